This is an optimization exercise on Yosys and OpenROAD, whose aim is small area and a short achievable clock period, not a production implementation.
At most, simulation tests tie the RTL to the original design; equivalence was not proved.
The runs stand in the order in which they began. Some may have run side by side, so a run need not build on the results above it, and the first need not be the original design.
The series may have gaps, and a smaller design here may also do less where the tests do not look.
Function not checked in runs 1 to 4, 6, 9, 21 and 22: the RTL went through the layout flow alone.
Power and IR drop assume default switching activity.

## flow/run.sh

```bash
#!/bin/bash
# synth_recipe.tcl (not shown) runs the flow's synth.tcl, then flattens the netlist and writes it again
# the make line also repeats each setting of config.mk as NAME=value (left out here)
make -C /OpenROAD-flow-scripts/flow DESIGN_CONFIG=/design/flow/config.mk WORK_HOME=/design/flow/orfs CLKGATE_MAP_FILE= SYNTH_SCRIPT=/design/flow/synth_recipe.tcl finish
```

## flow/config.mk

```make
export PLATFORM = sky130hd
export DESIGN_NAME = branch_unit_top
export DESIGN_NICKNAME = branch_unit_top
export VERILOG_FILES = /design/flow/design.v
export SDC_FILE = /design/flow/constraint.sdc
export NUM_CORES = 4
export LEC_CHECK = 0
export CAP_MARGIN = 20
export CORE_MARGIN = 2
export CORE_UTILIZATION = 40
export SLEW_MARGIN = 20
```

## flow/constraint.sdc

```tcl
create_clock -name core_clock -period 4.5 [get_ports {clk}]
set_input_delay 0.9000 -clock core_clock [delete_from_list [all_inputs] [get_ports {clk}]]
set_output_delay 0.9000 -clock core_clock [all_outputs]
set_load 0.01 [all_outputs]
```

## flow/design.v

```verilog
package bpu_pkg;
   typedef enum logic [1:0] {
      TGT_NONE   = 2'd0,
      TGT_CALL   = 2'd1,
      TGT_RETURN = 2'd2,
      TGT_IMM    = 2'd3
   } target_type_e;
   typedef enum logic [3:0] {
      CMP_NEVER  = 4'b0000,
      CMP_LTU    = 4'b0010,
      CMP_LT     = 4'b0011,
      CMP_EQ     = 4'b0100,
      CMP_NE     = 4'b1010,
      CMP_GEU    = 4'b1100,
      CMP_GE     = 4'b1101,
      CMP_ALWAYS = 4'b1110
   } cmp_op_e;
endpackage
module branch_unit_top (
   input  logic                          clk,
   input  logic                          reset_i,
   input  logic                          issue_valid_i,
   input  logic [31:0]                   pc_i,
   input  logic [31:0]                   target_i,
   input  bpu_pkg::target_type_e         target_type_i,
   input  bpu_pkg::cmp_op_e              cmp_type_i,
   input  logic [31:0]                   r0_i,
   input  logic [31:0]                   r1_i,
   output logic                          flush_o,
   output logic [31:0]                   redirect_pc_o,
   output logic                          taken_o,
   output logic                          resolve_valid_o,
   output logic [16-1:0] miss_count_o
);
   localparam int PHT_N = 1 << 6;
   localparam int HB    = 6;
   localparam int PB    = 3;
   logic [1:0]    pht_q [PHT_N];
   logic [HB-1:0] ghr_q;
   logic [31:0]   ras_q [8];
   logic [PB-1:0] ptr_q;
   logic [3:0]    cmp;
   logic [1:0]    tt;
   logic          is_call, is_ret, call_v, ret_v;
   logic [HB-1:0] idx0;
   logic [PB-1:0] top0;
   logic [31:0]   ras_top;
   logic          pred_taken, target_ok;
   logic [31:0]   a, b;
   logic          lt, eq, gt, taken0, miss0;
   logic [PB-1:0] rest0;
   logic [31:0]   pc_p4;
   assign cmp     = cmp_type_i;
   assign tt      = target_type_i;
   assign is_call = tt == bpu_pkg::TGT_CALL;
   assign is_ret  = tt == bpu_pkg::TGT_RETURN;
   assign call_v  = issue_valid_i && is_call;
   assign ret_v   = issue_valid_i && is_ret;
   assign idx0       = pc_i[2 +: HB] ^ ghr_q;
   assign pred_taken = is_call || is_ret || cmp == bpu_pkg::CMP_ALWAYS || pht_q[idx0][1];
   assign top0      = ptr_q - 1'b1;
   assign ras_top   = ras_q[top0];
   assign target_ok = !is_ret || ras_top == target_i;
   assign a  = {r0_i[31] ^ cmp[0], r0_i[30:0]};
   assign b  = {r1_i[31] ^ cmp[0], r1_i[30:0]};
   assign lt = b < a;
   assign eq = b == a;
   assign gt = !lt && !eq;
   assign taken0 = (cmp[3] && gt) || (cmp[2] && eq) || (cmp[1] && lt);
   assign miss0 = (pred_taken || taken0) && (pred_taken != taken0 || !target_ok);
   always_comb begin
      case (tt)
         bpu_pkg::TGT_CALL:   rest0 = ptr_q + 1'b1;
         bpu_pkg::TGT_RETURN: rest0 = top0;
         default:             rest0 = ptr_q;
      endcase
   end
   assign pc_p4 = pc_i + 32'd4;
   logic          va_q, miss_a_q, taken_a_q;
   logic [31:0]   tgt_a_q, pcp4_a_q;
   logic [HB-1:0] idx_a_q;
   logic [HB-2:0] hist_a_q;
   logic [PB-1:0] rest_a_q;
   always_ff @(posedge clk) begin
      if (reset_i) va_q <= 1'b0;
      else         va_q <= issue_valid_i;
   end
   always_ff @(posedge clk) begin
      miss_a_q  <= miss0;
      taken_a_q <= taken0;
      tgt_a_q   <= target_i;
      pcp4_a_q  <= pc_p4;
      idx_a_q   <= idx0;
      hist_a_q  <= ghr_q[HB-2:0];
      rest_a_q  <= rest0;
   end
   logic [HB-1:0] idx_b_q;
   logic [HB-2:0] hist_b_q;
   logic [PB-1:0] rest_b_q;
   always_ff @(posedge clk) begin
      if (reset_i) begin
         resolve_valid_o <= 1'b0;
         flush_o         <= 1'b0;
         miss_count_o    <= '0;
      end else begin
         resolve_valid_o <= va_q;
         flush_o         <= va_q && miss_a_q;
         if (va_q && miss_a_q && !(&miss_count_o))
            miss_count_o <= miss_count_o + 1'b1;
      end
   end
   always_ff @(posedge clk) begin
      taken_o       <= taken_a_q;
      redirect_pc_o <= taken_a_q ? tgt_a_q : pcp4_a_q;
      idx_b_q       <= idx_a_q;
      hist_b_q      <= hist_a_q;
      rest_b_q      <= rest_a_q;
   end
   always_ff @(posedge clk) begin
      for (int i = 0; i < PHT_N; i++) begin
         if (reset_i) begin
            pht_q[i] <= 2'b01;
         end else if (resolve_valid_o && idx_b_q == i[HB-1:0]) begin
            pht_q[i][1] <= (pht_q[i][1] & pht_q[i][0]) | (taken_o & (pht_q[i][1] | pht_q[i][0]));
            pht_q[i][0] <= (pht_q[i][1] & !pht_q[i][0]) | (taken_o & (pht_q[i][1] | !pht_q[i][0]));
         end
      end
   end
   always_ff @(posedge clk) begin
      if (reset_i)
         ghr_q <= '0;
      else if (resolve_valid_o)
         ghr_q <= {flush_o ? hist_b_q : ghr_q[HB-2:0], taken_o};
   end
   always_ff @(posedge clk) begin
      if (reset_i)
         ptr_q <= '0;
      else if (resolve_valid_o && flush_o)
         ptr_q <= rest_b_q;
      else if (call_v)
         ptr_q <= ptr_q + 1'b1;
      else if (ret_v)
         ptr_q <= top0;
   end
   always_ff @(posedge clk) begin
      if (call_v)
         ras_q[ptr_q] <= pc_p4;
   end
endmodule
```

==> results of run 1 <==
==> cells by family (layout without fill, tap and decap cells) <==
kind of cell | count (synthesis) | in the layout | share of synthesized area [%]
XOR/XNOR | 111 | 111 | 4.31
buffers and inverters | 190 | 482 | 3.32
multiplexers | 114 | 114 | 8.59
flip-flops | 539 | 539 | 57.4
AO/OA/AOI/OAI | 386 | 386 | 11.0
adder cells (fa/ha/maj) | 39 | 39 | 2.10
AND/OR/NAND/NOR | 655 | 655 | 13.3
==> path summary, 6_finish.rpt <==
check	from	end	cells past startpoint	slack, ps
setup / recovery	pc_i[2]	miss_a_q$_DFF_P_	16	360
hold / removal	rest_a_q[0]$_DFF_P_	rest_b_q[0]$_DFF_P_	0	330
setup reg to reg	ghr_q[1]$_SDFFE_PP0P_	miss_a_q$_DFF_P_	14	830
hold reg to reg	rest_a_q[0]$_DFF_P_	rest_b_q[0]$_DFF_P_	0	330
==> registers in the layout, summed over array words and instances (netlist names), 3 cells and up <==
name,cells
rest_b_q,3
hist_a_q,5
idx_a_q,6
idx_b_q,6
ras_q,256
pcp4_a_q,32
rest_a_q,3
ghr_q,6
pht_q,128
miss_count_o,16
redirect_pc_o,32
ptr_q,3
tgt_a_q,32
hist_b_q,5
==> cell usage after synthesis, types with 39 or more instances <==
library cell	n
a21oi_1	103
clkbuf_1	58
dfxtp_1	283
edfxtp_1	256
ha_1	39
inv_1	99
mux4_2	60
nand2_1	131
nand2b_1	68
nand3_1	47
nor2_1	254
o21ai_0	82
o221ai_1	64
o31ai_1	61
or2_2	53
xnor2_1	75
==> power groups by stage <==
stage	Clock [mW]	Sequential, mW	Combinational, mW
detailed placement	0	5.51	1.53
global route	4.87	5.43	1.64
global placement	0	5.51	1.51
finish	4.57	5.41	1.51
floorplan	0	5.47	0.891
CTS	4.69	5.41	1.53
==> area by class of cell <==
type,count,area [um^2],area share (%)
clock buffers,89,1640,5.79
well taps,765,957,3.38
inverters,101,379,1.34
multi-input cells,1305,9200,32.5
clock inverters,18,208,0.733
repair buffers,274,2580,9.12
flip-flops and latches,539,13400,47.2
==> through the flow <==
step	setup WS (ps)	cell area (um^2)	setup TNS, ps
6_report	360	28300	0
5_1_grt	33.8	28300	0
4_1_cts	303	28300	0
3_5_place_dp	-352	26500	-352
3_3_place_gp	-316	26500	-316
2_1_floorplan	332	23200	0
==> repair_timing <==
action | 4_1_cts | 5_1_grt
setup endpoints to repair | 0 | 1
hold buffers | 0 | 0
resized for setup | 0 | 1
==> per-layer routing <==
| layer | up-vias | global-route usage (%) | wire length, um |
|---|---|---|---|
| li1 | 7893 | - | - |
| met5 | - | 0 | 11 |
| met1 | 8180 | 25.8 | 26500 |
| met3 | 98 | 2.77 | 2610 |
| met2 | 389 | 36.0 | 30700 |
| met4 | 2 | 6.99 | 1680 |
==> flow_metrics.py, run 1 <==
metrics = {
    "synth": {
        "syn_area_um2": 23200,
        "yosysTopAreaCellShare_pct": 33.1,
        "syn_inst": 2034,
        "ys.flop_type": "dfxtp_1",
        "synth.area.top_cells": "edfxtp_1 (33%), dfxtp_1 (24%), mux4_2 (5.8%)",
        "synth_nets": 2210,
        "synthArstFlopShare_pct": 0,
        "ys_ff_latch": 539,
        "synth_edf_count": 256,
        "ys_seq_area_share_pct": 57.4,
        "syn_avg_cell_area_um2": 11.4,
        "ys_types": 65,
        "synth_top_cell_by_area": "edfxtp_1",
        "yosysWarnings": 2,
    },
    "place": {
        "dp_hpwl_um": 41900,
        "io_buffers": 187,
        "post-place-cells": 2984,
        "gp_congestion": 0.916,
    },
    "setup_path": {
        "critical-path-top-delay-family": "simple AND/OR/NAND/NOR gates",
        "crit_required_ps": 4990,
        "slowest_stage": "clkdlybuf4s50_1",
        "max_stage_delay_ps": 560,
        "critPathMostFrequentCell": "buf_4",
        "crit_buf_inv": 4,
        "critPathKind": "primary input to flop",
        "start_kind": "primary input",
        "cp_max_fo": 7,
        "crit_path_end_kind": "flop",
        "path_cells": "clkdlybuf4s50_1, xnor2_2, inv_2, buf_4, nor2_1, buf_4, a32oi_1, a311oi_1, nor4_1, nand3_1, nor4b_2, ha_1, a2111oi_1, nand4_1, nor4_2, nor3_1",
        "arrival_ps": 4630,
    },
    "clocking": {
        "clk_latency_ps": 640,
        "cts_max_level": 2,
        "clkSinkCount": 539,
        "cts_made_buffers": 57,
        "postCtsSetupRepairBufs": 0,
        "clockRootBuffer": "clkbuf_16",
        "clkTransAtPathRegs_ps": 60,
        "cts_tree": "built",
        "clk_path_buf_depth": 3,
    },
    "finish": {
        "layout_commonest_cell": "dfxtp_1",
        "nets": 2454,
        "area_growth_pct": 21.9,
        "final_cells": 3091,
        "final_cell_mix": "dfxtp_1 (280), edfxtp_1 (256), nor2_1 (248)",
        "fin_util_pct": 49.2,
        "fill_cells": 5164,
        "drive_gt1_share_pct": 14.4,
        "diodes": 0,
    },
    "floorplan": {
        "io_pins": 188,
        "die_w_um": 245,
        "core_um2": 57600,
        "start_util_pct": 40.4,
        "dieArea_um2": 60100,
        "die_h_um": 245,
        "rows": 88,
    },
    "timing": {
        "finalSetupViolations": 0,
        "final-hold-violation-count": 0,
        "fin_hold_ws_ps": 326,
        "rsz0062_at_grt": "false",
        "slew_headroom_pct": 34.4,
        "max_freq_ghz": 0.242,
        "period_share_pct": 92.0,
        "fin_worst_skew_ps": 33.0,
        "period_needed_ps": 4140,
        "worst_slew_pin_slew_ps": 984,
        "maxSlewViolCount": 0,
    },
    "pwr": {
        "max-vdd-ir-drop_mv": 0.374,
        "leakagePower_nw": 10.1,
        "clockPowerShare_pct": 39.8,
        "finalPower_mw": 11.5,
        "swShare_pct": 24.9,
        "pwr-share-comb_pct": 13.2,
        "power_frac_seq_pct": 47.0,
        "power_density_nw_per_um2": 406,
        "p_int_mw": 8.64,
        "power.switching_mw": 2.86,
    },
    "drt": {
        "wl_um": 61400,
        "drtIter0Drc": 1126,
        "wire_per_inst_um": 19.9,
        "drtPass1Iterations": 5,
        "drt-vias-per-instance": 5.36,
        "ant_nets": 0,
        "drcViolationCount": 0,
        "dr_total_vias": 16600,
    },
    "global_routing": {
        "grt_pass1_vias": 16900,
        "grt.overflow.total": 0,
        "antenna_found_initial": 1,
        "grt_max_degree": 108,
        "grt_usage_pct": 20.5,
        "grt_first_pass_wirelength_um": 95200,
    },
    "status": {
        "status": "finished clean",
    },
    "run": {
        "max-cap-violations": 0,
    },
    "worst_hold_path": {
        "hp-class": "flop to flop",
    },
}
==> run 2: changes to the inputs <==
--- a/flow/design.v
+++ b/flow/design.v
@@ -61,13 +61,38 @@
    assign top0      = ptr_q - 1'b1;
    assign ras_top   = ras_q[top0];
    assign target_ok = !is_ret || ras_top == target_i;
-   assign a  = {r0_i[31] ^ cmp[0], r0_i[30:0]};
-   assign b  = {r1_i[31] ^ cmp[0], r1_i[30:0]};
-   assign lt = b < a;
-   assign eq = b == a;
+   assign a = {r0_i[31] ^ cmp[0], r0_i[30:0]};
+   assign b = {r1_i[31] ^ cmp[0], r1_i[30:0]};
+   logic [31:0] l_0, e_0;
+   logic [15:0] l_1, e_1;
+   logic [7:0]  l_2, e_2;
+   logic [3:0]  l_3, e_3;
+   logic [1:0]  l_4, e_4;
+   assign l_0 = ~b & a;
+   assign e_0 = ~(b ^ a);
+   always_comb begin
+      for (int i = 0; i < 16; i++) begin
+         l_1[i] = l_0[2*i+1] | (e_0[2*i+1] & l_0[2*i]);
+         e_1[i] = e_0[2*i+1] & e_0[2*i];
+      end
+      for (int i = 0; i < 8; i++) begin
+         l_2[i] = l_1[2*i+1] | (e_1[2*i+1] & l_1[2*i]);
+         e_2[i] = e_1[2*i+1] & e_1[2*i];
+      end
+      for (int i = 0; i < 4; i++) begin
+         l_3[i] = l_2[2*i+1] | (e_2[2*i+1] & l_2[2*i]);
+         e_3[i] = e_2[2*i+1] & e_2[2*i];
+      end
+      for (int i = 0; i < 2; i++) begin
+         l_4[i] = l_3[2*i+1] | (e_3[2*i+1] & l_3[2*i]);
+         e_4[i] = e_3[2*i+1] & e_3[2*i];
+      end
+   end
+   assign lt = l_4[1] | (e_4[1] & l_4[0]);
+   assign eq = e_4[1] & e_4[0];
    assign gt = !lt && !eq;
-   assign taken0 = (cmp[3] && gt) || (cmp[2] && eq) || (cmp[1] && lt);
-   assign miss0 = (pred_taken || taken0) && (pred_taken != taken0 || !target_ok);
+   assign taken0 = eq ? cmp[2] : (lt ? cmp[1] : cmp[3]);
+   assign miss0 = taken0 ? !(pred_taken && target_ok) : pred_taken;
    always_comb begin
       case (tt)
          bpu_pkg::TGT_CALL:   rest0 = ptr_q + 1'b1;
@@ -116,14 +141,20 @@
       hist_b_q      <= hist_a_q;
       rest_b_q      <= rest_a_q;
    end
+   logic [1:0] cnt_b, cnt_nx, cnt_d;
+   assign cnt_b = pht_q[idx_b_q];
+   always_comb begin
+      cnt_nx = cnt_b;
+      if (taken_o && cnt_b != 2'b11)
+         cnt_nx = cnt_b + 2'd1;
+      else if (!taken_o && cnt_b != 2'b00)
+         cnt_nx = cnt_b - 2'd1;
+   end
+   assign cnt_d = reset_i ? 2'b01 : cnt_nx;
    always_ff @(posedge clk) begin
       for (int i = 0; i < PHT_N; i++) begin
-         if (reset_i) begin
-            pht_q[i] <= 2'b01;
-         end else if (resolve_valid_o && idx_b_q == i[HB-1:0]) begin
-            pht_q[i][1] <= (pht_q[i][1] & pht_q[i][0]) | (taken_o & (pht_q[i][1] | pht_q[i][0]));
-            pht_q[i][0] <= (pht_q[i][1] & !pht_q[i][0]) | (taken_o & (pht_q[i][1] | !pht_q[i][0]));
-         end
+         if (reset_i || (resolve_valid_o && idx_b_q == i[HB-1:0]))
+            pht_q[i] <= cnt_d;
       end
    end
    always_ff @(posedge clk) begin
--- a/flow/config.mk
+++ b/flow/config.mk
@@ -8,4 +8,5 @@
 export CAP_MARGIN = 20
 export CORE_MARGIN = 2
 export CORE_UTILIZATION = 40
+export SETUP_SLACK_MARGIN = 2.3
 export SLEW_MARGIN = 20
==> run 2 against run 1 <==
  * Via count down 11%
  * Global-route usage grew 2.1 points
  * Sequential power is 16% higher
  * Wire length rose by 7.8%
  * Worst hold slack worse by 35 ps
  * Register-to-register slack worse by 120 ps
  * Maximum frequency increased by 9.2%
==> flow_metrics.py, run 2 <==
metrics = {
    "status": {
        "status": "finished clean",
    },
    "timing": {
        "period_needed_ps": 3790,
        "max_freq_ghz": 0.264,
        "fin_tns_setup_ps": 0,
        "slew_headroom_pct": 43.0,
        "final-hold-violation-count": 0,
        "finalSetupViolations": 0,
        "fin_worst_skew_ps": 44.0,
        "maxSlewViolCount": 0,
        "rsz0062_at_grt": "true",
        "period_share_pct": 84.2,
        "worst_slew_pin_slew_ps": 849,
    },
    "global_routing": {
        "grt_first_pass_wirelength_um": 95300,
        "grt_max_degree": 50,
        "grt.overflow.total": 0,
        "grt_pass1_vias": 14800,
        "antenna_found_initial": 0,
        "grt_usage_pct": 22.6,
    },
    "synth": {
        "yosysMostFrequentCell": "edfxtp_1",
        "yosysWarnings": 2,
        "syn_avg_cell_area_um2": 15.0,
        "synth_nets": 1665,
        "ys_ff_latch": 539,
        "synth_commonest_cells": "edfxtp_1 (384), dfxtp_1 (155), xnor2_1 (85)",
        "yosysTopAreaCellShare_pct": 51.8,
        "ys.flop_type": "edfxtp_1",
        "ys_types": 79,
        "synth.area.top_cells": "edfxtp_1 (52%), dfxtp_1 (14%), mux4_2 (6.9%)",
        "synth_top_cell_by_area": "edfxtp_1",
        "synth_edf_count": 384,
        "synthArstFlopShare_pct": 0,
        "ys_seq_area_share_pct": 65.8,
        "syn_inst": 1488,
        "syn_area_um2": 22300,
    },
    "drt": {
        "dr_total_vias": 14700,
        "drtPass1Iterations": 6,
        "wl_um": 66200,
        "wire_per_inst_um": 25.1,
        "drtIter0Drc": 1212,
        "drt-vias-per-instance": 5.60,
        "ant_nets": 0,
        "drcViolationCount": 0,
    },
    "setup_path": {
        "critPathKind": "flop to flop",
        "critPathMostFrequentCell": "buf_4",
        "cp_max_fo": 12,
        "crit_path_end_kind": "flop",
        "max_stage_delay_ps": 420,
        "slowest_stage": "or3b_4",
        "r2r_end": "pht_q[34][0]$_DFFE_PP_",
        "rr_startpoint": "idx_b_q[0]$_DFF_P_",
        "arrival_ps": 4140,
        "critPathLaunch": "idx_b_q[0]$_DFF_P_",
        "crit_path_end": "pht_q[34][0]$_DFFE_PP_",
        "path_cells": "buf_8, nor4b_4, buf_4, a22o_1, a221oi_2, nand4_1, a21oi_2, a31oi_1, buf_4, o22ai_4, inv_1, ha_2, nand2_2, and2_4, or3b_4, mux2i_4, a2111oi_4, buf_6, buf_12, buf_16",
        "reg2regPathDepth": 20,
        "crit_required_ps": 4850,
        "rrSetupSlack_ps": 710,
        "start_kind": "flop",
    },
    "place": {
        "dp_hpwl_um": 41100,
        "dpl_cell_area_um2": 25500,
        "gp_congestion": 0.959,
        "io_buffers": 187,
    },
    "floorplan": {
        "die_h_um": 240,
        "dieArea_um2": 57500,
        "die_w_um": 240,
        "core_um2": 55100,
        "rows": 86,
        "io_pins": 188,
        "start_util_pct": 40.4,
    },
    "pwr": {
        "finalPower_mw": 13.1,
        "max-vdd-ir-drop_mv": 0.324,
        "power_density_nw_per_um2": 437,
        "leakagePower_nw": 11.2,
    },
    "finish": {
        "final_cell_mix": "edfxtp_1 (384), dfxtp_1 (131), buf_4 (113)",
        "area_growth_pct": 34.5,
        "final_cell_area_um2": 29900,
        "diodes": 0,
        "top_register": "ras_q",
        "layout_commonest_cell": "edfxtp_1",
        "fill_cells": 4481,
        "nets": 2018,
        "drive_gt1_share_pct": 32.2,
        "largest_reg_flops": 256,
        "reg_top3": "ras_q (256), pht_q (128)",
    },
    "worst_hold_path": {
        "hp-class": "flop to flop",
        "hold_path_startpoint": "idx_a_q[0]$_DFF_P_",
    },
    "run": {
        "max-cap-violations": 0,
    },
    "clocking": {
        "clk_path_buf_depth": 3,
        "cts_tree": "built",
        "clk_latency_ps": 630,
        "cts_max_level": 2,
        "cts_made_buffers": 54,
        "clockRootBuffer": "clkbuf_16",
        "clkTransAtPathRegs_ps": 70,
        "clkSinkCount": 539,
    },
}
[run 2: where the power goes]
group | switching [mW] | total [mW] | internal, mW
Sequential | 0.336 | 6.27 | 5.93
Combinational | 1.22 | 2.43 | 1.20
Clock | 1.92 | 4.40 | 2.49
Total | 3.48 | 13.1 | 9.62
[run 2: how the worst min path moves through the flow]
| stage | end | slack (ps) | cells after the start |
|---|---|---|---|
| 2_1_floorplan | idx_b_q[0]$_DFF_P_ | 310 | 0 |
| 3_3_place_gp | rest_b_q[2]$_DFF_P_ | 310 | 0 |
| 3_5_place_dp | idx_b_q[0]$_DFF_P_ | 310 | 0 |
| 4_1_cts | idx_b_q[0]$_DFF_P_ | 300 | 0 |
| 5_1_grt | idx_b_q[0]$_DFF_P_ | 310 | 0 |
| 6_report | idx_b_q[0]$_DFF_P_ | 290 | 0 |
[run 2: area by class of cell]
type | instances | area, um^2 | share of cell area (%)
tap | 748 | 936 | 3.13
timing repair buffer | 366 | 3900 | 13.0
multi-input combinational | 826 | 8430 | 28.2
inverter | 54 | 225 | 0.752
clock buffer | 88 | 1630 | 5.45
sequential | 539 | 14700 | 49.1
clock inverter | 14 | 134 | 0.447
[run 2: routing by layer]
metal | wire length (um) | vias to the layer above | share of wire, % | global-route usage (%)
met3 | 4750 | 154 | 7.2 | 4.94
met1 | 26100 | 7488 | 39 | 28.6
met2 | 32800 | 635 | 49 | 37.8
met5 | 0 | - | 0 | 0
met4 | 2590 | 0 | 3.9 | 9.02
li1 | - | 6471 | - | -
[run 2: what timing repair did]
| item | in CTS | in global routing |
|---|---|---|
| pin swaps | 53 | 63 |
| hold buffers | 0 | 0 |
| setup buffers | 64 | 40 |
| endpoints found under the hold margin | 0 | 0 |
| gates resized for setup | 330 | 159 |
| endpoints found under the setup margin | 736 | 337 |
| gates cloned | 12 | 6 |
[run 2: worst max-delay path: cells and delay by family, from the launching register on]
| kind | cells | cell delay (ps) |
|---|---|---|
| buf+inv | 7 | 980 |
| simple gates | 5 | 890 |
| compound gates | 6 | 860 |
| flops | 1 | 400 |
| fa+ha+maj | 1 | 180 |
| mux | 1 | 180 |
[run 2: stage by stage]
stage          worst slack (ps)  hold slack, ps  util [%]  instances
2_1_floorplan               272             310         -       1488
3_3_place_gp                534             311      46.3       2411
3_5_place_dp                434             314      46.3       2411
4_1_cts                     783             299      52.5       2589
5_1_grt                     615             312      54.3       2635
6_report                    709             291      54.3       2635
[run 2: kinds of logic after synthesis]
family	after synthesis	synth area share [%]
fa+ha+maj	40	2.25
compound gates	254	8.17
flops	539	65.8
simple gates	284	6.99
buf+inv	130	2.50
mux	128	9.79
xor+xnor	113	4.55
==> run 3: changes to the inputs <==
==> flow/design.v (replaced) <==
package bpu_pkg;
   typedef enum logic [1:0] {
      TGT_NONE   = 2'd0,
      TGT_CALL   = 2'd1,
      TGT_RETURN = 2'd2,
      TGT_IMM    = 2'd3
   } target_type_e;
   typedef enum logic [3:0] {
      CMP_NEVER  = 4'b0000,
      CMP_LTU    = 4'b0010,
      CMP_LT     = 4'b0011,
      CMP_EQ     = 4'b0100,
      CMP_NE     = 4'b1010,
      CMP_GEU    = 4'b1100,
      CMP_GE     = 4'b1101,
      CMP_ALWAYS = 4'b1110
   } cmp_op_e;
endpackage
module branch_unit_top (
   input  logic                          clk,
   input  logic                          reset_i,
   input  logic                          issue_valid_i,
   input  logic [31:0]                   pc_i,
   input  logic [31:0]                   target_i,
   input  bpu_pkg::target_type_e         target_type_i,
   input  bpu_pkg::cmp_op_e              cmp_type_i,
   input  logic [31:0]                   r0_i,
   input  logic [31:0]                   r1_i,
   output logic                          flush_o,
   output logic [31:0]                   redirect_pc_o,
   output logic                          taken_o,
   output logic                          resolve_valid_o,
   output logic [16-1:0] miss_count_o
);
   localparam int PHT_N = 1 << 6;
   localparam int HB    = 6;
   localparam int PB    = 3;
   logic [1:0]    pht_q [PHT_N];
   logic [HB-1:0] ghr_q;
   logic [31:0]   ras_q [8];
   logic [PB-1:0] top_q;           
   logic [3:0]    cmp;
   logic [1:0]    tt;
   logic          is_call, is_ret, call_v, ret_v;
   logic [HB-1:0] idx0;
   logic [31:0]   ras_top;
   logic [31:0]   a, b;
   logic [3:0]    lt0, eq0, cand0;
   logic [7:0]    tok0;
   logic          force0;
   logic [PB-1:0] rest0;
   logic [31:0]   pc_p4;
   assign cmp     = cmp_type_i;
   assign tt      = target_type_i;
   assign is_call = tt == bpu_pkg::TGT_CALL;
   assign is_ret  = tt == bpu_pkg::TGT_RETURN;
   assign call_v  = issue_valid_i && is_call;
   assign ret_v   = issue_valid_i && is_ret;
   assign force0  = is_call || is_ret || cmp == bpu_pkg::CMP_ALWAYS;
   assign idx0 = pc_i[2 +: HB] ^ ghr_q;
   always_comb begin
      for (int j = 0; j < 4; j++)
         cand0[j] = pht_q[{j[1:0], idx0[3:0]}][1];
   end
   assign ras_top = ras_q[top_q];
   always_comb begin
      for (int k = 0; k < 8; k++)
         tok0[k] = !is_ret || ras_top[4*k +: 4] == target_i[4*k +: 4];
   end
   assign a = {r0_i[31] ^ cmp[0], r0_i[30:0]};
   assign b = {r1_i[31] ^ cmp[0], r1_i[30:0]};
   always_comb begin
      for (int k = 0; k < 4; k++) begin
         lt0[k] = b[8*k +: 8] < a[8*k +: 8];
         eq0[k] = b[8*k +: 8] == a[8*k +: 8];
      end
   end
   always_comb begin
      case (tt)
         bpu_pkg::TGT_CALL:   rest0 = top_q + 1'b1;
         bpu_pkg::TGT_RETURN: rest0 = top_q - 1'b1;
         default:             rest0 = top_q;
      endcase
   end
   assign pc_p4 = pc_i + 32'd4;
   logic          va_q;
   logic [3:0]    lt_a_q, eq_a_q, cand_a_q;
   logic [7:0]    tok_a_q;
   logic          force_a_q;
   logic [3:1]    cmp_a_q;
   logic [31:0]   tgt_a_q, pcp4_a_q;
   logic [HB-1:0] idx_a_q;
   logic [HB-2:0] hist_a_q;
   logic [PB-1:0] rest_a_q;
   always_ff @(posedge clk) begin
      if (reset_i) va_q <= 1'b0;
      else         va_q <= issue_valid_i;
   end
   always_ff @(posedge clk) begin
      lt_a_q    <= lt0;
      eq_a_q    <= eq0;
      tok_a_q   <= tok0;
      cand_a_q  <= cand0;
      force_a_q <= force0;
      cmp_a_q   <= cmp[3:1];
      tgt_a_q   <= target_i;
      pcp4_a_q  <= pc_p4;
      idx_a_q   <= idx0;
      hist_a_q  <= ghr_q[HB-2:0];
      rest_a_q  <= rest0;
   end
   logic lt, eq, taken_a, pred_a, miss_a;
   assign lt = lt_a_q[3] | eq_a_q[3] & (lt_a_q[2] | eq_a_q[2] & (lt_a_q[1] | eq_a_q[1] & lt_a_q[0]));
   assign eq = &eq_a_q;
   assign taken_a = eq ? cmp_a_q[2] : (lt ? cmp_a_q[1] : cmp_a_q[3]);
   assign pred_a  = force_a_q || cand_a_q[idx_a_q[5:4]];
   assign miss_a  = taken_a ? !(pred_a && (&tok_a_q)) : pred_a;
   logic [3:0]    sel0_b_q, sel1_b_q, sel2_b_q;
   logic [HB-2:0] hist_b_q;
   logic [PB-1:0] rest_b_q;
   logic [1:0]    cnt_b_q;
   logic [1:0]    cnt_rd, cnt_nx, cnt_d;
   logic [3:0]    dec0_a, dec1_a, dec2_a;
   logic          same_idx;
   always_ff @(posedge clk) begin
      if (reset_i) begin
         resolve_valid_o <= 1'b0;
         flush_o         <= 1'b0;
         miss_count_o    <= '0;
      end else begin
         resolve_valid_o <= va_q;
         flush_o         <= va_q && miss_a;
         if (va_q && miss_a && !(&miss_count_o))
            miss_count_o <= miss_count_o + 1'b1;
      end
   end
   always_comb begin
      dec0_a = '0;
      dec1_a = '0;
      dec2_a = '0;
      dec0_a[idx_a_q[1:0]] = 1'b1;
      dec1_a[idx_a_q[3:2]] = 1'b1;
      dec2_a[idx_a_q[5:4]] = 1'b1;
   end
   assign same_idx = |(sel0_b_q & dec0_a) && |(sel1_b_q & dec1_a) && |(sel2_b_q & dec2_a);
   assign cnt_rd   = same_idx ? cnt_nx : pht_q[idx_a_q];
   always_ff @(posedge clk) begin
      sel0_b_q <= (va_q && !reset_i) ? dec0_a : 4'b0000;
      sel1_b_q <= dec1_a;
      sel2_b_q <= dec2_a;
   end
   always_ff @(posedge clk) begin
      taken_o       <= taken_a;
      redirect_pc_o <= taken_a ? tgt_a_q : pcp4_a_q;
      hist_b_q      <= hist_a_q;
      rest_b_q      <= rest_a_q;
      cnt_b_q       <= cnt_rd;
   end
   always_comb begin
      cnt_nx = cnt_b_q;
      if (taken_o && cnt_b_q != 2'b11)
         cnt_nx = cnt_b_q + 2'd1;
      else if (!taken_o && cnt_b_q != 2'b00)
         cnt_nx = cnt_b_q - 2'd1;
   end
   assign cnt_d = reset_i ? 2'b01 : cnt_nx;
   always_ff @(posedge clk) begin
      for (int i = 0; i < PHT_N; i++) begin
         if (reset_i || (sel0_b_q[i % 4] && sel1_b_q[(i / 4) % 4] && sel2_b_q[i / 16]))
            pht_q[i] <= cnt_d;
      end
   end
   always_ff @(posedge clk) begin
      if (reset_i)
         ghr_q <= '0;
      else if (resolve_valid_o)
         ghr_q <= {flush_o ? hist_b_q : ghr_q[HB-2:0], taken_o};
   end
   always_ff @(posedge clk) begin
      if (reset_i)
         top_q <= '1;
      else if (resolve_valid_o && flush_o)
         top_q <= rest_b_q;
      else if (call_v)
         top_q <= top_q + 1'b1;
      else if (ret_v)
         top_q <= top_q - 1'b1;
   end
   always_ff @(posedge clk) begin
      if (call_v)
         ras_q[top_q + 1'b1] <= pc_p4;
   end
endmodule
--- a/flow/config.mk
+++ b/flow/config.mk
@@ -8,5 +8,5 @@
 export CAP_MARGIN = 20
 export CORE_MARGIN = 2
 export CORE_UTILIZATION = 40
-export SETUP_SLACK_MARGIN = 2.3
+export SETUP_SLACK_MARGIN = 2.5
 export SLEW_MARGIN = 20
==> run 3 against run 2 <==
  * Via count increased by 6.8%
  * Register-to-register slack better by 1500 ps
  * Worst setup slack improved by 1500 ps
  * Maximum frequency is 66% higher
  * Combinational power fell by 7%
  * Non-clock buffer count up 22
  * Critical endpoint is now cnt_b_q[1]$_DFF_P_
==> flow_metrics.py, run 3 <==
metrics = {
    "clocking": {
        "clockRootBuffer": "clkbuf_16",
        "holdBufCountCts": 0,
        "clkSinkCount": 572,
        "cts_made_buffers": 58,
        "clk_path_buf_depth": 3,
        "clk_latency_ps": 630,
        "cts_max_level": 2,
        "clkTransAtPathRegs_ps": 60,
        "cts_tree": "built",
    },
    "floorplan": {
        "start_util_pct": 40.4,
        "die_w_um": 245,
        "core_um2": 57700,
        "io_pins": 188,
        "die_h_um": 245,
        "dieArea_um2": 60200,
        "rows": 88,
    },
    "finish": {
        "layout_commonest_cell": "edfxtp_1",
        "nets": 2126,
        "largest_reg_flops": 256,
        "diodes": 0,
        "reg_top3": "ras_q (256), pht_q (128)",
        "multi_input_area_um2": 8870,
        "drive_gt1_share_pct": 38.3,
        "final_cells": 2764,
        "top_register": "ras_q",
        "fill_cells": 4681,
        "final_cell_mix": "edfxtp_1 (384), dfxtp_1 (136), buf_4 (134)",
        "final_cell_area_um2": 31600,
        "fin_util_pct": 54.7,
        "area_growth_pct": 35.3,
        "seq_area_um2": 15400,
    },
    "drt": {
        "drcViolationCount": 0,
        "ant_nets": 0,
        "drtPass1Iterations": 7,
        "dr_total_vias": 15800,
        "drtIter0Drc": 1673,
        "wl_um": 72900,
        "wire_per_inst_um": 26.4,
        "drt-vias-per-instance": 5.70,
    },
    "setup_path": {
        "max_stage_delay_ps": 540,
        "crit_buf_inv": 1,
        "crit_required_ps": 5000,
        "start_kind": "flop",
        "crit_path_end_kind": "flop",
        "slowest_stage": "or4_4",
        "rrSetupSlack_ps": 2220,
        "cp_max_fo": 7,
        "critPathKind": "flop to flop",
        "reg2regPathDepth": 7,
        "arrival_ps": 2780,
        "path_cells": "buf_6, nor2b_4, a22o_1, a32oi_1, a311oi_2, or4_4, o31a_1",
        "cp.depth": 7,
        "critical-path-top-delay-family": "compound AO/OA/AOI/OAI gates",
    },
    "synth": {
        "synth_top_cell_by_area": "edfxtp_1",
        "ys_ff_latch": 572,
        "synthArstFlopShare_pct": 0,
        "synth_nets": 1765,
        "ys.flop_type": "edfxtp_1",
        "syn_avg_cell_area_um2": 14.7,
        "yosysTopAreaCellShare_pct": 49.5,
        "syn_inst": 1588,
        "synth.area.top_cells": "edfxtp_1 (49%), dfxtp_1 (16%), mux4_2 (6.8%)",
        "ys_types": 77,
        "syn_area_um2": 23300,
        "yosysWarnings": 2,
        "ys_seq_area_share_pct": 65.6,
        "yosysMostFrequentCell": "edfxtp_1",
        "synth_commonest_cells": "edfxtp_1 (384), dfxtp_1 (188), mux4_2 (70)",
        "synth_edf_count": 384,
    },
    "place": {
        "post-place-cells": 2477,
        "gp_congestion": 1.01,
        "io_buffers": 187,
        "dp_slack_ps": 792,
        "dpl_cell_area_um2": 26600,
        "dp_hpwl_um": 42600,
    },
    "timing": {
        "fin_hold_ws_ps": 323,
        "final-hold-violation-count": 0,
        "worst_slew_pin_slew_ps": 912,
        "period_share_pct": 50.7,
        "fin_tns_setup_ps": 0,
        "slew_headroom_pct": 38.8,
        "finalSetupViolations": 0,
        "maxSlewViolCount": 0,
        "max_freq_ghz": 0.438,
        "setup_ws_ps": 2220,
        "fin_worst_skew_ps": 20.9,
        "rsz0062_at_grt": "true",
        "period_needed_ps": 2280,
    },
    "worst_hold_path": {
        "hp-class": "flop to flop",
        "whs_path_depth": 0,
    },
    "global_routing": {
        "antenna_found_initial": 0,
        "top_usage_layer": "met2",
        "grt_pass1_vias": 15800,
        "grt.overflow.total": 0,
        "grt_usage_pct": 23.2,
        "grtUsageMet1_pct": 31.6,
        "use_met2_pct": 37.9,
        "grt_first_pass_wirelength_um": 103000,
        "use_met3_pct": 4.09,
        "grt_max_degree": 65,
    },
    "pwr": {
        "finalPower_mw": 13.4,
        "max-vdd-ir-drop_mv": 0.342,
        "power_density_nw_per_um2": 426,
        "leakagePower_nw": 11.7,
    },
    "run": {
        "max-cap-violations": 0,
    },
    "status": {
        "status": "finished clean",
    },
}
-- run 3: cell count changes after synthesis, moves of 11 or more --
| cell | before | now |
|---|---|---|
| clkbuf_1 | 37 | 63 |
| a221oi_1 | 12 | 1 |
| dfxtp_1 | 155 | 188 |
| xnor2_1 | 85 | 61 |
| a31o_2 | 0 | 64 |
| mux2i_1 | 23 | 57 |
| nor2b_1 | 3 | 21 |
| a21o_1 | 81 | 8 |
| xor2_1 | 25 | 11 |
| o21ai_0 | 23 | 35 |
| nand2_1 | 56 | 67 |
-- run 3: path summary, 6_finish.rpt --
kind | from | endpoint
worst max register to register | idx_a_q[1]$_DFF_P_ | cnt_b_q[1]$_DFF_P_
worst min-delay path | hist_a_q[2]$_DFF_P_ | hist_b_q[2]$_DFF_P_
worst min register to register | hist_a_q[2]$_DFF_P_ | hist_b_q[2]$_DFF_P_
worst max-delay path | idx_a_q[1]$_DFF_P_ | cnt_b_q[1]$_DFF_P_
-- run 3: cell type report --
| cell class | count | area share [%] |
|---|---|---|
| inverters | 58 | 0.872 |
| clock inverters | 25 | 0.575 |
| well taps | 765 | 3.03 |
| clock buffers | 85 | 5.28 |
| repair buffers | 388 | 13.0 |
| multi-input cells | 868 | 28.1 |
| flip-flops and latches | 572 | 48.8 |
| repair inverters | 3 | 0.242 |
-- run 3: logic make-up after synthesis --
group,after synthesis,share of synthesized area (%)
flops,572,65.6
simple gates,309,6.98
compound gates,268,8.46
mux,169,11.2
buf+inv,157,2.81
xor+xnor,73,2.77
fa+ha+maj,40,2.15
-- run 3: what timing repair did --
item	CTS	global route
gates cloned	15	14
pin swaps	50	45
setup buffers	117	31
gates resized for setup	527	145
endpoints found under the setup margin	629	345
-- run 3: worst reg2reg max path: stages (launching register included) --
cell and delay [ps]:
dfxtp_4 410, buf_6 160, nor2b_4 150, a22o_1 230, a32oi_1 220, a311oi_2 160
or4_4 540, o31a_1 290
-- run 3: power by group --
part           internal, mW  switching, mW
clock                  2.63           2.04
sequential             6.20          0.313
combinational          1.03           1.23
total                  9.86           3.59
-- run 3: routing by layer --
layer / wire (um) / vias up / part of all wire [%]
met2: 34700 / 733 / 48
met3: 5440 / 143 / 7.5
met4: 2280 / 0 / 3.1
li1: - / 6898 / -
met5: 0 / - / 0
met1: 30500 / 7978 / 42
==> run 4: changes to the inputs <==
--- a/flow/config.mk
+++ b/flow/config.mk
@@ -8,5 +8,7 @@
 export CAP_MARGIN = 20
 export CORE_MARGIN = 2
 export CORE_UTILIZATION = 40
+export CTS_BUF_LIST = sky130_fd_sc_hd__clkbuf_8
+export CTS_CLUSTER_SIZE = 30
 export SETUP_SLACK_MARGIN = 2.5
 export SLEW_MARGIN = 20
==> run 4 against run 3 <==
  * Still clean on timing, DRC and antenna
  * Cell count increased by 2.2%
  * Critical path depth down 2
  * Clock skew is 3.7 ps higher
  * Largest power group unchanged
==> flow_metrics.py, run 4 <==
metrics = {
    "status": {
        "status": "finished clean",
    },
    "synth": {
        "yosysMostFrequentCell": "edfxtp_1",
        "yosysWarnings": 2,
        "ys_ff_latch": 572,
        "ys_types": 77,
        "syn_area_um2": 23300,
        "syn_inst": 1588,
        "ys_seq_area_share_pct": 65.6,
        "synthArstFlopShare_pct": 0,
        "synth_edf_count": 384,
        "yosysTopAreaCellShare_pct": 49.5,
        "syn_avg_cell_area_um2": 14.7,
        "synth_commonest_cells": "edfxtp_1 (384), dfxtp_1 (188), mux4_2 (70)",
        "synth_nets": 1765,
        "synth_top_cell_by_area": "edfxtp_1",
        "ys.flop_type": "edfxtp_1",
        "synth.area.top_cells": "edfxtp_1 (49%), dfxtp_1 (16%), mux4_2 (6.8%)",
    },
    "finish": {
        "nets": 2152,
        "area_growth_pct": 34.3,
        "layout_commonest_cell": "edfxtp_1",
        "multi_input_area_um2": 8660,
        "seq_area_um2": 15400,
        "final_cell_mix": "edfxtp_1 (384), dfxtp_1 (133), buf_4 (131)",
        "largest_reg_flops": 256,
        "drive_gt1_share_pct": 38.7,
        "fill_cells": 4760,
        "reg_top3": "ras_q (256), pht_q (128)",
        "top_register": "ras_q",
    },
    "drt": {
        "ant_nets": 0,
        "drtPass1Iterations": 5,
        "wire_per_inst_um": 25.3,
        "drtIter0Drc": 1602,
        "drcViolationCount": 0,
        "drt-vias-per-instance": 5.59,
        "dr_total_vias": 15800,
        "wl_um": 71500,
    },
    "pwr": {
        "leakagePower_nw": 11.7,
        "power_density_nw_per_um2": 429,
        "max-vdd-ir-drop_mv": 0.205,
    },
    "timing": {
        "finalSetupViolations": 0,
        "slew_headroom_pct": 40.7,
        "rsz0062_at_grt": "true",
        "fin_tns_setup_ps": 0,
        "fin_hold_ws_ps": 327,
        "fin_worst_skew_ps": 24.6,
        "final-hold-violation-count": 0,
        "period_share_pct": 51.2,
        "period_needed_ps": 2300,
        "max_freq_ghz": 0.434,
        "maxSlewViolCount": 0,
        "worst_slew_pin_slew_ps": 883,
    },
    "setup_path": {
        "critPathLaunch": "sel2_b_q[3]$_DFF_P_",
        "path_cells": "mux4_2, nand3_2, a21bo_2, a311oi_2, a41oi_2",
        "rrSetupSlack_ps": 2200,
        "critical-path-top-delay-family": "compound AO/OA/AOI/OAI gates",
        "reg2regPathDepth": 5,
        "slowest_stage": "mux4_2",
        "rr_startpoint": "sel2_b_q[3]$_DFF_P_",
        "max_stage_delay_ps": 600,
        "arrival_ps": 2800,
        "crit_path_end_kind": "flop",
        "crit_buf_inv": 0,
        "cp_max_fo": 17,
        "crit_path_end": "cnt_b_q[0]$_DFF_P_",
        "crit_required_ps": 5000,
        "critPathKind": "flop to flop",
        "start_kind": "flop",
        "r2r_end": "cnt_b_q[0]$_DFF_P_",
        "cp.depth": 5,
    },
    "worst_hold_path": {
        "hp-class": "flop to flop",
    },
    "clocking": {
        "clockRootBuffer": "clkbuf_8",
        "cts_max_level": 3,
        "clkTransAtPathRegs_ps": 60,
        "cts_tree": "built",
        "clk_path_buf_depth": 3,
        "holdBufCountCts": 0,
        "clkSinkCount": 572,
        "clk_latency_ps": 690,
        "cts_made_buffers": 95,
    },
    "place": {
        "gp_congestion": 1.01,
        "io_buffers": 187,
        "dp_hpwl_um": 42600,
    },
    "global_routing": {
        "grt_pass1_vias": 16100,
        "grt_usage_pct": 23.2,
        "antenna_found_initial": 2,
        "grt_first_pass_wirelength_um": 103000,
        "grt_max_degree": 65,
        "grt.overflow.total": 0,
    },
    "floorplan": {
        "io_pins": 188,
        "start_util_pct": 40.4,
        "die_h_um": 245,
        "dieArea_um2": 60200,
        "die_w_um": 245,
        "core_um2": 57700,
        "rows": 88,
    },
    "run": {
        "max-cap-violations": 0,
    },
}
-- run 4: cell count changes in the layout (fill, tap and decap cells not counted), sizes merged --
cell and delta:
diode +1, clkbuf +33, clkdlybuf4s15 -3, dlymetal6s2s +2
buf -10, clkinvlp +1, xnor2 -3, clkdlybuf4s50 +2
inv +37, bufinv +4, clkinv -1, xor2 -1
dlygate4sd2 -2
-- run 4: timing repair --
item	CTS	global route
cloned	11	5
gates resized for setup	479	162
pin swaps	49	34
setup buffers	119	31
setup endpoints to repair	627	451
-- run 4: worst reg2reg max path, delay by kind of cell, from the launching register on --
kind               cells  cell delay [ps]
muxes                  1              610
AOI/OAI and AO/OA      3              750
and+or+nand+nor        1              180
DFF                    1              590
-- run 4: area by class of cell --
cell class / instances / area share, %
timing repair buffer: 382 / 12.7
antenna: 1 / 0.00799
tap: 765 / 3.06
timing repair inverter: 2 / 0.116
sequential: 572 / 49.2
clock buffer: 113 / 4.97
inverter: 58 / 0.879
multi-input combinational: 864 / 27.7
clock inverter: 67 / 1.38
-- run 4: report_power, final --
part / internal, mW / switching [mW] / leakage (nW)
sequential: 6.20 / 0.314 / 5.13
combinational: 1.01 / 1.20 / 5.41
clock: 2.58 / 2.11 / 1.16
total: 9.80 / 3.62 / 11.7
-- run 4: worst min path at each step --
stage / start / end / slack, ps / cells after the start
after floorplan: hist_a_q[0]$_DFF_P_ / hist_b_q[0]$_DFF_P_ / 310 / 0
after global placement: hist_a_q[3]$_DFF_P_ / hist_b_q[3]$_DFF_P_ / 310 / 0
after detailed placement: hist_a_q[3]$_DFF_P_ / hist_b_q[3]$_DFF_P_ / 310 / 0
after CTS: hist_a_q[2]$_DFF_P_ / hist_b_q[2]$_DFF_P_ / 330 / 0
after global routing: hist_a_q[2]$_DFF_P_ / hist_b_q[2]$_DFF_P_ / 330 / 0
final: hist_a_q[0]$_DFF_P_ / hist_b_q[0]$_DFF_P_ / 330 / 0
-- run 4: per-layer routing --
layer | global-route usage, % | vias to the layer above | part of all wire [%]
met4 | 8.79 | 0 | 3.4
met3 | 4.20 | 153 | 7.5
met5 | 0 | - | 0
met2 | 37.4 | 736 | 47
met1 | 31.2 | 7942 | 42
li1 | - | 6951 | -
-- run 4: cell families (layout without fill, tap and decap cells) --
logic type / count (synthesis) / in the layout / share of synthesized area, %
AO/OA/AOI/OAI: 268 / 270 / 8.46
XOR/XNOR: 73 / 75 / 2.77
adder cells (fa/ha/maj): 40 / 40 / 2.15
buffers and inverters: 157 / 622 / 2.81
flip-flops: 572 / 572 / 65.6
multiplexers: 169 / 169 / 11.2
other: 0 / 1 / 0
AND/OR/NAND/NOR: 309 / 310 / 6.98
-- run 4: metrics by stage --
stage	utilization (%)	worst slack, ps	instance area, um^2	total power [mW]	std cells
floorplan	-	1700	24000	7.50	1588
global placement	46.0	816	26600	8.30	2477
detailed placement	46.0	792	26600	8.31	2477
CTS	52.6	2240	30300	13.3	2787
global route	54.3	2200	31300	13.9	2824
finish	54.3	2200	31300	13.4	2824
==> run 5: changes to the inputs <==
--- a/flow/design.v
+++ b/flow/design.v
@@ -38,15 +38,15 @@
    logic [1:0]    pht_q [PHT_N];
    logic [HB-1:0] ghr_q;
    logic [31:0]   ras_q [8];
-   logic [PB-1:0] top_q;           
+   logic [PB-1:0] ptr_q;
    logic [3:0]    cmp;
    logic [1:0]    tt;
    logic          is_call, is_ret, call_v, ret_v;
    logic [HB-1:0] idx0;
+   logic [PB-1:0] top0;
    logic [31:0]   ras_top;
    logic [31:0]   a, b;
-   logic [3:0]    lt0, eq0, cand0;
-   logic [7:0]    tok0;
+   logic [3:0]    lt0, eq0, tok0, cand0;
    logic          force0;
    logic [PB-1:0] rest0;
    logic [31:0]   pc_p4;
@@ -62,10 +62,11 @@
       for (int j = 0; j < 4; j++)
          cand0[j] = pht_q[{j[1:0], idx0[3:0]}][1];
    end
-   assign ras_top = ras_q[top_q];
+   assign top0    = ptr_q - 1'b1;
+   assign ras_top = ras_q[top0];
    always_comb begin
-      for (int k = 0; k < 8; k++)
-         tok0[k] = !is_ret || ras_top[4*k +: 4] == target_i[4*k +: 4];
+      for (int k = 0; k < 4; k++)
+         tok0[k] = !is_ret || ras_top[8*k +: 8] == target_i[8*k +: 8];
    end
    assign a = {r0_i[31] ^ cmp[0], r0_i[30:0]};
    assign b = {r1_i[31] ^ cmp[0], r1_i[30:0]};
@@ -77,15 +78,14 @@
    end
    always_comb begin
       case (tt)
-         bpu_pkg::TGT_CALL:   rest0 = top_q + 1'b1;
-         bpu_pkg::TGT_RETURN: rest0 = top_q - 1'b1;
-         default:             rest0 = top_q;
+         bpu_pkg::TGT_CALL:   rest0 = ptr_q + 1'b1;
+         bpu_pkg::TGT_RETURN: rest0 = top0;
+         default:             rest0 = ptr_q;
       endcase
    end
    assign pc_p4 = pc_i + 32'd4;
    logic          va_q;
-   logic [3:0]    lt_a_q, eq_a_q, cand_a_q;
-   logic [7:0]    tok_a_q;
+   logic [3:0]    lt_a_q, eq_a_q, tok_a_q, cand_a_q;
    logic          force_a_q;
    logic [3:1]    cmp_a_q;
    logic [31:0]   tgt_a_q, pcp4_a_q;
@@ -115,13 +115,11 @@
    assign taken_a = eq ? cmp_a_q[2] : (lt ? cmp_a_q[1] : cmp_a_q[3]);
    assign pred_a  = force_a_q || cand_a_q[idx_a_q[5:4]];
    assign miss_a  = taken_a ? !(pred_a && (&tok_a_q)) : pred_a;
-   logic [3:0]    sel0_b_q, sel1_b_q, sel2_b_q;
+   logic [HB-1:0] idx_b_q;
    logic [HB-2:0] hist_b_q;
    logic [PB-1:0] rest_b_q;
    logic [1:0]    cnt_b_q;
    logic [1:0]    cnt_rd, cnt_nx, cnt_d;
-   logic [3:0]    dec0_a, dec1_a, dec2_a;
-   logic          same_idx;
    always_ff @(posedge clk) begin
       if (reset_i) begin
          resolve_valid_o <= 1'b0;
@@ -134,24 +132,11 @@
             miss_count_o <= miss_count_o + 1'b1;
       end
    end
-   always_comb begin
-      dec0_a = '0;
-      dec1_a = '0;
-      dec2_a = '0;
-      dec0_a[idx_a_q[1:0]] = 1'b1;
-      dec1_a[idx_a_q[3:2]] = 1'b1;
-      dec2_a[idx_a_q[5:4]] = 1'b1;
-   end
-   assign same_idx = |(sel0_b_q & dec0_a) && |(sel1_b_q & dec1_a) && |(sel2_b_q & dec2_a);
-   assign cnt_rd   = same_idx ? cnt_nx : pht_q[idx_a_q];
-   always_ff @(posedge clk) begin
-      sel0_b_q <= (va_q && !reset_i) ? dec0_a : 4'b0000;
-      sel1_b_q <= dec1_a;
-      sel2_b_q <= dec2_a;
-   end
+   assign cnt_rd = (resolve_valid_o && idx_b_q == idx_a_q) ? cnt_nx : pht_q[idx_a_q];
    always_ff @(posedge clk) begin
       taken_o       <= taken_a;
       redirect_pc_o <= taken_a ? tgt_a_q : pcp4_a_q;
+      idx_b_q       <= idx_a_q;
       hist_b_q      <= hist_a_q;
       rest_b_q      <= rest_a_q;
       cnt_b_q       <= cnt_rd;
@@ -166,7 +151,7 @@
    assign cnt_d = reset_i ? 2'b01 : cnt_nx;
    always_ff @(posedge clk) begin
       for (int i = 0; i < PHT_N; i++) begin
-         if (reset_i || (sel0_b_q[i % 4] && sel1_b_q[(i / 4) % 4] && sel2_b_q[i / 16]))
+         if (reset_i || (resolve_valid_o && idx_b_q == i[HB-1:0]))
             pht_q[i] <= cnt_d;
       end
    end
@@ -178,16 +163,16 @@
    end
    always_ff @(posedge clk) begin
       if (reset_i)
-         top_q <= '1;
+         ptr_q <= '0;
       else if (resolve_valid_o && flush_o)
-         top_q <= rest_b_q;
+         ptr_q <= rest_b_q;
       else if (call_v)
-         top_q <= top_q + 1'b1;
+         ptr_q <= ptr_q + 1'b1;
       else if (ret_v)
-         top_q <= top_q - 1'b1;
+         ptr_q <= top0;
    end
    always_ff @(posedge clk) begin
       if (call_v)
-         ras_q[top_q + 1'b1] <= pc_p4;
+         ras_q[ptr_q] <= pc_p4;
    end
 endmodule
--- a/flow/config.mk
+++ b/flow/config.mk
@@ -8,7 +8,5 @@
 export CAP_MARGIN = 20
 export CORE_MARGIN = 2
 export CORE_UTILIZATION = 40
-export CTS_BUF_LIST = sky130_fd_sc_hd__clkbuf_8
-export CTS_CLUSTER_SIZE = 30
-export SETUP_SLACK_MARGIN = 2.5
+export SETUP_SLACK_MARGIN = 2.3
 export SLEW_MARGIN = 20
==> run 5 against run 4 <==
  * Global-route usage is 2.2 points lower
  * Total power is 0.82% lower
  * Area after synthesis is 1.1% lower
  * Non-clock buffer count is 89 lower
  * Clock power is 7.9% higher
  * Clock skew is 20 ps higher
  * Sequential share of layout area is 2.0 points higher
  * Cell count is 4.7% lower
  * First-iteration DRC count is 22% lower
  * Sequential power is 3.8% lower
  * Register-to-register slack better by 70 ps
  * Critical endpoint is now tok_a_q[2]$_DFF_P_
  * Largest cell class unchanged
==> flow_metrics.py, run 5 <==
metrics = {
    "pwr": {
        "p_int_mw": 9.94,
        "pwr-share-comb_pct": 14.9,
        "leakagePower_nw": 10.7,
        "clockPowerShare_pct": 38.0,
        "max-vdd-ir-drop_mv": 0.350,
        "power_frac_seq_pct": 47.1,
        "power.switching_mw": 3.38,
        "swShare_pct": 25.4,
        "power_density_nw_per_um2": 452,
    },
    "timing": {
        "period_needed_ps": 2230,
        "maxSlewViolCount": 0,
        "max_freq_ghz": 0.449,
        "slew_headroom_pct": 16.7,
        "setup_ws_ps": 2270,
        "worst_slew_pin_slew_ps": 1240,
        "rsz0062_at_grt": "true",
        "period_share_pct": 49.5,
        "fin_worst_skew_ps": 44.4,
        "fin_tns_setup_ps": 0,
        "final-hold-violation-count": 0,
        "finalSetupViolations": 0,
    },
    "synth": {
        "synth_edf_count": 384,
        "ys.flop_type": "edfxtp_1",
        "synth.area.top_cells": "edfxtp_1 (50%), dfxtp_1 (15%), mux4_2 (6.8%)",
        "syn_avg_cell_area_um2": 14.5,
        "synth_comb_area_leader": "multiplexers",
        "synth_top_cell_by_area": "edfxtp_1",
        "ys_types": 70,
        "yosysMostFrequentCell": "edfxtp_1",
        "synthArstFlopShare_pct": 0,
        "ys_ff_latch": 559,
        "yosysTopAreaCellShare_pct": 50.0,
        "synth-adder-area-share_pct": 2.17,
        "synthSimpleGateAreaFrac_pct": 8.05,
        "synth_compound_area_share_pct": 7.78,
        "ys_seq_area_share_pct": 65.2,
        "syn_inst": 1595,
        "synth_nets": 1772,
        "muxShareOfSynthArea_pct": 10.3,
        "synth-xor-area-share_pct": 4.32,
        "synth_commonest_cells": "edfxtp_1 (384), dfxtp_1 (175), xor2_1 (82)",
        "yosysWarnings": 2,
        "syn_area_um2": 23100,
    },
    "global_routing": {
        "grtUsageMet1_pct": 26.8,
        "antenna_found_initial": 2,
        "grt_first_pass_wirelength_um": 94900,
        "grt_max_degree": 65,
        "grt.overflow.total": 0,
        "use_met3_pct": 3.07,
        "use_met2_pct": 36.2,
        "grt_usage_pct": 21.0,
        "grt_pass1_vias": 15200,
        "top_usage_layer": "met2",
    },
    "floorplan": {
        "dieArea_um2": 59600,
        "core_um2": 57400,
        "start_util_pct": 40.2,
        "die_w_um": 244,
        "die_h_um": 244,
        "rows": 88,
        "io_pins": 188,
    },
    "finish": {
        "top_register": "ras_q",
        "layout_commonest_cell": "edfxtp_1",
        "reg_top3": "ras_q (256), pht_q (128)",
        "largest_reg_flops": 256,
        "fin_util_pct": 51.4,
        "area_growth_pct": 27.8,
        "drive_gt1_share_pct": 24.2,
        "nets": 2052,
        "fill_cells": 4786,
        "final_cell_mix": "edfxtp_1 (384), dfxtp_1 (151), clkdlybuf4s50_1 (113)",
    },
    "setup_path": {
        "rrSetupSlack_ps": 2270,
        "start_kind": "flop",
        "critPathKind": "flop to flop",
        "crit_required_ps": 5070,
        "crit_path_end_kind": "flop",
        "cp_max_fo": 8,
        "arrival_ps": 2800,
    },
    "status": {
        "status": "finished clean",
    },
    "drt": {
        "wl_um": 63900,
        "dr_total_vias": 14900,
        "drtPass1Iterations": 5,
        "drt-vias-per-instance": 5.54,
        "ant_nets": 0,
        "drtIter0Drc": 1251,
        "wire_per_inst_um": 23.7,
        "drcViolationCount": 0,
    },
    "clocking": {
        "clkTransAtPathRegs_ps": 60,
        "clockRootBuffer": "clkbuf_16",
        "clk_latency_ps": 630,
        "clk_path_buf_depth": 3,
        "holdBufCountCts": 0,
        "clkSinkCount": 559,
        "cts_max_level": 2,
        "cts_tree": "built",
        "cts_made_buffers": 59,
    },
    "place": {
        "io_buffers": 187,
        "dp_hpwl_um": 41200,
        "gp_congestion": 0.966,
        "dp_slack_ps": 1030,
    },
    "worst_hold_path": {
        "hp-class": "flop to flop",
    },
    "run": {
        "max-cap-violations": 0,
    },
}
run 5: cell types whose count changed after synthesis, sizes merged, moves of 14 or more:
cell,before,now
a21o,8,53
a31o,65,0
clkbuf,63,49
mux2i,57,27
nor4,7,28
o21bai,0,20
xnor2,62,30
xor2,11,82
run 5: metal layers:
layer | wire (um) | vias up
met1 | 26200 | 7530
li1 | - | 6673
met3 | 3590 | 144
met5 | 0 | -
met4 | 2190 | 0
met2 | 31900 | 547
run 5: power groups by stage:
stage | sequential (mW) | combinational [mW] | clock [mW]
2_1_floorplan | 6.23 | 1.10 | 0
3_5_place_dp | 6.39 | 1.72 | 0
6_report | 6.27 | 1.98 | 5.06
5_1_grt | 6.29 | 2.13 | 5.36
3_3_place_gp | 6.39 | 1.70 | 0
4_1_cts | 6.26 | 1.90 | 5.14
run 5: per-stage QoR:
| step | cell area (um^2) | hold WS [ps] | std cells | power (mW) |
|---|---|---|---|---|
| 2_1_floorplan | 23400 | 310 | 1595 | 7.33 |
| 3_3_place_gp | 26100 | 311 | 2501 | 8.09 |
| 3_5_place_dp | 26100 | 312 | 2502 | 8.10 |
| 4_1_cts | 29100 | 326 | 2668 | 13.3 |
| 5_1_grt | 29500 | 331 | 2690 | 13.8 |
| 6_report | 29500 | 325 | 2690 | 13.3 |
run 5: cell families after synthesis:
kind of cell | Yosys count
buf+inv | 129
xor+xnor | 112
flops | 559
mux | 143
fa+ha+maj | 40
compound gates | 257
simple gates | 355
run 5: critical path: stages, from the launching register on:
cell     delay, ps
dfxtp_4        380
inv_4           40
ha_4           370
buf_6          170
buf_16         150
buf_6          100
mux4_2         330
xor2_2         170
nor4_1         280
a21oi_1        100
nor2_1         100
run 5: worst paths after layout:
kind	from	to	cells after the start
worst max-delay path	ptr_q[0]$_SDFFE_PP0P_	tok_a_q[2]$_DFF_P_	10
worst min-delay path	rest_a_q[2]$_DFF_P_	rest_b_q[2]$_DFF_P_	0
worst max register to register	ptr_q[0]$_SDFFE_PP0P_	tok_a_q[2]$_DFF_P_	10
worst min register to register	rest_a_q[2]$_DFF_P_	rest_b_q[2]$_DFF_P_	0
run 5: repair_timing:
item / in CTS / in global routing
setup buffers: 51 / 18
gates cloned: 5 / 3
pin swaps: 23 / 18
resized for setup: 202 / 78
endpoints found under the setup margin: 616 / 314
run 5: final cells by class:
class | count | area (um^2) | area share [%]
multi-input combinational | 910 | 8240 | 27.9
clock inverter | 36 | 423 | 1.43
clock buffer | 74 | 1640 | 5.55
timing repair buffer | 293 | 2900 | 9.85
inverter | 52 | 225 | 0.764
tap | 765 | 957 | 3.25
antenna | 1 | 2.50 | 0.00849
sequential | 559 | 15100 | 51.2
==> run 6: changes to the inputs <==
--- a/flow/design.v
+++ b/flow/design.v
@@ -38,15 +38,15 @@
    logic [1:0]    pht_q [PHT_N];
    logic [HB-1:0] ghr_q;
    logic [31:0]   ras_q [8];
-   logic [PB-1:0] ptr_q;
+   logic [PB-1:0] top_q;           
    logic [3:0]    cmp;
    logic [1:0]    tt;
    logic          is_call, is_ret, call_v, ret_v;
    logic [HB-1:0] idx0;
-   logic [PB-1:0] top0;
    logic [31:0]   ras_top;
    logic [31:0]   a, b;
-   logic [3:0]    lt0, eq0, tok0, cand0;
+   logic [3:0]    res0, eq0, cand0;
+   logic [7:0]    tok0;
    logic          force0;
    logic [PB-1:0] rest0;
    logic [31:0]   pc_p4;
@@ -62,32 +62,31 @@
       for (int j = 0; j < 4; j++)
          cand0[j] = pht_q[{j[1:0], idx0[3:0]}][1];
    end
-   assign top0    = ptr_q - 1'b1;
-   assign ras_top = ras_q[top0];
-   always_comb begin
-      for (int k = 0; k < 4; k++)
-         tok0[k] = !is_ret || ras_top[8*k +: 8] == target_i[8*k +: 8];
+   assign ras_top = ras_q[top_q];
+   always_comb begin
+      for (int k = 0; k < 8; k++)
+         tok0[k] = !is_ret || ras_top[4*k +: 4] == target_i[4*k +: 4];
    end
    assign a = {r0_i[31] ^ cmp[0], r0_i[30:0]};
    assign b = {r1_i[31] ^ cmp[0], r1_i[30:0]};
    always_comb begin
       for (int k = 0; k < 4; k++) begin
-         lt0[k] = b[8*k +: 8] < a[8*k +: 8];
-         eq0[k] = b[8*k +: 8] == a[8*k +: 8];
+         res0[k] = (b[8*k +: 8] < a[8*k +: 8]) ? cmp[1] : cmp[3];
+         eq0[k]  = b[8*k +: 8] == a[8*k +: 8];
       end
    end
    always_comb begin
       case (tt)
-         bpu_pkg::TGT_CALL:   rest0 = ptr_q + 1'b1;
-         bpu_pkg::TGT_RETURN: rest0 = top0;
-         default:             rest0 = ptr_q;
+         bpu_pkg::TGT_CALL:   rest0 = top_q + 1'b1;
+         bpu_pkg::TGT_RETURN: rest0 = top_q - 1'b1;
+         default:             rest0 = top_q;
       endcase
    end
    assign pc_p4 = pc_i + 32'd4;
    logic          va_q;
-   logic [3:0]    lt_a_q, eq_a_q, tok_a_q, cand_a_q;
-   logic          force_a_q;
-   logic [3:1]    cmp_a_q;
+   logic [3:0]    res_a_q, eq_a_q, cand_a_q;
+   logic [7:0]    tok_a_q;
+   logic          force_a_q, eqres_a_q;
    logic [31:0]   tgt_a_q, pcp4_a_q;
    logic [HB-1:0] idx_a_q;
    logic [HB-2:0] hist_a_q;
@@ -97,29 +96,36 @@
       else         va_q <= issue_valid_i;
    end
    always_ff @(posedge clk) begin
-      lt_a_q    <= lt0;
+      res_a_q   <= res0;
       eq_a_q    <= eq0;
+      eqres_a_q <= cmp[2];
       tok_a_q   <= tok0;
       cand_a_q  <= cand0;
       force_a_q <= force0;
-      cmp_a_q   <= cmp[3:1];
       tgt_a_q   <= target_i;
       pcp4_a_q  <= pc_p4;
       idx_a_q   <= idx0;
       hist_a_q  <= ghr_q[HB-2:0];
       rest_a_q  <= rest0;
    end
-   logic lt, eq, taken_a, pred_a, miss_a;
-   assign lt = lt_a_q[3] | eq_a_q[3] & (lt_a_q[2] | eq_a_q[2] & (lt_a_q[1] | eq_a_q[1] & lt_a_q[0]));
-   assign eq = &eq_a_q;
-   assign taken_a = eq ? cmp_a_q[2] : (lt ? cmp_a_q[1] : cmp_a_q[3]);
-   assign pred_a  = force_a_q || cand_a_q[idx_a_q[5:4]];
-   assign miss_a  = taken_a ? !(pred_a && (&tok_a_q)) : pred_a;
-   logic [HB-1:0] idx_b_q;
+   logic taken_a, pred_a, miss_a;
+   always_comb begin
+      if (!eq_a_q[3])      taken_a = res_a_q[3];
+      else if (!eq_a_q[2]) taken_a = res_a_q[2];
+      else if (!eq_a_q[1]) taken_a = res_a_q[1];
+      else if (!eq_a_q[0]) taken_a = res_a_q[0];
+      else                 taken_a = eqres_a_q;
+   end
+   assign pred_a = force_a_q || cand_a_q[idx_a_q[5:4]];
+   assign miss_a = taken_a ? !(pred_a && (&tok_a_q)) : pred_a;
+   logic [3:0]    sel0_b_q, sel1_b_q, sel2_b_q;
    logic [HB-2:0] hist_b_q;
    logic [PB-1:0] rest_b_q;
-   logic [1:0]    cnt_b_q;
-   logic [1:0]    cnt_rd, cnt_nx, cnt_d;
+   logic [3:0][1:0] cnt_b_q;
+   logic [3:0][1:0] cnt_rd;
+   logic [1:0]    cnt_b, cnt_nx, cnt_d;
+   logic [3:0]    dec0_a, dec1_a, dec2_a;
+   logic          same_lo;
    always_ff @(posedge clk) begin
       if (reset_i) begin
          resolve_valid_o <= 1'b0;
@@ -132,26 +138,47 @@
             miss_count_o <= miss_count_o + 1'b1;
       end
    end
-   assign cnt_rd = (resolve_valid_o && idx_b_q == idx_a_q) ? cnt_nx : pht_q[idx_a_q];
+   always_comb begin
+      dec0_a = '0;
+      dec1_a = '0;
+      dec2_a = '0;
+      dec0_a[idx_a_q[1:0]] = 1'b1;
+      dec1_a[idx_a_q[3:2]] = 1'b1;
+      dec2_a[idx_a_q[5:4]] = 1'b1;
+   end
+   assign same_lo = |(sel0_b_q & dec0_a) && |(sel1_b_q & dec1_a);
+   always_comb begin
+      for (int j = 0; j < 4; j++)
+         cnt_rd[j] = (same_lo && sel2_b_q[j]) ? cnt_nx : pht_q[{j[1:0], idx_a_q[3:0]}];
+   end
+   always_ff @(posedge clk) begin
+      sel0_b_q <= (va_q && !reset_i) ? dec0_a : 4'b0000;
+      sel1_b_q <= dec1_a;
+      sel2_b_q <= dec2_a;
+   end
    always_ff @(posedge clk) begin
       taken_o       <= taken_a;
       redirect_pc_o <= taken_a ? tgt_a_q : pcp4_a_q;
-      idx_b_q       <= idx_a_q;
       hist_b_q      <= hist_a_q;
       rest_b_q      <= rest_a_q;
       cnt_b_q       <= cnt_rd;
    end
    always_comb begin
-      cnt_nx = cnt_b_q;
-      if (taken_o && cnt_b_q != 2'b11)
-         cnt_nx = cnt_b_q + 2'd1;
-      else if (!taken_o && cnt_b_q != 2'b00)
-         cnt_nx = cnt_b_q - 2'd1;
+      cnt_b = 2'b00;
+      for (int j = 0; j < 4; j++)
+         cnt_b = cnt_b | (sel2_b_q[j] ? cnt_b_q[j] : 2'b00);
+   end
+   always_comb begin
+      cnt_nx = cnt_b;
+      if (taken_o && cnt_b != 2'b11)
+         cnt_nx = cnt_b + 2'd1;
+      else if (!taken_o && cnt_b != 2'b00)
+         cnt_nx = cnt_b - 2'd1;
    end
    assign cnt_d = reset_i ? 2'b01 : cnt_nx;
    always_ff @(posedge clk) begin
       for (int i = 0; i < PHT_N; i++) begin
-         if (reset_i || (resolve_valid_o && idx_b_q == i[HB-1:0]))
+         if (reset_i || (sel0_b_q[i % 4] && sel1_b_q[(i / 4) % 4] && sel2_b_q[i / 16]))
             pht_q[i] <= cnt_d;
       end
    end
@@ -163,16 +190,16 @@
    end
    always_ff @(posedge clk) begin
       if (reset_i)
-         ptr_q <= '0;
+         top_q <= '1;
       else if (resolve_valid_o && flush_o)
-         ptr_q <= rest_b_q;
+         top_q <= rest_b_q;
       else if (call_v)
-         ptr_q <= ptr_q + 1'b1;
+         top_q <= top_q + 1'b1;
       else if (ret_v)
-         ptr_q <= top0;
+         top_q <= top_q - 1'b1;
    end
    always_ff @(posedge clk) begin
       if (call_v)
-         ras_q[ptr_q] <= pc_p4;
+         ras_q[top_q + 1'b1] <= pc_p4;
    end
 endmodule
==> run 6 against run 5 <==
  * Worst hold slack gained 3.3 ps
  * Clock-buffer cell count rose by 6
  * Sequential share of layout area up 0.73 points
  * Clock skew up 3.4 ps
  * Largest cell class unchanged
  * Still clean on timing, DRC and antenna
  * Register-to-register slack got worse by 30 ps
  * Cell count increased by 3.6%
  * Synthesized cell count rose by 8.9%
  * Total power rose by 2.5%
  * Non-clock buffer count down 16
  * Utilization barely moved
==> flow_metrics.py, run 6 <==
metrics = {
    "place": {
        "dpl_cell_area_um2": 26500,
        "gp_congestion": 0.896,
        "dp_hpwl_um": 38500,
        "post-place-cells": 2620,
        "dp_slack_ps": 1040,
        "io_buffers": 187,
    },
    "clocking": {
        "clk_latency_ps": 640,
        "cts_made_buffers": 56,
        "clockRootBuffer": "clkbuf_16",
        "cts_tree": "built",
        "cts_max_level": 2,
        "clk_path_buf_depth": 3,
        "clkSinkCount": 576,
        "holdBufCountCts": 0,
        "clkTransAtPathRegs_ps": 60,
    },
    "timing": {
        "maxSlewViolCount": 0,
        "setup_ws_ps": 2240,
        "period_share_pct": 50.3,
        "fin_hold_ws_ps": 328,
        "max_freq_ghz": 0.442,
        "fin_worst_skew_ps": 47.7,
        "period_needed_ps": 2260,
        "fin_tns_setup_ps": 0,
        "finalSetupViolations": 0,
        "slew_headroom_pct": 33.8,
        "final-hold-violation-count": 0,
        "worst_slew_pin_slew_ps": 992,
        "rsz0062_at_grt": "true",
    },
    "pwr": {
        "leakagePower_nw": 11.2,
        "power_density_nw_per_um2": 459,
        "max-vdd-ir-drop_mv": 0.312,
        "finalPower_mw": 13.6,
    },
    "setup_path": {
        "crit_required_ps": 4970,
        "critPathLaunch": "sel2_b_q[2]$_DFF_P_",
        "arrival_ps": 2730,
        "crit_path_end_kind": "flop",
        "rrSetupSlack_ps": 2240,
        "rr_startpoint": "sel2_b_q[2]$_DFF_P_",
        "cp_max_fo": 8,
        "reg2regPathDepth": 11,
        "r2r_end": "pht_q[6][1]$_DFFE_PP_",
        "crit_path_end": "pht_q[6][1]$_DFFE_PP_",
        "start_kind": "flop",
        "critPathKind": "flop to flop",
    },
    "drt": {
        "drtPass1Iterations": 5,
        "wl_um": 63700,
        "drtIter0Drc": 1231,
        "dr_total_vias": 15400,
        "drcViolationCount": 0,
        "wire_per_inst_um": 22.8,
        "drt-vias-per-instance": 5.54,
        "ant_nets": 0,
    },
    "synth": {
        "yosysTopAreaCellShare_pct": 49.0,
        "synthArstFlopShare_pct": 0,
        "ys_types": 69,
        "yosysWarnings": 2,
        "ys_ff_latch": 576,
        "syn_avg_cell_area_um2": 13.6,
        "ys_seq_area_share_pct": 65.3,
        "synth_edf_count": 384,
        "syn_area_um2": 23500,
        "synth.area.top_cells": "edfxtp_1 (49%), dfxtp_1 (16%), mux2i_1 (4.2%)",
        "synth_nets": 1914,
        "synth_commonest_cells": "edfxtp_1 (384), dfxtp_1 (192), nand2_1 (150)",
        "syn_inst": 1737,
        "ys.flop_type": "edfxtp_1",
        "synth_top_cell_by_area": "edfxtp_1",
        "yosysMostFrequentCell": "edfxtp_1",
    },
    "finish": {
        "fin_util_pct": 51.3,
        "largest_reg_flops": 256,
        "area_growth_pct": 26.3,
        "reg_top3": "ras_q (256), pht_q (128)",
        "final_cell_area_um2": 29700,
        "drive_gt1_share_pct": 22.7,
        "seq_area_um2": 15400,
        "top_register": "ras_q",
        "layout_commonest_cell": "edfxtp_1",
        "final_cells": 2788,
        "nets": 2151,
        "fill_cells": 4991,
        "multi_input_area_um2": 8280,
        "final_cell_mix": "edfxtp_1 (384), dfxtp_1 (166), nand2_1 (148)",
    },
    "global_routing": {
        "antenna_found_initial": 0,
        "grt_usage_pct": 20.6,
        "grt_first_pass_wirelength_um": 94400,
        "grt_max_degree": 53,
        "grt_pass1_vias": 15600,
        "grt.overflow.total": 0,
    },
    "floorplan": {
        "die_w_um": 247,
        "die_h_um": 247,
        "io_pins": 188,
        "core_um2": 57900,
        "dieArea_um2": 60800,
        "rows": 88,
        "start_util_pct": 40.6,
    },
    "run": {
        "max-cap-violations": 0,
    },
    "status": {
        "status": "finished clean",
    },
    "worst_hold_path": {
        "hp-class": "flop to flop",
    },
}
## run 6: worst min path at each step
stage                                    from                  end  cells past startpoint
final                     rest_a_q[2]$_DFF_P_  rest_b_q[2]$_DFF_P_                      0
after global placement    hist_a_q[4]$_DFF_P_  hist_b_q[4]$_DFF_P_                      0
after CTS                 rest_a_q[2]$_DFF_P_  rest_b_q[2]$_DFF_P_                      0
after floorplan           hist_a_q[0]$_DFF_P_  hist_b_q[0]$_DFF_P_                      0
after detailed placement  hist_a_q[4]$_DFF_P_  hist_b_q[4]$_DFF_P_                      0
after global routing      rest_a_q[2]$_DFF_P_  rest_b_q[2]$_DFF_P_                      0
## run 6: logic make-up after synthesis
| group | count (synthesis) | synth area share [%] |
|---|---|---|
| AOI/OAI and AO/OA | 304 | 9.29 |
| adders and majority gates | 40 | 2.13 |
| muxes | 150 | 8.44 |
| DFF | 576 | 65.3 |
| buffers and inverters | 164 | 2.90 |
| xor gates and xnor gates | 73 | 2.88 |
| and+or+nand+nor | 430 | 9.05 |
## run 6: metal layers
metal	global-route usage, %	share of wire, %
met1	27.0	41
met2	34.6	49
met3	3.12	6.5
met4	7.46	3.2
met5	0	0
## run 6: area by class of cell
cell class	instances	share of cell area, %
diodes	1	0.00842
flip-flops and latches	576	51.9
inverters	57	0.804
clock buffers	80	5.47
multi-input cells	1004	27.9
repair inverters	2	0.0337
well taps	765	3.22
repair buffers	277	9.59
clock inverters	26	1.09
## run 6: worst max-delay path: stages (launching register included)
cell	delay, ps
dfxtp_2	320
buf_12	120
a22oi_2	200
nand2_2	100
inv_2	70
ha_4	190
nor3b_2	150
or3_4	410
nor2_4	130
buf_12	130
buf_8	130
clkbuf_16	160
## run 6: power breakdown
group	switching, mW	internal [mW]	total, mW	leakage [nW]
clock network	2.02	2.87	4.89	0.953
logic	1.23	0.947	2.18	5.16
registers	0.283	6.29	6.57	5.13
total	3.54	10.1	13.6	11.2
## run 6: what timing repair did
| action | 4_1_cts | 5_1_grt |
|---|---|---|
| gates resized for setup | 208 | 93 |
| setup buffers | 22 | 25 |
| endpoints found under the setup margin | 732 | 524 |
| pin swaps | 14 | 19 |
| gates cloned | 9 | 5 |
==> run 7: changes to the inputs <==
--- a/flow/design.v
+++ b/flow/design.v
@@ -45,7 +45,7 @@
    logic [HB-1:0] idx0;
    logic [31:0]   ras_top;
    logic [31:0]   a, b;
-   logic [3:0]    res0, eq0, cand0;
+   logic          lt, eq, taken0, pred0;
    logic [7:0]    tok0;
    logic          force0;
    logic [PB-1:0] rest0;
@@ -57,24 +57,18 @@
    assign call_v  = issue_valid_i && is_call;
    assign ret_v   = issue_valid_i && is_ret;
    assign force0  = is_call || is_ret || cmp == bpu_pkg::CMP_ALWAYS;
-   assign idx0 = pc_i[2 +: HB] ^ ghr_q;
-   always_comb begin
-      for (int j = 0; j < 4; j++)
-         cand0[j] = pht_q[{j[1:0], idx0[3:0]}][1];
-   end
+   assign idx0  = pc_i[2 +: HB] ^ ghr_q;
+   assign pred0 = force0 || pht_q[idx0][1];
    assign ras_top = ras_q[top_q];
    always_comb begin
       for (int k = 0; k < 8; k++)
          tok0[k] = !is_ret || ras_top[4*k +: 4] == target_i[4*k +: 4];
    end
-   assign a = {r0_i[31] ^ cmp[0], r0_i[30:0]};
-   assign b = {r1_i[31] ^ cmp[0], r1_i[30:0]};
-   always_comb begin
-      for (int k = 0; k < 4; k++) begin
-         res0[k] = (b[8*k +: 8] < a[8*k +: 8]) ? cmp[1] : cmp[3];
-         eq0[k]  = b[8*k +: 8] == a[8*k +: 8];
-      end
-   end
+   assign a  = {r0_i[31] ^ cmp[0], r0_i[30:0]};
+   assign b  = {r1_i[31] ^ cmp[0], r1_i[30:0]};
+   assign lt = b < a;
+   assign eq = b == a;
+   assign taken0 = eq ? cmp[2] : (lt ? cmp[1] : cmp[3]);
    always_comb begin
       case (tt)
          bpu_pkg::TGT_CALL:   rest0 = top_q + 1'b1;
@@ -84,9 +78,8 @@
    end
    assign pc_p4 = pc_i + 32'd4;
    logic          va_q;
-   logic [3:0]    res_a_q, eq_a_q, cand_a_q;
+   logic          taken_a, pred_a_q;
    logic [7:0]    tok_a_q;
-   logic          force_a_q, eqres_a_q;
    logic [31:0]   tgt_a_q, pcp4_a_q;
    logic [HB-1:0] idx_a_q;
    logic [HB-2:0] hist_a_q;
@@ -96,28 +89,17 @@
       else         va_q <= issue_valid_i;
    end
    always_ff @(posedge clk) begin
-      res_a_q   <= res0;
-      eq_a_q    <= eq0;
-      eqres_a_q <= cmp[2];
+      taken_a   <= taken0;
+      pred_a_q  <= pred0;
       tok_a_q   <= tok0;
-      cand_a_q  <= cand0;
-      force_a_q <= force0;
       tgt_a_q   <= target_i;
       pcp4_a_q  <= pc_p4;
       idx_a_q   <= idx0;
       hist_a_q  <= ghr_q[HB-2:0];
       rest_a_q  <= rest0;
    end
-   logic taken_a, pred_a, miss_a;
-   always_comb begin
-      if (!eq_a_q[3])      taken_a = res_a_q[3];
-      else if (!eq_a_q[2]) taken_a = res_a_q[2];
-      else if (!eq_a_q[1]) taken_a = res_a_q[1];
-      else if (!eq_a_q[0]) taken_a = res_a_q[0];
-      else                 taken_a = eqres_a_q;
-   end
-   assign pred_a = force_a_q || cand_a_q[idx_a_q[5:4]];
-   assign miss_a = taken_a ? !(pred_a && (&tok_a_q)) : pred_a;
+   logic miss_a;
+   assign miss_a = taken_a ? !(pred_a_q && (&tok_a_q)) : pred_a_q;
    logic [3:0]    sel0_b_q, sel1_b_q, sel2_b_q;
    logic [HB-2:0] hist_b_q;
    logic [PB-1:0] rest_b_q;
==> flow/flow/run.sh (new file) <==
#!/bin/bash
set -euo pipefail
export CTS_ARGS="-sink_clustering_enable -repair_clock_nets -dont_use_dummy_load -buf_list sky130_fd_sc_hd__clkbuf_8 -sink_clustering_size 16 -sink_clustering_max_diameter 60"
export BUFFER_PORTS_ARGS="-buffer_cell sky130_fd_sc_hd__buf_2"
bash standard.sh > flow.log 2>&1
==> flow/standard.sh (new file) <==
#!/bin/bash
# synth_recipe.tcl (not shown) runs the flow's synth.tcl, then flattens the netlist and writes it again
# the make line also repeats each setting of config.mk as NAME=value (left out here)
make -C /OpenROAD-flow-scripts/flow DESIGN_CONFIG=/design/flow/config.mk WORK_HOME=/design/flow/orfs CLKGATE_MAP_FILE= SYNTH_SCRIPT=/design/flow/synth_recipe.tcl "${@:-finish}"
removed: flow/run.sh
==> run 7 against run 6 <==
  * Still clean
  * Total power down 16%
  * Clock power fell by 49%
  * Final area shrank 7.1%
  * Sequential power decreased by 0.9%
  * Clock-buffer cell count fell by 34
  * Combinational power up 11%
  * Sequential share of layout area grew 3.1 points
  * Clock skew up 46 ps
  * Worst setup slack improved by 2.1 ps
  * Cell count is 7.5% lower
  * Non-clock buffer count rose by 20
  * Critical endpoint is now pht_q[27][1]$_DFFE_PP_
  * Largest cell class unchanged
==> flow_metrics.py, run 7 <==
metrics = {
    "synth": {
        "ys_ff_latch": 564,
        "yosysTopAreaCellShare_pct": 49.9,
        "synth_top_cell_by_area": "edfxtp_1",
        "ys.flop_type": "edfxtp_1",
        "yosysWarnings": 2,
        "synthArstFlopShare_pct": 0,
        "synth.area.top_cells": "edfxtp_1 (50%), dfxtp_1 (16%), mux4_2 (6.8%)",
        "syn_avg_cell_area_um2": 14.8,
        "syn_area_um2": 23100,
        "syn_inst": 1564,
        "synth_edf_count": 384,
        "synth_nets": 1741,
        "ys_seq_area_share_pct": 65.6,
        "yosysMostFrequentCell": "edfxtp_1",
        "synth_commonest_cells": "edfxtp_1 (384), dfxtp_1 (180), mux4_2 (70)",
        "ys_types": 70,
    },
    "setup_path": {
        "arrival_ps": 2710,
        "cp_max_fo": 8,
        "crit_required_ps": 4950,
        "crit_path_end_kind": "flop",
        "start_kind": "flop",
        "critPathKind": "flop to flop",
    },
    "drt": {
        "wl_um": 63100,
        "drcViolationCount": 0,
        "drt-vias-per-instance": 5.62,
        "drtIter0Drc": 1131,
        "drtPass1Iterations": 7,
        "dr_total_vias": 14500,
        "ant_nets": 0,
        "wire_per_inst_um": 24.5,
    },
    "clocking": {
        "cts_made_buffers": 46,
        "clk_latency_ps": 670,
        "clkTransAtPathRegs_ps": 100,
        "clockRootBuffer": "clkbuf_8",
        "cts_tree": "built",
        "clkSinkCount": 564,
        "cts_max_level": 2,
        "clk_path_buf_depth": 3,
        "holdBufCountCts": 0,
    },
    "place": {
        "gp_congestion": 0.867,
        "dp_hpwl_um": 38700,
        "io_buffers": 187,
        "dp_slack_ps": 1180,
        "post-place-cells": 2452,
    },
    "finish": {
        "drive_gt1_share_pct": 37.5,
        "top_register": "ras_q",
        "nets": 1992,
        "largest_reg_flops": 256,
        "area_growth_pct": 19.7,
        "final_cells": 2580,
        "final_cell_mix": "edfxtp_1 (384), buf_2 (185), dfxtp_1 (155)",
        "reg_top3": "ras_q (256), pht_q (128)",
        "layout_commonest_cell": "edfxtp_1",
    },
    "floorplan": {
        "io_pins": 188,
        "rows": 88,
        "dieArea_um2": 59700,
        "core_um2": 57400,
        "start_util_pct": 40.2,
        "die_w_um": 244,
        "die_h_um": 244,
    },
    "timing": {
        "final-hold-violation-count": 0,
        "fin_tns_setup_ps": 0,
        "rsz0062_at_grt": "true",
        "worst_slew_pin_slew_ps": 1000,
        "maxSlewViolCount": 0,
        "setup_ws_ps": 2240,
        "max_freq_ghz": 0.443,
        "slew_headroom_pct": 32.5,
        "period_share_pct": 50.2,
        "period_needed_ps": 2260,
        "fin_worst_skew_ps": 94.2,
        "finalSetupViolations": 0,
    },
    "global_routing": {
        "use_met2_pct": 35.5,
        "grt_max_degree": 98,
        "top_usage_layer": "met2",
        "grt_first_pass_wirelength_um": 92800,
        "antenna_found_initial": 3,
        "grt_usage_pct": 20.8,
        "grtUsageMet1_pct": 26.9,
        "grt_pass1_vias": 14500,
        "grt.overflow.total": 0,
        "use_met3_pct": 3.70,
    },
    "status": {
        "status": "finished clean",
    },
    "pwr": {
        "finalPower_mw": 11.4,
        "power_density_nw_per_um2": 413,
        "leakagePower_nw": 10.1,
        "max-vdd-ir-drop_mv": 0.216,
    },
    "run": {
        "max-cap-violations": 0,
    },
    "worst_hold_path": {
        "hp-class": "flop to flop",
    },
}
-- run 7: cell types whose count changed after synthesis, moves of 8 or more --
| cell | delta |
|---|---|
| xor2_1 | -33 |
| nand2b_1 | -9 |
| xnor2_1 | +42 |
| mux2_2 | +28 |
| nand3_1 | -8 |
| a221oi_1 | -34 |
| o21ai_0 | -16 |
| nand2_1 | -85 |
| mux2i_1 | -36 |
| nor2b_1 | -41 |
| mux4_2 | +33 |
| dfxtp_1 | -12 |
| buf_2 | -11 |
-- run 7: final cells by class --
type                    instances  area, um^2
diodes                          2        5.00
clock buffers                  46         633
fillers                      4948       29700
inverters                      61         267
multi-input cells             845        8350
flip-flops and latches        564       15200
well taps                     765         957
repair buffers                297        2220
-- run 7: through the flow --
stage / utilization, % / hold WS [ps] / cell area (um^2)
6_report: 48.2 / 292 / 27600
5_1_grt: 48.2 / 299 / 27600
4_1_cts: 47.4 / 292 / 27200
3_5_place_dp: 44.5 / 313 / 25600
3_3_place_gp: 44.5 / 310 / 25600
2_1_floorplan: - / 310 / 23800
-- run 7: logic make-up (layout without fill, tap and decap cells) --
kind of cell / after synthesis / count (layout) / synth area share, %
other: 0 / 2 / 0
muxes: 177 / 177 / 12.0
and+or+nand+nor: 269 / 273 / 5.78
buffers and inverters: 160 / 404 / 2.72
DFF: 564 / 564 / 65.6
adders and majority gates: 40 / 40 / 2.17
AOI/OAI and AO/OA: 270 / 270 / 8.50
xor gates and xnor gates: 84 / 85 / 3.32
-- run 7: layer usage --
layer	share of wire, %	routed length, um	vias up
met5	0.019	12	-
met4	3.2	2050	2
met3	6.2	3890	118
met2	50	31300	527
met1	41	25900	7367
li1	-	-	6474
-- run 7: power by group --
part,internal (mW),switching [mW],leakage (nW)
Clock,0.914,1.57,0.331
Combinational,1.11,1.29,4.76
Sequential,6.18,0.337,5.03
-- run 7: path summary, 6_finish.rpt --
| check | start | end | slack [ps] | depth (start not counted) |
|---|---|---|---|---|
| worst max-delay path | sel2_b_q[2]$_DFF_P_ | pht_q[27][1]$_DFFE_PP_ | 2240 | 12 |
| worst min register to register | hist_a_q[0]$_DFF_P_ | hist_b_q[0]$_DFF_P_ | 290 | 0 |
| worst min-delay path | hist_a_q[0]$_DFF_P_ | hist_b_q[0]$_DFF_P_ | 290 | 0 |
| worst max register to register | sel2_b_q[2]$_DFF_P_ | pht_q[27][1]$_DFFE_PP_ | 2240 | 12 |
-- run 7: repair_timing --
action | CTS | global route
gates cloned | 8 | 3
endpoints found under the setup margin | 535 | 286
pin swaps | 10 | 22
setup buffers | 51 | 18
gates resized for setup | 103 | 58
-- run 7: critical path: stages (launching register included) --
cell	delay [ps]
dfxtp_2	340
buf_12	120
a22oi_2	210
nand2_2	100
buf_6	130
ha_4	150
nand2_2	70
a21oi_2	50
or3_4	400
nor2_4	160
buf_12	140
buf_6	100
buf_12	120
==> run 8: changes to the inputs <==
--- a/flow/design.v
+++ b/flow/design.v
@@ -38,7 +38,8 @@
    logic [1:0]    pht_q [PHT_N];
    logic [HB-1:0] ghr_q;
    logic [31:0]   ras_q [8];
-   logic [PB-1:0] top_q;           
+   localparam int RD = 8;
+   logic [RD-1:0] top_q;           
    logic [3:0]    cmp;
    logic [1:0]    tt;
    logic          is_call, is_ret, call_v, ret_v;
@@ -49,6 +50,7 @@
    logic [7:0]    tok0;
    logic          force0;
    logic [PB-1:0] rest0;
+   logic [RD-1:0] rest0_oh;
    logic [31:0]   pc_p4;
    assign cmp     = cmp_type_i;
    assign tt      = target_type_i;
@@ -59,7 +61,11 @@
    assign force0  = is_call || is_ret || cmp == bpu_pkg::CMP_ALWAYS;
    assign idx0  = pc_i[2 +: HB] ^ ghr_q;
    assign pred0 = force0 || pht_q[idx0][1];
-   assign ras_top = ras_q[top_q];
+   always_comb begin
+      ras_top = '0;
+      for (int j = 0; j < RD; j++)
+         ras_top = ras_top | (top_q[j] ? ras_q[j] : 32'd0);
+   end
    always_comb begin
       for (int k = 0; k < 8; k++)
          tok0[k] = !is_ret || ras_top[4*k +: 4] == target_i[4*k +: 4];
@@ -71,10 +77,13 @@
    assign taken0 = eq ? cmp[2] : (lt ? cmp[1] : cmp[3]);
    always_comb begin
       case (tt)
-         bpu_pkg::TGT_CALL:   rest0 = top_q + 1'b1;
-         bpu_pkg::TGT_RETURN: rest0 = top_q - 1'b1;
-         default:             rest0 = top_q;
+         bpu_pkg::TGT_CALL:   rest0_oh = {top_q[RD-2:0], top_q[RD-1]};
+         bpu_pkg::TGT_RETURN: rest0_oh = {top_q[0], top_q[RD-1:1]};
+         default:             rest0_oh = top_q;
       endcase
+      rest0 = '0;
+      for (int j = 0; j < RD; j++)
+         rest0 = rest0 | (rest0_oh[j] ? j[PB-1:0] : '0);
    end
    assign pc_p4 = pc_i + 32'd4;
    logic          va_q;
@@ -104,8 +113,8 @@
    logic [HB-2:0] hist_b_q;
    logic [PB-1:0] rest_b_q;
    logic [3:0][1:0] cnt_b_q;
-   logic [3:0][1:0] cnt_rd;
-   logic [1:0]    cnt_b, cnt_nx, cnt_d;
+   logic [3:0][1:0] cnt_rd, cnt_st;
+   logic [1:0]    cnt_nx, cnt_d;
    logic [3:0]    dec0_a, dec1_a, dec2_a;
    logic          same_lo;
    always_ff @(posedge clk) begin
@@ -129,9 +138,15 @@
       dec2_a[idx_a_q[5:4]] = 1'b1;
    end
    assign same_lo = |(sel0_b_q & dec0_a) && |(sel1_b_q & dec1_a);
+   function automatic logic [1:0] step(input logic [1:0] c, input logic up);
+      step[1] = (c[1] & c[0]) | (up & (c[1] | c[0]));
+      step[0] = (c[1] & !c[0]) | (up & (c[1] | !c[0]));
+   endfunction
    always_comb begin
-      for (int j = 0; j < 4; j++)
-         cnt_rd[j] = (same_lo && sel2_b_q[j]) ? cnt_nx : pht_q[{j[1:0], idx_a_q[3:0]}];
+      for (int j = 0; j < 4; j++) begin
+         cnt_rd[j] = pht_q[{j[1:0], idx_a_q[3:0]}];
+         cnt_st[j] = (same_lo && sel2_b_q[j]) ? step(cnt_nx, taken_a) : step(cnt_rd[j], taken_a);
+      end
    end
    always_ff @(posedge clk) begin
       sel0_b_q <= (va_q && !reset_i) ? dec0_a : 4'b0000;
@@ -143,19 +158,12 @@
       redirect_pc_o <= taken_a ? tgt_a_q : pcp4_a_q;
       hist_b_q      <= hist_a_q;
       rest_b_q      <= rest_a_q;
-      cnt_b_q       <= cnt_rd;
+      cnt_b_q       <= cnt_st;
    end
    always_comb begin
-      cnt_b = 2'b00;
+      cnt_nx = 2'b00;
       for (int j = 0; j < 4; j++)
-         cnt_b = cnt_b | (sel2_b_q[j] ? cnt_b_q[j] : 2'b00);
-   end
-   always_comb begin
-      cnt_nx = cnt_b;
-      if (taken_o && cnt_b != 2'b11)
-         cnt_nx = cnt_b + 2'd1;
-      else if (!taken_o && cnt_b != 2'b00)
-         cnt_nx = cnt_b - 2'd1;
+         cnt_nx = cnt_nx | (sel2_b_q[j] ? cnt_b_q[j] : 2'b00);
    end
    assign cnt_d = reset_i ? 2'b01 : cnt_nx;
    always_ff @(posedge clk) begin
@@ -171,17 +179,21 @@
          ghr_q <= {flush_o ? hist_b_q : ghr_q[HB-2:0], taken_o};
    end
    always_ff @(posedge clk) begin
-      if (reset_i)
-         top_q <= '1;
-      else if (resolve_valid_o && flush_o)
-         top_q <= rest_b_q;
-      else if (call_v)
-         top_q <= top_q + 1'b1;
-      else if (ret_v)
-         top_q <= top_q - 1'b1;
+      if (reset_i) begin
+         top_q <= '0;
+         top_q[RD-1] <= 1'b1;
+      end else if (flush_o) begin  
+         top_q <= '0;
+         top_q[rest_b_q] <= 1'b1;
+      end else if (call_v) begin
+         top_q <= {top_q[RD-2:0], top_q[RD-1]};
+      end else if (ret_v) begin
+         top_q <= {top_q[0], top_q[RD-1:1]};
+      end
    end
    always_ff @(posedge clk) begin
-      if (call_v)
-         ras_q[top_q + 1'b1] <= pc_p4;
+      for (int j = 0; j < RD; j++)
+         if (call_v && top_q[(j + RD - 1) % RD])
+            ras_q[j] <= pc_p4;
    end
 endmodule
==> run 8 against run 7 <==
  * Wire length rose by 6.3%
  * Combinational power fell by 31%
  * Die area fell by 0.83%
  * Cell count rose by 3.8%
  * Largest power group unchanged
  * Highest routed layer unchanged
==> flow_metrics.py, run 8 <==
metrics = {
    "pwr": {
        "leakagePower_nw": 9.54,
        "swShare_pct": 27.4,
        "clockPowerShare_pct": 23.7,
        "max-vdd-ir-drop_mv": 0.300,
        "finalPower_mw": 10.4,
        "p_int_mw": 7.57,
        "power.switching_mw": 2.85,
        "power_density_nw_per_um2": 393,
        "power_frac_seq_pct": 60.4,
        "pwr-share-comb_pct": 15.9,
    },
    "drt": {
        "drcViolationCount": 0,
        "drtPass1Iterations": 5,
        "ant_nets": 0,
        "drt-vias-per-instance": 5.87,
        "drtIter0Drc": 1355,
        "dr_total_vias": 15700,
        "wire_per_inst_um": 25.1,
        "wl_um": 67100,
    },
    "clocking": {
        "clk_latency_ps": 680,
        "cts_tree": "built",
        "cts_max_level": 2,
        "clockRootBuffer": "clkbuf_8",
        "clkSinkCount": 566,
        "holdBufCountCts": 0,
        "clkTransAtPathRegs_ps": 70,
        "cts_made_buffers": 45,
        "clk_path_buf_depth": 3,
    },
    "floorplan": {
        "die_h_um": 243,
        "io_pins": 188,
        "die_w_um": 243,
        "start_util_pct": 40.5,
        "rows": 87,
        "dieArea_um2": 59200,
        "core_um2": 56500,
    },
    "synth": {
        "synth_nets": 1876,
        "synth_edf_count": 384,
        "synth_top_cell_by_area": "edfxtp_1",
        "syn_avg_cell_area_um2": 13.5,
        "synth_commonest_cells": "edfxtp_1 (384), dfxtp_1 (182), a22oi_1 (151)",
        "syn_inst": 1700,
        "ys.flop_type": "edfxtp_1",
        "ys_ff_latch": 566,
        "synthArstFlopShare_pct": 0,
        "syn_area_um2": 22900,
        "ys_types": 71,
        "yosysMostFrequentCell": "edfxtp_1",
        "ys_seq_area_share_pct": 66.3,
        "yosysTopAreaCellShare_pct": 50.4,
        "yosysWarnings": 3,
        "synth.area.top_cells": "edfxtp_1 (50%), dfxtp_1 (16%), a22oi_1 (5.0%)",
    },
    "setup_path": {
        "cp_max_fo": 16,
        "path_cells": "buf_4, xnor2_4, buf_4, nor2_2, nand3_2, a21oi_1, or4_1, nor3_1, nand4b_1",
        "crit_required_ps": 4960,
        "critPathKind": "primary input to flop",
        "crit_buf_inv": 2,
        "critical-path-top-delay-family": "simple AND/OR/NAND/NOR gates",
        "slowest_stage": "or4_1",
        "critPathLaunch": "pc_i[7]",
        "arrival_ps": 2690,
        "max_stage_delay_ps": 510,
        "start_kind": "primary input",
        "rr_startpoint": "idx_a_q[3]$_DFF_P_",
        "crit_path_end_kind": "flop",
        "critPathMostFrequentCell": "buf_4",
    },
    "timing": {
        "period_share_pct": 49.5,
        "final-hold-violation-count": 0,
        "worst_slew_pin_slew_ps": 919,
        "fin_hold_ws_ps": 329,
        "rsz0062_at_grt": "true",
        "period_needed_ps": 2230,
        "max_freq_ghz": 0.449,
        "slew_headroom_pct": 38.3,
        "fin_tns_setup_ps": 0,
        "fin_worst_skew_ps": 90.4,
        "maxSlewViolCount": 0,
        "finalSetupViolations": 0,
    },
    "global_routing": {
        "grt_pass1_vias": 15700,
        "grt.overflow.total": 0,
        "grt_first_pass_wirelength_um": 98000,
        "grt_max_degree": 65,
        "antenna_found_initial": 2,
        "grt_usage_pct": 21.8,
    },
    "place": {
        "dp_hpwl_um": 41100,
        "io_buffers": 187,
        "dpl_cell_area_um2": 24900,
        "gp_congestion": 0.921,
    },
    "worst_hold_path": {
        "hp-class": "flop to flop",
        "hold_path_startpoint": "rest_a_q[2]$_DFF_P_",
    },
    "finish": {
        "nets": 2098,
        "top_register": "ras_q",
        "layout_commonest_cell": "edfxtp_1",
        "area_growth_pct": 16.0,
        "drive_gt1_share_pct": 29.8,
        "reg_top3": "ras_q (256), pht_q (128)",
        "largest_reg_flops": 256,
        "final_cell_mix": "edfxtp_1 (384), buf_2 (180), dfxtp_1 (162)",
        "final_cell_area_um2": 26600,
    },
    "status": {
        "status": "finished clean",
    },
    "run": {
        "max-cap-violations": 0,
    },
}
[run 8: cell count changes in the layout (fill, tap and decap cells not counted), sizes merged, moves of 18 or more]
cell	change
a22oi	+138
mux4	-68
mux2i	-39
xnor2	-39
xor2	+39
nand2	+26
nand4	+20
buf	-19
and3	+18
[run 8: power groups by stage]
stage / registers [mW] / clock network [mW] / logic [mW]
CTS: 6.28 / 2.53 / 1.57
global placement: 6.39 / 0 / 1.43
floorplan: 6.21 / 0 / 0.988
detailed placement: 6.39 / 0 / 1.45
global route: 6.32 / 2.72 / 1.79
finish: 6.30 / 2.47 / 1.66
[run 8: final cells by class]
type	count	area (um^2)
antenna	1	2.50
clock buffer	45	619
fill	4967	29900
inverter	50	213
multi-input combinational	975	7680
sequential	566	15200
tap	756	946
timing repair buffer	283	1880
timing repair inverter	1	5.00
[run 8: repair_timing]
action	CTS	global route
pin swaps	16	27
gates cloned	3	7
gates resized for setup	70	42
setup buffers	38	22
endpoints found under the setup margin	337	143
[run 8: logic make-up after synthesis]
group           synth area share [%]
buf+inv                         2.96
fa+ha+maj                       2.18
flops                           66.3
compound gates                  13.8
xor+xnor                        3.39
simple gates                    7.79
mux                             3.62
[run 8: per-stage QoR]
stage / util (%) / setup slack, ps / cells
finish: 47.0 / 2270 / 2677
global route: 47.0 / 2160 / 2677
CTS: 46.2 / 2200 / 2647
detailed placement: 44.1 / 1240 / 2561
global placement: 44.1 / 1290 / 2561
floorplan: - / 2080 / 1700
[run 8: path summary, 6_finish.rpt]
kind / end / slack, ps / depth (start not counted)
hold reg to reg: rest_b_q[2]$_DFF_P_ / 330 / 0
setup reg to reg: cnt_b_q[1]$_DFF_P_ / 2300 / 7
hold / removal: rest_b_q[2]$_DFF_P_ / 330 / 0
setup / recovery: pred_a_q$_DFF_P_ / 2270 / 9
[run 8: metal layers]
| layer | wire length, um | GRT usage, % | vias up |
|---|---|---|---|
| met3 | 4600 | 3.56 | 156 |
| met5 | 12 | 0 | - |
| li1 | - | - | 6972 |
| met2 | 32200 | 36.3 | 682 |
| met1 | 27500 | 28.6 | 7891 |
| met4 | 2790 | 8.68 | 2 |
==> run 9: changes to the inputs <==
--- a/flow/design.v
+++ b/flow/design.v
@@ -46,7 +46,8 @@
    logic [HB-1:0] idx0;
    logic [31:0]   ras_top;
    logic [31:0]   a, b;
-   logic          lt, eq, taken0, pred0;
+   logic          lt, eq, taken0;
+   logic [1:0]    pred0;
    logic [7:0]    tok0;
    logic          force0;
    logic [PB-1:0] rest0;
@@ -59,8 +60,11 @@
    assign call_v  = issue_valid_i && is_call;
    assign ret_v   = issue_valid_i && is_ret;
    assign force0  = is_call || is_ret || cmp == bpu_pkg::CMP_ALWAYS;
-   assign idx0  = pc_i[2 +: HB] ^ ghr_q;
-   assign pred0 = force0 || pht_q[idx0][1];
+   assign idx0 = pc_i[2 +: HB] ^ ghr_q;
+   always_comb begin
+      for (int j = 0; j < 2; j++)
+         pred0[j] = force0 || pht_q[{j[0], idx0[4:0]}][1];
+   end
    always_comb begin
       ras_top = '0;
       for (int j = 0; j < RD; j++)
@@ -87,7 +91,8 @@
    end
    assign pc_p4 = pc_i + 32'd4;
    logic          va_q;
-   logic          taken_a, pred_a_q;
+   logic          taken_a;
+   logic [1:0]    pred_a_q;
    logic [7:0]    tok_a_q;
    logic [31:0]   tgt_a_q, pcp4_a_q;
    logic [HB-1:0] idx_a_q;
@@ -107,8 +112,9 @@
       hist_a_q  <= ghr_q[HB-2:0];
       rest_a_q  <= rest0;
    end
-   logic miss_a;
-   assign miss_a = taken_a ? !(pred_a_q && (&tok_a_q)) : pred_a_q;
+   logic pred_a, miss_a;
+   assign pred_a = pred_a_q[idx_a_q[5]];
+   assign miss_a = taken_a ? !(pred_a && (&tok_a_q)) : pred_a;
    logic [3:0]    sel0_b_q, sel1_b_q, sel2_b_q;
    logic [HB-2:0] hist_b_q;
    logic [PB-1:0] rest_b_q;
==> flow/flow/run.sh (replaced) <==
#!/bin/bash
set -euo pipefail
export CTS_ARGS="-sink_clustering_enable -repair_clock_nets -dont_use_dummy_load -buf_list sky130_fd_sc_hd__clkbuf_8 -sink_clustering_size 16 -sink_clustering_max_diameter 60"
export BUFFER_PORTS_ARGS="-buffer_cell sky130_fd_sc_hd__buf_1"
bash standard.sh > flow.log 2>&1
--- a/flow/config.mk
+++ b/flow/config.mk
@@ -8,5 +8,5 @@
 export CAP_MARGIN = 20
 export CORE_MARGIN = 2
 export CORE_UTILIZATION = 40
-export SETUP_SLACK_MARGIN = 2.3
+export SETUP_SLACK_MARGIN = 2.35
 export SLEW_MARGIN = 20
==> run 9 against run 8 <==
  * Largest cell class unchanged
  * Final area is 1.3% higher
  * Maximum frequency decreased by 2.3%
  * Flip-flop and latch count is 1 higher
  * Still clean
==> flow_metrics.py, run 9 <==
metrics = {
    "clocking": {
        "clkSinkCount": 567,
        "clk_path_buf_depth": 3,
        "clk_latency_ps": 670,
        "cts_made_buffers": 44,
        "clockRootBuffer": "clkbuf_8",
        "cts_tree": "built",
        "clkTransAtPathRegs_ps": 100,
        "cts_max_level": 2,
    },
    "timing": {
        "maxSlewViolCount": 0,
        "period_needed_ps": 2280,
        "rsz0062_at_grt": "true",
        "max_freq_ghz": 0.439,
        "fin_worst_skew_ps": 98.8,
        "fin_hold_ws_ps": 262,
        "period_share_pct": 50.7,
        "final-hold-violation-count": 0,
        "fin_tns_setup_ps": 0,
        "finalSetupViolations": 0,
        "slew_headroom_pct": 34.6,
        "worst_slew_pin_slew_ps": 981,
    },
    "finish": {
        "largest_reg_flops": 256,
        "area_growth_pct": 16.3,
        "top_register": "ras_q",
        "nets": 2116,
        "final_cell_mix": "edfxtp_1 (384), buf_1 (166), dfxtp_1 (156)",
        "reg_top3": "ras_q (256), pht_q (128)",
        "layout_commonest_cell": "edfxtp_1",
        "drive_gt1_share_pct": 22.4,
        "final_cell_area_um2": 26900,
    },
    "global_routing": {
        "grt_pass1_vias": 15500,
        "grt_max_degree": 65,
        "grt_first_pass_wirelength_um": 98500,
        "grt.overflow.total": 0,
        "grt_usage_pct": 21.8,
        "antenna_found_initial": 2,
    },
    "synth": {
        "yosysWarnings": 3,
        "synth_edf_count": 384,
        "synth.area.top_cells": "edfxtp_1 (50%), dfxtp_1 (16%), a22oi_1 (4.7%)",
        "ys.flop_type": "edfxtp_1",
        "synth_commonest_cells": "edfxtp_1 (384), dfxtp_1 (183), a22oi_1 (144)",
        "yosysMostFrequentCell": "edfxtp_1",
        "syn_avg_cell_area_um2": 13.5,
        "ys_ff_latch": 567,
        "ys_seq_area_share_pct": 65.7,
        "yosysTopAreaCellShare_pct": 49.9,
        "synthArstFlopShare_pct": 0,
        "syn_area_um2": 23100,
        "synth_top_cell_by_area": "edfxtp_1",
        "syn_inst": 1710,
        "ys_types": 93,
        "synth_nets": 1886,
    },
    "status": {
        "status": "finished clean",
    },
    "floorplan": {
        "dieArea_um2": 59800,
        "rows": 88,
        "die_w_um": 244,
        "io_pins": 188,
        "start_util_pct": 40.2,
        "die_h_um": 244,
        "core_um2": 57500,
    },
    "setup_path": {
        "cp_max_fo": 5,
        "critPathKind": "flop to flop",
        "arrival_ps": 2850,
        "crit_path_end_kind": "flop",
        "rr_startpoint": "idx_a_q[2]$_DFF_P_",
        "crit_required_ps": 5070,
        "r2r_end": "cnt_b_q[5]$_DFF_P_",
        "rrSetupSlack_ps": 2220,
        "reg2regPathDepth": 7,
        "start_kind": "flop",
    },
    "drt": {
        "drt-met1-wl_um": 28900,
        "drcViolationCount": 0,
        "ant_nets": 0,
        "drtIter0Drc": 1883,
        "drt-vias-per-instance": 5.92,
        "wl_met2_um": 30900,
        "highest_layer": "met4",
        "wl_um": 67500,
        "dr_wl_met3_um": 5640,
        "drtPass1Iterations": 5,
        "wire_per_inst_um": 24.9,
        "dr_total_vias": 16000,
    },
    "run": {
        "max-cap-violations": 0,
    },
    "place": {
        "dp_hpwl_um": 41000,
        "gp_congestion": 0.940,
        "dpl_cell_area_um2": 24900,
        "io_buffers": 187,
    },
    "worst_hold_path": {
        "whs_path_depth": 0,
        "hold_end": "rest_b_q[2]$_DFF_P_",
        "hold_path_startpoint": "rest_a_q[2]$_DFF_P_",
        "hp-class": "flop to flop",
    },
    "pwr": {
        "leakagePower_nw": 9.26,
        "max-vdd-ir-drop_mv": 0.238,
        "power_density_nw_per_um2": 391,
    },
}
[run 9: cell count changes after synthesis, moves of 7 or more]
cell     before  now
a22oi_1     151  144
buf_1        20   11
nand2_1      90   67
a21oi_1      44   52
a21o_1       10    0
nand4_1      50   62
mux2_1        2    9
nor2_1       80   65
[run 9: cell families after synthesis]
family | synth area share (%)
XOR/XNOR | 3.19
multiplexers | 3.88
adder cells (fa/ha/maj) | 2.20
AND/OR/NAND/NOR | 8.60
AO/OA/AOI/OAI | 13.4
buffers and inverters | 3.01
flip-flops | 65.7
[run 9: stage by stage]
| step | total power, mW | setup WS [ps] | util [%] | cells |
|---|---|---|---|---|
| after floorplan | 7.26 | 2160 | - | 1710 |
| after global placement | 7.88 | 1110 | 43.3 | 2586 |
| after detailed placement | 7.90 | 1040 | 43.3 | 2586 |
| after CTS | 10.4 | 2300 | 45.5 | 2659 |
| after global routing | 10.9 | 2220 | 46.8 | 2704 |
| final | 10.5 | 2220 | 46.8 | 2705 |
[run 9: worst max path at each step]
stage                             startpoint                     end  slack (ps)  cells after the start
final                     idx_a_q[2]$_DFF_P_      cnt_b_q[5]$_DFF_P_        2220                      7
after global routing      idx_a_q[2]$_DFF_P_      cnt_b_q[4]$_DFF_P_        2220                      7
after CTS                 idx_a_q[2]$_DFF_P_      cnt_b_q[7]$_DFF_P_        2300                      8
after detailed placement             pc_i[2]  ras_q[3][26]$_DFFE_PP_        1040                      7
after global placement               pc_i[2]  ras_q[2][26]$_DFFE_PP_        1110                      7
after floorplan                      pc_i[5]  ras_q[0][31]$_DFFE_PP_        2160                      7
[run 9: area by class of cell]
| cell class | instances | area, um^2 |
|---|---|---|
| Antenna cell | 2 | 5.00 |
| Sequential cell | 567 | 15200 |
| Fill cell | 5194 | 30600 |
| Tap cell | 765 | 957 |
| Clock buffer | 44 | 606 |
| Timing Repair inverter | 1 | 5.00 |
| Timing Repair Buffer | 287 | 1740 |
| Multi-Input combinational cell | 984 | 8130 |
| Inverter | 55 | 216 |
[run 9: repair_timing]
item                       in CTS  in global routing
setup buffers                  26                 33
setup endpoints to repair     349                191
hold buffers                    0                  0
resized for setup             100                 83
pin swaps                      12                 47
gates cloned                    3                 11
[run 9: worst max-delay path, cell delays in order, from the launching register on]
cell	delay [ps]
dfxtp_4	420
buf_6	120
mux2_4	320
o2bb2ai_2	140
a222oi_1	610
a311oi_2	270
a22oi_1	220
nand2_1	80
[run 9: layer usage]
metal	GRT usage, %	vias up
met4	6.58	0
met1	31.1	8040
met5	0	-
met2	34.0	779
li1	-	7056
met3	3.73	135
[run 9: power by group]
group / switching, mW / internal, mW
Sequential: 0.263 / 6.02
Clock: 1.57 / 0.876
Combinational: 1.09 / 0.711
Total: 2.92 / 7.60
==> run 10: changes to the inputs <==
--- a/flow/design.v
+++ b/flow/design.v
@@ -40,6 +40,8 @@
    logic [31:0]   ras_q [8];
    localparam int RD = 8;
    logic [RD-1:0] top_q;           
+   logic [3:0]    sel0_b_q, sel1_b_q, sel2_b_q;
+   logic [1:0]    cnt_nx;
    logic [3:0]    cmp;
    logic [1:0]    tt;
    logic          is_call, is_ret, call_v, ret_v;
@@ -47,7 +49,9 @@
    logic [31:0]   ras_top;
    logic [31:0]   a, b;
    logic          lt, eq, taken0;
-   logic [1:0]    pred0;
+   logic [1:0]    pred0, hit1_0;
+   logic [1:0][1:0] raw0;
+   logic [3:0]    dec0_0, dec1_0;
    logic [7:0]    tok0;
    logic          force0;
    logic [PB-1:0] rest0;
@@ -62,8 +66,15 @@
    assign force0  = is_call || is_ret || cmp == bpu_pkg::CMP_ALWAYS;
    assign idx0 = pc_i[2 +: HB] ^ ghr_q;
    always_comb begin
-      for (int j = 0; j < 2; j++)
-         pred0[j] = force0 || pht_q[{j[0], idx0[4:0]}][1];
+      dec0_0 = '0;
+      dec1_0 = '0;
+      dec0_0[idx0[1:0]] = 1'b1;
+      dec1_0[idx0[3:2]] = 1'b1;
+      for (int j = 0; j < 2; j++) begin
+         raw0[j]   = pht_q[{j[0], idx0[4:0]}];
+         pred0[j]  = force0 || raw0[j][1];
+         hit1_0[j] = |(sel0_b_q & dec0_0) && |(sel1_b_q & dec1_0) && sel2_b_q[{j[0], idx0[4]}];
+      end
    end
    always_comb begin
       ras_top = '0;
@@ -92,7 +103,9 @@
    assign pc_p4 = pc_i + 32'd4;
    logic          va_q;
    logic          taken_a;
-   logic [1:0]    pred_a_q;
+   logic [1:0]    pred_a_q, hit1_a_q;
+   logic [1:0][1:0] raw_a_q;
+   logic [1:0]    nx1_a_q;
    logic [7:0]    tok_a_q;
    logic [31:0]   tgt_a_q, pcp4_a_q;
    logic [HB-1:0] idx_a_q;
@@ -105,6 +118,9 @@
    always_ff @(posedge clk) begin
       taken_a   <= taken0;
       pred_a_q  <= pred0;
+      raw_a_q   <= raw0;
+      hit1_a_q  <= hit1_0;
+      nx1_a_q   <= cnt_nx;
       tok_a_q   <= tok0;
       tgt_a_q   <= target_i;
       pcp4_a_q  <= pc_p4;
@@ -115,14 +131,12 @@
    logic pred_a, miss_a;
    assign pred_a = pred_a_q[idx_a_q[5]];
    assign miss_a = taken_a ? !(pred_a && (&tok_a_q)) : pred_a;
-   logic [3:0]    sel0_b_q, sel1_b_q, sel2_b_q;
    logic [HB-2:0] hist_b_q;
    logic [PB-1:0] rest_b_q;
-   logic [3:0][1:0] cnt_b_q;
-   logic [3:0][1:0] cnt_rd, cnt_st;
-   logic [1:0]    cnt_nx, cnt_d;
+   logic [1:0][1:0] cnt_b_q, cnt_cur, cnt_st;
+   logic [1:0]    cnt_d;
    logic [3:0]    dec0_a, dec1_a, dec2_a;
-   logic          same_lo;
+   logic [1:0]    hit2;
    always_ff @(posedge clk) begin
       if (reset_i) begin
          resolve_valid_o <= 1'b0;
@@ -143,15 +157,15 @@
       dec1_a[idx_a_q[3:2]] = 1'b1;
       dec2_a[idx_a_q[5:4]] = 1'b1;
    end
-   assign same_lo = |(sel0_b_q & dec0_a) && |(sel1_b_q & dec1_a);
    function automatic logic [1:0] step(input logic [1:0] c, input logic up);
       step[1] = (c[1] & c[0]) | (up & (c[1] | c[0]));
       step[0] = (c[1] & !c[0]) | (up & (c[1] | !c[0]));
    endfunction
    always_comb begin
-      for (int j = 0; j < 4; j++) begin
-         cnt_rd[j] = pht_q[{j[1:0], idx_a_q[3:0]}];
-         cnt_st[j] = (same_lo && sel2_b_q[j]) ? step(cnt_nx, taken_a) : step(cnt_rd[j], taken_a);
+      for (int j = 0; j < 2; j++) begin
+         hit2[j]    = |(sel0_b_q & dec0_a) && |(sel1_b_q & dec1_a) && sel2_b_q[{j[0], idx_a_q[4]}];
+         cnt_cur[j] = hit2[j] ? cnt_nx : (hit1_a_q[j] ? nx1_a_q : raw_a_q[j]);
+         cnt_st[j]  = step(cnt_cur[j], taken_a);
       end
    end
    always_ff @(posedge clk) begin
@@ -166,11 +180,7 @@
       rest_b_q      <= rest_a_q;
       cnt_b_q       <= cnt_st;
    end
-   always_comb begin
-      cnt_nx = 2'b00;
-      for (int j = 0; j < 4; j++)
-         cnt_nx = cnt_nx | (sel2_b_q[j] ? cnt_b_q[j] : 2'b00);
-   end
+   assign cnt_nx = (sel2_b_q[3] | sel2_b_q[2]) ? cnt_b_q[1] : cnt_b_q[0];
    assign cnt_d = reset_i ? 2'b01 : cnt_nx;
    always_ff @(posedge clk) begin
       for (int i = 0; i < PHT_N; i++) begin
==> run 10 against run 9 <==
  * Total power down 0.85%
  * Via count down 8.6%
  * Maximum frequency up 1.4%
  * Flip-flop and latch count up 4
  * Sequential share of layout area up 2.3 points
  * Critical path depth up 2
  * Cell count down 5.4%
  * Worst hold slack better by 15 ps
  * Clock skew up 63 ps
  * Sequential power up 1%
  * Largest power group unchanged
  * Highest routed layer is now met5
==> flow_metrics.py, run 10 <==
metrics = {
    "clocking": {
        "cts_max_level": 2,
        "clkSinkCount": 571,
        "clk_path_buf_depth": 3,
        "cts_tree": "built",
        "clk_latency_ps": 670,
        "cts_made_buffers": 46,
        "clkTransAtPathRegs_ps": 90,
        "clockRootBuffer": "clkbuf_8",
    },
    "worst_hold_path": {
        "hp-class": "flop to flop",
    },
    "drt": {
        "drtPass1Iterations": 7,
        "drt-vias-per-instance": 5.72,
        "dr_total_vias": 14600,
        "drtIter0Drc": 1420,
        "drcViolationCount": 0,
        "wire_per_inst_um": 24.3,
        "wl_um": 62300,
        "ant_nets": 0,
    },
    "floorplan": {
        "die_w_um": 240,
        "dieArea_um2": 57700,
        "io_pins": 188,
        "core_um2": 55200,
        "rows": 86,
        "start_util_pct": 40.5,
        "die_h_um": 240,
    },
    "timing": {
        "slew_headroom_pct": 42.0,
        "fin_tns_setup_ps": 0,
        "maxSlewViolCount": 0,
        "period_needed_ps": 2250,
        "rsz0062_at_grt": "true",
        "period_share_pct": 50.0,
        "final-hold-violation-count": 0,
        "fin_hold_ws_ps": 277,
        "max_freq_ghz": 0.445,
        "worst_slew_pin_slew_ps": 870,
        "finalSetupViolations": 0,
        "fin_worst_skew_ps": 162,
    },
    "global_routing": {
        "antenna_found_initial": 5,
        "grt_usage_pct": 21.5,
        "grt_first_pass_wirelength_um": 92600,
        "grt.overflow.total": 0,
        "grt_max_degree": 65,
        "grt_pass1_vias": 14800,
    },
    "finish": {
        "final_cell_mix": "edfxtp_1 (384), buf_1 (160), dfxtp_1 (151)",
        "fill_cells": 4869,
        "top_register": "ras_q",
        "largest_reg_flops": 256,
        "area_growth_pct": 16.6,
        "reg_top3": "ras_q (256), pht_q (128)",
        "drive_gt1_share_pct": 23.2,
        "final_cell_area_um2": 26000,
        "nets": 1986,
        "layout_commonest_cell": "edfxtp_1",
    },
    "synth": {
        "syn_area_um2": 22300,
        "ys.flop_type": "edfxtp_1",
        "synth.area.top_cells": "edfxtp_1 (52%), dfxtp_1 (17%), a22oi_1 (4.8%)",
        "yosysWarnings": 3,
        "ys_ff_latch": 571,
        "ys_seq_area_share_pct": 68.4,
        "ys_types": 67,
        "yosysTopAreaCellShare_pct": 51.6,
        "syn_avg_cell_area_um2": 14.1,
        "synth_nets": 1759,
        "yosysMostFrequentCell": "edfxtp_1",
        "syn_inst": 1583,
        "synth_commonest_cells": "edfxtp_1 (384), dfxtp_1 (187), a22oi_1 (144)",
        "synth_top_cell_by_area": "edfxtp_1",
        "synth_edf_count": 384,
        "synthArstFlopShare_pct": 0,
    },
    "setup_path": {
        "slowest_stage": "nor4_2",
        "start_kind": "primary input",
        "path_cells": "clkbuf_4, xnor2_4, buf_6, clkinvlp_4, and3_1, o21ai_0, a21oi_1, nor4_2, nand4b_1",
        "crit_required_ps": 5000,
        "cp_max_fo": 6,
        "arrival_ps": 2750,
        "critPathKind": "primary input to flop",
        "max_stage_delay_ps": 420,
        "crit_path_end_kind": "flop",
    },
    "place": {
        "gp_congestion": 0.913,
        "dpl_cell_area_um2": 24300,
        "io_buffers": 187,
        "dp_hpwl_um": 37000,
    },
    "run": {
        "max-cap-violations": 0,
    },
    "pwr": {
        "leakagePower_nw": 8.90,
        "max-vdd-ir-drop_mv": 0.284,
        "power_density_nw_per_um2": 401,
    },
    "status": {
        "status": "finished clean",
    },
}
-- run 10: cell count changes after synthesis, sizes merged, moves of 6 or more --
cell    change
nand2b      -7
nand3b      -6
nand4      -13
nor2b       -6
o21ai      -15
or3         -6
buf         -8
nor2        -6
inv         -7
a21o        +9
xnor2       +6
a21oi      -14
nand2      -13
-- run 10: report_power, final --
group          leakage, nW  internal [mW]  switching, mW
logic                 3.44          0.627          0.929
registers             5.13           6.10          0.273
clock network        0.331          0.912           1.60
-- run 10: repair_timing --
item,CTS,global route
setup buffers,41,10
endpoints found under the hold margin,0,0
hold buffers,0,0
resized for setup,98,47
setup endpoints to repair,504,140
pin swaps,13,20
cloned,10,4
-- run 10: final cells by class --
class / instances / area [um^2] / share of cell area, %
Clock buffer: 46 / 633 / 2.43
Inverter: 48 / 200 / 0.769
Sequential cell: 571 / 15400 / 58.9
Antenna cell: 4 / 10.0 / 0.0384
Timing Repair inverter: 3 / 22.5 / 0.0865
Timing Repair Buffer: 270 / 1640 / 6.30
Multi-Input combinational cell: 870 / 7250 / 27.8
Tap cell: 748 / 936 / 3.59
-- run 10: cell families after synthesis --
group | after synthesis | synth area share (%)
adders and majority gates | 41 | 2.27
muxes | 82 | 4.32
AOI/OAI and AO/OA | 352 | 11.9
DFF | 571 | 68.4
and+or+nand+nor | 303 | 7.08
xor gates and xnor gates | 84 | 3.45
buffers and inverters | 150 | 2.63
-- run 10: critical path, delay by kind of cell --
family	cells	cell delay (ps)
AOI/OAI and AO/OA	2	240
and+or+nand+nor	3	800
buffers and inverters	3	500
xor gates and xnor gates	1	290
-- run 10: path summary, 6_finish.rpt --
path                            slack (ps)                  start  cells after the start                   to
worst max register to register        2280  ghr_q[4]$_SDFFE_PP0P_                      8  pred_a_q[0]$_DFF_P_
worst min-delay path                   280    hist_a_q[0]$_DFF_P_                      0  hist_b_q[0]$_DFF_P_
worst max-delay path                  2250                pc_i[6]                      9  pred_a_q[0]$_DFF_P_
worst min register to register         280    hist_a_q[0]$_DFF_P_                      0  hist_b_q[0]$_DFF_P_
-- run 10: layer usage --
metal  GRT usage [%]  share of wire [%]
met1            28.1                 41
met3            3.64                7.5
met5               0              0.021
met2            36.3                 48
met4            6.85                3.0
-- run 10: stage by stage --
step           instances  total power [mW]  setup WS [ps]  utilization [%]
4_1_cts             2542              10.4           2350             46.5
2_1_floorplan       1583              7.22           2150                -
3_5_place_dp        2445              7.82            953             44.0
5_1_grt             2557              10.8           2240             47.2
6_report            2560              10.4           2250             47.2
3_3_place_gp        2445              7.81            988             44.0
==> run 11: changes to the inputs <==
--- a/flow/config.mk
+++ b/flow/config.mk
@@ -8,5 +8,5 @@
 export CAP_MARGIN = 20
 export CORE_MARGIN = 2
 export CORE_UTILIZATION = 40
-export SETUP_SLACK_MARGIN = 2.35
+export SETUP_SLACK_MARGIN = 2.3
 export SLEW_MARGIN = 20
==> run 11 against run 10 <==
  * Via count down 1.3%
  * Clock power down 2%
  * Register-to-register slack better by 70 ps
  * Critical path type unchanged
  * Critical endpoint unchanged
  * Largest power group unchanged
==> flow_metrics.py, run 11 <==
metrics = {
    "synth": {
        "synth_compound_area_share_pct": 11.9,
        "synth.area.top_cells": "edfxtp_1 (52%), dfxtp_1 (17%), a22oi_1 (4.8%)",
        "synth_commonest_cells": "edfxtp_1 (384), dfxtp_1 (187), a22oi_1 (144)",
        "ys.flop_type": "edfxtp_1",
        "yosysMostFrequentCell": "edfxtp_1",
        "synth_comb_area_leader": "compound AO/OA/AOI/OAI gates",
        "ys_ff_latch": 571,
        "synth_top_cell_by_area": "edfxtp_1",
        "syn_inst": 1583,
        "ys_seq_area_share_pct": 68.4,
        "synthSimpleGateAreaFrac_pct": 7.08,
        "syn_area_um2": 22300,
        "synth_edf_count": 384,
        "syn_avg_cell_area_um2": 14.1,
        "synth-adder-area-share_pct": 2.27,
        "muxShareOfSynthArea_pct": 4.32,
        "ys_types": 67,
        "yosysWarnings": 3,
        "yosysTopAreaCellShare_pct": 51.6,
        "synth_nets": 1759,
        "synth-xor-area-share_pct": 3.45,
        "synthArstFlopShare_pct": 0,
    },
    "setup_path": {
        "crit_required_ps": 4950,
        "rr_startpoint": "top_q[3]$_SDFFE_PP0P_",
        "r2r_end": "tok_a_q[1]$_DFF_P_",
        "arrival_ps": 2650,
        "cp_max_fo": 11,
        "start_kind": "primary input",
        "crit_path_end_kind": "flop",
        "reg2regPathDepth": 5,
        "critPathKind": "primary input to flop",
        "rrSetupSlack_ps": 2350,
    },
    "timing": {
        "rsz0062_at_grt": "true",
        "fin_tns_setup_ps": 0,
        "period_share_pct": 48.8,
        "max_freq_ghz": 0.456,
        "worst_slew_pin_slew_ps": 926,
        "finalSetupViolations": 0,
        "fin_hold_ws_ps": 288,
        "final-hold-violation-count": 0,
        "period_needed_ps": 2200,
        "fin_worst_skew_ps": 103,
        "maxSlewViolCount": 0,
        "setup_ws_ps": 2310,
        "slew_headroom_pct": 38.2,
    },
    "finish": {
        "area_growth_pct": 16.0,
        "drive_gt1_share_pct": 21.4,
        "layout_commonest_cell": "edfxtp_1",
        "largest_reg_flops": 256,
        "nets": 1985,
        "fill_cells": 4922,
        "final_cells": 2557,
        "reg_top3": "ras_q (256), pht_q (128)",
        "final_cell_area_um2": 25900,
        "fin_util_pct": 46.9,
        "top_register": "ras_q",
        "final_cell_mix": "edfxtp_1 (384), buf_1 (176), dfxtp_1 (164)",
    },
    "global_routing": {
        "grt.overflow.total": 0,
        "grt_usage_pct": 21.3,
        "grt_pass1_vias": 14400,
        "grt_first_pass_wirelength_um": 91600,
        "grt_max_degree": 66,
        "antenna_found_initial": 2,
    },
    "floorplan": {
        "io_pins": 188,
        "die_w_um": 240,
        "core_um2": 55200,
        "rows": 86,
        "dieArea_um2": 57700,
        "start_util_pct": 40.5,
        "die_h_um": 240,
    },
    "worst_hold_path": {
        "whs_path_depth": 0,
        "hold_end": "rest_b_q[1]$_DFF_P_",
        "hp-class": "flop to flop",
        "hold_path_startpoint": "rest_a_q[1]$_DFF_P_",
    },
    "pwr": {
        "finalPower_mw": 10.3,
        "power_density_nw_per_um2": 399,
        "leakagePower_nw": 8.82,
        "max-vdd-ir-drop_mv": 0.339,
    },
    "place": {
        "dp_hpwl_um": 38200,
        "io_buffers": 187,
        "dp_slack_ps": 1060,
        "dpl_cell_area_um2": 24200,
        "gp_congestion": 0.932,
        "post-place-cells": 2455,
    },
    "drt": {
        "dr_total_vias": 14400,
        "wl_um": 62000,
        "wire_per_inst_um": 24.3,
        "ant_nets": 0,
        "drtPass1Iterations": 5,
        "drt-vias-per-instance": 5.65,
        "drcViolationCount": 0,
        "drtIter0Drc": 1125,
    },
    "clocking": {
        "clkSinkCount": 571,
        "clockRootBuffer": "clkbuf_8",
        "holdBufCountCts": 0,
        "cts_max_level": 2,
        "clk_latency_ps": 680,
        "clk_path_buf_depth": 3,
        "clkTransAtPathRegs_ps": 90,
        "cts_tree": "built",
        "cts_made_buffers": 45,
    },
    "status": {
        "status": "finished clean",
    },
    "run": {
        "max-cap-violations": 0,
    },
}
==> run 11: area by class of cell <==
| cell class | count | area, um^2 | area share (%) |
|---|---|---|---|
| well taps | 748 | 936 | 3.61 |
| clock buffers | 45 | 619 | 2.39 |
| repair buffers | 274 | 1620 | 6.25 |
| flip-flops and latches | 571 | 15300 | 59.1 |
| repair inverters | 1 | 7.51 | 0.0290 |
| multi-input cells | 868 | 7200 | 27.8 |
| diodes | 2 | 5.00 | 0.0193 |
| inverters | 48 | 195 | 0.753 |
==> run 11: worst max-delay path, cell delays in order <==
cell	delay, ps
buf_4	150
xnor2_4	180
buf_12	160
buf_12	140
mux2_2	370
a22oi_2	190
o32ai_2	110
nor4_2	290
nand4b_1	150
==> run 11: kinds of logic after synthesis <==
family	after synthesis
and+or+nand+nor	303
buffers and inverters	150
muxes	82
DFF	571
xor gates and xnor gates	84
adders and majority gates	41
AOI/OAI and AO/OA	352
==> run 11: layer usage <==
metal	track usage (%)	share of wire (%)
met5	0	0.024
met4	5.46	2.2
met3	3.23	5.7
met2	36.1	49
met1	28.5	43
==> run 11: how the worst max path moves through the flow <==
| stage | from | to | slack, ps | depth (start not counted) |
|---|---|---|---|---|
| finish | pc_i[6] | pred_a_q[0]$_DFF_P_ | 2310 | 9 |
| CTS | pc_i[2] | pred_a_q[1]$_DFF_P_ | 2250 | 9 |
| global placement | pc_i[3] | pred_a_q[1]$_DFF_P_ | 1140 | 9 |
| global route | target_type_i[1] | top_q[0]$_SDFFE_PP0P_ | 2250 | 8 |
| floorplan | pc_i[6] | raw_a_q[0]$_DFF_P_ | 2140 | 8 |
| detailed placement | pc_i[3] | pred_a_q[1]$_DFF_P_ | 1060 | 9 |
==> run 11: where the power goes <==
part	switching (mW)	internal [mW]
Combinational	0.902	0.611
Clock	1.56	0.896
Sequential	0.273	6.10
Total	2.74	7.61
==> run 11: timing repair <==
action | CTS | global route
endpoints found under the setup margin | 349 | 136
setup buffers | 26 | 18
gates cloned | 7 | 4
hold endpoints to repair | 0 | 0
pin swaps | 13 | 21
gates resized for setup | 74 | 56
==> run 12: changes to the inputs <==
--- a/flow/config.mk
+++ b/flow/config.mk
@@ -8,5 +8,5 @@
 export CAP_MARGIN = 20
 export CORE_MARGIN = 2
 export CORE_UTILIZATION = 40
-export SETUP_SLACK_MARGIN = 2.3
+export SETUP_SLACK_MARGIN = 2.25
 export SLEW_MARGIN = 20
==> run 12 against run 11 <==
  * Still clean
  * Worst setup slack worse by 79 ps
  * Flip-flop and latch count unchanged
  * Clock-buffer cell count up 1
  * First-iteration DRC count up 41%
  * Via count up 0.89%
  * Cell count down 0.16%
  * Non-clock buffer count down 3
  * Final area down 0.78%
  * Global-route usage down 0.42 points
  * Largest cell class unchanged
  * Largest power group unchanged
==> flow_metrics.py, run 12 <==
metrics = {
    "timing": {
        "fin_hold_ws_ps": 330,
        "fin_worst_skew_ps": 138,
        "fin_tns_setup_ps": 0,
        "setup_ws_ps": 2230,
        "worst_slew_pin_slew_ps": 1010,
        "slew_headroom_pct": 32.7,
        "maxSlewViolCount": 0,
        "final-hold-violation-count": 0,
        "period_needed_ps": 2270,
        "rsz0062_at_grt": "true",
        "finalSetupViolations": 0,
        "max_freq_ghz": 0.440,
        "period_share_pct": 50.5,
    },
    "finish": {
        "layout_commonest_cell": "edfxtp_1",
        "largest_reg_flops": 256,
        "reg_top3": "ras_q (256), pht_q (128)",
        "final_cell_mix": "edfxtp_1 (384), buf_1 (178), dfxtp_1 (162)",
        "drive_gt1_share_pct": 20.5,
        "area_growth_pct": 15.1,
        "nets": 1982,
        "fin_util_pct": 46.6,
        "top_register": "ras_q",
    },
    "setup_path": {
        "arrival_ps": 2750,
        "crit_path_end_kind": "flop",
        "start_kind": "primary input",
        "cp_max_fo": 5,
        "max_stage_delay_ps": 520,
        "critPathKind": "primary input to flop",
        "critical-path-top-delay-family": "compound AO/OA/AOI/OAI gates",
        "crit_required_ps": 4980,
        "crit_buf_inv": 2,
        "critPathMostFrequentCell": "buf_12",
        "path_cells": "buf_12, xnor2_4, buf_12, mux4_2, a221oi_2, a211oi_2, nor4_1, o221ai_1",
        "slowest_stage": "mux4_2",
    },
    "global_routing": {
        "grt.overflow.total": 0,
        "antenna_found_initial": 5,
        "grt_usage_pct": 20.8,
        "grt_first_pass_wirelength_um": 89400,
        "grt_pass1_vias": 14100,
        "grt_max_degree": 65,
    },
    "synth": {
        "ys_ff_latch": 571,
        "synth_commonest_cells": "edfxtp_1 (384), dfxtp_1 (187), a22oi_1 (144)",
        "syn_inst": 1583,
        "yosysTopAreaCellShare_pct": 51.6,
        "synth.area.top_cells": "edfxtp_1 (52%), dfxtp_1 (17%), a22oi_1 (4.8%)",
        "synthArstFlopShare_pct": 0,
        "synth_edf_count": 384,
        "synth_top_cell_by_area": "edfxtp_1",
        "yosysMostFrequentCell": "edfxtp_1",
        "synth_nets": 1759,
        "ys_types": 67,
        "syn_area_um2": 22300,
        "ys.flop_type": "edfxtp_1",
        "ys_seq_area_share_pct": 68.4,
        "syn_avg_cell_area_um2": 14.1,
        "yosysWarnings": 3,
    },
    "drt": {
        "dr_total_vias": 14600,
        "drtPass1Iterations": 6,
        "wire_per_inst_um": 24.7,
        "wl_um": 63100,
        "ant_nets": 0,
        "drtIter0Drc": 1581,
        "drt-vias-per-instance": 5.71,
        "drcViolationCount": 0,
    },
    "place": {
        "gp_congestion": 0.901,
        "dp_hpwl_um": 37600,
        "io_buffers": 187,
        "dp_slack_ps": 907,
    },
    "floorplan": {
        "dieArea_um2": 57700,
        "die_w_um": 240,
        "start_util_pct": 40.5,
        "die_h_um": 240,
        "core_um2": 55200,
        "io_pins": 188,
        "rows": 86,
    },
    "clocking": {
        "clk_latency_ps": 700,
        "cts_made_buffers": 46,
        "clkTransAtPathRegs_ps": 60,
        "cts_max_level": 2,
        "clkSinkCount": 571,
        "clk_path_buf_depth": 3,
        "holdBufCountCts": 0,
        "clockRootBuffer": "clkbuf_8",
        "cts_tree": "built",
    },
    "pwr": {
        "power_density_nw_per_um2": 404,
        "max-vdd-ir-drop_mv": 0.277,
        "leakagePower_nw": 8.76,
        "finalPower_mw": 10.4,
    },
    "worst_hold_path": {
        "hp-class": "flop to flop",
    },
    "run": {
        "max-cap-violations": 0,
    },
    "status": {
        "status": "finished clean",
    },
}
==> run 12: layer usage <==
metal	up-vias	track usage (%)	share of wire, %	wire length [um]
met5	-	0	0.062	39
met4	6	6.27	2.4	1480
met3	94	3.55	6.9	4330
met2	585	33.6	48	30200
met1	7362	28.9	43	27000
li1	6528	-	-	-
==> run 12: layout make-up <==
type                       count  area, um^2
clock buffer                  46         633
antenna                        1        2.50
inverter                      48         199
tap                          748         936
multi-input combinational    867        7050
fill                        4975       29500
timing repair buffer         271        1570
sequential                   571       15300
timing repair inverter         1        5.00
==> run 12: timing repair <==
| item | CTS | global route |
|---|---|---|
| setup buffers | 10 | 32 |
| endpoints found under the setup margin | 408 | 183 |
| cloned | 1 | 11 |
| pin swaps | 5 | 23 |
| resized for setup | 49 | 65 |
==> run 12: path summary, 6_finish.rpt <==
kind | startpoint | end | slack (ps) | depth (start not counted)
hold reg to reg | hist_a_q[3]$_DFF_P_ | hist_b_q[3]$_DFF_P_ | 330 | 0
hold / removal | hist_a_q[3]$_DFF_P_ | hist_b_q[3]$_DFF_P_ | 330 | 0
setup reg to reg | ghr_q[1]$_SDFFE_PP0P_ | pred_a_q[1]$_DFF_P_ | 2310 | 7
setup / recovery | pc_i[5] | raw_a_q[2]$_DFF_P_ | 2230 | 8
==> run 12: cells by family after synthesis <==
kind of cell	after synthesis	share of synthesized area, %
AO/OA/AOI/OAI	352	11.9
XOR/XNOR	84	3.45
adder cells (fa/ha/maj)	41	2.27
buffers and inverters	150	2.63
flip-flops	571	68.4
multiplexers	82	4.32
AND/OR/NAND/NOR	303	7.08
==> run 12: stage by stage <==
step	instances	cell area, um^2
2_1_floorplan	1583	22700
3_3_place_gp	2452	24200
3_5_place_dp	2452	24200
4_1_cts	2509	25000
5_1_grt	2553	25700
6_report	2553	25700
==> run 12: where the power goes <==
part	switching (mW)	internal, mW	leakage [nW]	total (mW)
Sequential	0.293	6.10	5.12	6.40
Clock	1.59	0.914	0.331	2.50
Combinational	0.899	0.595	3.31	1.49
Total	2.78	7.61	8.76	10.4
==> run 13: changes to the inputs <==
--- a/flow/design.v
+++ b/flow/design.v
@@ -49,8 +49,8 @@
    logic [31:0]   ras_top;
    logic [31:0]   a, b;
    logic          lt, eq, taken0;
-   logic [1:0]    pred0, hit1_0;
-   logic [1:0][1:0] raw0;
+   logic [3:0]    hit1_0;
+   logic [3:0][1:0] raw0;
    logic [3:0]    dec0_0, dec1_0;
    logic [7:0]    tok0;
    logic          force0;
@@ -70,10 +70,9 @@
       dec1_0 = '0;
       dec0_0[idx0[1:0]] = 1'b1;
       dec1_0[idx0[3:2]] = 1'b1;
-      for (int j = 0; j < 2; j++) begin
-         raw0[j]   = pht_q[{j[0], idx0[4:0]}];
-         pred0[j]  = force0 || raw0[j][1];
-         hit1_0[j] = |(sel0_b_q & dec0_0) && |(sel1_b_q & dec1_0) && sel2_b_q[{j[0], idx0[4]}];
+      for (int j = 0; j < 4; j++) begin
+         raw0[j]   = pht_q[{j[1:0], idx0[3:0]}];
+         hit1_0[j] = |(sel0_b_q & dec0_0) && |(sel1_b_q & dec1_0) && sel2_b_q[j];
       end
    end
    always_comb begin
@@ -103,8 +102,9 @@
    assign pc_p4 = pc_i + 32'd4;
    logic          va_q;
    logic          taken_a;
-   logic [1:0]    pred_a_q, hit1_a_q;
-   logic [1:0][1:0] raw_a_q;
+   logic          force_a_q;
+   logic [3:0]    hit1_a_q;
+   logic [3:0][1:0] raw_a_q;
    logic [1:0]    nx1_a_q;
    logic [7:0]    tok_a_q;
    logic [31:0]   tgt_a_q, pcp4_a_q;
@@ -117,7 +117,7 @@
    end
    always_ff @(posedge clk) begin
       taken_a   <= taken0;
-      pred_a_q  <= pred0;
+      force_a_q <= force0;
       raw_a_q   <= raw0;
       hit1_a_q  <= hit1_0;
       nx1_a_q   <= cnt_nx;
@@ -129,7 +129,7 @@
       rest_a_q  <= rest0;
    end
    logic pred_a, miss_a;
-   assign pred_a = pred_a_q[idx_a_q[5]];
+   assign pred_a = force_a_q || raw_a_q[idx_a_q[5:4]][1];
    assign miss_a = taken_a ? !(pred_a && (&tok_a_q)) : pred_a;
    logic [HB-2:0] hist_b_q;
    logic [PB-1:0] rest_b_q;
@@ -162,10 +162,10 @@
       step[0] = (c[1] & !c[0]) | (up & (c[1] | !c[0]));
    endfunction
    always_comb begin
-      for (int j = 0; j < 2; j++) begin
-         hit2[j]    = |(sel0_b_q & dec0_a) && |(sel1_b_q & dec1_a) && sel2_b_q[{j[0], idx_a_q[4]}];
-         cnt_cur[j] = hit2[j] ? cnt_nx : (hit1_a_q[j] ? nx1_a_q : raw_a_q[j]);
-         cnt_st[j]  = step(cnt_cur[j], taken_a);
+      for (int k = 0; k < 2; k++) begin
+         hit2[k]    = |(sel0_b_q & dec0_a) && |(sel1_b_q & dec1_a) && sel2_b_q[{k[0], idx_a_q[4]}];
+         cnt_cur[k] = hit2[k] ? cnt_nx : (hit1_a_q[{k[0], idx_a_q[4]}] ? nx1_a_q : raw_a_q[{k[0], idx_a_q[4]}]);
+         cnt_st[k]  = step(cnt_cur[k], taken_a);
       end
    end
    always_ff @(posedge clk) begin
@@ -182,9 +182,13 @@
    end
    assign cnt_nx = (sel2_b_q[3] | sel2_b_q[2]) ? cnt_b_q[1] : cnt_b_q[0];
    assign cnt_d = reset_i ? 2'b01 : cnt_nx;
+   logic [3:0] wr0, wr1, wr2;
+   assign wr0 = sel0_b_q | {4{reset_i}};
+   assign wr1 = sel1_b_q | {4{reset_i}};
+   assign wr2 = sel2_b_q | {4{reset_i}};
    always_ff @(posedge clk) begin
       for (int i = 0; i < PHT_N; i++) begin
-         if (reset_i || (sel0_b_q[i % 4] && sel1_b_q[(i / 4) % 4] && sel2_b_q[i / 16]))
+         if (wr0[i % 4] && wr1[(i / 4) % 4] && wr2[i / 16])
             pht_q[i] <= cnt_d;
       end
    end
--- a/flow/config.mk
+++ b/flow/config.mk
@@ -8,5 +8,5 @@
 export CAP_MARGIN = 20
 export CORE_MARGIN = 2
 export CORE_UTILIZATION = 40
-export SETUP_SLACK_MARGIN = 2.25
+export SETUP_SLACK_MARGIN = 2.3
 export SLEW_MARGIN = 20
==> run 13 against run 12 <==
  * Utilization fell by 0.40 points
  * Clock-buffer cell count did not move
  * Clock power barely moved
  * Synthesized cell count rose by 0.44%
  * Area after synthesis barely moved
  * Non-clock buffer count fell by 21
  * Final area fell by 0.87%
  * Critical path depth fell by 2
  * Maximum frequency rose by 2.2%
  * Worst setup slack improved by 50 ps
  * Clock skew fell by 22 ps
==> flow_metrics.py, run 13 <==
metrics = {
    "place": {
        "gp_congestion": 0.852,
        "io_buffers": 187,
        "dp_hpwl_um": 36600,
        "dpl_cell_area_um2": 24200,
    },
    "clocking": {
        "holdBufCountCts": 0,
        "clkTransAtPathRegs_ps": 100,
        "clkSinkCount": 576,
        "cts_made_buffers": 46,
        "cts_tree": "built",
        "cts_max_level": 2,
        "clockRootBuffer": "clkbuf_8",
        "clk_path_buf_depth": 3,
        "clk_latency_ps": 690,
    },
    "run": {
        "max-cap-violations": 0,
    },
    "timing": {
        "finalSetupViolations": 0,
        "fin_tns_setup_ps": 0,
        "fin_worst_skew_ps": 116,
        "worst_slew_pin_slew_ps": 1000,
        "max_freq_ghz": 0.450,
        "final-hold-violation-count": 0,
        "rsz0062_at_grt": "true",
        "maxSlewViolCount": 0,
        "slew_headroom_pct": 32.8,
        "period_needed_ps": 2220,
        "period_share_pct": 49.4,
    },
    "finish": {
        "drive_gt1_share_pct": 20.0,
        "final_cell_area_um2": 25500,
        "area_growth_pct": 14.0,
        "final_cell_mix": "edfxtp_1 (384), buf_1 (174), dfxtp_1 (152)",
        "layout_commonest_cell": "edfxtp_1",
        "top_register": "ras_q",
        "fill_cells": 4900,
        "largest_reg_flops": 256,
        "reg_top3": "ras_q (256), pht_q (128)",
        "nets": 1967,
    },
    "drt": {
        "drtPass1Iterations": 6,
        "ant_nets": 0,
        "drtIter0Drc": 1325,
        "drcViolationCount": 0,
        "drt-vias-per-instance": 5.63,
        "wl_um": 60000,
        "dr_total_vias": 14300,
        "wire_per_inst_um": 23.6,
    },
    "global_routing": {
        "grt.overflow.total": 0,
        "grt_first_pass_wirelength_um": 88300,
        "grt_pass1_vias": 14400,
        "antenna_found_initial": 4,
        "grt_max_degree": 65,
        "grt_usage_pct": 20.5,
    },
    "setup_path": {
        "crit_buf_inv": 0,
        "slowest_stage": "mux4_2",
        "path_cells": "mux4_2, o2111ai_2, o311a_4, nand2_4, or4_4, a21oi_2",
        "critPathKind": "flop to flop",
        "cp_max_fo": 4,
        "max_stage_delay_ps": 570,
        "start_kind": "flop",
        "critical-path-top-delay-family": "compound AO/OA/AOI/OAI gates",
        "crit_required_ps": 5110,
        "crit_path_end_kind": "flop",
        "arrival_ps": 2830,
    },
    "synth": {
        "synth_top_cell_by_area": "edfxtp_1",
        "yosysTopAreaCellShare_pct": 51.6,
        "ys_ff_latch": 576,
        "yosysMostFrequentCell": "edfxtp_1",
        "ys_types": 67,
        "ys.flop_type": "edfxtp_1",
        "syn_area_um2": 22300,
        "yosysWarnings": 3,
        "synth_edf_count": 384,
        "synth.area.top_cells": "edfxtp_1 (52%), dfxtp_1 (17%), a22oi_1 (4.8%)",
        "synth_nets": 1766,
        "syn_avg_cell_area_um2": 14.1,
        "synth_commonest_cells": "edfxtp_1 (384), dfxtp_1 (192), a22oi_1 (144)",
        "syn_inst": 1590,
        "synthArstFlopShare_pct": 0,
        "ys_seq_area_share_pct": 68.8,
    },
    "floorplan": {
        "start_util_pct": 40.5,
        "die_w_um": 240,
        "rows": 86,
        "core_um2": 55200,
        "die_h_um": 240,
        "dieArea_um2": 57800,
        "io_pins": 188,
    },
    "worst_hold_path": {
        "hp-class": "flop to flop",
    },
    "pwr": {
        "leakagePower_nw": 8.77,
        "max-vdd-ir-drop_mv": 0.275,
        "power_density_nw_per_um2": 404,
    },
    "status": {
        "status": "finished clean",
    },
}
-- run 13: cell types whose count changed after synthesis, sizes merged, moves of 8 or more --
cell,previous run,this run
xnor2,39,23
nor2,60,79
clkbuf,71,79
xor2,45,59
mux2,52,42
nor3,16,7
buf,31,21
o21ai,18,31
-- run 13: final timing paths --
check	start	to	slack [ps]	depth (start not counted)
worst max-delay path	idx_a_q[4]$_DFF_P_	miss_count_o[9]$_SDFFE_PP0P_	2280	6
worst min-delay path	hist_a_q[0]$_DFF_P_	hist_b_q[0]$_DFF_P_	330	0
worst max register to register	idx_a_q[4]$_DFF_P_	miss_count_o[9]$_SDFFE_PP0P_	2280	6
worst min register to register	hist_a_q[0]$_DFF_P_	hist_b_q[0]$_DFF_P_	330	0
-- run 13: layout make-up --
type / instances / area, um^2 / area share (%)
inverter: 49 / 190 / 0.746
timing repair buffer: 250 / 1250 / 4.92
antenna: 4 / 10.0 / 0.0393
tap: 748 / 936 / 3.67
clock buffer: 46 / 633 / 2.48
multi-input combinational: 868 / 6990 / 27.4
sequential: 576 / 15500 / 60.7
-- run 13: cells by family (layout without fill, tap and decap cells) --
| kind of cell | count (synthesis) | count (layout) | share of synthesized area [%] |
|---|---|---|---|
| DFF | 576 | 576 | 68.8 |
| AOI/OAI and AO/OA | 363 | 363 | 12.1 |
| and+or+nand+nor | 301 | 302 | 6.80 |
| buffers and inverters | 149 | 345 | 2.55 |
| xor gates and xnor gates | 82 | 84 | 3.21 |
| muxes | 76 | 76 | 4.20 |
| adders and majority gates | 43 | 43 | 2.36 |
| other | 0 | 4 | 0 |
-- run 13: per-layer routing --
| metal | vias up | global-route usage (%) | share of wire [%] |
|---|---|---|---|
| li1 | 6474 | - | - |
| met1 | 7169 | 27.1 | 41 |
| met2 | 562 | 34.1 | 49 |
| met3 | 109 | 3.74 | 7.3 |
| met4 | 0 | 7.15 | 2.6 |
| met5 | - | 0 | 0 |
-- run 13: metrics by stage --
step           setup slack (ps)  std cells  hold slack (ps)  utilization, %  total power, mW
2_1_floorplan              2060       1590              310               -             7.24
3_3_place_gp                868       2459              311            43.8             7.79
3_5_place_dp                775       2459              314            43.8             7.81
4_1_cts                    2230       2530              327            45.7             10.4
5_1_grt                    2210       2540              333            46.2             10.7
6_report                   2280       2541              329            46.2             10.3
-- run 13: worst register-to-register path, stage by stage (launching register included) --
cell       delay (ps)
dfxtp_4           380
mux4_2            570
o2111ai_2         240
o311a_4           280
nand2_4            70
or4_4             470
a21oi_2           130
-- run 13: where the power goes --
| group | internal [mW] | total (mW) | switching (mW) |
|---|---|---|---|
| clock | 0.914 | 2.53 | 1.62 |
| combinational | 0.536 | 1.41 | 0.876 |
| sequential | 6.13 | 6.36 | 0.233 |
-- run 13: what timing repair did --
action / 4_1_cts / 5_1_grt
endpoints found under the hold margin: 0 / 0
pin swaps: 9 / 13
cloned: 1 / 2
gates resized for setup: 82 / 49
setup buffers: 24 / 5
setup endpoints to repair: 405 / 189
==> run 14: changes to the inputs <==
--- a/flow/config.mk
+++ b/flow/config.mk
@@ -7,6 +7,6 @@
 export LEC_CHECK = 0
 export CAP_MARGIN = 20
 export CORE_MARGIN = 2
-export CORE_UTILIZATION = 40
+export CORE_UTILIZATION = 50
 export SETUP_SLACK_MARGIN = 2.3
 export SLEW_MARGIN = 20
==> run 14 against run 13 <==
  * Still clean on timing, DRC and antenna
  * Final area fell by 0.82%
  * Global-route usage rose by 4.3 points
  * Total power fell by 0.87%
  * Flip-flop and latch count did not move
  * Area after synthesis did not move
  * Worst hold slack got worse by 42 ps
  * Utilization rose by 11 points
  * Synthesized cell count did not move
  * Die area fell by 20%
  * Clock-buffer cell count fell by 2
==> flow_metrics.py, run 14 <==
metrics = {
    "status": {
        "status": "finished clean",
    },
    "floorplan": {
        "die_w_um": 215,
        "dieArea_um2": 46400,
        "io_pins": 188,
        "rows": 77,
        "core_um2": 44100,
        "die_h_um": 215,
        "start_util_pct": 50.6,
    },
    "finish": {
        "final_cell_area_um2": 25300,
        "fill_cells": 3675,
        "reg_top3": "ras_q (256), pht_q (128)",
        "area_growth_pct": 13.1,
        "largest_reg_flops": 256,
        "final_cell_mix": "edfxtp_1 (384), buf_1 (176), dfxtp_1 (164)",
        "layout_commonest_cell": "edfxtp_1",
        "drive_gt1_share_pct": 18.9,
        "top_register": "ras_q",
        "nets": 1968,
        "final_cells": 2383,
    },
    "timing": {
        "period_share_pct": 49.8,
        "slew_headroom_pct": 41.1,
        "max_freq_ghz": 0.446,
        "fin_hold_ws_ps": 287,
        "final-hold-violation-count": 0,
        "fin_tns_setup_ps": 0,
        "period_needed_ps": 2240,
        "worst_slew_pin_slew_ps": 884,
        "finalSetupViolations": 0,
        "fin_worst_skew_ps": 67.2,
        "maxSlewViolCount": 0,
        "rsz0062_at_grt": "true",
    },
    "clocking": {
        "clkTransAtPathRegs_ps": 100,
        "clkSinkCount": 576,
        "cts_made_buffers": 44,
        "clockRootBuffer": "clkbuf_8",
        "cts_tree": "built",
        "clk_path_buf_depth": 3,
        "holdBufCountCts": 0,
        "cts_max_level": 2,
        "clk_latency_ps": 650,
    },
    "pwr": {
        "leakagePower_nw": 8.77,
        "power_density_nw_per_um2": 404,
        "max-vdd-ir-drop_mv": 0.268,
    },
    "place": {
        "io_buffers": 187,
        "dpl_cell_area_um2": 24000,
        "dp_hpwl_um": 35600,
        "post-place-cells": 2300,
        "gp_congestion": 0.933,
    },
    "synth": {
        "syn_avg_cell_area_um2": 14.1,
        "ys_ff_latch": 576,
        "syn_area_um2": 22300,
        "ys.flop_type": "edfxtp_1",
        "ys_seq_area_share_pct": 68.8,
        "synth_commonest_cells": "edfxtp_1 (384), dfxtp_1 (192), a22oi_1 (144)",
        "ys_types": 67,
        "yosysWarnings": 3,
        "yosysMostFrequentCell": "edfxtp_1",
        "yosysTopAreaCellShare_pct": 51.6,
        "synth_top_cell_by_area": "edfxtp_1",
        "synth.area.top_cells": "edfxtp_1 (52%), dfxtp_1 (17%), a22oi_1 (4.8%)",
        "syn_inst": 1590,
        "synth_nets": 1766,
        "synth_edf_count": 384,
        "synthArstFlopShare_pct": 0,
    },
    "global_routing": {
        "grt.overflow.total": 0,
        "grt_usage_pct": 24.8,
        "grt_max_degree": 67,
        "grt_pass1_vias": 14300,
        "antenna_found_initial": 1,
        "grt_first_pass_wirelength_um": 86800,
    },
    "drt": {
        "wire_per_inst_um": 24.5,
        "ant_nets": 0,
        "dr_total_vias": 14300,
        "drcViolationCount": 0,
        "drtPass1Iterations": 7,
        "drtIter0Drc": 1323,
        "drt-vias-per-instance": 6.01,
        "wl_um": 58400,
    },
    "worst_hold_path": {
        "whs_path_depth": 0,
        "hp-class": "flop to flop",
        "hold_end": "rest_b_q[2]$_DFF_P_",
        "hold_path_startpoint": "rest_a_q[2]$_DFF_P_",
    },
    "setup_path": {
        "rrSetupSlack_ps": 2260,
        "crit_path_end_kind": "flop",
        "r2r_end": "miss_count_o[9]$_SDFFE_PP0P_",
        "cp_max_fo": 4,
        "rr_startpoint": "raw_a_q[3]$_DFF_P_",
        "start_kind": "flop",
        "crit_required_ps": 5080,
        "reg2regPathDepth": 6,
        "critPathKind": "flop to flop",
        "arrival_ps": 2830,
    },
    "run": {
        "max-cap-violations": 0,
    },
}
run 14: cell counts after synthesis:
No cell type changed its count.
run 14: how the worst max path moves through the flow:
| stage | startpoint | to | slack [ps] | cells after the start |
|---|---|---|---|---|
| 5_1_grt | raw_a_q[3]$_DFF_P_ | miss_count_o[13]$_SDFFE_PP0P_ | 2180 | 8 |
| 3_5_place_dp | pc_i[4] | ras_q[5][31]$_DFFE_PP_ | 800 | 7 |
| 4_1_cts | raw_a_q[3]$_DFF_P_ | miss_count_o[9]$_SDFFE_PP0P_ | 2220 | 6 |
| 6_report | raw_a_q[3]$_DFF_P_ | miss_count_o[9]$_SDFFE_PP0P_ | 2260 | 6 |
| 2_1_floorplan | pc_i[5] | ras_q[0][31]$_DFFE_PP_ | 2060 | 7 |
| 3_3_place_gp | pc_i[4] | ras_q[5][31]$_DFFE_PP_ | 940 | 7 |
run 14: metal layers:
metal | routed length [um] | vias up | GRT usage, %
met4 | 1770 | 0 | 9.40
met2 | 29600 | 514 | 43.1
met3 | 3200 | 96 | 2.93
met1 | 23800 | 7222 | 32.0
li1 | - | 6480 | -
met5 | 0 | - | 0
run 14: cell families (layout without fill, tap and decap cells):
family	after synthesis	in the layout	synth area share, %
fa+ha+maj	43	43	2.36
other cells	0	1	0
compound gates	363	363	12.1
simple gates	301	301	6.80
flops	576	576	68.8
mux	76	76	4.20
xor+xnor	82	85	3.21
buf+inv	149	346	2.55
run 14: layout make-up:
| type | instances | area (um^2) | area share (%) |
|---|---|---|---|
| well taps | 592 | 741 | 2.93 |
| flip-flops and latches | 576 | 15400 | 61.1 |
| clock buffers | 44 | 606 | 2.40 |
| inverters | 49 | 186 | 0.738 |
| multi-input cells | 868 | 6960 | 27.5 |
| diodes | 1 | 2.50 | 0.00990 |
| repair buffers | 253 | 1350 | 5.33 |
run 14: what timing repair did:
item	CTS	global route
gates resized for setup	64	47
cloned	2	2
pin swaps	7	10
setup buffers	23	11
setup endpoints to repair	445	123
run 14: power breakdown:
group          internal, mW  leakage [nW]  switching [mW]
clock                 0.878         0.316            1.57
combinational         0.535          3.30           0.858
sequential             6.13          5.15           0.247
total                  7.54          8.77            2.67
run 14: stage by stage:
| step | total power [mW] | util (%) | worst slack (ps) |
|---|---|---|---|
| after floorplan | 7.24 | - | 2060 |
| after global placement | 7.80 | 54.3 | 935 |
| after detailed placement | 7.81 | 54.3 | 797 |
| after CTS | 10.2 | 56.6 | 2220 |
| after global routing | 10.6 | 57.3 | 2180 |
| final | 10.2 | 57.3 | 2260 |
run 14: worst max-delay path, cell delays in order, from the launching register on:
cell	delay (ps)
dfxtp_4	380
mux4_2	580
o2111ai_4	240
o311a_4	290
nand2_4	70
or4_4	480
a21oi_2	120
==> run 15: changes to the inputs <==
--- a/flow/config.mk
+++ b/flow/config.mk
@@ -7,6 +7,6 @@
 export LEC_CHECK = 0
 export CAP_MARGIN = 20
 export CORE_MARGIN = 2
-export CORE_UTILIZATION = 50
+export CORE_UTILIZATION = 60
 export SETUP_SLACK_MARGIN = 2.3
 export SLEW_MARGIN = 20
==> run 15 against run 14 <==
  * Clock power decreased by 2%
  * Total power decreased by 0.52%
  * Via count increased by 0.19%
  * First-iteration DRC count increased by 9.6%
  * Non-clock buffer count decreased by 15
  * Register-to-register slack got worse by 80 ps
  * Critical path depth increased by 1
  * Clock skew decreased by 1.0 ps
  * Utilization increased by 11 points
  * Clock-buffer cell count decreased by 1
  * Final area decreased by 1.6%
  * Synthesized cell count unchanged
  * Critical endpoint unchanged
==> flow_metrics.py, run 15 <==
metrics = {
    "drt": {
        "ant_nets": 0,
        "drtPass1Iterations": 6,
        "dr_total_vias": 14300,
        "drt-vias-per-instance": 6.39,
        "drcViolationCount": 0,
        "wl_um": 56600,
        "wire_per_inst_um": 25.2,
        "drtIter0Drc": 1450,
    },
    "setup_path": {
        "crit_required_ps": 5040,
        "slowest_stage": "mux4_2",
        "max_stage_delay_ps": 590,
        "path_cells": "buf_12, mux4_2, o2111ai_4, o311a_4, nand2_4, or4_4, a21oi_2",
        "arrival_ps": 2860,
        "start_kind": "flop",
        "rr_startpoint": "idx_a_q[4]$_DFF_P_",
        "cp_max_fo": 3,
        "reg2regPathDepth": 7,
        "rrSetupSlack_ps": 2170,
        "r2r_end": "miss_count_o[9]$_SDFFE_PP0P_",
        "crit_path_end_kind": "flop",
        "critPathKind": "flop to flop",
    },
    "timing": {
        "fin_worst_skew_ps": 66.2,
        "finalSetupViolations": 0,
        "slew_headroom_pct": 24.1,
        "worst_slew_pin_slew_ps": 1130,
        "period_needed_ps": 2330,
        "fin_tns_setup_ps": 0,
        "maxSlewViolCount": 0,
        "period_share_pct": 51.7,
        "final-hold-violation-count": 0,
        "max_freq_ghz": 0.430,
        "setup_ws_ps": 2170,
        "rsz0062_at_grt": "true",
    },
    "clocking": {
        "cts_max_level": 2,
        "clockRootBuffer": "clkbuf_8",
        "clkTransAtPathRegs_ps": 100,
        "clk_path_buf_depth": 3,
        "cts_made_buffers": 43,
        "cts_tree": "built",
        "clk_latency_ps": 660,
        "holdBufCountCts": 0,
        "clkSinkCount": 576,
    },
    "synth": {
        "synth_commonest_cells": "edfxtp_1 (384), dfxtp_1 (192), a22oi_1 (144)",
        "ys_types": 67,
        "yosysTopAreaCellShare_pct": 51.6,
        "syn_avg_cell_area_um2": 14.1,
        "ys.flop_type": "edfxtp_1",
        "synth.area.top_cells": "edfxtp_1 (52%), dfxtp_1 (17%), a22oi_1 (4.8%)",
        "synth_top_cell_by_area": "edfxtp_1",
        "synth_edf_count": 384,
        "syn_area_um2": 22300,
        "synthArstFlopShare_pct": 0,
        "yosysWarnings": 3,
        "ys_seq_area_share_pct": 68.8,
        "syn_inst": 1590,
        "ys_ff_latch": 576,
        "synth_nets": 1766,
        "yosysMostFrequentCell": "edfxtp_1",
    },
    "pwr": {
        "pwr-share-comb_pct": 13.4,
        "clockPowerShare_pct": 23.6,
        "swShare_pct": 26.1,
        "power_frac_seq_pct": 63.0,
        "p_int_mw": 7.51,
        "finalPower_mw": 10.2,
        "power_density_nw_per_um2": 409,
        "max-vdd-ir-drop_mv": 0.289,
        "leakagePower_nw": 8.63,
        "power.switching_mw": 2.65,
    },
    "floorplan": {
        "dieArea_um2": 38800,
        "core_um2": 36600,
        "die_h_um": 197,
        "die_w_um": 197,
        "rows": 70,
        "start_util_pct": 61.0,
        "io_pins": 188,
    },
    "finish": {
        "diodes": 0,
        "reg_top3": "ras_q (256), pht_q (128)",
        "largest_reg_flops": 256,
        "nets": 1953,
        "area_growth_pct": 11.3,
        "fill_cells": 2653,
        "drive_gt1_share_pct": 17.5,
        "top_register": "ras_q",
        "fin_util_pct": 67.9,
        "final_cell_area_um2": 24900,
        "layout_commonest_cell": "edfxtp_1",
        "final_cell_mix": "edfxtp_1 (384), buf_1 (180), dfxtp_1 (172)",
    },
    "global_routing": {
        "grt.overflow.total": 0,
        "antenna_found_initial": 0,
        "grt_first_pass_wirelength_um": 84900,
        "grt_max_degree": 65,
        "grt_pass1_vias": 14200,
        "grt_usage_pct": 29.5,
    },
    "worst_hold_path": {
        "hold_end": "rest_b_q[2]$_DFF_P_",
        "whs_path_depth": 0,
        "hold_path_startpoint": "rest_a_q[2]$_DFF_P_",
        "hp-class": "flop to flop",
    },
    "run": {
        "max-cap-violations": 0,
    },
    "place": {
        "gp_congestion": 0.955,
        "dp_slack_ps": 1120,
        "io_buffers": 187,
        "dp_hpwl_um": 34900,
        "dpl_cell_area_um2": 23800,
    },
    "status": {
        "status": "finished clean",
    },
}
## run 15: cell counts after synthesis
Identical to the previous run, type by type.
## run 15: cells by family (layout without fill, tap and decap cells)
kind of cell	Yosys count	in the layout	synth area share, %
adder cells (fa/ha/maj)	43	43	2.36
multiplexers	76	76	4.20
flip-flops	576	576	68.8
AND/OR/NAND/NOR	301	303	6.80
AO/OA/AOI/OAI	363	363	12.1
buffers and inverters	149	330	2.55
XOR/XNOR	82	84	3.21
## run 15: how the worst max path moves through the flow
stage                       start                       endpoint  slack, ps  cells after the start
2_1_floorplan             pc_i[5]         ras_q[0][31]$_DFFE_PP_       2060                      7
5_1_grt        idx_a_q[4]$_DFF_P_  miss_count_o[12]$_SDFFE_PP0P_       2120                      9
3_3_place_gp              pc_i[4]         ras_q[0][28]$_DFFE_PP_       1180                      7
3_5_place_dp              pc_i[3]         ras_q[4][28]$_DFFE_PP_       1120                      7
6_report       idx_a_q[4]$_DFF_P_   miss_count_o[9]$_SDFFE_PP0P_       2170                      7
4_1_cts        idx_a_q[4]$_DFF_P_   miss_count_o[9]$_SDFFE_PP0P_       2140                      7
## run 15: critical path: cells and delay by family (launching register included)
kind	cells	cell delay, ps
AO/OA/AOI/OAI	3	650
multiplexers	1	590
AND/OR/NAND/NOR	2	540
buffers and inverters	1	110
flip-flops	1	350
## run 15: layout make-up
class	count	area (um^2)	share of cell area (%)
Multi-Input combinational cell	869	6950	27.9
Timing Repair Buffer	238	1130	4.56
Clock buffer	43	592	2.38
Tap cell	468	586	2.35
Inverter	49	190	0.765
Sequential cell	576	15400	62.0
## run 15: routing by layer
metal	track usage, %	vias to the layer above	wire length, um
met3	3.95	116	3930
met5	0	-	0
li1	-	6443	-
met4	12.1	0	2050
met1	39.0	7084	22600
met2	49.7	696	28000
## run 15: what timing repair did
| action | in CTS | in global routing |
|---|---|---|
| resized for setup | 46 | 37 |
| cloned | 2 | 2 |
| pin swaps | 8 | 8 |
| endpoints found under the setup margin | 388 | 214 |
| setup buffers | 14 | 5 |
## run 15: per-stage QoR
stage | std cells | hold slack, ps
finish | 2243 | 330
global route | 2243 | 338
CTS | 2236 | 328
detailed placement | 2177 | 312
global placement | 2177 | 310
floorplan | 1590 | 310
## run 15: power groups by stage
stage,logic (mW),registers [mW],clock network (mW)
3_5_place_dp,1.29,6.50,0
5_1_grt,1.48,6.43,2.61
3_3_place_gp,1.27,6.51,0
6_report,1.36,6.40,2.40
4_1_cts,1.33,6.39,2.44
2_1_floorplan,0.884,6.36,0
==> run 16: changes to the inputs <==
--- a/flow/config.mk
+++ b/flow/config.mk
@@ -7,6 +7,6 @@
 export LEC_CHECK = 0
 export CAP_MARGIN = 20
 export CORE_MARGIN = 2
-export CORE_UTILIZATION = 60
-export SETUP_SLACK_MARGIN = 2.3
+export CORE_UTILIZATION = 50
+export SETUP_SLACK_MARGIN = 2.35
 export SLEW_MARGIN = 20
==> run 16 against run 15 <==
  * Still clean on timing, DRC and antenna
  * Utilization decreased by 11 points
  * Non-clock buffer count rose by 2
  * Die area rose by 20%
  * Worst setup slack better by 68 ps
  * First-iteration DRC count rose by 3.2%
  * Synthesized cell count is the same
  * Combinational power hardly changed
  * Clock power grew 3%
  * Area after synthesis unchanged
  * Register-to-register slack gained 70 ps
  * Total power increased by 1.0%
  * Wire length rose by 5.7%
  * Highest routed layer unchanged
==> flow_metrics.py, run 16 <==
metrics = {
    "status": {
        "status": "finished clean",
    },
    "finish": {
        "top_register": "ras_q",
        "layout_commonest_cell": "edfxtp_1",
        "nets": 1962,
        "area_growth_pct": 13.2,
        "largest_reg_flops": 256,
        "final_cell_mix": "edfxtp_1 (384), buf_1 (169), dfxtp_1 (155)",
        "fill_cells": 3648,
        "final_cells": 2377,
        "fin_util_pct": 57.3,
        "drive_gt1_share_pct": 20.1,
        "reg_top3": "ras_q (256), pht_q (128)",
    },
    "timing": {
        "max_freq_ghz": 0.443,
        "fin_worst_skew_ps": 87.4,
        "final-hold-violation-count": 0,
        "finalSetupViolations": 0,
        "period_share_pct": 50.2,
        "maxSlewViolCount": 0,
        "fin_tns_setup_ps": 0,
        "period_needed_ps": 2260,
        "rsz0062_at_grt": "true",
        "fin_hold_ws_ps": 304,
        "worst_slew_pin_slew_ps": 896,
        "slew_headroom_pct": 39.8,
    },
    "synth": {
        "yosysMostFrequentCell": "edfxtp_1",
        "yosysTopAreaCellShare_pct": 51.6,
        "synthArstFlopShare_pct": 0,
        "yosysWarnings": 3,
        "ys_types": 67,
        "syn_avg_cell_area_um2": 14.1,
        "ys_seq_area_share_pct": 68.8,
        "ys_ff_latch": 576,
        "synth_top_cell_by_area": "edfxtp_1",
        "synth_edf_count": 384,
        "syn_inst": 1590,
        "synth.area.top_cells": "edfxtp_1 (52%), dfxtp_1 (17%), a22oi_1 (4.8%)",
        "synth_nets": 1766,
        "syn_area_um2": 22300,
        "synth_commonest_cells": "edfxtp_1 (384), dfxtp_1 (192), a22oi_1 (144)",
        "ys.flop_type": "edfxtp_1",
    },
    "place": {
        "io_buffers": 187,
        "dp_hpwl_um": 35100,
        "post-place-cells": 2298,
        "gp_congestion": 0.881,
    },
    "floorplan": {
        "die_w_um": 215,
        "rows": 77,
        "start_util_pct": 50.6,
        "die_h_um": 215,
        "core_um2": 44100,
        "io_pins": 188,
        "dieArea_um2": 46400,
    },
    "global_routing": {
        "grt_usage_pct": 25.2,
        "grt.overflow.total": 0,
        "grt_max_degree": 74,
        "antenna_found_initial": 1,
        "grt_first_pass_wirelength_um": 87800,
        "grt_pass1_vias": 14200,
    },
    "setup_path": {
        "arrival_ps": 2810,
        "start_kind": "flop",
        "critPathKind": "flop to flop",
        "cp_max_fo": 4,
        "crit_path_end_kind": "flop",
        "crit_required_ps": 5060,
    },
    "clocking": {
        "clkTransAtPathRegs_ps": 100,
        "cts_tree": "built",
        "cts_max_level": 2,
        "clockRootBuffer": "clkbuf_8",
        "clk_latency_ps": 670,
        "cts_made_buffers": 44,
        "clkSinkCount": 576,
        "clk_path_buf_depth": 3,
    },
    "drt": {
        "drtIter0Drc": 1497,
        "wl_um": 59800,
        "drt-vias-per-instance": 6.07,
        "dr_total_vias": 14400,
        "wire_per_inst_um": 25.1,
        "drcViolationCount": 0,
        "ant_nets": 0,
        "drtPass1Iterations": 5,
    },
    "pwr": {
        "finalPower_mw": 10.3,
        "leakagePower_nw": 8.73,
        "power_density_nw_per_um2": 406,
        "max-vdd-ir-drop_mv": 0.284,
    },
    "worst_hold_path": {
        "hp-class": "flop to flop",
    },
    "run": {
        "max-cap-violations": 0,
    },
}
[run 16: cell counts after synthesis]
No cell type changed its count.
[run 16: through the flow]
stage	setup WS, ps	area (um^2)
global route	2170	25300
detailed placement	1110	23900
CTS	2230	25000
global placement	1200	23900
floorplan	2090	22700
finish	2240	25300
[run 16: where the power goes]
| group | total (mW) | switching, mW | internal (mW) | leakage [nW] |
|---|---|---|---|---|
| combinational | 1.39 | 0.847 | 0.545 | 3.26 |
| clock | 2.46 | 1.59 | 0.877 | 0.316 |
| sequential | 6.41 | 0.277 | 6.13 | 5.15 |
[run 16: layout make-up]
type / instances / area, um^2 / share of cell area (%)
antenna: 1 / 2.50 / 0.00990
clock buffer: 44 / 606 / 2.39
sequential: 576 / 15400 / 61.1
multi-input combinational: 873 / 7010 / 27.7
timing repair buffer: 240 / 1270 / 5.01
timing repair inverter: 2 / 12.5 / 0.0495
tap: 592 / 741 / 2.93
inverter: 49 / 196 / 0.777
[run 16: path summary, 6_finish.rpt]
kind	startpoint	endpoint	slack [ps]	cells after the start
worst min-delay path	hist_a_q[3]$_DFF_P_	hist_b_q[3]$_DFF_P_	300	0
worst max-delay path	idx_a_q[4]$_DFF_P_	miss_count_o[9]$_SDFFE_PP0P_	2240	6
worst min register to register	hist_a_q[3]$_DFF_P_	hist_b_q[3]$_DFF_P_	300	0
worst max register to register	idx_a_q[4]$_DFF_P_	miss_count_o[9]$_SDFFE_PP0P_	2240	6
[run 16: worst max-delay path: stages (launching register included)]
cell,delay (ps)
dfxtp_4,390
mux4_2,600
o2111ai_2,270
o311a_4,270
nand2_4,70
or4_4,480
a21oi_2,120
[run 16: timing repair]
item / in CTS / in global routing
hold buffers: 0 / 0
setup endpoints to repair: 406 / 116
pin swaps: 10 / 21
setup buffers: 19 / 5
gates resized for setup: 80 / 65
gates cloned: 5 / 5
[run 16: per-layer routing]
metal / up-vias / track usage, % / share of wire (%)
met3: 82 / 4.13 / 7.8
li1: 6471 / - / -
met1: 7244 / 36.9 / 44
met2: 627 / 39.2 / 46
met4: 0 / 6.71 / 2.2
met5: - / 0 / 0
[run 16: cells by family (layout without fill, tap and decap cells)]
family,count (synthesis),in the layout,synth area share (%)
fa+ha+maj,43,43,2.36
other cells,0,1,0
simple gates,301,307,6.80
buf+inv,149,335,2.55
xor+xnor,82,84,3.21
mux,76,76,4.20
compound gates,363,363,12.1
flops,576,576,68.8
==> run 17: changes to the inputs <==
--- a/flow/config.mk
+++ b/flow/config.mk
@@ -8,5 +8,6 @@
 export CAP_MARGIN = 20
 export CORE_MARGIN = 2
 export CORE_UTILIZATION = 50
-export SETUP_SLACK_MARGIN = 2.35
+export PLACE_DENSITY = 0.7
+export SETUP_SLACK_MARGIN = 2.3
 export SLEW_MARGIN = 20
==> run 17 against run 16 <==
  * Via count shrank 1.1%
  * Cell count decreased by 0.34%
  * Utilization down 0.55 points
  * Clock skew rose by 22 ps
==> flow_metrics.py, run 17 <==
metrics = {
    "synth": {
        "synth_commonest_cells": "edfxtp_1 (384), dfxtp_1 (192), a22oi_1 (144)",
        "syn_inst": 1590,
        "synth_nets": 1766,
        "synthArstFlopShare_pct": 0,
        "ys_types": 67,
        "syn_area_um2": 22300,
        "syn_avg_cell_area_um2": 14.1,
        "yosysMostFrequentCell": "edfxtp_1",
        "yosysWarnings": 3,
        "synth.area.top_cells": "edfxtp_1 (52%), dfxtp_1 (17%), a22oi_1 (4.8%)",
        "synth_top_cell_by_area": "edfxtp_1",
        "yosysTopAreaCellShare_pct": 51.6,
        "synth_edf_count": 384,
        "ys_seq_area_share_pct": 68.8,
        "ys_ff_latch": 576,
        "ys.flop_type": "edfxtp_1",
    },
    "pwr": {
        "p_int_mw": 7.51,
        "power_density_nw_per_um2": 405,
        "leakagePower_nw": 8.65,
        "power_frac_seq_pct": 63.0,
        "max-vdd-ir-drop_mv": 0.321,
        "finalPower_mw": 10.1,
        "swShare_pct": 25.9,
        "power.switching_mw": 2.62,
        "pwr-share-comb_pct": 13.3,
        "clockPowerShare_pct": 23.6,
    },
    "global_routing": {
        "grt_pass1_vias": 14400,
        "grt_usage_pct": 23.4,
        "grt_first_pass_wirelength_um": 83100,
        "grt.overflow.total": 0,
        "antenna_found_initial": 4,
        "grt_max_degree": 97,
    },
    "floorplan": {
        "die_w_um": 215,
        "start_util_pct": 50.6,
        "die_h_um": 215,
        "core_um2": 44100,
        "dieArea_um2": 46400,
        "io_pins": 188,
        "rows": 77,
    },
    "setup_path": {
        "crit_path_end_kind": "flop",
        "critPathLaunch": "idx_a_q[4]$_DFF_P_",
        "slowest_stage": "mux4_2",
        "rr_startpoint": "idx_a_q[4]$_DFF_P_",
        "cp_max_fo": 4,
        "crit_required_ps": 5040,
        "critPathKind": "flop to flop",
        "path_cells": "mux4_2, o2111ai_4, o311a_4, nand2_4, or4_4, a21oi_2",
        "max_stage_delay_ps": 580,
        "start_kind": "flop",
        "arrival_ps": 2760,
    },
    "drt": {
        "drcViolationCount": 0,
        "drtPass1Iterations": 7,
        "drt-vias-per-instance": 6.02,
        "wl_um": 55300,
        "dr_total_vias": 14300,
        "drtIter0Drc": 1208,
        "ant_nets": 0,
        "wire_per_inst_um": 23.4,
    },
    "status": {
        "status": "finished clean",
    },
    "timing": {
        "finalSetupViolations": 0,
        "slew_headroom_pct": 40.6,
        "fin_worst_skew_ps": 109,
        "final-hold-violation-count": 0,
        "rsz0062_at_grt": "true",
        "maxSlewViolCount": 0,
        "period_needed_ps": 2230,
        "worst_slew_pin_slew_ps": 885,
        "period_share_pct": 49.5,
        "max_freq_ghz": 0.449,
        "fin_tns_setup_ps": 0,
        "fin_hold_ws_ps": 291,
    },
    "clocking": {
        "clk_path_buf_depth": 3,
        "cts_made_buffers": 43,
        "clockRootBuffer": "clkbuf_8",
        "clkTransAtPathRegs_ps": 100,
        "cts_tree": "built",
        "cts_max_level": 2,
        "clk_latency_ps": 670,
        "clkSinkCount": 576,
    },
    "finish": {
        "area_growth_pct": 12.1,
        "drive_gt1_share_pct": 17.9,
        "reg_top3": "ras_q (256), pht_q (128)",
        "multi_input_area_um2": 6930,
        "fill_cells": 3588,
        "layout_commonest_cell": "edfxtp_1",
        "nets": 1952,
        "final_cell_mix": "edfxtp_1 (384), buf_1 (177), dfxtp_1 (170)",
        "final_cell_area_um2": 25000,
        "seq_area_um2": 15400,
        "top_register": "ras_q",
        "largest_reg_flops": 256,
    },
    "place": {
        "dpl_cell_area_um2": 24000,
        "dp_hpwl_um": 34100,
        "gp_congestion": 0.867,
        "io_buffers": 187,
    },
    "worst_hold_path": {
        "hold_path_startpoint": "rest_a_q[2]$_DFF_P_",
        "hp-class": "flop to flop",
    },
    "run": {
        "max-cap-violations": 0,
    },
}
run 17: cell counts after synthesis:
Identical to the previous run, type by type.
run 17: power groups by stage:
stage,clock (mW),combinational (mW),sequential [mW]
5_1_grt,2.61,1.47,6.43
3_3_place_gp,0,1.25,6.50
4_1_cts,2.44,1.31,6.39
3_5_place_dp,0,1.27,6.51
2_1_floorplan,0,0.884,6.36
6_report,2.40,1.35,6.39
run 17: metrics by stage:
step	utilization (%)	cells	worst slack, ps
finish	56.8	2369	2270
detailed placement	54.3	2302	1030
floorplan	-	1590	2060
global placement	54.3	2302	1120
CTS	56.2	2360	2290
global route	56.8	2369	2200
run 17: worst paths after layout:
check / slack (ps) / cells past startpoint / to
max reg2reg: 2270 / 6 / miss_count_o[9]$_SDFFE_PP0P_
min reg2reg: 290 / 0 / rest_b_q[2]$_DFF_P_
min: 290 / 0 / rest_b_q[2]$_DFF_P_
max: 2270 / 6 / miss_count_o[9]$_SDFFE_PP0P_
run 17: timing repair:
item	4_1_cts	5_1_grt
cloned	1	2
hold buffers	0	0
pin swaps	6	12
setup buffers	14	4
resized for setup	47	48
setup endpoints to repair	419	140
run 17: worst max-delay path, delay by kind of cell, from the launching register on:
kind	cells	cell delay, ps
AO/OA/AOI/OAI	3	640
flip-flops	1	360
multiplexers	1	580
AND/OR/NAND/NOR	2	550
run 17: layer usage:
| layer | wire (um) | GRT usage (%) | part of all wire, % | up-vias |
|---|---|---|---|---|
| met5 | 13 | 0 | 0.023 | - |
| met4 | 1930 | 10.0 | 3.5 | 2 |
| met3 | 4270 | 3.83 | 7.7 | 118 |
| met2 | 26800 | 38.1 | 48 | 679 |
| met1 | 22400 | 31.3 | 40 | 7017 |
| li1 | - | - | - | 6447 |
run 17: cell type report:
| class | instances | area share, % |
|---|---|---|
| Antenna cell | 3 | 0.0300 |
| Clock buffer | 43 | 2.36 |
| Inverter | 49 | 0.764 |
| Multi-Input combinational cell | 868 | 27.7 |
| Sequential cell | 576 | 61.6 |
| Tap cell | 592 | 2.96 |
| Timing Repair Buffer | 238 | 4.62 |
run 17: kinds of logic after synthesis:
kind of cell	Yosys count	synth area share, %
buffers and inverters	149	2.55
xor gates and xnor gates	82	3.21
AOI/OAI and AO/OA	363	12.1
DFF	576	68.8
muxes	76	4.20
and+or+nand+nor	301	6.80
adders and majority gates	43	2.36
==> run 18: changes to the inputs <==
--- a/flow/config.mk
+++ b/flow/config.mk
@@ -8,6 +8,6 @@
 export CAP_MARGIN = 20
 export CORE_MARGIN = 2
 export CORE_UTILIZATION = 50
-export PLACE_DENSITY = 0.7
+export PLACE_DENSITY = 0.8
 export SETUP_SLACK_MARGIN = 2.3
 export SLEW_MARGIN = 20
==> run 18 against run 17 <==
  * Utilization is 0.10 points lower
  * Die area stayed put
  * Clock skew is 30 ps lower
  * Synthesized cell count stayed put
  * Via count is 2.1% higher
  * Largest cell class unchanged
  * Register-to-register slack better by 20 ps
  * Still clean on timing, DRC and antenna
  * Critical endpoint is now raw_a_q[4]$_DFF_P_
  * Clock power is 2% lower
==> flow_metrics.py, run 18 <==
metrics = {
    "synth": {
        "synth_edf_count": 384,
        "ys_types": 67,
        "syn_area_um2": 22300,
        "yosysMostFrequentCell": "edfxtp_1",
        "syn_inst": 1590,
        "ys_ff_latch": 576,
        "ys_seq_area_share_pct": 68.8,
        "synthArstFlopShare_pct": 0,
        "syn_avg_cell_area_um2": 14.1,
        "yosysTopAreaCellShare_pct": 51.6,
        "synth_top_cell_by_area": "edfxtp_1",
        "synth_commonest_cells": "edfxtp_1 (384), dfxtp_1 (192), a22oi_1 (144)",
        "yosysWarnings": 3,
        "synth_nets": 1766,
        "synth.area.top_cells": "edfxtp_1 (52%), dfxtp_1 (17%), a22oi_1 (4.8%)",
        "ys.flop_type": "edfxtp_1",
    },
    "setup_path": {
        "critPathKind": "primary input to flop",
        "start_kind": "primary input",
        "crit_path_end_kind": "flop",
        "arrival_ps": 2790,
        "crit_required_ps": 4960,
        "cp_max_fo": 16,
    },
    "drt": {
        "wire_per_inst_um": 23.8,
        "drt-vias-per-instance": 6.14,
        "drtPass1Iterations": 7,
        "ant_nets": 0,
        "dr_total_vias": 14600,
        "wl_um": 56500,
        "drcViolationCount": 0,
        "drtIter0Drc": 1805,
    },
    "timing": {
        "worst_slew_pin_slew_ps": 1050,
        "slew_headroom_pct": 30.1,
        "fin_tns_setup_ps": 0,
        "final-hold-violation-count": 0,
        "finalSetupViolations": 0,
        "period_share_pct": 51.7,
        "period_needed_ps": 2330,
        "maxSlewViolCount": 0,
        "fin_worst_skew_ps": 79.2,
        "rsz0062_at_grt": "true",
        "max_freq_ghz": 0.430,
    },
    "finish": {
        "fill_cells": 3539,
        "drive_gt1_share_pct": 17.8,
        "top_register": "ras_q",
        "final_cell_mix": "edfxtp_1 (384), buf_1 (177), dfxtp_1 (169)",
        "layout_commonest_cell": "edfxtp_1",
        "nets": 1957,
        "largest_reg_flops": 256,
        "area_growth_pct": 11.9,
        "fin_util_pct": 56.7,
        "reg_top3": "ras_q (256), pht_q (128)",
    },
    "floorplan": {
        "dieArea_um2": 46400,
        "core_um2": 44100,
        "die_h_um": 215,
        "start_util_pct": 50.6,
        "die_w_um": 215,
        "rows": 77,
        "io_pins": 188,
    },
    "global_routing": {
        "grt_first_pass_wirelength_um": 84300,
        "grt_pass1_vias": 14400,
        "grt.overflow.total": 0,
        "grt_max_degree": 97,
        "antenna_found_initial": 3,
        "grt_usage_pct": 23.8,
    },
    "clocking": {
        "clk_latency_ps": 640,
        "clockRootBuffer": "clkbuf_8",
        "clkTransAtPathRegs_ps": 90,
        "cts_made_buffers": 43,
        "clk_path_buf_depth": 3,
        "clkSinkCount": 576,
        "cts_tree": "built",
        "cts_max_level": 2,
    },
    "run": {
        "max-cap-violations": 0,
    },
    "place": {
        "dp_hpwl_um": 35500,
        "io_buffers": 187,
        "gp_congestion": 0.953,
    },
    "status": {
        "status": "finished clean",
    },
    "pwr": {
        "max-vdd-ir-drop_mv": 0.322,
        "leakagePower_nw": 8.65,
        "power_density_nw_per_um2": 405,
    },
    "worst_hold_path": {
        "hp-class": "flop to flop",
    },
}
-- run 18: power by group --
part	total (mW)	internal, mW	switching [mW]
Clock	2.36	0.858	1.50
Sequential	6.41	6.13	0.280
Combinational	1.35	0.530	0.823
-- run 18: path summary, 6_finish.rpt --
| kind | slack [ps] | end | startpoint | cells past startpoint |
|---|---|---|---|---|
| max | 2170 | raw_a_q[4]$_DFF_P_ | pc_i[3] | 8 |
| min | 330 | hist_b_q[0]$_DFF_P_ | hist_a_q[0]$_DFF_P_ | 0 |
| max reg2reg | 2290 | raw_a_q[4]$_DFF_P_ | ghr_q[1]$_SDFFE_PP0P_ | 7 |
| min reg2reg | 330 | hist_b_q[0]$_DFF_P_ | hist_a_q[0]$_DFF_P_ | 0 |
-- run 18: timing repair --
action | 4_1_cts | 5_1_grt
setup endpoints to repair | 495 | 239
hold buffers | 0 | 0
gates cloned | 2 | 1
pin swaps | 5 | 10
setup buffers | 17 | 12
resized for setup | 53 | 36
-- run 18: worst max-delay path: stages --
cell,delay [ps]
buf_2,170
xnor2_4,430
buf_4,320
nor2_1,170
a22oi_1,280
o22ai_1,130
a221oi_1,260
a21oi_1,100
-- run 18: layout make-up --
| cell class | instances | area, um^2 | area share [%] |
|---|---|---|---|
| timing repair buffer | 243 | 1180 | 4.73 |
| antenna | 2 | 5.00 | 0.0200 |
| clock buffer | 43 | 592 | 2.37 |
| sequential | 576 | 15400 | 61.7 |
| tap | 592 | 741 | 2.96 |
| multi-input combinational | 868 | 6860 | 27.4 |
| inverter | 49 | 190 | 0.761 |
-- run 18: logic make-up after synthesis --
group / after synthesis / share of synthesized area, %
compound gates: 363 / 12.1
simple gates: 301 / 6.80
mux: 76 / 4.20
xor+xnor: 82 / 3.21
fa+ha+maj: 43 / 2.36
buf+inv: 149 / 2.55
flops: 576 / 68.8
-- run 18: per-layer routing --
metal	GRT usage [%]	wire length [um]	share of wire (%)
met1	31.2	21800	39
met2	39.5	27200	48
met3	4.07	5080	9.0
met4	9.98	2380	4.2
met5	0	0	0
-- run 18: per-stage QoR --
stage	area, um^2	hold WS (ps)	power, mW	setup WS (ps)	instances
global route	25000	338	10.5	2150	2373
global placement	23900	310	7.73	1010	2296
floorplan	22700	310	7.24	2060	1590
finish	25000	334	10.1	2170	2373
CTS	24800	335	10.1	2240	2358
detailed placement	23900	314	7.77	920	2296
==> run 19: changes to the inputs <==
--- a/flow/config.mk
+++ b/flow/config.mk
@@ -5,9 +5,9 @@
 export SDC_FILE = /design/flow/constraint.sdc
 export NUM_CORES = 4
 export LEC_CHECK = 0
-export CAP_MARGIN = 20
+export CAP_MARGIN = 5
 export CORE_MARGIN = 2
 export CORE_UTILIZATION = 50
-export PLACE_DENSITY = 0.8
+export PLACE_DENSITY = 0.7
 export SETUP_SLACK_MARGIN = 2.3
-export SLEW_MARGIN = 20
+export SLEW_MARGIN = 5
==> run 19 against run 18 <==
  * Combinational power about the same
  * Area after synthesis unchanged
  * Still clean
  * Critical path type is now flop to flop
  * Worst hold slack worse by 43 ps
==> flow_metrics.py, run 19 <==
metrics = {
    "status": {
        "status": "finished clean",
    },
    "clocking": {
        "clockRootBuffer": "clkbuf_8",
        "clk_path_buf_depth": 3,
        "cts_max_level": 2,
        "clkTransAtPathRegs_ps": 100,
        "cts_made_buffers": 43,
        "cts_tree": "built",
        "holdBufCountCts": 0,
        "clk_latency_ps": 670,
        "clkSinkCount": 576,
    },
    "setup_path": {
        "start_kind": "flop",
        "arrival_ps": 2760,
        "crit_buf_inv": 0,
        "max_stage_delay_ps": 580,
        "crit_required_ps": 5040,
        "path_cells": "mux4_2, o2111ai_4, o311a_4, nand2_4, or4_4, a21oi_2",
        "crit_path_end_kind": "flop",
        "slowest_stage": "mux4_2",
        "critical-path-top-delay-family": "compound AO/OA/AOI/OAI gates",
        "critPathKind": "flop to flop",
        "cp_max_fo": 4,
    },
    "finish": {
        "drive_gt1_share_pct": 17.9,
        "area_growth_pct": 12.1,
        "fin_util_pct": 56.8,
        "final_cell_area_um2": 25000,
        "top_register": "ras_q",
        "final_cell_mix": "edfxtp_1 (384), buf_1 (177), dfxtp_1 (170)",
        "largest_reg_flops": 256,
        "reg_top3": "ras_q (256), pht_q (128)",
        "layout_commonest_cell": "edfxtp_1",
        "nets": 1952,
        "final_cells": 2369,
    },
    "synth": {
        "synth.area.top_cells": "edfxtp_1 (52%), dfxtp_1 (17%), a22oi_1 (4.8%)",
        "yosysMostFrequentCell": "edfxtp_1",
        "ys_types": 67,
        "synth_edf_count": 384,
        "synthArstFlopShare_pct": 0,
        "ys_seq_area_share_pct": 68.8,
        "yosysTopAreaCellShare_pct": 51.6,
        "ys_ff_latch": 576,
        "syn_area_um2": 22300,
        "ys.flop_type": "edfxtp_1",
        "synth_nets": 1766,
        "syn_avg_cell_area_um2": 14.1,
        "synth_top_cell_by_area": "edfxtp_1",
        "synth_commonest_cells": "edfxtp_1 (384), dfxtp_1 (192), a22oi_1 (144)",
        "syn_inst": 1590,
        "yosysWarnings": 3,
    },
    "drt": {
        "wire_per_inst_um": 23.4,
        "ant_nets": 0,
        "wl_um": 55300,
        "drtPass1Iterations": 7,
        "drcViolationCount": 0,
        "drt-vias-per-instance": 6.02,
        "drtIter0Drc": 1208,
        "dr_total_vias": 14300,
    },
    "place": {
        "io_buffers": 187,
        "gp_congestion": 0.867,
        "dp_hpwl_um": 34100,
        "dp_slack_ps": 1030,
        "dpl_cell_area_um2": 24000,
        "post-place-cells": 2302,
    },
    "floorplan": {
        "core_um2": 44100,
        "rows": 77,
        "dieArea_um2": 46400,
        "io_pins": 188,
        "die_h_um": 215,
        "die_w_um": 215,
        "start_util_pct": 50.6,
    },
    "worst_hold_path": {
        "hp-class": "flop to flop",
    },
    "run": {
        "max-cap-violations": 0,
    },
    "global_routing": {
        "antenna_found_initial": 4,
        "grt_pass1_vias": 14400,
        "grt_usage_pct": 23.4,
        "grt.overflow.total": 0,
        "grt_first_pass_wirelength_um": 83100,
        "grt_max_degree": 97,
    },
    "pwr": {
        "power_density_nw_per_um2": 405,
        "max-vdd-ir-drop_mv": 0.321,
        "pwr-share-comb_pct": 13.3,
        "swShare_pct": 25.9,
        "power.switching_mw": 2.62,
        "clockPowerShare_pct": 23.6,
        "power_frac_seq_pct": 63.0,
        "leakagePower_nw": 8.65,
        "p_int_mw": 7.51,
        "finalPower_mw": 10.1,
    },
    "timing": {
        "final-hold-violation-count": 0,
        "setup_ws_ps": 2270,
        "rsz0062_at_grt": "true",
        "finalSetupViolations": 0,
        "worst_slew_pin_slew_ps": 885,
        "fin_hold_ws_ps": 291,
        "slew_headroom_pct": 40.6,
        "maxSlewViolCount": 0,
        "max_freq_ghz": 0.449,
        "fin_tns_setup_ps": 0,
        "period_share_pct": 49.5,
        "fin_worst_skew_ps": 109,
        "period_needed_ps": 2230,
    },
}
run 19: path summary, 6_finish.rpt:
check | cells after the start | endpoint | slack (ps) | from
setup reg to reg | 6 | miss_count_o[9]$_SDFFE_PP0P_ | 2270 | idx_a_q[4]$_DFF_P_
hold / removal | 0 | rest_b_q[2]$_DFF_P_ | 290 | rest_a_q[2]$_DFF_P_
setup / recovery | 6 | miss_count_o[9]$_SDFFE_PP0P_ | 2270 | idx_a_q[4]$_DFF_P_
hold reg to reg | 0 | rest_b_q[2]$_DFF_P_ | 290 | rest_a_q[2]$_DFF_P_
run 19: metal layers:
metal | GRT usage [%] | wire (um) | part of all wire (%) | vias to the layer above
li1 | - | - | - | 6447
met1 | 31.3 | 22400 | 40 | 7017
met2 | 38.1 | 26800 | 48 | 679
met3 | 3.83 | 4270 | 7.7 | 118
met4 | 10.0 | 1930 | 3.5 | 2
met5 | 0 | 13 | 0.023 | -
run 19: layout make-up:
class	instances	area [um^2]
Antenna cell	3	7.51
Clock buffer	43	592
Fill cell	3588	19100
Inverter	49	191
Multi-Input combinational cell	868	6930
Sequential cell	576	15400
Tap cell	592	741
Timing Repair Buffer	238	1160
run 19: repair_timing:
item	4_1_cts	5_1_grt
endpoints found under the setup margin	419	140
setup buffers	14	4
cloned	1	2
gates resized for setup	47	48
pin swaps	6	12
run 19: cells by family (layout without fill, tap and decap cells):
kind of cell | count (synthesis) | in the layout | share of synthesized area [%]
flops | 576 | 576 | 68.8
compound gates | 363 | 363 | 12.1
simple gates | 301 | 303 | 6.80
buf+inv | 149 | 330 | 2.55
xor+xnor | 82 | 83 | 3.21
mux | 76 | 76 | 4.20
fa+ha+maj | 43 | 43 | 2.36
other cells | 0 | 3 | 0
run 19: power by group through the flow:
stage	Sequential (mW)	Clock [mW]	Combinational [mW]
6_report	6.39	2.40	1.35
5_1_grt	6.43	2.61	1.47
4_1_cts	6.39	2.44	1.31
3_5_place_dp	6.51	0	1.27
3_3_place_gp	6.50	0	1.25
2_1_floorplan	6.36	0	0.884
run 19: worst reg2reg max path: cells and delay by family (launching register included):
family,cells,cell delay (ps)
flip-flops,1,360
multiplexers,1,580
AO/OA/AOI/OAI,3,640
AND/OR/NAND/NOR,2,550
==> run 20: changes to the inputs <==
--- a/flow/config.mk
+++ b/flow/config.mk
@@ -5,9 +5,10 @@
 export SDC_FILE = /design/flow/constraint.sdc
 export NUM_CORES = 4
 export LEC_CHECK = 0
-export CAP_MARGIN = 5
+export CAP_MARGIN = 20
 export CORE_MARGIN = 2
 export CORE_UTILIZATION = 50
+export GPL_ROUTABILITY_DRIVEN = 0
 export PLACE_DENSITY = 0.7
 export SETUP_SLACK_MARGIN = 2.3
-export SLEW_MARGIN = 5
+export SLEW_MARGIN = 20
==> run 20 against run 19 <==
  * First-iteration DRC count is the same
  * Non-clock buffer count is the same
  * Sequential power hardly changed
  * Worst hold slack did not move
  * Largest power group unchanged
  * Highest routed layer unchanged
==> flow_metrics.py, run 20 <==
metrics = {
    "finish": {
        "final_cell_mix": "edfxtp_1 (384), buf_1 (177), dfxtp_1 (170)",
        "nets": 1952,
        "reg_top3": "ras_q (256), pht_q (128)",
        "layout_commonest_cell": "edfxtp_1",
        "area_growth_pct": 12.1,
        "top_register": "ras_q",
        "final_cell_area_um2": 25000,
        "drive_gt1_share_pct": 17.9,
        "multi_input_area_um2": 6930,
        "largest_reg_flops": 256,
        "seq_area_um2": 15400,
        "fill_cells": 3588,
    },
    "timing": {
        "maxSlewViolCount": 0,
        "period_needed_ps": 2230,
        "rsz0062_at_grt": "true",
        "setup_ws_ps": 2270,
        "fin_worst_skew_ps": 109,
        "period_share_pct": 49.5,
        "slew_headroom_pct": 40.6,
        "worst_slew_pin_slew_ps": 885,
        "finalSetupViolations": 0,
        "fin_tns_setup_ps": 0,
        "final-hold-violation-count": 0,
        "max_freq_ghz": 0.449,
    },
    "pwr": {
        "power_density_nw_per_um2": 405,
        "swShare_pct": 25.9,
        "pwr-share-comb_pct": 13.3,
        "max-vdd-ir-drop_mv": 0.321,
        "leakagePower_nw": 8.65,
        "finalPower_mw": 10.1,
        "clockPowerShare_pct": 23.6,
        "p_int_mw": 7.51,
        "power.switching_mw": 2.62,
        "power_frac_seq_pct": 63.0,
    },
    "synth": {
        "yosysTopAreaCellShare_pct": 51.6,
        "muxShareOfSynthArea_pct": 4.20,
        "synth_nets": 1766,
        "ys.flop_type": "edfxtp_1",
        "synth-adder-area-share_pct": 2.36,
        "yosysWarnings": 3,
        "synth-xor-area-share_pct": 3.21,
        "ys_seq_area_share_pct": 68.8,
        "syn_inst": 1590,
        "ys_ff_latch": 576,
        "syn_area_um2": 22300,
        "synthSimpleGateAreaFrac_pct": 6.80,
        "synth.area.top_cells": "edfxtp_1 (52%), dfxtp_1 (17%), a22oi_1 (4.8%)",
        "yosysMostFrequentCell": "edfxtp_1",
        "synth_top_cell_by_area": "edfxtp_1",
        "synth_compound_area_share_pct": 12.1,
        "synth_commonest_cells": "edfxtp_1 (384), dfxtp_1 (192), a22oi_1 (144)",
        "ys_types": 67,
        "synth_edf_count": 384,
        "syn_avg_cell_area_um2": 14.1,
        "synthArstFlopShare_pct": 0,
        "synth_comb_area_leader": "compound AO/OA/AOI/OAI gates",
    },
    "place": {
        "dpl_cell_area_um2": 24000,
        "io_buffers": 187,
        "dp_slack_ps": 1030,
        "dp_hpwl_um": 34100,
    },
    "floorplan": {
        "start_util_pct": 50.6,
        "die_h_um": 215,
        "die_w_um": 215,
        "dieArea_um2": 46400,
        "rows": 77,
        "io_pins": 188,
        "core_um2": 44100,
    },
    "global_routing": {
        "grt_max_degree": 97,
        "grt_usage_pct": 23.4,
        "grt.overflow.total": 0,
        "grt_pass1_vias": 14400,
        "grt_first_pass_wirelength_um": 83100,
        "antenna_found_initial": 4,
    },
    "setup_path": {
        "r2r_end": "miss_count_o[9]$_SDFFE_PP0P_",
        "rrSetupSlack_ps": 2270,
        "rr_startpoint": "idx_a_q[4]$_DFF_P_",
        "arrival_ps": 2760,
        "path_cells": "mux4_2, o2111ai_4, o311a_4, nand2_4, or4_4, a21oi_2",
        "max_stage_delay_ps": 580,
        "critPathKind": "flop to flop",
        "slowest_stage": "mux4_2",
        "crit_required_ps": 5040,
        "crit_path_end_kind": "flop",
        "cp_max_fo": 4,
        "start_kind": "flop",
        "reg2regPathDepth": 6,
    },
    "drt": {
        "wl_um": 55300,
        "dr_total_vias": 14300,
        "drt-vias-per-instance": 6.02,
        "drtIter0Drc": 1208,
        "ant_nets": 0,
        "drcViolationCount": 0,
        "wire_per_inst_um": 23.4,
        "drtPass1Iterations": 7,
    },
    "clocking": {
        "clkSinkCount": 576,
        "clockRootBuffer": "clkbuf_8",
        "holdBufCountCts": 0,
        "cts_max_level": 2,
        "clkTransAtPathRegs_ps": 100,
        "clk_path_buf_depth": 3,
        "clk_latency_ps": 670,
        "cts_made_buffers": 43,
        "cts_tree": "built",
    },
    "run": {
        "max-cap-violations": 0,
    },
    "worst_hold_path": {
        "hold_end": "rest_b_q[2]$_DFF_P_",
        "hp-class": "flop to flop",
        "whs_path_depth": 0,
        "hold_path_startpoint": "rest_a_q[2]$_DFF_P_",
    },
    "status": {
        "status": "finished clean",
    },
}
-- run 20: cell counts in the layout (fill, tap and decap cells not counted) --
No cell type changed its count.
-- run 20: area by class of cell --
cell class              instances  area share [%]
repair buffers                238            4.62
diodes                          3          0.0300
multi-input cells             868            27.7
well taps                     592            2.96
flip-flops and latches        576            61.6
inverters                      49           0.764
clock buffers                  43            2.36
-- run 20: worst max-delay path by stage --
stage	cells past startpoint	end	startpoint
final	6	miss_count_o[9]$_SDFFE_PP0P_	idx_a_q[4]$_DFF_P_
after global routing	6	miss_count_o[9]$_SDFFE_PP0P_	idx_a_q[4]$_DFF_P_
after CTS	6	miss_count_o[9]$_SDFFE_PP0P_	idx_a_q[4]$_DFF_P_
after detailed placement	7	ras_q[5][31]$_DFFE_PP_	pc_i[4]
after global placement	7	ras_q[4][31]$_DFFE_PP_	pc_i[5]
after floorplan	7	ras_q[0][31]$_DFFE_PP_	pc_i[5]
-- run 20: cell families (layout without fill, tap and decap cells) --
logic type | Yosys count | in the layout
mux | 76 | 76
flops | 576 | 576
compound gates | 363 | 363
xor+xnor | 82 | 83
simple gates | 301 | 303
fa+ha+maj | 43 | 43
buf+inv | 149 | 330
other cells | 0 | 3
-- run 20: layer usage --
layer,share of wire [%],track usage [%],up-vias,routed length (um)
li1,-,-,6447,-
met1,40,31.3,7017,22400
met2,48,38.1,679,26800
met3,7.7,3.83,118,4270
met4,3.5,10.0,2,1930
met5,0.023,0,-,13
-- run 20: critical path, delay by kind of cell, from the launching register on --
family / cells / cell delay (ps)
flip-flops: 1 / 360
AND/OR/NAND/NOR: 2 / 550
multiplexers: 1 / 580
AO/OA/AOI/OAI: 3 / 640
-- run 20: through the flow --
stage | utilization [%] | hold slack (ps) | instances
after floorplan | - | 310 | 1590
after detailed placement | 54.3 | 313 | 2302
final | 56.8 | 291 | 2369
after global placement | 54.3 | 311 | 2302
after CTS | 56.2 | 292 | 2360
after global routing | 56.8 | 299 | 2369
-- run 20: power groups by stage --
stage          clock network [mW]  logic, mW  registers [mW]
2_1_floorplan                   0      0.884            6.36
3_3_place_gp                    0       1.25            6.50
3_5_place_dp                    0       1.27            6.51
4_1_cts                      2.44       1.31            6.39
5_1_grt                      2.61       1.47            6.43
6_report                     2.40       1.35            6.39
-- run 20: what timing repair did --
item | in CTS | in global routing
setup endpoints to repair | 419 | 140
gates cloned | 1 | 2
pin swaps | 6 | 12
setup buffers | 14 | 4
resized for setup | 47 | 48
==> run 21: changes to the inputs <==
--- a/flow/design.v
+++ b/flow/design.v
@@ -52,7 +52,7 @@
    logic [3:0]    hit1_0;
    logic [3:0][1:0] raw0;
    logic [3:0]    dec0_0, dec1_0;
-   logic [7:0]    tok0;
+   logic [3:0]    tok0;
    logic          force0;
    logic [PB-1:0] rest0;
    logic [RD-1:0] rest0_oh;
@@ -81,8 +81,8 @@
          ras_top = ras_top | (top_q[j] ? ras_q[j] : 32'd0);
    end
    always_comb begin
-      for (int k = 0; k < 8; k++)
-         tok0[k] = !is_ret || ras_top[4*k +: 4] == target_i[4*k +: 4];
+      for (int k = 0; k < 4; k++)
+         tok0[k] = !is_ret || ras_top[8*k +: 8] == target_i[8*k +: 8];
    end
    assign a  = {r0_i[31] ^ cmp[0], r0_i[30:0]};
    assign b  = {r1_i[31] ^ cmp[0], r1_i[30:0]};
@@ -106,7 +106,7 @@
    logic [3:0]    hit1_a_q;
    logic [3:0][1:0] raw_a_q;
    logic [1:0]    nx1_a_q;
-   logic [7:0]    tok_a_q;
+   logic [3:0]    tok_a_q;
    logic [31:0]   tgt_a_q, pcp4_a_q;
    logic [HB-1:0] idx_a_q;
    logic [HB-2:0] hist_a_q;
--- a/flow/config.mk
+++ b/flow/config.mk
@@ -8,7 +8,6 @@
 export CAP_MARGIN = 20
 export CORE_MARGIN = 2
 export CORE_UTILIZATION = 50
-export GPL_ROUTABILITY_DRIVEN = 0
 export PLACE_DENSITY = 0.7
 export SETUP_SLACK_MARGIN = 2.3
 export SLEW_MARGIN = 20
==> run 21 against run 20 <==
  * Still clean on timing, DRC and antenna
  * Flip-flop and latch count fell by 4
  * Utilization fell by 0.22 points
  * Register-to-register slack barely moved
  * Cell count rose by 0.93%
  * Critical endpoint is now raw_a_q[6]$_DFF_P_
  * Clock-buffer cell count rose by 3
  * Via count rose by 2.4%
  * Critical path depth rose by 1
  * Sequential share of layout area fell by 0.12 points
  * Maximum frequency rose by 0.65%
  * Area after synthesis fell by 0.34%
  * Die area fell by 0.33%
==> flow_metrics.py, run 21 <==
metrics = {
    "finish": {
        "area_growth_pct": 12.0,
        "layout_commonest_cell": "edfxtp_1",
        "drive_gt1_share_pct": 16.7,
        "nets": 1976,
        "reg_top3": "ras_q (256), pht_q (128)",
        "largest_reg_flops": 256,
        "top_register": "ras_q",
        "final_cell_mix": "edfxtp_1 (384), buf_1 (179), dfxtp_1 (166)",
    },
    "synth": {
        "syn_area_um2": 22300,
        "syn_avg_cell_area_um2": 13.8,
        "syn_inst": 1611,
        "yosysWarnings": 3,
        "synth_nets": 1787,
        "ys.flop_type": "edfxtp_1",
        "synth_commonest_cells": "edfxtp_1 (384), dfxtp_1 (188), a22oi_1 (139)",
        "synth_top_cell_by_area": "edfxtp_1",
        "synth.area.top_cells": "edfxtp_1 (52%), dfxtp_1 (17%), a22oi_1 (4.7%)",
        "synthArstFlopShare_pct": 0,
        "ys_types": 61,
        "ys_ff_latch": 572,
        "synth_edf_count": 384,
        "ys_seq_area_share_pct": 68.7,
        "yosysMostFrequentCell": "edfxtp_1",
        "yosysTopAreaCellShare_pct": 51.8,
    },
    "timing": {
        "final-hold-violation-count": 0,
        "fin_worst_skew_ps": 119,
        "period_share_pct": 49.2,
        "finalSetupViolations": 0,
        "worst_slew_pin_slew_ps": 842,
        "maxSlewViolCount": 0,
        "period_needed_ps": 2210,
        "fin_tns_setup_ps": 0,
        "rsz0062_at_grt": "true",
        "max_freq_ghz": 0.452,
        "slew_headroom_pct": 43.8,
    },
    "drt": {
        "ant_nets": 0,
        "wl_um": 57900,
        "drcViolationCount": 0,
        "dr_total_vias": 14600,
        "drtPass1Iterations": 7,
        "drtIter0Drc": 1437,
        "wire_per_inst_um": 24.2,
        "drt-vias-per-instance": 6.11,
    },
    "global_routing": {
        "antenna_found_initial": 2,
        "grt_usage_pct": 24.5,
        "grt_first_pass_wirelength_um": 86700,
        "grt_pass1_vias": 14500,
        "grt_max_degree": 57,
        "grt.overflow.total": 0,
    },
    "run": {
        "max-cap-violations": 0,
    },
    "floorplan": {
        "rows": 77,
        "core_um2": 44100,
        "io_pins": 188,
        "die_h_um": 215,
        "die_w_um": 215,
        "start_util_pct": 50.5,
        "dieArea_um2": 46200,
    },
    "place": {
        "dp_hpwl_um": 34800,
        "gp_congestion": 0.904,
        "io_buffers": 187,
    },
    "clocking": {
        "clockRootBuffer": "clkbuf_8",
        "clkTransAtPathRegs_ps": 90,
        "clk_path_buf_depth": 3,
        "cts_tree": "built",
        "clk_latency_ps": 670,
        "cts_made_buffers": 46,
        "clkSinkCount": 572,
        "cts_max_level": 2,
    },
    "pwr": {
        "max-vdd-ir-drop_mv": 0.313,
        "finalPower_mw": 10.2,
        "leakagePower_nw": 8.48,
        "power_density_nw_per_um2": 411,
    },
    "setup_path": {
        "crit_required_ps": 5010,
        "rr_startpoint": "idx_a_q[4]$_DFF_P_",
        "start_kind": "primary input",
        "crit_path_end_kind": "flop",
        "critPathKind": "primary input to flop",
        "rrSetupSlack_ps": 2290,
        "reg2regPathDepth": 8,
        "arrival_ps": 2720,
        "cp_max_fo": 22,
        "r2r_end": "miss_count_o[7]$_SDFFE_PP0P_",
    },
    "worst_hold_path": {
        "whs_path_depth": 0,
        "hold_path_startpoint": "hist_a_q[0]$_DFF_P_",
        "hold_end": "hist_b_q[0]$_DFF_P_",
        "hp-class": "flop to flop",
    },
    "status": {
        "status": "finished clean",
    },
}
==> run 21: changes by cell type in the layout (fill, tap and decap cells not counted), sizes merged, moves of 6 or more <==
cell / delta
nand2: +18
nand3: +12
o21ai: +7
o41ai: -8
a21oi: +10
nor2: -10
and3: -6
xnor2: +39
xor2: -38
nand4: +7
buf: -6
==> run 21: worst max path at each step <==
| stage | startpoint | endpoint |
|---|---|---|
| floorplan | cmp_type_i[0] | taken_a$_DFF_P_ |
| global placement | pc_i[2] | raw_a_q[4]$_DFF_P_ |
| detailed placement | pc_i[2] | raw_a_q[4]$_DFF_P_ |
| CTS | sel2_b_q[2]$_DFF_P_ | pht_q[10][0]$_DFFE_PP_ |
| global route | idx_a_q[4]$_DFF_P_ | miss_count_o[7]$_SDFFE_PP0P_ |
| finish | pc_i[4] | raw_a_q[6]$_DFF_P_ |
==> run 21: final cells by class <==
type | count | area, um^2
Timing Repair inverter | 1 | 5.00
Fill cell | 3629 | 19200
Tap cell | 592 | 741
Inverter | 47 | 185
Multi-Input combinational cell | 899 | 6950
Timing Repair Buffer | 233 | 1090
Clock buffer | 46 | 633
Antenna cell | 1 | 2.50
Sequential cell | 572 | 15300
==> run 21: kinds of logic (layout without fill, tap and decap cells) <==
logic type	Yosys count	in the layout	share of synthesized area (%)
XOR/XNOR	81	84	3.25
multiplexers	73	73	3.83
adder cells (fa/ha/maj)	43	43	2.37
flip-flops	572	572	68.7
other	0	1	0
AND/OR/NAND/NOR	328	331	7.40
buffers and inverters	147	327	2.54
AO/OA/AOI/OAI	367	368	11.9
==> run 21: stage by stage <==
| stage | setup slack [ps] | area (um^2) | hold WS, ps | std cells | util [%] |
|---|---|---|---|---|---|
| final | 2290 | 25000 | 334 | 2391 | 56.5 |
| after global placement | 1110 | 23700 | 311 | 2317 | 53.8 |
| after CTS | 2210 | 24700 | 317 | 2381 | 56.0 |
| after detailed placement | 1040 | 23700 | 314 | 2317 | 53.8 |
| after floorplan | 2090 | 22500 | 310 | 1611 | - |
| after global routing | 2250 | 25000 | 325 | 2391 | 56.5 |
==> run 21: critical path, stage by stage <==
cell	delay [ps]
clkbuf_4	190
xnor2_4	280
buf_8	240
mux4_2	530
nand2_1	110
a31oi_1	90
o32a_1	370
==> run 21: what timing repair did <==
item                       in CTS  in global routing
hold buffers                    0                  0
gates cloned                    6                  2
setup endpoints to repair     503                206
pin swaps                       7                  9
gates resized for setup        53                 42
setup buffers                  12                  7
==> run 21: where the power goes <==
group          switching (mW)  internal [mW]  total [mW]  leakage, nW
Sequential              0.280           6.09        6.37         5.12
Clock                    1.55          0.914        2.46        0.331
Combinational           0.867          0.538        1.41         3.03
==> run 21: metal layers <==
layer | track usage [%] | vias to the layer above | wire length (um)
met5 | 0 | - | 0
met4 | 8.34 | 0 | 1710
met3 | 4.60 | 107 | 4320
met2 | 40.3 | 626 | 28000
met1 | 32.9 | 7338 | 24000
li1 | - | 6534 | -
==> run 22: changes to the inputs <==
--- a/flow/design.v
+++ b/flow/design.v
@@ -52,7 +52,7 @@
    logic [3:0]    hit1_0;
    logic [3:0][1:0] raw0;
    logic [3:0]    dec0_0, dec1_0;
-   logic [3:0]    tok0;
+   logic [7:0]    tok0;
    logic          force0;
    logic [PB-1:0] rest0;
    logic [RD-1:0] rest0_oh;
@@ -81,8 +81,8 @@
          ras_top = ras_top | (top_q[j] ? ras_q[j] : 32'd0);
    end
    always_comb begin
-      for (int k = 0; k < 4; k++)
-         tok0[k] = !is_ret || ras_top[8*k +: 8] == target_i[8*k +: 8];
+      for (int k = 0; k < 8; k++)
+         tok0[k] = !is_ret || ras_top[4*k +: 4] == target_i[4*k +: 4];
    end
    assign a  = {r0_i[31] ^ cmp[0], r0_i[30:0]};
    assign b  = {r1_i[31] ^ cmp[0], r1_i[30:0]};
@@ -99,14 +99,18 @@
       for (int j = 0; j < RD; j++)
          rest0 = rest0 | (rest0_oh[j] ? j[PB-1:0] : '0);
    end
-   assign pc_p4 = pc_i + 32'd4;
+   always_comb begin
+      pc_p4[1:0] = pc_i[1:0];
+      for (int k = 2; k < 32; k++)
+         pc_p4[k] = pc_i[k] ^ (&(pc_i | ~(((32'd1 << k) - 32'd1) & ~32'd3)));
+   end
    logic          va_q;
    logic          taken_a;
    logic          force_a_q;
    logic [3:0]    hit1_a_q;
    logic [3:0][1:0] raw_a_q;
    logic [1:0]    nx1_a_q;
-   logic [3:0]    tok_a_q;
+   logic [7:0]    tok_a_q;
    logic [31:0]   tgt_a_q, pcp4_a_q;
    logic [HB-1:0] idx_a_q;
    logic [HB-2:0] hist_a_q;
==> run 22 against run 21 <==
  * Final area is 1.2% higher
  * Critical path type is now flop to flop
  * Clock skew fell by 31 ps
  * Via count fell by 1.2%
  * Still clean on timing, DRC and antenna
  * Total power down 0.50%
  * Non-clock buffer count up 3
  * Critical path depth unchanged
  * Sequential power about the same
  * Worst setup slack improved by 16 ps
  * Sequential share of layout area decreased by 0.34 points
==> flow_metrics.py, run 22 <==
metrics = {
    "finish": {
        "largest_reg_flops": 256,
        "final_cell_mix": "edfxtp_1 (384), buf_1 (179), dfxtp_1 (168)",
        "nets": 1953,
        "drive_gt1_share_pct": 19.3,
        "layout_commonest_cell": "edfxtp_1",
        "final_cell_area_um2": 25200,
        "top_register": "ras_q",
        "reg_top3": "ras_q (256), pht_q (128)",
        "area_growth_pct": 12.9,
        "final_cells": 2366,
    },
    "worst_hold_path": {
        "hp-class": "flop to flop",
        "whs_path_depth": 0,
    },
    "timing": {
        "period_share_pct": 48.8,
        "rsz0062_at_grt": "true",
        "worst_slew_pin_slew_ps": 805,
        "finalSetupViolations": 0,
        "fin_hold_ws_ps": 331,
        "max_freq_ghz": 0.455,
        "fin_tns_setup_ps": 0,
        "fin_worst_skew_ps": 88.7,
        "final-hold-violation-count": 0,
        "period_needed_ps": 2200,
        "maxSlewViolCount": 0,
        "slew_headroom_pct": 46.0,
    },
    "status": {
        "status": "finished clean",
    },
    "clocking": {
        "cts_made_buffers": 44,
        "holdBufCountCts": 0,
        "clk_latency_ps": 660,
        "clk_path_buf_depth": 3,
        "clockRootBuffer": "clkbuf_8",
        "cts_max_level": 2,
        "clkTransAtPathRegs_ps": 80,
        "clkSinkCount": 576,
        "cts_tree": "built",
    },
    "place": {
        "dpl_cell_area_um2": 24000,
        "gp_congestion": 0.947,
        "post-place-cells": 2286,
        "dp_hpwl_um": 33900,
        "io_buffers": 187,
    },
    "synth": {
        "synthArstFlopShare_pct": 0,
        "synth_commonest_cells": "edfxtp_1 (384), dfxtp_1 (192), a22oi_1 (143)",
        "synth_top_cell_by_area": "edfxtp_1",
        "ys_seq_area_share_pct": 68.7,
        "synth-adder-area-share_pct": 2.58,
        "synth_nets": 1763,
        "syn_inst": 1583,
        "synth_comb_area_leader": "compound AO/OA/AOI/OAI gates",
        "synthSimpleGateAreaFrac_pct": 6.83,
        "muxShareOfSynthArea_pct": 4.18,
        "ys_types": 67,
        "yosysTopAreaCellShare_pct": 51.6,
        "yosysWarnings": 3,
        "synth-xor-area-share_pct": 3.02,
        "yosysMostFrequentCell": "edfxtp_1",
        "syn_area_um2": 22400,
        "ys_ff_latch": 576,
        "syn_avg_cell_area_um2": 14.1,
        "synth_compound_area_share_pct": 12.1,
        "ys.flop_type": "edfxtp_1",
        "synth_edf_count": 384,
        "synth.area.top_cells": "edfxtp_1 (52%), dfxtp_1 (17%), a22oi_1 (4.8%)",
    },
    "floorplan": {
        "die_w_um": 215,
        "io_pins": 188,
        "start_util_pct": 50.6,
        "core_um2": 44200,
        "die_h_um": 215,
        "dieArea_um2": 46400,
        "rows": 77,
    },
    "pwr": {
        "max-vdd-ir-drop_mv": 0.319,
        "power_density_nw_per_um2": 404,
        "leakagePower_nw": 8.60,
        "finalPower_mw": 10.2,
    },
    "global_routing": {
        "grt_usage_pct": 23.6,
        "grt_pass1_vias": 14200,
        "grt_first_pass_wirelength_um": 83900,
        "grt_max_degree": 65,
        "grt.overflow.total": 0,
        "antenna_found_initial": 5,
    },
    "drt": {
        "wire_per_inst_um": 23.8,
        "drtPass1Iterations": 5,
        "dr_wl_met3_um": 4570,
        "highest_layer": "met5",
        "dr_total_vias": 14400,
        "drt-met1-wl_um": 23000,
        "ant_nets": 0,
        "wl_met2_um": 26600,
        "drt-vias-per-instance": 6.10,
        "wl_um": 56300,
        "drcViolationCount": 0,
        "drtIter0Drc": 1504,
    },
    "setup_path": {
        "arrival_ps": 2700,
        "reg2regPathDepth": 7,
        "cp_max_fo": 4,
        "critPathKind": "flop to flop",
        "crit_path_end_kind": "flop",
        "start_kind": "flop",
        "crit_required_ps": 5010,
    },
    "run": {
        "max-cap-violations": 0,
    },
}
run 22: cell types whose count changed after synthesis, sizes merged, moves of 5 or more:
cell   delta
xor2     +23
o21ai     -6
nand4    -14
nand2    -24
mux2      +5
xnor2    -27
nor2      +5
a21oi     -5
nor3      +5
o41ai     +8
nand3     -9
run 22: final cells by class:
type	instances	area (um^2)
Fill cell	3491	19000
Antenna cell	3	7.51
Timing Repair inverter	1	5.00
Tap cell	592	741
Multi-Input combinational cell	865	7050
Inverter	49	208
Sequential cell	576	15400
Timing Repair Buffer	236	1190
Clock buffer	44	606
run 22: metrics by stage:
| step | setup slack, ps | utilization [%] |
|---|---|---|
| after floorplan | 1950 | - |
| after global placement | 1090 | 54.2 |
| after detailed placement | 1030 | 54.2 |
| after CTS | 2220 | 56.4 |
| after global routing | 2270 | 57.1 |
| final | 2300 | 57.1 |
run 22: repair_timing:
item,in CTS,in global routing
pin swaps,12,15
setup buffers,18,6
gates resized for setup,61,41
endpoints found under the setup margin,373,149
gates cloned,2,7
run 22: kinds of logic (layout without fill, tap and decap cells):
group / after synthesis / after routing
AO/OA/AOI/OAI: 365 / 365
flip-flops: 576 / 576
other: 0 / 3
AND/OR/NAND/NOR: 291 / 297
adder cells (fa/ha/maj): 47 / 47
XOR/XNOR: 77 / 78
buffers and inverters: 149 / 330
multiplexers: 78 / 78
run 22: critical path: stages, from the launching register on:
cell       delay, ps
dfxtp_1          360
mux4_2           570
o2111ai_4        230
o311ai_4         140
buf_12           170
nor3_4           200
nand3_2          110
mux2_4           300
run 22: worst paths after layout:
kind,startpoint,to,slack (ps)
setup / recovery,raw_a_q[7]$_DFF_P_,miss_count_o[13]$_SDFFE_PP0P_,2300
hold / removal,rest_a_q[0]$_DFF_P_,rest_b_q[0]$_DFF_P_,330
setup reg to reg,raw_a_q[7]$_DFF_P_,miss_count_o[13]$_SDFFE_PP0P_,2300
hold reg to reg,rest_a_q[0]$_DFF_P_,rest_b_q[0]$_DFF_P_,330
run 22: power by group:
part / total [mW] / leakage, nW / switching [mW] / internal [mW]
sequential: 6.39 / 5.15 / 0.250 / 6.14
combinational: 1.38 / 3.13 / 0.852 / 0.523
clock: 2.43 / 0.316 / 1.55 / 0.878
run 22: metal layers:
metal  up-vias  GRT usage, %
met5         -             0
met3       123          3.59
met4         2          10.0
met1      7152          32.4
li1       6435             -
met2       712          37.8

separate check: timing with driven ports:
The flow's constraints put no driver on any port. The routed layouts listed below were extracted and timed again, unchanged, in two steps. Step 1 (the two cells are an assumption about what drives the block):
set clk [get_ports {clk}]
set_driving_cell -lib_cell sky130_fd_sc_hd__clkbuf_16 $clk
set_driving_cell -lib_cell sky130_fd_sc_hd__buf_2 [delete_from_list [all_inputs] $clk]
Step 2 adds t to the input delays and takes it off the output delays; t is the mean of the earliest and latest rising clock arrival at the registers after step 1. Input paths then give back, and output paths get back, about the clock's delay inside the block. Three values: ideal ports, drivers, drivers and shift; two values: the first two.
| run | t, ns | setup slack, ns | hold slack, ns | worst setup path at the end | latest minus earliest clock arrival (ns) |
|---|---|---|---|---|---|
| run 1 | 0.679 | 0.360 / 0.398 / -0.281 | 0.326 / 0.326 / 0.326 | input to register | 0.036 / 0.036 |
| run 2 | 0.663 | 0.709 / 0.709 / 0.709 | 0.291 / 0.291 / 0.291 | register to register | 0.054 / 0.055 |
| run 3 | 0.686 | 2.218 / 2.218 / 1.752 | 0.323 / 0.323 / 0.323 | input to register | 0.020 / 0.020 |
| run 4 | 0.733 | 2.197 / 2.197 / 1.784 | 0.327 / 0.327 / 0.327 | input to register | 0.032 / 0.032 |
| run 5 | 0.662 | 2.272 / 2.272 / 1.658 | 0.325 / 0.325 / 0.325 | input to register | 0.051 / 0.051 |
| run 6 | 0.678 | 2.239 / 2.239 / 1.627 | 0.328 / 0.328 / 0.328 | input to register | 0.051 / 0.051 |
| run 7 | 0.683 | 2.241 / 2.241 / 1.590 | 0.292 / 0.292 / 0.292 | input to register | 0.094 / 0.094 |
| run 8 | 0.690 | 2.273 / 2.299 / 1.616 | 0.329 / 0.315 / 0.329 | input to register | 0.092 / 0.092 |
| run 9 | 0.684 | 2.220 / 2.220 / 1.631 | 0.262 / 0.262 / 0.262 | input to register | 0.099 / 0.100 |
| run 10 | 0.653 | 2.251 / 2.237 / 1.584 | 0.277 / 0.277 / 0.277 | input to register | 0.167 / 0.167 |
| run 11 | 0.685 | 2.305 / 2.288 / 1.603 | 0.288 / 0.288 / 0.288 | input to register | 0.103 / 0.103 |
| run 12 | 0.684 | 2.226 / 2.232 / 1.548 | 0.330 / 0.324 / 0.330 | input to register | 0.140 / 0.140 |
| run 13 | 0.689 | 2.275 / 2.275 / 1.628 | 0.329 / 0.329 / 0.329 | input to register | 0.116 / 0.116 |
| run 14 | 0.674 | 2.257 / 2.257 / 1.635 | 0.287 / 0.287 / 0.287 | input to register | 0.068 / 0.067 |
| run 15 | 0.681 | 2.175 / 2.175 / 1.673 | 0.330 / 0.330 / 0.330 | input to register | 0.067 / 0.067 |
| run 16 | 0.685 | 2.243 / 2.243 / 1.599 | 0.304 / 0.304 / 0.304 | input to register | 0.089 / 0.089 |
| run 17 | 0.665 | 2.273 / 2.273 / 1.646 | 0.291 / 0.291 / 0.291 | input to register | 0.110 / 0.110 |
| run 18 | 0.653 | 2.174 / 2.201 / 1.548 | 0.334 / 0.334 / 0.334 | input to register | 0.080 / 0.080 |
| run 19 | 0.665 | 2.273 / 2.273 / 1.646 | 0.291 / 0.291 / 0.291 | input to register | 0.110 / 0.110 |
| run 20 | 0.665 | 2.273 / 2.273 / 1.646 | 0.291 / 0.291 / 0.291 | input to register | 0.110 / 0.110 |
| run 21 | 0.669 | 2.287 / 2.289 / 1.649 | 0.334 / 0.328 / 0.334 | input to register | 0.128 / 0.128 |
| run 22 | 0.668 | 2.303 / 2.296 / 1.634 | 0.331 / 0.331 / 0.331 | input to register | 0.094 / 0.095 |
With both steps, setup timing fails in run 1, where it was met with ideal ports. For run 11, which loses most, drivers alone change the setup slack by -0.017 ns; drivers and shift together by -0.702 ns.
